Background: an optimization exercise with open tools, aiming at small area. Do not read the settings as production practice.
At most, simulation tests tie the RTL to the original design; equivalence was not proved.
Order is by start time. A run may have started before the one above it ended, and the first run may already hold edits.
Not every run is shown, and edits may drop behaviour that the tests do not exercise.
The RTL of run 11 was laid out without a check of its function.

--- run.sh ---
#!/bin/bash
# synth_recipe.tcl (not shown) runs the flow's synth.tcl, then flattens the netlist and writes it again
# the make line also repeats each setting of config.mk as NAME=value (left out here)
make -C /OpenROAD-flow-scripts/flow DESIGN_CONFIG=/design/flow/config.mk WORK_HOME=/design/flow/orfs CLKGATE_MAP_FILE= SYNTH_SCRIPT=/design/flow/synth_recipe.tcl finish
--- config.mk ---
export PLATFORM = sky130hd
export DESIGN_NAME = wb_subsys
export DESIGN_NICKNAME = wb_subsys
export VERILOG_FILES = /design/flow/design.v
export SDC_FILE = /design/flow/constraint.sdc
export NUM_CORES = 4
export LEC_CHECK = 0
export CAP_MARGIN = 20
export CORE_MARGIN = 2
export CORE_UTILIZATION = 40
export SLEW_MARGIN = 20
--- constraint.sdc ---
create_clock -name core_clock -period 6.0 [get_ports {clk}]
set_input_delay 1.2000 -clock core_clock [delete_from_list [all_inputs] [get_ports {clk}]]
set_output_delay 1.2000 -clock core_clock [all_outputs]
set_load 0.01 [all_outputs]
--- design.v ---
`default_nettype none
package wb_pkg;
	localparam int ADDR_W = 32;
	localparam int DATA_W = 64;
	localparam int OFFSET_W = 3;
	localparam int ID_W = 4;
	localparam int LINE_W = ADDR_W + DATA_W;
	typedef logic [ADDR_W-1:0] addr_t;
	typedef logic [DATA_W-1:0] data_t;
	typedef logic [ID_W-1:0] axi_id_t;
	typedef enum logic {
		WBQ_IDLE,	 
		WBQ_READY	 
	} wbq_state_t;
endpackage
`default_nettype wire
`default_nettype none
module wb_fifo #(
	parameter int DEPTH = 4,
	parameter int WIDTH = 8
) (
	input  logic             clk,
	input  logic             rst_n,
	input  logic             push_i,
	input  logic [WIDTH-1:0] push_data_i,
	output logic             afull_o,
	output logic             empty_o,
	input  logic             pop_i,
	output logic [WIDTH-1:0] head_o
);
	localparam int PTR_W = (DEPTH > 1) ? $clog2(DEPTH) : 1;
	localparam int CNT_W = $clog2(DEPTH + 1);
	logic [WIDTH-1:0] mem [DEPTH];
	logic [PTR_W-1:0] wptr_q;
	logic [PTR_W-1:0] rptr_q;
	logic [CNT_W-1:0] count_q;
	logic             do_push;
	logic             do_pop;
	assign do_push = push_i && (count_q != CNT_W'(DEPTH));
	assign do_pop  = pop_i && (count_q != '0);
	always_ff @(posedge clk) begin
		if (!rst_n) begin
			wptr_q  <= '0;
			rptr_q  <= '0;
			count_q <= '0;
		end else begin
			if (do_push) begin
				wptr_q <= (wptr_q == PTR_W'(DEPTH - 1)) ? '0 : wptr_q + 1'b1;
			end
			if (do_pop) begin
				rptr_q <= (rptr_q == PTR_W'(DEPTH - 1)) ? '0 : rptr_q + 1'b1;
			end
			case ({do_push, do_pop})
				2'b10:   count_q <= count_q + 1'b1;
				2'b01:   count_q <= count_q - 1'b1;
				default: count_q <= count_q;
			endcase
		end
	end
	always_ff @(posedge clk) begin
		if (do_push) begin
			mem[wptr_q] <= push_data_i;
		end
	end
	assign head_o  = mem[rptr_q];	 
	assign empty_o = (count_q == '0);
	assign afull_o = (count_q >= CNT_W'(DEPTH - 1));
endmodule
`default_nettype wire
`default_nettype none
module wb_queue #(
	parameter int FIFO_DEPTH = 4
) (
	input  logic          clk,
	input  logic          rst_n,
	input  logic          push_i,
	input  wb_pkg::addr_t push_addr_i,
	input  wb_pkg::data_t push_data_i,
	output logic          afull_o,
	output logic          req_o,
	output wb_pkg::addr_t addr_o,
	output wb_pkg::data_t data_o,
	input  logic          gnt_ready_i
);
	wb_pkg::wbq_state_t state_q;
	wb_pkg::wbq_state_t state_d;
	logic [wb_pkg::LINE_W-1:0] fifo_head;
	logic                      fifo_empty;
	logic                      fifo_pop;
	logic                      load;
	wb_pkg::addr_t             head_addr;
	wb_pkg::addr_t             addr_q;
	wb_pkg::data_t             data_q;
	wb_fifo #(
		.DEPTH (FIFO_DEPTH),
		.WIDTH (wb_pkg::LINE_W)
	) u_fifo (
		.clk         (clk),
		.rst_n       (rst_n),
		.push_i      (push_i),
		.push_data_i ({push_addr_i, push_data_i}),
		.afull_o     (afull_o),
		.empty_o     (fifo_empty),
		.pop_i       (fifo_pop),
		.head_o      (fifo_head)
	);
	assign head_addr = fifo_head[wb_pkg::DATA_W +: wb_pkg::ADDR_W];
	always_comb begin
		state_d  = state_q;
		load     = 1'b0;
		fifo_pop = 1'b0;
		case (state_q)
			wb_pkg::WBQ_IDLE: begin
				if (!fifo_empty) begin
					load    = 1'b1;
					state_d = wb_pkg::WBQ_READY;
				end
			end
			wb_pkg::WBQ_READY: begin
				if (gnt_ready_i) begin
					fifo_pop = 1'b1;
					state_d  = wb_pkg::WBQ_IDLE;
				end
			end
			default: state_d = wb_pkg::WBQ_IDLE;
		endcase
	end
	always_ff @(posedge clk) begin
		if (!rst_n) begin
			state_q <= wb_pkg::WBQ_IDLE;
		end else begin
			state_q <= state_d;
		end
	end
	always_ff @(posedge clk) begin
		if (load) begin
			addr_q <= {head_addr[wb_pkg::ADDR_W-1:wb_pkg::OFFSET_W],
				{wb_pkg::OFFSET_W{1'b0}}};	 
			data_q <= fifo_head[wb_pkg::DATA_W-1:0];
		end
	end
	assign req_o  = (state_q == wb_pkg::WBQ_READY);	 
	assign addr_o = addr_q;
	assign data_o = data_q;
endmodule
`default_nettype wire
`default_nettype none
module evict_router #(
	parameter int NUM_BANKS = 4
) (
	input  logic                 evict_i,
	input  wb_pkg::addr_t        evict_addr_i,
	input  logic [NUM_BANKS-1:0] bank_afull_i,
	output logic [NUM_BANKS-1:0] push_o,
	output logic                 evict_afull_o
);
	localparam int BANK_W = (NUM_BANKS > 1) ? $clog2(NUM_BANKS) : 1;
	logic [BANK_W-1:0] bank_sel;
	generate
		if (NUM_BANKS > 1) begin : g_decode
			assign bank_sel = evict_addr_i[wb_pkg::OFFSET_W +: BANK_W];
		end else begin : g_single
			assign bank_sel = '0;
		end
	endgenerate
	always_comb begin
		push_o = '0;
		for (int k = 0; k < NUM_BANKS; k++) begin
			if (evict_i && (bank_sel == BANK_W'(k))) begin
				push_o[k] = 1'b1;
			end
		end
	end
	assign evict_afull_o = |bank_afull_i;
endmodule
`default_nettype wire
`default_nettype none
module axi_wr_arbiter #(
	parameter int NUM_BANKS = 4
) (
	input  logic                 clk,
	input  logic                 rst_n,
	input  logic [NUM_BANKS-1:0] req_i,
	input  logic [NUM_BANKS-1:0][wb_pkg::ADDR_W-1:0] addr_i,
	input  logic [NUM_BANKS-1:0][wb_pkg::DATA_W-1:0] data_i,
	output logic [NUM_BANKS-1:0] gnt_ready_o,
	output wb_pkg::axi_id_t      awid_o,
	output wb_pkg::addr_t        awaddr_o,
	output logic                 awvalid_o,
	input  logic                 awready_i,
	output wb_pkg::axi_id_t      wid_o,
	output wb_pkg::data_t        wdata_o,
	output logic                 wvalid_o,
	input  logic                 wready_i
);
	localparam int IDX_W = (NUM_BANKS > 1) ? $clog2(NUM_BANKS) : 1;
	logic [IDX_W-1:0] last_q;	 
	logic             locked_q;
	logic [IDX_W-1:0] lock_idx_q;
	logic [IDX_W-1:0] pick;
	logic             found;
	logic [IDX_W-1:0] sel;
	logic             valid;
	logic             handshake;
	always_comb begin
		pick  = last_q;
		found = 1'b0;
		for (int i = 1; i <= NUM_BANKS; i++) begin
			if (!found && req_i[(int'(last_q) + i) % NUM_BANKS]) begin
				pick  = IDX_W'((int'(last_q) + i) % NUM_BANKS);
				found = 1'b1;
			end
		end
	end
	assign sel       = locked_q ? lock_idx_q : pick;
	assign valid     = locked_q || found;
	assign handshake = valid && awready_i && wready_i;
	always_comb begin
		gnt_ready_o = '0;
		gnt_ready_o[sel] = handshake;
	end
	always_ff @(posedge clk) begin
		if (!rst_n) begin
			last_q     <= '0;
			locked_q   <= 1'b0;
			lock_idx_q <= '0;
		end else if (handshake) begin
			last_q   <= sel;
			locked_q <= 1'b0;
		end else if (valid) begin
			locked_q   <= 1'b1;
			lock_idx_q <= sel;
		end
	end
	assign awvalid_o = valid;
	assign wvalid_o  = valid;
	assign awid_o    = wb_pkg::axi_id_t'(sel);
	assign wid_o     = wb_pkg::axi_id_t'(sel);
	assign awaddr_o  = addr_i[sel];
	assign wdata_o   = data_i[sel];
endmodule
`default_nettype wire
`default_nettype none
module wb_subsys #(
	parameter int NUM_BANKS  = 4,
	parameter int FIFO_DEPTH = 4
) (
	input  logic            clk,
	input  logic            rst_n,
	input  logic            evict_i,
	input  wb_pkg::addr_t   evict_addr_i,
	input  wb_pkg::data_t   evict_data_i,
	output logic            evict_afull_o,
	output wb_pkg::axi_id_t awid_o,
	output wb_pkg::addr_t   awaddr_o,
	output logic            awvalid_o,
	input  logic            awready_i,
	output wb_pkg::axi_id_t wid_o,
	output wb_pkg::data_t   wdata_o,
	output logic            wvalid_o,
	input  logic            wready_i
);
	logic [NUM_BANKS-1:0] push;
	logic [NUM_BANKS-1:0] bank_afull;
	logic [NUM_BANKS-1:0] req;
	logic [NUM_BANKS-1:0] gnt_ready;
	logic [NUM_BANKS-1:0][wb_pkg::ADDR_W-1:0] q_addr;
	logic [NUM_BANKS-1:0][wb_pkg::DATA_W-1:0] q_data;
	evict_router #(
		.NUM_BANKS (NUM_BANKS)
	) u_router (
		.evict_i       (evict_i),
		.evict_addr_i  (evict_addr_i),
		.bank_afull_i  (bank_afull),
		.push_o        (push),
		.evict_afull_o (evict_afull_o)
	);
	generate
		for (genvar k = 0; k < NUM_BANKS; k++) begin : g_bank
			wb_queue #(
				.FIFO_DEPTH (FIFO_DEPTH)
			) u_queue (
				.clk         (clk),
				.rst_n       (rst_n),
				.push_i      (push[k]),
				.push_addr_i (evict_addr_i),
				.push_data_i (evict_data_i),
				.afull_o     (bank_afull[k]),
				.req_o       (req[k]),
				.addr_o      (q_addr[k]),
				.data_o      (q_data[k]),
				.gnt_ready_i (gnt_ready[k])
			);
		end
	endgenerate
	axi_wr_arbiter #(
		.NUM_BANKS (NUM_BANKS)
	) u_arbiter (
		.clk         (clk),
		.rst_n       (rst_n),
		.req_i       (req),
		.addr_i      (q_addr),
		.data_i      (q_data),
		.gnt_ready_o (gnt_ready),
		.awid_o      (awid_o),
		.awaddr_o    (awaddr_o),
		.awvalid_o   (awvalid_o),
		.awready_i   (awready_i),
		.wid_o       (wid_o),
		.wdata_o     (wdata_o),
		.wvalid_o    (wvalid_o),
		.wready_i    (wready_i)
	);
endmodule
`default_nettype wire
==> impl_metrics.toml, run 1 <==
[status]
outcome = "complete, no violations"

[floorplanning]
initial_core_util_pct = 40.1
design.core.area_sq_um = 180000
die_area_sq_um = 184000
core.rowCount = 156
die_y_um = 429
ios = 208
die_width_um = 429

[detailed_routing]
wl_per_cell_um = 30.4
vias_per_cell = 5.78
final_antenna_net_count = 0
vias = 34600
first_pass_iters = 9
drt-total-wl_um = 182000
remaining_drc_errors = 0
drt_iter0_drc = 3981

[timing]
worst_slew_pin_slew_ns = 0.974
setup-tns-final_ns = 0
slew_violations = 0
rsz0062_at_grt = "no"
hold_viol = 0
finalSetupViolCount = 0
fin_skew_ns = 0.0340
max_freq_ghz = 0.175
fin_crit_ns = 5.72
max_slew_margin_pct = 35.0
setup_slack_ns = 0.277
period_share_pct = 95.4

[synthesis]
synth_top_flop_cell = "edfxtp_1"
yosysWarnings = 4
synth_top_area_share_pct = 77.3
synthArstFlopShare_pct = 0
synthesis.area_sq_um = 72300
synth_seq_cells = 1897
syn_avg_cell_area_sq_um = 22.9
netlist_instances = 3156
synth.area.top_cells = "edfxtp_1 77%, mux4_2 12%, mux2_2 2.9%"
synth.most_common_cell = "edfxtp_1"
synth_cell_types = 55
synth_edf_count = 1860
yosysSeqAreaShare_pct = 78.3
synth_top_area_cell = "edfxtp_1"
synth_commonest_cells = "1860 x edfxtp_1, 372 x mux4_2, 186 x a222oi_1, 186 x mux2_2, 104 x clkbuf_1"

[finish]
multi_input_area_sq_um = 14800
layout.nets = 3579
fillCellCount = 14700
layout-drive-gt1-share_pct = 25.9
syn_to_final_growth_pct = 15.6
regArea_sq_um = 56600

[global_route]
antenna_found_initial = 23
grt_use_total_pct = 19.7
grt_pass1_vias = 35100
grt_overflow_total = 0
grt_max_degree = 94
grt_pass1_wl_um = 259000

[clock_tree]
cts-resized-gates = 0
htree_levels = 4
cts_buffers = 186
cts.path.max_buffers = 3
cts_hold_buf = 0
clk_latency_ns = 0.83
root_buffer = "clkbuf_16"
post_cts_buffers = 0
cts_tree = "built"
path_clk_slew_ns = 0.06
cts_num_sinks = 1897

[place]
port_buffers = 197
place_hpwl_um = 91900
gp_congestion = 0.752
place_ws_ns = 1.07

[setup_path]
r2r_cells = 14
critPathCaptureType = "output pin"
worstSetupPathType = "flop to output pin"
cp_max_fo = 34
crit_required_ns = 4.80
worstSetupStartpointType = "flop"
cp.arrival_ns = 4.52

[flow_run]
drv_cap = 0

[hold_path]
holdCritPathClass = "flop to flop"
min_path_cells = 2
==> cells in the final DEF, fill, tap and decap left out, drive strengths merged, types with 3 or more instances in the layout <==
master         instances
nand2                 17
nor3b                  4
fa                     4
mux2                 186
bufinv                 9
a21oi                 17
xor2                   8
or4                    3
diode                 13
a31oi                  5
or3                    7
clkdlybuf4s50        197
nor2b                  6
ha                    25
mux4                 372
edfxtp              1860
a22oi                  3
o21ai                 12
nor2                  32
a222oi               186
conb                   7
and2                  16
inv                   33
dfxtp                 37
buf                   94
clkbuf               240
mux2i                101
nor3                   5
nand3                  5
clkinv                85
==> metal layers <==
| layer | wire length [um] | track usage (%) |
|---|---|---|
| met3 | 10400 | 2.88 |
| met5 | 55 | 0 |
| met2 | 93700 | 33.8 |
| met1 | 72700 | 25.6 |
| met4 | 4880 | 6.86 |
==> sequential cells by signal, summed over array words and instances, names as in the netlist <==
signal	cells
g_bank.u_queue.u_fifo.mem	1488
g_bank.u_queue.data_q	256
g_bank.u_queue.addr_q	116
g_bank.u_queue.u_fifo.count_q	12
g_bank.u_queue.u_fifo.rptr_q	8
g_bank.u_queue.u_fifo.wptr_q	8
g_bank.u_queue.state_q	4
u_arbiter.last_q	2
u_arbiter.lock_idx_q	2
u_arbiter.locked_q	1
==> area by class of cell <==
class | count | area share [%]
Multi-Input combinational cell | 1045 | 17.7
Antenna cell | 13 | 0.0389
Sequential cell | 1897 | 67.7
Clock inverter | 100 | 1.06
Clock buffer | 240 | 5.81
Inverter | 28 | 0.126
Tap cell | 2370 | 3.55
Timing Repair Buffer | 291 | 3.95
==> metrics by stage <==
step	utilization [%]	instances	hold slack, ns	area, sq um
6_report	46.4	5984	0.495	83600
3_3_place_gp	43.2	5631	0.471	77800
5_1_grt	46.4	5981	0.540	83600
3_5_place_dp	43.2	5631	0.484	77800
4_1_cts	46.4	5971	0.492	83600
2_1_floorplan	-	3162	0.457	72300
==> critical path, cell delays in order (launching register included) <==
cell	delay (ns)
dfxtp_4	0.51
and2b_1	0.31
or3b_1	0.42
a22oi_4	0.28
or2_4	0.48
buf_4	0.54
mux2i_1	0.49
clkdlybuf4s50_1	0.63
==> cells by family after synthesis <==
group / after synthesis / synth area share (%)
DFF: 1897 / 78.3
muxes: 659 / 15.9
AOI/OAI and AO/OA: 237 / 3.05
buffers and inverters: 220 / 1.37
and+or+nand+nor: 105 / 0.767
adders and majority gates: 29 / 0.543
xor gates and xnor gates: 8 / 0.0969
other: 1 / 0.00519
==> path summary, 6_finish.rpt <==
kind	from	end	slack (ns)
max reg2reg	u_arbiter.locked_q	g_bank[3].u_queue.u_fifo.count_q[2]	1.25
min reg2reg	u_arbiter.lock_idx_q[0]	u_arbiter.lock_idx_q[0]	0.50
max	u_arbiter.locked_q	awaddr_o[11]	0.28
min	u_arbiter.lock_idx_q[0]	u_arbiter.lock_idx_q[0]	0.50
Power of run 1 is not shown: the default activity estimate is doubtful for this run.
==> inputs of run 2 (changes only) <==
==> design.v (replaced) <==
`default_nettype none
package wb_pkg;
	localparam int ADDR_W = 32;
	localparam int DATA_W = 64;
	localparam int OFFSET_W = 3;
	localparam int ID_W = 4;
	localparam int LINE_W = ADDR_W + DATA_W;
	typedef logic [ADDR_W-1:0] addr_t;
	typedef logic [DATA_W-1:0] data_t;
	typedef logic [ID_W-1:0] axi_id_t;
	typedef enum logic {
		WBQ_IDLE,	 
		WBQ_READY	 
	} wbq_state_t;
endpackage
`default_nettype wire
`default_nettype none
module wb_subsys #(
	parameter int NUM_BANKS  = 4,
	parameter int FIFO_DEPTH = 4
) (
	input  logic            clk,
	input  logic            rst_n,
	input  logic            evict_i,
	input  wb_pkg::addr_t   evict_addr_i,
	input  wb_pkg::data_t   evict_data_i,
	output logic            evict_afull_o,
	output wb_pkg::axi_id_t awid_o,
	output wb_pkg::addr_t   awaddr_o,
	output logic            awvalid_o,
	input  logic            awready_i,
	output wb_pkg::axi_id_t wid_o,
	output wb_pkg::data_t   wdata_o,
	output logic            wvalid_o,
	input  logic            wready_i
);
	localparam int N     = 10;	 
	localparam int HI_W  = wb_pkg::ADDR_W - 5;	 
	localparam int ENT_W = HI_W + wb_pkg::DATA_W;
	logic [2:0]     cnt_q [4];	 
	logic [3:0]     req_q;	 
	logic [1:0]     last_q;
	logic           locked_q;
	logic [1:0]     lock_idx_q;
	logic [N-1:0]   v_q;
	logic [1:0]     bank_q [N];
	logic [1:0]     pos_q  [N];
	logic [ENT_W-1:0] mem  [N];
	logic [1:0] pick;
	logic       found;
	logic [1:0] sel;
	logic       valid;
	logic       handshake;
	logic [3:0] gnt;
	always_comb begin
		pick  = last_q;
		found = 1'b0;
		for (int i = 1; i <= 4; i++) begin
			if (!found && req_q[2'(int'(last_q) + i)]) begin
				pick  = 2'(int'(last_q) + i);
				found = 1'b1;
			end
		end
	end
	assign sel       = locked_q ? lock_idx_q : pick;
	assign valid     = locked_q || found;
	assign handshake = valid && awready_i && wready_i;
	always_comb begin
		for (int k = 0; k < 4; k++) gnt[k] = handshake && (sel == 2'(k));
	end
	always_ff @(posedge clk) begin
		if (!rst_n) begin
			last_q     <= '0;
			locked_q   <= 1'b0;
			lock_idx_q <= '0;
		end else if (handshake) begin
			last_q   <= sel;
			locked_q <= 1'b0;
		end else if (valid) begin
			locked_q   <= 1'b1;
			lock_idx_q <= sel;
		end
	end
	logic [1:0] pb;
	logic       push;
	logic [3:0] push_k;
	logic [N-1:0] we;
	assign pb   = evict_addr_i[4:3];
	assign push = evict_i && !cnt_q[pb][2];	 
	always_comb begin
		for (int k = 0; k < 4; k++) push_k[k] = push && (pb == 2'(k));
	end
	always_comb begin
		logic taken;
		taken = 1'b0;
		for (int i = 0; i < N; i++) begin
			we[i] = push && !v_q[i] && !taken;
			taken = taken || !v_q[i];
		end
	end
	always_ff @(posedge clk) begin
		for (int k = 0; k < 4; k++) begin
			if (!rst_n) begin
				cnt_q[k] <= '0;
				req_q[k] <= 1'b0;
			end else begin
				cnt_q[k] <= cnt_q[k] + 3'(push_k[k]) - 3'(gnt[k]);
				req_q[k] <= req_q[k] ? !gnt[k] : (cnt_q[k] != '0);
			end
		end
	end
	assign evict_afull_o = (cnt_q[0] >= 3'd3) || (cnt_q[1] >= 3'd3) ||
	                       (cnt_q[2] >= 3'd3) || (cnt_q[3] >= 3'd3);
	always_ff @(posedge clk) begin
		for (int i = 0; i < N; i++) begin
			if (!rst_n) begin
				v_q[i] <= 1'b0;
			end else if (we[i]) begin
				v_q[i] <= 1'b1;
			end else if (v_q[i] && gnt[bank_q[i]] && pos_q[i] == '0) begin
				v_q[i] <= 1'b0;
			end
		end
	end
	always_ff @(posedge clk) begin
		for (int i = 0; i < N; i++) begin
			if (we[i]) begin
				bank_q[i] <= pb;
				pos_q[i]  <= 2'(cnt_q[pb] - 3'(gnt[pb]));
			end else if (gnt[bank_q[i]]) begin
				pos_q[i]  <= pos_q[i] - 2'd1;
			end
		end
	end
	always_ff @(posedge clk) begin
		for (int i = 0; i < N; i++) begin
			if (we[i]) mem[i] <= {evict_addr_i[wb_pkg::ADDR_W-1:5], evict_data_i};
		end
	end
	logic [N-1:0]     hit;
	logic [ENT_W-1:0] line;
	always_comb begin
		line = '0;
		for (int i = 0; i < N; i++) begin
			hit[i] = v_q[i] && pos_q[i] == '0 && bank_q[i] == sel;
			line   = line | ({ENT_W{hit[i]}} & mem[i]);
		end
	end
	assign awvalid_o = valid;
	assign wvalid_o  = valid;
	assign awid_o    = wb_pkg::axi_id_t'(sel);
	assign wid_o     = wb_pkg::axi_id_t'(sel);
	assign awaddr_o  = {line[wb_pkg::DATA_W +: HI_W], sel, 3'b000};
	assign wdata_o   = line[wb_pkg::DATA_W-1:0];
endmodule
`default_nettype wire
==> run 2 against run 1 <==
Effect of this change:
- clock skew fell by 0.0096 ns
- die area decreased by 46%
- sequential share of layout area decreased by 4.2 points
- routed wire length shrank 41%
- critical path depth grew 3
- flip-flop and latch count shrank 916
- fmax fell by 0.34%
- largest cell class unchanged
- area after synthesis down 47%
==> impl_metrics.toml, run 2 <==
[synthesis]
synth_top_area_share_pct = 74.0
synth_fa_ha_area_share_pct = 0.954
yosysSeqAreaShare_pct = 75.6
synth_simple_gate_area_share_pct = 10.9
synth_cell_types = 62
synthArstFlopShare_pct = 0
netlist_instances = 2509
syn_avg_cell_area_sq_um = 15.4
synth_compound_area_share_pct = 8.38
synth_top_area_cell = "edfxtp_1"
synth.area.top_cells = "edfxtp_1 74%, nor3_1 3.8%, a222oi_1 2.9%"
synth_comb_area_leader = "simple AND/OR/NAND/NOR gates"
synth_top_flop_cell = "edfxtp_1"
synthesis.area_sq_um = 38500
synth_commonest_cells = "950 x edfxtp_1, 299 x nand2_1, 292 x nor3_1, 131 x clkbuf_1, 113 x a222oi_1"
yosysWarnings = 5
synth_seq_cells = 981
synthMuxAreaShare_pct = 0.782
synth-xor-area-share_pct = 0.383
synth.most_common_cell = "edfxtp_1"
synth_edf_count = 950

[setup_path]
critPathCaptureType = "output pin"
timing.rr.start = "last_q[0]"
endpoint = "wdata_o[25]"
cp_max_fo = 18
r2r_cells = 14
worst-r2r-setup-slack_ns = 2.16
cp.arrival_ns = 4.54
worstSetupStartpointType = "flop"
worstSetupPathType = "flop to output pin"
crit_required_ns = 4.80
startpoint = "last_q[0]"
timing.rr.end = "cnt_q[0][2]"

[detailed_routing]
first_pass_iters = 9
vias = 24100
drt-total-wl_um = 107000
final_antenna_net_count = 0
vias_per_cell = 5.95
remaining_drc_errors = 0
wl_per_cell_um = 26.4
drt_iter0_drc = 3010

[floorplanning]
core.rowCount = 113
die_area_sq_um = 98900
initial_core_util_pct = 40.5
die_width_um = 314
ios = 208
design.core.area_sq_um = 95300
die_y_um = 314

[place]
placed_area_sq_um = 42400
place_ws_ns = 0.442
place_hpwl_um = 56800
dp.cells = 3861
port_buffers = 197
gp_congestion = 0.760

[finish]
final_cell_mix = "950 x edfxtp_1, 299 x nand2_1, 289 x nor3_1"
layout-drive-gt1-share_pct = 10.3
syn_to_final_growth_pct = 19.0
stdcell_area_sq_um = 45900
final_common_cell = "edfxtp_1"
layout.cells.non_filler = 4059
layout.nets = 2828
regMostFlops = "mem"
largest_registers = "mem x910, bank_q x20, pos_q x20"
largest_reg_flops = 910

[global_route]
grt_max_degree = 65
grt_use_total_pct = 21.4
grt_overflow_total = 0
antenna_found_initial = 14
grt_pass1_vias = 24400
grt_pass1_wl_um = 157000

[clock_tree]
root_buffer = "clkbuf_16"
clk_latency_ns = 0.67
cts_hold_buf = 0
path_clk_slew_ns = 0.06
cts_buffers = 98
cts_tree = "built"
cts_num_sinks = 981
cts.path.max_buffers = 3
htree_levels = 3

[timing]
hold_viol = 0
max_freq_ghz = 0.174
period_share_pct = 95.7
fin_crit_ns = 5.74
slew_violations = 0
rsz0062_at_grt = "yes"
setup-tns-final_ns = 0
fin_skew_ns = 0.0244
worst_slew_pin_slew_ns = 1.02
setup_slack_ns = 0.258
max_slew_margin_pct = 32.0
finalSetupViolCount = 0

[flow_run]
drv_cap = 0

[hold_path]
holdCritPathClass = "flop to flop"

[status]
outcome = "complete, no violations"
==> run 2: through the flow <==
| stage | hold WS [ns] | util, % |
|---|---|---|
| after floorplan | 0.497 | - |
| after global placement | 0.521 | 44.5 |
| after detailed placement | 0.538 | 44.5 |
| after CTS | 0.543 | 48.1 |
| after global routing | 0.571 | 48.1 |
| final | 0.536 | 48.2 |
==> run 2: worst min-delay path by stage <==
stage                   from  cells past startpoint  slack (ns)       endpoint
4_1_cts        lock_idx_q[1]                      2        0.54  lock_idx_q[1]
5_1_grt        lock_idx_q[1]                      2        0.57  lock_idx_q[1]
2_1_floorplan  lock_idx_q[1]                      2        0.50  lock_idx_q[1]
3_5_place_dp   lock_idx_q[1]                      2        0.54  lock_idx_q[1]
6_report       lock_idx_q[1]                      2        0.54  lock_idx_q[1]
3_3_place_gp   lock_idx_q[1]                      2        0.52  lock_idx_q[1]
==> run 2: cell type report <==
cell class | count | area (sq um)
tap | 1265 | 1580
antenna | 8 | 20.0
inverter | 46 | 173
multi-input combinational | 1291 | 8520
sequential | 981 | 29100
clock inverter | 73 | 860
fill | 8018 | 49400
timing repair buffer | 282 | 3060
clock buffer | 113 | 2530
==> run 2: logic make-up after synthesis <==
logic type	Yosys count
flip-flops	981
AND/OR/NAND/NOR	859
AO/OA/AOI/OAI	356
buffers and inverters	244
adder cells (fa/ha/maj)	27
multiplexers	25
XOR/XNOR	16
other	1
==> run 2: repair_timing <==
action	CTS	global route
pin swaps	1	1
setup buffers	3	0
gates cloned	0	1
gates resized for setup	1	8
endpoints found under the setup margin	74	14
==> run 2: critical path, cell delays in order, from the launching register on <==
cell and delay, ns:
dfxtp_1 0.56, nor2b_4 0.10, nor3_2 0.57, or2_1 0.40, buf_4 0.26, o311a_1 0.26, and4_4 0.44, buf_4 0.37
a221oi_1 0.16, nand3_1 0.16, clkdlybuf4s50_1 0.56
==> run 2: routing by layer <==
metal	wire, um	part of all wire (%)	GRT usage (%)
met1	44300	41	28.7
met2	51600	48	35.3
met3	8920	8.3	3.70
met4	2500	2.3	7.05
met5	51	0.048	0
Power of run 2 is not shown: the default activity estimate is doubtful for this run.
==> inputs of run 3 (changes only) <==
--- a/design.v
+++ b/design.v
@@ -142,7 +142,12 @@
 	always_comb begin
-		line = '0;
 		for (int i = 0; i < N; i++) begin
 			hit[i] = v_q[i] && pos_q[i] == '0 && bank_q[i] == sel;
-			line   = line | ({ENT_W{hit[i]}} & mem[i]);
 		end
+	end
+	for (genvar j = 0; j < ENT_W; j++) begin : g_line
+		logic [N-1:0] col;
+		for (genvar i = 0; i < N; i++) begin : g_col
+			assign col[i] = mem[i][j];
+		end
+		wb_line_mux #(.N(N)) u_mux (.hit_i(hit), .d_i(col), .q_o(line[j]));
 	end
@@ -156 +161,30 @@
 `default_nettype wire
+`default_nettype none
+module wb_line_mux #(
+	parameter int N = 10
+) (
+	input  logic [N-1:0] hit_i,
+	input  logic [N-1:0] d_i,
+	output logic         q_o
+);
+	logic [3:0] t_n;
+	wb_aoi3 u_t0 (.s_i(hit_i[2:0]), .d_i(d_i[2:0]), .y_no(t_n[0]));
+	wb_aoi3 u_t1 (.s_i(hit_i[5:3]), .d_i(d_i[5:3]), .y_no(t_n[1]));
+	wb_aoi3 u_t2 (.s_i(hit_i[8:6]), .d_i(d_i[8:6]), .y_no(t_n[2]));
+	assign t_n[3] = !(hit_i[9] && d_i[9]);
+	wb_nand4 u_or (.a_i(t_n), .y_no(q_o));
+endmodule
+module wb_aoi3 (
+	input  logic [2:0] s_i,
+	input  logic [2:0] d_i,
+	output logic       y_no
+);
+	assign y_no = !(|(s_i & d_i));
+endmodule
+module wb_nand4 (
+	input  logic [3:0] a_i,
+	output logic       y_no
+);
+	assign y_no = !(&a_i);
+endmodule
+`default_nettype wire
--- a/config.mk
+++ b/config.mk
@@ -7,5 +7,8 @@
 export LEC_CHECK = 0
-export CAP_MARGIN = 20
+export CAP_MARGIN = 0
 export CORE_MARGIN = 2
 export CORE_UTILIZATION = 40
-export SLEW_MARGIN = 20
+export CTS_BUF_LIST = sky130_fd_sc_hd__clkbuf_8
+export SLEW_MARGIN = 0
+export SYNTH_HIERARCHICAL = 1
+export SYNTH_MINIMUM_KEEP_SIZE = 0
==> run 3 against run 2 <==
Effect of this change:
- area after synthesis fell by 9.2%
- hold slack got worse by 0.044 ns
- critical path depth is the same
- clock skew is 0.019 ns higher
- non-clock buffer count decreased by 30
==> impl_metrics.toml, run 3 <==
[timing]
hold_viol = 0
slew_violations = 0
max_freq_ghz = 0.174
setup-tns-final_ns = 0
rsz0062_at_grt = "no"
period_share_pct = 95.7
setup_slack_ns = 0.260
fin_skew_ns = 0.0435
fin_crit_ns = 5.74
finalSetupViolCount = 0
worst_slew_pin_slew_ns = 0.818
max_slew_margin_pct = 45.3

[setup_path]
timing.rr.end = "cnt_q[3][2]"
critPathMaxStageDelay_ns = 0.59
cp_slowest_cell = "clkdlybuf4s50_1"
critPathBufInv = 2
timing.rr.start = "req_q[1]"
worstSetupPathType = "flop to output pin"
critPathCaptureType = "output pin"
cp_top_family = "simple AND/OR/NAND/NOR gates"
r2r_cells = 13
crit_cells = 10
startpoint = "req_q[1]"
cp.arrival_ns = 4.54
worstSetupStartpointType = "flop"
crit_required_ns = 4.80
worst-r2r-setup-slack_ns = 2.89
cp_max_fo = 37
cp_cell_sequence = "nor2b_2 -> nor3_2 -> o21a_1 -> nor3_1 -> nor4b_4 -> and2_4 -> buf_12 -> a222oi_1 -> nand4_1 -> clkdlybuf4s50_1"
endpoint = "awaddr_o[16]"

[place]
dp.cells = 3134
port_buffers = 197
placed_area_sq_um = 39200
place_ws_ns = 0.877
place_hpwl_um = 43700
gp_congestion = 0.720

[floorplanning]
die_y_um = 300
initial_core_util_pct = 40.4
core.rowCount = 108
die_width_um = 300
design.core.area_sq_um = 86800
die_area_sq_um = 89900
ios = 208

[detailed_routing]
drt-total-wl_um = 90200
remaining_drc_errors = 0
wl_per_cell_um = 26.3
final_antenna_net_count = 0
drt_iter0_drc = 2498
vias = 19700
vias_per_cell = 5.76
first_pass_iters = 7

[finish]
layout.cells.non_filler = 3424
final_cell_mix = "950 x edfxtp_1, 273 x a222oi_1, 197 x clkdlybuf4s50_1"
largest_registers = "mem x910, bank_q x20, pos_q x20"
stdcell_area_sq_um = 42100
largest_reg_flops = 910
layout.nets = 2270
syn_to_final_growth_pct = 20.2
regMostFlops = "mem"
final_common_cell = "edfxtp_1"
fillCellCount = 7224
layout-drive-gt1-share_pct = 12.0

[synthesis]
yosysWarnings = 11
synth_top_area_share_pct = 81.5
yosysSeqAreaShare_pct = 83.2
synth.area.top_cells = "edfxtp_1 81%, a222oi_1 7.8%, dfxtp_1 1.8%"
synth_commonest_cells = "950 x edfxtp_1, 273 x a222oi_1, 108 x nand2_1, 91 x nand4_1, 44 x inv_1"
synth_edf_count = 950
synth_seq_cells = 981
synth_top_flop_cell = "edfxtp_1"
synthArstFlopShare_pct = 0
synth_cell_types = 63
synth.most_common_cell = "edfxtp_1"
synth_top_area_cell = "edfxtp_1"
syn_avg_cell_area_sq_um = 20.0
synthesis.area_sq_um = 35000
netlist_instances = 1749

[clock_tree]
cts_num_sinks = 981
cts_hold_buf = 0
root_buffer = "clkbuf_8"
cts_tree = "built"
cts.path.max_buffers = 3
path_clk_slew_ns = 0.06
htree_levels = 4
cts_buffers = 156
clk_latency_ns = 0.81

[hold_path]
min_from = "req_q[0]"
holdCritPathClass = "flop to flop"

[global_route]
grt_use_total_pct = 19.6
grt_overflow_total = 0
grt_pass1_vias = 20000
grt_pass1_wl_um = 129000
grt_max_degree = 75
antenna_found_initial = 10

[flow_run]
drv_cap = 0

[status]
outcome = "complete, no violations"
## run 3: layout make-up
class	instances	area (sq um)	area share, %
sequential	981	29100	69.3
multi-input combinational	705	5760	13.7
timing repair buffer	252	2730	6.48
clock buffer	162	2230	5.30
tap	1155	1450	3.44
clock inverter	118	567	1.35
inverter	46	178	0.422
antenna	5	12.5	0.0297
## run 3: stage by stage
| stage | hold WS (ns) | utilization, % |
|---|---|---|
| after global placement | 0.475 | 45.2 |
| final | 0.493 | 48.5 |
| after CTS | 0.497 | 48.4 |
| after global routing | 0.547 | 48.5 |
| after floorplan | 0.450 | - |
| after detailed placement | 0.487 | 45.2 |
## run 3: worst min-delay path by stage
stage	endpoint	slack, ns	cells past startpoint
2_1_floorplan	req_q[0]	0.45	1
6_report	req_q[0]	0.49	1
3_5_place_dp	req_q[0]	0.49	1
5_1_grt	req_q[2]	0.55	1
4_1_cts	req_q[0]	0.50	1
3_3_place_gp	req_q[0]	0.48	1
## run 3: timing repair
item                       CTS  global route
setup buffers                3             0
gates cloned                 1             1
setup endpoints to repair    4            66
resized for setup            1             3
pin swaps                    1             1
## run 3: per-module statistics from Yosys, one instance, submodules excluded, a selection
module	cells inside	flip-flops and latches	copies in the design	cell area, sq um
wb_subsys	1294	981	1	31400
wb_nand4	1	0	91	6.26
wb_aoi3	1	0	273	10.0
## run 3: logic make-up (layout without fill, tap and decap cells)
group	after synthesis	count (layout)	synth area share (%)
xor+xnor	19	19	0.475
mux	25	25	0.804
flops	981	981	83.2
other cells	1	12	0.0107
buf+inv	71	578	0.943
simple gates	299	301	4.58
fa+ha+maj	27	27	1.05
compound gates	326	326	8.88
## run 3: routing by layer
layer | part of all wire [%] | GRT usage, % | vias up
met5 | 0.064 | 0 | -
met4 | 2.3 | 6.43 | 10
met1 | 41 | 26.0 | 10100
li1 | - | - | 8566
met2 | 49 | 32.5 | 901
met3 | 7.9 | 4.12 | 163
Power of run 3 is not shown: the default activity estimate is doubtful for this run.
==> inputs of run 4 (changes only) <==
--- a/config.mk
+++ b/config.mk
@@ -7,7 +7,7 @@
 export LEC_CHECK = 0
-export CAP_MARGIN = 0
+export CAP_MARGIN = 20
 export CORE_MARGIN = 2
 export CORE_UTILIZATION = 40
-export CTS_BUF_LIST = sky130_fd_sc_hd__clkbuf_8
-export SLEW_MARGIN = 0
+export CTS_BUF_LIST = sky130_fd_sc_hd__clkbuf_4
+export SLEW_MARGIN = 20
 export SYNTH_HIERARCHICAL = 1
==> run 4 against run 3 <==
Effect of this change:
- still clean on timing, DRC and antenna
- global-route usage rose by 0.27 points
- via count grew 2.9%
- non-clock buffer count up 3
- first-iteration DRC count grew 5.4%
- register-to-register slack got worse by 0.04 ns
- clock skew up 0.048 ns
- final cell count increased by 4.0%
- area after synthesis unchanged
- flip-flop and latch count unchanged
- critical path depth increased by 1
- highest routed layer unchanged
==> impl_metrics.toml, run 4 <==
[timing]
hold_viol = 0
worst_slew_pin_slew_ns = 0.846
finalSetupViolCount = 0
period_share_pct = 95.0
fin_crit_ns = 5.70
slew_violations = 0
fin_skew_ns = 0.0916
max_freq_ghz = 0.175
hold_slack_ns = 0.503
max_slew_margin_pct = 43.4
setup-tns-final_ns = 0
rsz0062_at_grt = "no"

[synthesis]
synth_cell_types = 63
synth_edf_count = 950
yosysSeqAreaShare_pct = 83.2
synth_seq_cells = 981
yosysWarnings = 11
synth_commonest_cells = "950 x edfxtp_1, 273 x a222oi_1, 108 x nand2_1, 91 x nand4_1, 44 x inv_1"
netlist_instances = 1749
synth.most_common_cell = "edfxtp_1"
synth_top_area_share_pct = 81.5
synthArstFlopShare_pct = 0
syn_avg_cell_area_sq_um = 20.0
synth.area.top_cells = "edfxtp_1 81%, a222oi_1 7.8%, dfxtp_1 1.8%"
synthesis.area_sq_um = 35000
synth_top_area_cell = "edfxtp_1"
synth_top_flop_cell = "edfxtp_1"

[setup_path]
worstSetupPathType = "flop to output pin"
crit_required_ns = 4.80
worstSetupStartpointType = "flop"
r2r_cells = 11
critPathCaptureType = "output pin"
cp.arrival_ns = 4.50
cp_max_fo = 20

[clock_tree]
cts_buffers = 239
cts.path.max_buffers = 3
path_clk_slew_ns = 0.07
htree_levels = 4
clk_latency_ns = 1.11
cts_num_sinks = 981
cts_tree = "built"
root_buffer = "clkbuf_4"
cts_hold_buf = 0

[detailed_routing]
vias = 20300
first_pass_iters = 7
wl_per_cell_um = 25.4
vias_per_cell = 5.69
remaining_drc_errors = 0
drt-total-wl_um = 90600
final_antenna_net_count = 0
drt_iter0_drc = 2634

[floorplanning]
die_area_sq_um = 89900
die_y_um = 300
design.core.area_sq_um = 86800
initial_core_util_pct = 40.4
ios = 208
die_width_um = 300
core.rowCount = 108

[place]
place_hpwl_um = 43700
port_buffers = 197
gp_congestion = 0.720
placed_area_sq_um = 39200

[finish]
layout.nets = 2356
regMostFlops = "mem"
regArea_sq_um = 29100
final_common_cell = "edfxtp_1"
fin_util_pct = 48.8
layout-drive-gt1-share_pct = 19.2
multi_input_area_sq_um = 5790
syn_to_final_growth_pct = 20.8
fillCellCount = 7245
final_cell_mix = "950 x edfxtp_1, 342 x clkbuf_4, 273 x a222oi_1"
largest_reg_flops = 910
stdcell_area_sq_um = 42300
largest_registers = "mem x910, bank_q x20, pos_q x20"

[global_route]
grt_max_degree = 75
grt_use_total_pct = 19.9
antenna_found_initial = 8
grt_overflow_total = 0
grt_pass1_vias = 20900
grt_pass1_wl_um = 131000

[status]
outcome = "complete, no violations"

[hold_path]
min_path_cells = 1
holdCritPathClass = "flop to flop"

[flow_run]
drv_cap = 0
-- run 4: changes by cell type in the layout (fill, tap and decap cells not counted), moves of 2 or more --
cell	delta
clkbuf_4	+342
inv_1	-69
clkinv_2	-4
clkinv_1	+17
buf_6	+2
clkbuf_8	-162
diode_2	+2
clkinvlp_4	-2
clkinv_8	+2
inv_6	+6
-- run 4: metal layers --
| metal | routed length, um | track usage (%) | up-vias |
|---|---|---|---|
| li1 | - | - | 8888 |
| met4 | 1690 | 7.17 | 8 |
| met1 | 36400 | 25.7 | 10200 |
| met5 | 48 | 0 | - |
| met3 | 7400 | 4.48 | 132 |
| met2 | 45000 | 33.1 | 1013 |
-- run 4: final cells by class --
| type | instances | share of cell area (%) |
|---|---|---|
| flip-flops and latches | 981 | 68.9 |
| multi-input cells | 705 | 13.7 |
| repair buffers | 255 | 6.53 |
| clock buffers | 342 | 6.07 |
| well taps | 1155 | 3.42 |
| clock inverters | 69 | 0.938 |
| inverters | 46 | 0.426 |
| diodes | 7 | 0.0414 |
-- run 4: worst paths after layout --
path                       to  startpoint  slack, ns
setup / recovery  wdata_o[15]    req_q[3]       0.30
hold / removal       req_q[0]    req_q[0]       0.50
setup reg to reg  cnt_q[1][2]    locked_q       2.85
hold reg to reg      req_q[0]    req_q[0]       0.50
-- run 4: per-stage QoR --
stage / cells / setup slack, ns
final: 3560 / 0.301
after global routing: 3560 / 0.00169
after global placement: 3134 / 0.958
after floorplan: 1755 / -0.325
after detailed placement: 3134 / 0.877
after CTS: 3551 / -0.00447
-- run 4: Yosys stat by module (local to each module, per instance), a selection --
module	flip-flops and latches	times used	area, sq um
wb_nand4	0	91	6.26
wb_subsys	981	1	31400
wb_aoi3	0	273	10.0
-- run 4: cells by family after synthesis --
kind of cell | Yosys count | synth area share [%]
muxes | 25 | 0.804
AOI/OAI and AO/OA | 326 | 8.88
and+or+nand+nor | 299 | 4.58
other | 1 | 0.0107
xor gates and xnor gates | 19 | 0.475
DFF | 981 | 83.2
buffers and inverters | 71 | 0.943
adders and majority gates | 27 | 1.05
-- run 4: timing repair --
item / in CTS / in global routing
resized for setup: 7 / 7
cloned: 2 / 0
pin swaps: 3 / 2
endpoints found under the hold margin: 0 / 0
setup endpoints to repair: 91 / 39
setup buffers: 4 / 2
-- run 4: worst max-delay path: stages (launching register included) --
cell	delay [ns]
dfxtp_1	0.43
nor2_1	0.07
nor4_1	0.27
a221o_1	0.21
buf_4	0.33
xor2_2	0.26
and4b_4	0.25
buf_12	0.15
buf_12	0.17
a222oi_1	0.37
nand4_1	0.29
clkdlybuf4s50_1	0.56
Power of run 4 is not shown: the default activity estimate is doubtful for this run.
==> inputs of run 5 (changes only) <==
==> flow/run.sh (new file) <==
#!/bin/bash
# Standard ORFS layout with two changes: port buffers use the smallest buffer
# cell, and CTS uses larger sink clusters without dummy loads.
set -o pipefail
export BUFFER_PORTS_ARGS="-buffer_cell sky130_fd_sc_hd__buf_1"
export CTS_ARGS="-sink_clustering_enable -repair_clock_nets -buf_list sky130_fd_sc_hd__clkbuf_16 -sink_clustering_size 30 -sink_clustering_max_diameter 80 -dont_use_dummy_load"
bash standard.sh > standard.log 2>&1
==> standard.sh (new file) <==
#!/bin/bash
# synth_recipe.tcl (not shown) runs the flow's synth.tcl, then flattens the netlist and writes it again
# the make line also repeats each setting of config.mk as NAME=value (left out here)
make -C /OpenROAD-flow-scripts/flow DESIGN_CONFIG=/design/flow/config.mk WORK_HOME=/design/flow/orfs CLKGATE_MAP_FILE= SYNTH_SCRIPT=/design/flow/synth_recipe.tcl "${@:-finish}"
--- a/config.mk
+++ b/config.mk
@@ -7,7 +7,7 @@
 export LEC_CHECK = 0
-export CAP_MARGIN = 20
+export CAP_MARGIN = 0
 export CORE_MARGIN = 2
 export CORE_UTILIZATION = 40
-export CTS_BUF_LIST = sky130_fd_sc_hd__clkbuf_4
-export SLEW_MARGIN = 20
+export CTS_BUF_LIST = sky130_fd_sc_hd__clkbuf_8
+export SLEW_MARGIN = 0
 export SYNTH_HIERARCHICAL = 1
removed: run.sh
==> run 5 against run 4 <==
Effect of this change:
- critical path type unchanged
- final cell count is 11% lower
- critical endpoint is now awaddr_o[16]
- area after synthesis stayed put
- setup slack better by 0.11 ns
- utilization is 3.9 points lower
==> impl_metrics.toml, run 5 <==
[status]
outcome = "complete, no violations"

[setup_path]
critPathCaptureType = "output pin"
cp_slowest_cell = "and4b_4"
crit_required_ns = 4.80
critPathMaxStageDelay_ns = 0.70
cp_cell_sequence = "nor2b_2 -> nor3_2 -> o21ai_1 -> nand2_1 -> clkinv_1 -> xnor2_1 -> and4b_4 -> buf_4 -> a222oi_1 -> nand4_1 -> buf_1"
timing.rr.end = "cnt_q[3][2]"
r2r_cells = 13
cp_top_family = "simple AND/OR/NAND/NOR gates"
cp_max_fo = 25
timing.rr.start = "req_q[1]"
worstSetupPathType = "flop to output pin"
worstSetupStartpointType = "flop"
cp.arrival_ns = 4.39
critPathBufInv = 3
worst-r2r-setup-slack_ns = 2.74

[synthesis]
synth.most_common_cell = "edfxtp_1"
yosysWarnings = 11
synth_cell_types = 63
yosysSeqAreaShare_pct = 83.2
synth_top_flop_cell = "edfxtp_1"
synth_seq_cells = 981
synth.area.top_cells = "edfxtp_1 81%, a222oi_1 7.8%, dfxtp_1 1.8%"
synth_edf_count = 950
synthArstFlopShare_pct = 0
syn_avg_cell_area_sq_um = 20.0
synth_top_area_cell = "edfxtp_1"
netlist_instances = 1749
synth_commonest_cells = "950 x edfxtp_1, 273 x a222oi_1, 108 x nand2_1, 91 x nand4_1, 44 x inv_1"
synth_top_area_share_pct = 81.5
synthesis.area_sq_um = 35000

[finish]
syn_to_final_growth_pct = 11.3
layout.cells.non_filler = 3178
fillCellCount = 7460
stdcell_area_sq_um = 39000
layout.nets = 2150
layout-drive-gt1-share_pct = 6.29
final_common_cell = "edfxtp_1"
regMostFlops = "mem"
largest_registers = "mem x910, bank_q x20, pos_q x20"
final_cell_mix = "950 x edfxtp_1, 273 x a222oi_1, 197 x buf_1"
largest_reg_flops = 910

[place]
place_ws_ns = 1.06
gp_congestion = 0.728
port_buffers = 197
dp.cells = 3131
place_hpwl_um = 43600
placed_area_sq_um = 37900

[hold_path]
holdCritPathClass = "flop to flop"
min_to = "req_q[0]"
min_from = "req_q[0]"
min_path_cells = 1

[detailed_routing]
vias_per_cell = 5.97
drt-total-wl_um = 88400
vias = 19000
first_pass_iters = 7
final_antenna_net_count = 0
wl_per_cell_um = 27.8
drt_iter0_drc = 2751
remaining_drc_errors = 0

[clock_tree]
root_buffer = "clkbuf_16"
cts_buffers = 44
cts.path.max_buffers = 3
cts_hold_buf = 0
clk_latency_ns = 0.61
cts_tree = "built"
cts_num_sinks = 981
post_cts_buffers = 0
htree_levels = 2
cts-resized-gates = 0
path_clk_slew_ns = 0.11

[floorplanning]
ios = 208
die_y_um = 300
initial_core_util_pct = 40.4
die_width_um = 300
design.core.area_sq_um = 86800
die_area_sq_um = 89900
core.rowCount = 108

[global_route]
grt_overflow_total = 0
grt_pass1_wl_um = 127000
antenna_found_initial = 8
grt_pass1_vias = 19000
grt_use_total_pct = 19.2
grt_max_degree = 94

[timing]
setup_slack_ns = 0.410
max_freq_ghz = 0.179
worst_slew_pin_slew_ns = 0.797
fin_crit_ns = 5.59
hold_viol = 0
slew_violations = 0
max_slew_margin_pct = 46.9
fin_skew_ns = 0.0872
period_share_pct = 93.2
setup-tns-final_ns = 0
rsz0062_at_grt = "no"
finalSetupViolCount = 0

[flow_run]
drv_cap = 0
[run 5: changes by cell type in the layout (fill, tap and decap cells not counted), sizes merged]
cell           before  now
diode               7    3
inv                53   45
buf                58  246
and2               14   13
and4b               3    2
clkdlybuf4s50     197    0
clkinv             58    1
clkbuf            342   44
clkinvlp            2    0
bufinv              2    0
[run 5: modules after synthesis (local to each module, per instance), a selection]
| module | flip-flops and latches | times used | cell area, sq um | cells inside |
|---|---|---|---|---|
| wb_subsys | 981 | 1 | 31400 | 1294 |
| wb_aoi3 | 0 | 273 | 10.0 | 1 |
| wb_nand4 | 0 | 91 | 6.26 | 1 |
[run 5: how the worst max path moves through the flow]
stage	slack, ns	start	cells after the start	to
global route	0.12	req_q[2]	11	wdata_o[34]
detailed placement	1.06	req_q[1]	11	awaddr_o[16]
global placement	1.15	req_q[1]	11	awaddr_o[16]
finish	0.41	req_q[1]	11	awaddr_o[16]
floorplan	-0.33	evict_addr_i[3]	6	bank_q[7][0]
CTS	0.37	req_q[1]	11	awaddr_o[16]
[run 5: kinds of logic after synthesis]
logic type                 synth area share (%)
other                                    0.0107
buffers and inverters                     0.943
DFF                                        83.2
adders and majority gates                  1.05
and+or+nand+nor                            4.58
AOI/OAI and AO/OA                          8.88
xor gates and xnor gates                  0.475
muxes                                     0.804
[run 5: cell type report]
type                            instances  area (sq um)  area share (%)
Multi-Input combinational cell        703          5730            14.7
Sequential cell                       981         29100            74.8
Antenna cell                            3          7.51          0.0193
Inverter                               46           178           0.456
Clock buffer                           44          1100            2.83
Tap cell                             1155          1450            3.71
Timing Repair Buffer                  246          1360            3.48
[run 5: routing by layer]
layer / vias up / GRT usage, % / share of wire [%]
met2: 778 / 32.5 / 49
met4: 12 / 3.74 / 1.7
met5: - / 0 / 0.087
met3: 101 / 3.01 / 7.9
li1: 8191 / - / -
met1: 9894 / 26.6 / 41
[run 5: per-stage QoR]
stage | utilization (%) | hold slack, ns
after floorplan | - | 0.450
after global placement | 43.6 | 0.469
after detailed placement | 43.6 | 0.488
after CTS | 44.9 | 0.512
after global routing | 44.9 | 0.548
final | 44.9 | 0.520
Power of run 5 is not shown: the default activity estimate is doubtful for this run.
==> inputs of run 6 (changes only) <==
==> flow/run.sh (replaced) <==
#!/bin/bash
# Standard ORFS layout with two changes: port buffers use the smallest buffer
# cell, and CTS uses larger sink clusters without dummy loads.
set -o pipefail
export BUFFER_PORTS_ARGS="-buffer_cell sky130_fd_sc_hd__buf_1"
export CTS_ARGS="-sink_clustering_enable -repair_clock_nets -buf_list sky130_fd_sc_hd__clkbuf_8 -sink_clustering_size 16 -sink_clustering_max_diameter 60 -dont_use_dummy_load"
bash standard.sh > standard.log 2>&1
==> run 6 against run 5 <==
Effect of this change:
- still clean on timing, DRC and antenna
- flip-flop and latch count unchanged
- sequential share of layout area about the same
- routed wire length grew 0.46%
- die area stayed put
==> impl_metrics.toml, run 6 <==
[status]
outcome = "complete, no violations"

[finish]
final_cell_mix = "950 x edfxtp_1, 273 x a222oi_1, 197 x buf_1"
final_common_cell = "edfxtp_1"
largest_registers = "mem x910, bank_q x20, pos_q x20"
regArea_sq_um = 29100
layout-drive-gt1-share_pct = 7.88
syn_to_final_growth_pct = 11.3
regMostFlops = "mem"
fin_util_pct = 44.9
layout.nets = 2185
fillCellCount = 7467
largest_reg_flops = 910
multi_input_area_sq_um = 5730

[floorplanning]
die_width_um = 300
core.rowCount = 108
die_area_sq_um = 89900
ios = 208
initial_core_util_pct = 40.4
die_y_um = 300
design.core.area_sq_um = 86800

[synthesis]
synth_top_area_cell = "edfxtp_1"
synth.area.top_cells = "edfxtp_1 81%, a222oi_1 7.8%, dfxtp_1 1.8%"
synth_commonest_cells = "950 x edfxtp_1, 273 x a222oi_1, 108 x nand2_1, 91 x nand4_1, 44 x inv_1"
synthesis.area_sq_um = 35000
yosysSeqAreaShare_pct = 83.2
synth_edf_count = 950
synth_top_area_share_pct = 81.5
synth_top_flop_cell = "edfxtp_1"
netlist_instances = 1749
synthArstFlopShare_pct = 0
syn_avg_cell_area_sq_um = 20.0
yosysWarnings = 11
synth_seq_cells = 981
synth_cell_types = 63
synth.most_common_cell = "edfxtp_1"

[clock_tree]
clk_latency_ns = 0.69
cts_num_sinks = 981
cts_hold_buf = 0
path_clk_slew_ns = 0.10
cts_buffers = 79
cts-resized-gates = 0
root_buffer = "clkbuf_8"
cts.path.max_buffers = 3
cts_tree = "built"
post_cts_buffers = 0
htree_levels = 3

[hold_path]
holdCritPathClass = "flop to flop"
min_from = "req_q[1]"

[detailed_routing]
first_pass_iters = 8
highest_layer = "met5"
final_antenna_net_count = 0
wl_met2_um = 43100
vias_per_cell = 5.91
wl_per_cell_um = 27.6
met3_length_um = 7560
drt-met1-wl_um = 36700
remaining_drc_errors = 0
vias = 19000
drt_iter0_drc = 2621
drt-total-wl_um = 88800

[global_route]
grt_use_total_pct = 19.4
grt_max_degree = 94
grt_pass1_wl_um = 128000
antenna_found_initial = 9
grt_pass1_vias = 19300
grt_overflow_total = 0

[setup_path]
timing.rr.start = "req_q[2]"
crit_required_ns = 4.80
worstSetupStartpointType = "flop"
critPathMaxStageDelay_ns = 0.71
cp_slowest_cell = "and4b_4"
cp_max_fo = 25
cp_cell_sequence = "nor2_1 -> a21oi_1 -> o21ai_1 -> nand2_1 -> clkinv_1 -> xnor2_1 -> and4b_4 -> buf_4 -> a222oi_1 -> nand4_1 -> buf_1"
cp.arrival_ns = 4.41
startpoint = "req_q[2]"
worstSetupPathType = "flop to output pin"
critPathCaptureType = "output pin"

[timing]
worst_slew_pin_slew_ns = 0.806
finalSetupViolCount = 0
fin_skew_ns = 0.0873
slew_violations = 0
fin_crit_ns = 5.61
rsz0062_at_grt = "no"
max_freq_ghz = 0.178
hold_viol = 0
max_slew_margin_pct = 46.1
hold_slack_ns = 0.512
period_share_pct = 93.5
setup-tns-final_ns = 0

[place]
port_buffers = 197
gp_congestion = 0.728
place_hpwl_um = 43600

[flow_run]
drv_cap = 0
==> run 6: layer usage <==
metal  track usage, %  vias up
li1                 -     8246
met1             26.5     9791
met2             32.5      839
met3             3.67      116
met4             4.39       10
met5                0        -
==> run 6: cell type report <==
class,instances,area share [%]
multi-input combinational,703,14.7
timing repair buffer,246,3.48
inverter,46,0.456
antenna,5,0.0321
tap,1155,3.71
clock buffer,79,2.79
sequential,981,74.8
==> run 6: Yosys stat by module (local to each module, per instance), a selection <==
| module | flip-flops and latches | cell area, sq um |
|---|---|---|
| wb_aoi3 | 0 | 10.0 |
| wb_nand4 | 0 | 6.26 |
| wb_subsys | 981 | 31400 |
==> run 6: final timing paths <==
path / end / slack, ns / cells after the start
hold / removal: req_q[1] / 0.51 / 1
hold reg to reg: req_q[1] / 0.51 / 1
setup reg to reg: cnt_q[3][2] / 2.80 / 13
setup / recovery: awaddr_o[16] / 0.39 / 11
==> run 6: critical path: cells and delay by family (launching register included) <==
family                 cells  cell delay (ns)
AND/OR/NAND/NOR            4             1.28
flip-flops                 1             0.42
XOR/XNOR                   1             0.50
buffers and inverters      3             0.99
AO/OA/AOI/OAI              3             0.53
==> run 6: kinds of logic after synthesis <==
group	Yosys count	synth area share, %
DFF	981	83.2
buffers and inverters	71	0.943
AOI/OAI and AO/OA	326	8.88
other	1	0.0107
adders and majority gates	27	1.05
muxes	25	0.804
and+or+nand+nor	299	4.58
xor gates and xnor gates	19	0.475
==> run 6: per-stage QoR <==
stage,setup slack (ns),instances,area (sq um)
5_1_grt,0.00624,3214,39000
4_1_cts,0.294,3210,38900
3_3_place_gp,1.15,3131,37900
2_1_floorplan,-0.325,1755,35200
6_report,0.388,3215,39000
3_5_place_dp,1.06,3131,37900
Power of run 6 is not shown: the default activity estimate is doubtful for this run.
==> inputs of run 7 (changes only) <==
==> flow/run.sh (replaced) <==
#!/bin/bash
# Standard ORFS layout with two changes: port buffers use the smallest buffer
# cell, and CTS uses larger sink clusters without dummy loads.
set -o pipefail
export BUFFER_PORTS_ARGS="-buffer_cell sky130_fd_sc_hd__buf_1"
export CTS_ARGS="-sink_clustering_enable -repair_clock_nets -buf_list sky130_fd_sc_hd__clkbuf_8 -sink_clustering_size 18 -sink_clustering_max_diameter 60 -dont_use_dummy_load"
bash standard.sh > standard.log 2>&1
--- a/config.mk
+++ b/config.mk
@@ -9,4 +9,4 @@
 export CORE_MARGIN = 2
-export CORE_UTILIZATION = 40
-export CTS_BUF_LIST = sky130_fd_sc_hd__clkbuf_8
+export CORE_UTILIZATION = 60
+export PLACE_DENSITY = 0.75
 export SLEW_MARGIN = 0
==> run 7 against run 6 <==
Effect of this change:
- still clean on timing, DRC and antenna
- flip-flop and latch count stayed put
- critical path depth stayed put
- clock skew is 0.022 ns lower
- fmax is 0.12% higher
- area after synthesis stayed put
- utilization is 22 points higher
- first-iteration DRC count is 21% higher
- final area is 1.6% lower
- register-to-register slack worse by 0.07 ns
==> impl_metrics.toml, run 7 <==
[synthesis]
yosysSeqAreaShare_pct = 83.2
synthesis.area_sq_um = 35000
synth_top_flop_cell = "edfxtp_1"
synth_top_area_share_pct = 81.5
synth.area.top_cells = "edfxtp_1 81%, a222oi_1 7.8%, dfxtp_1 1.8%"
yosysWarnings = 11
synth_top_area_cell = "edfxtp_1"
synth_commonest_cells = "950 x edfxtp_1, 273 x a222oi_1, 108 x nand2_1, 91 x nand4_1, 44 x inv_1"
synthArstFlopShare_pct = 0
synth_seq_cells = 981
netlist_instances = 1749
synth_cell_types = 63
syn_avg_cell_area_sq_um = 20.0
synth_edf_count = 950
synth.most_common_cell = "edfxtp_1"

[finish]
regArea_sq_um = 29100
largest_reg_flops = 910
largest_registers = "mem x910, bank_q x20, pos_q x20"
multi_input_area_sq_um = 5730
layout.nets = 2177
fin_util_pct = 66.5
final_cell_mix = "950 x edfxtp_1, 273 x a222oi_1, 197 x buf_1"
fillCellCount = 3778
syn_to_final_growth_pct = 9.51
final_common_cell = "edfxtp_1"
layout-drive-gt1-share_pct = 7.52
regMostFlops = "mem"
layout.cells.non_filler = 2819

[global_route]
grt_pass1_vias = 19500
antenna_found_initial = 10
grt_max_degree = 81
grt_overflow_total = 0
grt_pass1_wl_um = 120000
grt_use_total_pct = 27.1

[clock_tree]
clk_latency_ns = 0.70
cts_tree = "built"
htree_levels = 3
cts_hold_buf = 0
cts_num_sinks = 981
path_clk_slew_ns = 0.11
root_buffer = "clkbuf_8"
post_cts_buffers = 0
cts.path.max_buffers = 3
cts-resized-gates = 0
cts_buffers = 66

[place]
port_buffers = 197
place_hpwl_um = 43500
gp_congestion = 0.758
dp.cells = 2746

[setup_path]
crit_required_ns = 4.80
r2r_cells = 12
critPathCaptureType = "output pin"
cp.arrival_ns = 4.41
cp_max_fo = 39
worstSetupPathType = "flop to output pin"
timing.rr.start = "req_q[2]"
timing.rr.end = "cnt_q[0][2]"
worstSetupStartpointType = "flop"
worst-r2r-setup-slack_ns = 2.73

[timing]
max_freq_ghz = 0.178
hold_viol = 0
worst_slew_pin_slew_ns = 1.24
max_slew_margin_pct = 17.3
slew_violations = 0
finalSetupViolCount = 0
fin_skew_ns = 0.0655
hold_slack_ns = 0.509
fin_crit_ns = 5.61
period_share_pct = 93.4
rsz0062_at_grt = "no"

[detailed_routing]
drt_iter0_drc = 3179
remaining_drc_errors = 0
drt-total-wl_um = 81800
vias = 19400
met3_length_um = 9210
first_pass_iters = 9
wl_met2_um = 40800
final_antenna_net_count = 0
vias_per_cell = 6.87
wl_per_cell_um = 29.0
drt-met1-wl_um = 29800
highest_layer = "met5"

[floorplanning]
ios = 208
initial_core_util_pct = 60.7
die_y_um = 246
die_area_sq_um = 60300
die_width_um = 246
core.rowCount = 88
design.core.area_sq_um = 57700

[hold_path]
min_from = "req_q[0]"
holdCritPathClass = "flop to flop"
min_to = "req_q[0]"
min_path_cells = 1

[status]
outcome = "complete, no violations"

[flow_run]
drv_cap = 0
## run 7: cell counts after synthesis
No cell type changed its count.
## run 7: logic make-up (layout without fill, tap and decap cells)
| kind of cell | Yosys count | in the layout | synth area share, % |
|---|---|---|---|
| xor+xnor | 19 | 19 | 0.475 |
| flops | 981 | 981 | 83.2 |
| simple gates | 299 | 299 | 4.58 |
| other cells | 1 | 14 | 0.0107 |
| buf+inv | 71 | 363 | 0.943 |
| fa+ha+maj | 27 | 27 | 1.05 |
| compound gates | 326 | 326 | 8.88 |
| mux | 25 | 25 | 0.804 |
## run 7: through the flow
| step | setup WS, ns | TNS, ns | area, sq um |
|---|---|---|---|
| floorplan | -0.325 | -30.24 | 35200 |
| global placement | 1.22 | 0 | 37400 |
| detailed placement | 1.16 | 0 | 37400 |
| CTS | 0.373 | 0 | 38300 |
| global route | 0.172 | 0 | 38300 |
| finish | 0.395 | 0 | 38300 |
## run 7: routing by layer
| layer | up-vias | track usage (%) |
|---|---|---|
| met5 | - | 0 |
| met4 | 8 | 8.27 |
| met3 | 138 | 5.18 |
| met2 | 1221 | 45.1 |
| met1 | 9753 | 36.9 |
| li1 | 8251 | - |
## run 7: how the worst max path moves through the flow
stage	start	to	slack [ns]	cells after the start
3_5_place_dp	req_q[2]	awaddr_o[19]	1.16	11
6_report	req_q[2]	awaddr_o[18]	0.39	11
5_1_grt	req_q[1]	awaddr_o[18]	0.17	11
4_1_cts	req_q[2]	awaddr_o[19]	0.37	11
2_1_floorplan	evict_addr_i[3]	bank_q[7][0]	-0.33	6
3_3_place_gp	req_q[2]	awaddr_o[18]	1.22	11
## run 7: per-module statistics from Yosys (local to each module, per instance), excerpt
| module | flops+latches | times used | cells |
|---|---|---|---|
| wb_aoi3 | 0 | 273 | 1 |
| wb_nand4 | 0 | 91 | 1 |
| wb_subsys | 981 | 1 | 1294 |
## run 7: cell type report
cell class | count | area share [%]
Timing Repair Buffer | 251 | 3.67
Multi-Input combinational cell | 703 | 14.9
Antenna cell | 7 | 0.0457
Clock buffer | 66 | 2.37
Inverter | 46 | 0.463
Tap cell | 765 | 2.50
Sequential cell | 981 | 76.0
## run 7: critical path: stages, from the launching register on
cell and delay, ns:
dfxtp_1 0.43, nor2_1 0.11, a21oi_1 0.21, o21ai_1 0.21
nand2_1 0.23, clkinv_1 0.39, xnor2_1 0.40, and4b_4 0.79
buf_4 0.37, a222oi_1 0.11, nand4_1 0.23, buf_1 0.19
Power of run 7 is not shown: the default activity estimate is doubtful for this run.
==> inputs of run 8 (changes only) <==
--- a/design.v
+++ b/design.v
@@ -41,5 +41,4 @@
 	logic [3:0]     req_q;	 
-	logic [1:0]     last_q;
+	logic [1:0]     last_q;	 
 	logic           locked_q;
-	logic [1:0]     lock_idx_q;
 	logic [N-1:0]   v_q;
@@ -57,6 +56,10 @@
 		found = 1'b0;
-		for (int i = 1; i <= 4; i++) begin
-			if (!found && req_q[2'(int'(last_q) + i)]) begin
-				pick  = 2'(int'(last_q) + i);
-				found = 1'b1;
+		for (int l = 0; l < 4; l++) begin
+			if (last_q == 2'(l)) begin
+				for (int i = 1; i <= 4; i++) begin
+					if (!found && req_q[(l + i) % 4]) begin
+						pick  = 2'((l + i) % 4);
+						found = 1'b1;
+					end
+				end
 			end
@@ -64,3 +67,3 @@
 	end
-	assign sel       = locked_q ? lock_idx_q : pick;
+	assign sel       = locked_q ? last_q : pick;
 	assign valid     = locked_q || found;
@@ -72,19 +75,18 @@
 		if (!rst_n) begin
-			last_q     <= '0;
-			locked_q   <= 1'b0;
-			lock_idx_q <= '0;
-		end else if (handshake) begin
-			last_q   <= sel;
+			last_q   <= '0;
 			locked_q <= 1'b0;
 		end else if (valid) begin
-			locked_q   <= 1'b1;
-			lock_idx_q <= sel;
+			last_q   <= sel;
+			locked_q <= !handshake;
 		end
 	end
-	logic [1:0] pb;
-	logic       push;
-	logic [3:0] push_k;
+	logic [1:0]   pb;
+	logic [2:0]   pcnt;
+	logic         push;
+	logic [3:0]   push_k;
 	logic [N-1:0] we;
+	logic [1:0]   new_pos;
 	assign pb   = evict_addr_i[4:3];
-	assign push = evict_i && !cnt_q[pb][2];	 
+	assign pcnt = cnt_q[pb];
+	assign push = evict_i && !(pcnt[2] && !pcnt[0]);	 
 	always_comb begin
@@ -92,2 +94,3 @@
 	end
+	assign new_pos = gnt[pb] ? {pcnt[2], pcnt[1]} : {pcnt[1], pcnt[0] && !pcnt[2]};
 	always_comb begin
@@ -106,4 +109,8 @@
 			end else begin
-				cnt_q[k] <= cnt_q[k] + 3'(push_k[k]) - 3'(gnt[k]);
-				req_q[k] <= req_q[k] ? !gnt[k] : (cnt_q[k] != '0);
+				if (push_k[k] && !gnt[k]) begin
+					cnt_q[k] <= {cnt_q[k][1], cnt_q[k][0], !cnt_q[k][2]};
+				end else if (gnt[k] && !push_k[k]) begin
+					cnt_q[k] <= {!cnt_q[k][0], cnt_q[k][2], cnt_q[k][1]};
+				end
+				req_q[k] <= req_q[k] ? !gnt[k] : (cnt_q[k][0] || cnt_q[k][1]);
 			end
@@ -111,4 +118,11 @@
 	end
-	assign evict_afull_o = (cnt_q[0] >= 3'd3) || (cnt_q[1] >= 3'd3) ||
-	                       (cnt_q[2] >= 3'd3) || (cnt_q[3] >= 3'd3);
+	assign evict_afull_o = cnt_q[0][2] || cnt_q[1][2] || cnt_q[2][2] || cnt_q[3][2];
+	logic [N-1:0] mine;	 
+	logic [N-1:0] hit;	 
+	always_comb begin
+		for (int i = 0; i < N; i++) begin
+			mine[i] = (bank_q[i] == sel);
+			hit[i]  = v_q[i] && mine[i] && pos_q[i] == 2'b00;
+		end
+	end
 	always_ff @(posedge clk) begin
@@ -119,3 +133,3 @@
 				v_q[i] <= 1'b1;
-			end else if (v_q[i] && gnt[bank_q[i]] && pos_q[i] == '0) begin
+			end else if (hit[i] && handshake) begin
 				v_q[i] <= 1'b0;
@@ -128,5 +142,5 @@
 				bank_q[i] <= pb;
-				pos_q[i]  <= 2'(cnt_q[pb] - 3'(gnt[pb]));
-			end else if (gnt[bank_q[i]]) begin
-				pos_q[i]  <= pos_q[i] - 2'd1;
+				pos_q[i]  <= new_pos;
+			end else if (mine[i] && handshake) begin
+				pos_q[i]  <= {!pos_q[i][0], pos_q[i][1]};	 
 			end
@@ -139,9 +153,3 @@
 	end
-	logic [N-1:0]     hit;
 	logic [ENT_W-1:0] line;
-	always_comb begin
-		for (int i = 0; i < N; i++) begin
-			hit[i] = v_q[i] && pos_q[i] == '0 && bank_q[i] == sel;
-		end
-	end
 	for (genvar j = 0; j < ENT_W; j++) begin : g_line
--- a/config.mk
+++ b/config.mk
@@ -9,4 +9,4 @@
 export CORE_MARGIN = 2
-export CORE_UTILIZATION = 60
-export PLACE_DENSITY = 0.75
+export CORE_UTILIZATION = 40
+export CTS_BUF_LIST = sky130_fd_sc_hd__clkbuf_8
 export SLEW_MARGIN = 0
==> run 8 against run 7 <==
Effect of this change:
- clock-buffer cell count did not move
- critical path type unchanged
- highest routed layer unchanged
- final cell count up 12%
- sequential share of layout area is 0.29 points lower
- largest cell class unchanged
- final area grew 0.25%
- still clean
==> impl_metrics.toml, run 8 <==
[global_route]
antenna_found_initial = 9
grt_overflow_total = 0
grt_max_degree = 74
grt_use_total_pct = 19.6
grt_pass1_vias = 19000
grt_pass1_wl_um = 128000

[clock_tree]
cts-resized-gates = 0
post_cts_buffers = 0
cts_buffers = 66
cts_hold_buf = 0
htree_levels = 3
root_buffer = "clkbuf_8"
cts_tree = "built"
cts_num_sinks = 979
cts.path.max_buffers = 3
path_clk_slew_ns = 0.11
clk_latency_ns = 0.70

[synthesis]
synth_edf_count = 950
netlist_instances = 1704
synth_cell_types = 50
synth.most_common_cell = "edfxtp_1"
synth_top_area_share_pct = 82.5
syn_avg_cell_area_sq_um = 20.3
synthesis.area_sq_um = 34600
synth_top_flop_cell = "edfxtp_1"
yosysSeqAreaShare_pct = 84.2
synth_seq_cells = 979
yosysWarnings = 11
synth.area.top_cells = "edfxtp_1 82%, a222oi_1 7.9%, nand4_1 1.7%"
synth_top_area_cell = "edfxtp_1"
synthArstFlopShare_pct = 0
synth_commonest_cells = "950 x edfxtp_1, 273 x a222oi_1, 108 x nand2_1, 93 x nand4_1, 44 x nor2_1"

[setup_path]
worst-r2r-setup-slack_ns = 2.85
timing.rr.start = "req_q[0]"
crit_required_ns = 4.80
timing.rr.end = "v_q[3]"
worstSetupPathType = "flop to output pin"
worstSetupStartpointType = "flop"
critPathCaptureType = "output pin"
cp_max_fo = 32
cp.arrival_ns = 4.29
r2r_cells = 7

[finish]
largest_reg_flops = 910
layout-drive-gt1-share_pct = 8.79
syn_to_final_growth_pct = 11.1
final_common_cell = "edfxtp_1"
fin_util_pct = 45.0
stdcell_area_sq_um = 38400
regMostFlops = "mem"
final_cell_mix = "950 x edfxtp_1, 273 x a222oi_1, 197 x buf_1"
largest_registers = "mem x910, bank_q x20, pos_q x20"
layout.nets = 2121

[timing]
setup_slack_ns = 0.514
slew_violations = 0
worst_slew_pin_slew_ns = 1.25
hold_viol = 0
fin_skew_ns = 0.0725
fin_crit_ns = 5.49
period_share_pct = 91.4
rsz0062_at_grt = "no"
max_slew_margin_pct = 16.5
finalSetupViolCount = 0
max_freq_ghz = 0.182

[place]
placed_area_sq_um = 37500
place_hpwl_um = 46900
gp_congestion = 0.730
port_buffers = 197
place_ws_ns = 1.23

[hold_path]
min_path_cells = 2
holdCritPathClass = "flop to flop"
min_to = "v_q[5]"
min_from = "v_q[5]"

[detailed_routing]
drt_iter0_drc = 2605
drt-total-wl_um = 89300
vias_per_cell = 6.01
vias = 19000
wl_per_cell_um = 28.2
first_pass_iters = 8
remaining_drc_errors = 0
final_antenna_net_count = 0

[floorplanning]
initial_core_util_pct = 40.5
die_area_sq_um = 88800
die_width_um = 298
design.core.area_sq_um = 85400
die_y_um = 298
ios = 208
core.rowCount = 107

[status]
outcome = "complete, no violations"

[flow_run]
drv_cap = 0
## run 8: cell count changes in the layout (fill, tap and decap cells not counted), moves of 9 or more
cell,change
a21oi_1,+11
a211oi_1,+10
nor2_1,+30
mux2_2,+9
inv_1,-32
buf_4,+10
and2_1,-12
ha_1,-19
o21ai_0,-10
xnor2_1,-9
xor2_1,+10
## run 8: worst max-delay path by stage
stage                     from      endpoint  depth (start not counted)
6_report              req_q[0]   wdata_o[36]                         10
5_1_grt               req_q[0]  awaddr_o[13]                         10
4_1_cts               req_q[0]   wdata_o[36]                         10
3_5_place_dp          req_q[0]   wdata_o[36]                         10
3_3_place_gp          req_q[0]  awaddr_o[13]                         10
2_1_floorplan  evict_addr_i[3]   pos_q[7][0]                          6
## run 8: metrics by stage
step                cells  hold slack (ns)  setup TNS (ns)
CTS                  3158            0.510               0
global route         3161            0.565               0
floorplan            1710            0.470          -96.43
finish               3162            0.511               0
global placement     3092            0.493               0
detailed placement   3092            0.494               0
## run 8: layout make-up
type	instances	area, sq um
fillers	7309	47000
flip-flops and latches	979	29100
multi-input cells	697	5470
repair buffers	260	1460
well taps	1144	1430
clock buffers	66	908
inverters	12	47.5
diodes	4	10.0
## run 8: modules after synthesis (local to each module, per instance), excerpt
module | times used | cells inside
wb_subsys | 1 | 1249
wb_aoi3 | 273 | 1
wb_nand4 | 91 | 1
## run 8: logic make-up after synthesis
kind of cell / share of synthesized area, %
flops: 84.2
compound gates: 9.14
simple gates: 4.40
buf+inv: 0.517
mux: 1.12
xor+xnor: 0.506
fa+ha+maj: 0.145
other cells: 0.0108
## run 8: per-layer routing
layer	up-vias	wire length, um	part of all wire [%]	global-route usage, %
met5	-	96	0.11	0
met4	14	1590	1.8	4.88
met3	112	7510	8.4	3.40
met2	847	44000	49	33.2
met1	9882	36100	40	26.3
li1	8145	-	-	-
## run 8: critical path, cell delays in order (launching register included)
cell and delay [ns]:
dfxtp_1 0.49, nor2_1 0.10, o31ai_1 0.51, nand2_2 0.49, xor2_1 0.27, nor2_1 0.21
and3_4 0.64, buf_12 0.34, a222oi_1 0.14, nand4_1 0.14, buf_1 0.27
Power of run 8 is not shown: the default activity estimate is doubtful for this run.
==> inputs of run 9 (changes only) <==
==> flow/run.sh (replaced) <==
#!/bin/bash
# Standard ORFS layout with two changes: port buffers use the smallest buffer
# cell, and CTS uses larger sink clusters without dummy loads.
set -o pipefail
export BUFFER_PORTS_ARGS="-buffer_cell sky130_fd_sc_hd__buf_1"
export CTS_ARGS="-sink_clustering_enable -repair_clock_nets -buf_list sky130_fd_sc_hd__clkbuf_16 -sink_clustering_size 36 -sink_clustering_max_diameter 60 -dont_use_dummy_load"
bash standard.sh > standard.log 2>&1
==> run 9 against run 8 <==
Effect of this change:
- via count decreased by 0.86%
- sequential share of layout area is 0.53 points lower
- clock skew up 0.018 ns
- highest routed layer unchanged
- critical path depth did not move
- final area rose by 0.70%
- clock-buffer cell count decreased by 19
- hold slack worse by 0.0061 ns
- fmax rose by 1.4%
- utilization rose by 0.32 points
- global-route usage decreased by 0.21 points
==> impl_metrics.toml, run 9 <==
[synthesis]
synth.most_common_cell = "edfxtp_1"
synth_top_area_cell = "edfxtp_1"
netlist_instances = 1704
synth.area.top_cells = "edfxtp_1 82%, a222oi_1 7.9%, nand4_1 1.7%"
synth_commonest_cells = "950 x edfxtp_1, 273 x a222oi_1, 108 x nand2_1, 93 x nand4_1, 44 x nor2_1"
synthArstFlopShare_pct = 0
yosysWarnings = 11
syn_avg_cell_area_sq_um = 20.3
synth_top_area_share_pct = 82.5
synth_cell_types = 50
synth_top_flop_cell = "edfxtp_1"
synth_edf_count = 950
synthesis.area_sq_um = 34600
synth_seq_cells = 979
yosysSeqAreaShare_pct = 84.2

[timing]
period_share_pct = 90.2
finalSetupViolCount = 0
max_freq_ghz = 0.185
rsz0062_at_grt = "no"
slew_violations = 0
fin_crit_ns = 5.41
worst_slew_pin_slew_ns = 1.28
hold_viol = 0
max_slew_margin_pct = 14.5
fin_skew_ns = 0.0909

[setup_path]
crit_required_ns = 4.80
critPathCaptureType = "output pin"
cp.arrival_ns = 4.21
cp_max_fo = 32
worstSetupStartpointType = "flop"
worstSetupPathType = "flop to output pin"

[clock_tree]
clk_latency_ns = 0.65
cts.path.max_buffers = 3
cts-resized-gates = 0
cts_hold_buf = 0
cts_num_sinks = 979
root_buffer = "clkbuf_16"
cts_tree = "built"
path_clk_slew_ns = 0.08
htree_levels = 2
post_cts_buffers = 0
cts_buffers = 47

[detailed_routing]
drt-total-wl_um = 88800
vias_per_cell = 5.99
wl_per_cell_um = 28.2
vias = 18800
first_pass_iters = 8
remaining_drc_errors = 0
drt_iter0_drc = 2800
final_antenna_net_count = 0

[hold_path]
holdCritPathClass = "flop to flop"

[global_route]
antenna_found_initial = 9
grt_pass1_vias = 18800
grt_pass1_wl_um = 127000
grt_max_degree = 74
grt_use_total_pct = 19.4
grt_overflow_total = 0

[finish]
layout-drive-gt1-share_pct = 7.92
syn_to_final_growth_pct = 11.9
largest_reg_flops = 910
largest_registers = "mem x910, bank_q x20, pos_q x20"
stdcell_area_sq_um = 38700
regMostFlops = "mem"
fillCellCount = 7266
multi_input_area_sq_um = 5470
regArea_sq_um = 29100
layout.nets = 2102
final_common_cell = "edfxtp_1"
final_cell_mix = "950 x edfxtp_1, 273 x a222oi_1, 197 x buf_1"

[floorplanning]
die_y_um = 298
design.core.area_sq_um = 85400
core.rowCount = 107
initial_core_util_pct = 40.5
die_width_um = 298
ios = 208
die_area_sq_um = 88800

[place]
place_hpwl_um = 46900
port_buffers = 197
gp_congestion = 0.730
placed_area_sq_um = 37500

[flow_run]
drv_cap = 0

[status]
outcome = "complete, no violations"
==> run 9: area by class of cell <==
| type | instances | area share, % |
|---|---|---|
| flip-flops and latches | 979 | 75.2 |
| inverters | 12 | 0.123 |
| well taps | 1144 | 3.70 |
| multi-input cells | 697 | 14.1 |
| repair buffers | 260 | 3.78 |
| diodes | 5 | 0.0323 |
| clock buffers | 47 | 3.04 |
==> run 9: modules after synthesis, one instance, submodules excluded, a selection <==
module     flip-flops and latches  cells  copies in the design
wb_nand4                        0      1                    91
wb_aoi3                         0      1                   273
wb_subsys                     979   1249                     1
==> run 9: critical path, stage by stage, from the launching register on <==
cell and delay, ns:
dfxtp_1 0.47, nor2_1 0.10, o31ai_1 0.51, nand2_2 0.50, xor2_1 0.27, nor2_1 0.21, and3_4 0.64, buf_12 0.34
a222oi_1 0.14, nand4_1 0.14, buf_1 0.26
==> run 9: through the flow <==
step	setup TNS, ns	utilization (%)	cells	setup slack [ns]	hold slack [ns]
5_1_grt	0	45.3	3141	0.311	0.559
2_1_floorplan	-96.43	-	1710	-0.750	0.470
3_5_place_dp	0	43.9	3092	1.23	0.494
4_1_cts	0	45.3	3139	0.551	0.506
6_report	0	45.3	3144	0.590	0.505
3_3_place_gp	0	43.9	3092	1.35	0.493
==> run 9: layer usage <==
layer / vias to the layer above / track usage [%] / routed length, um
li1: 8126 / - / -
met1: 9800 / 26.1 / 35900
met2: 810 / 33.1 / 44000
met3: 91 / 3.44 / 7400
met4: 10 / 3.88 / 1390
met5: - / 0 / 69
==> run 9: cells by family after synthesis <==
group	count (synthesis)	synth area share (%)
simple gates	298	4.40
flops	979	84.2
xor+xnor	20	0.506
other cells	1	0.0108
compound gates	335	9.14
fa+ha+maj	4	0.145
buf+inv	34	0.517
mux	33	1.12
==> run 9: worst paths after layout <==
check | start | end | slack (ns) | cells after the start
setup reg to reg | req_q[0] | v_q[3] | 2.89 | 7
hold reg to reg | v_q[5] | v_q[5] | 0.50 | 2
setup / recovery | req_q[0] | wdata_o[36] | 0.59 | 10
hold / removal | v_q[5] | v_q[5] | 0.50 | 2
Power of run 9 is not shown: the default activity estimate is doubtful for this run.
==> inputs of run 10 (changes only) <==
==> flow/run.sh (replaced) <==
#!/bin/bash
# Standard ORFS layout with two changes: port buffers use the smallest buffer
# cell, and CTS uses larger sink clusters without dummy loads.
set -o pipefail
export BUFFER_PORTS_ARGS="-buffer_cell sky130_fd_sc_hd__buf_1"
export CTS_ARGS="-sink_clustering_enable -repair_clock_nets -buf_list sky130_fd_sc_hd__clkbuf_8 -sink_clustering_size 21 -sink_clustering_max_diameter 50 -dont_use_dummy_load"
bash standard.sh > standard.log 2>&1
==> run 10 against run 9 <==
Effect of this change:
- highest routed layer unchanged
- final cell count up 0.99%
- die area did not move
- global-route usage up 0.16 points
- largest cell class unchanged
==> impl_metrics.toml, run 10 <==
[setup_path]
cp_slowest_cell = "and3_4"
worstSetupPathType = "flop to output pin"
critPathCaptureType = "output pin"
worst-r2r-setup-slack_ns = 2.85
cp_max_fo = 32
worstSetupStartpointType = "flop"
startpoint = "req_q[0]"
critPathBufInv = 2
cp.arrival_ns = 4.27
timing.rr.start = "req_q[0]"
cp_common_cell = "nor2_1"
critPathMaxStageDelay_ns = 0.64
crit_required_ns = 4.80
cp_top_family = "simple AND/OR/NAND/NOR gates"
cp_cell_sequence = "nor2_1 -> o31ai_1 -> nand2_2 -> xor2_1 -> nor2_1 -> and3_4 -> buf_12 -> a222oi_1 -> nand4_1 -> buf_1"

[place]
place_hpwl_um = 46900
gp_congestion = 0.730
place_ws_ns = 1.23
port_buffers = 197
placed_area_sq_um = 37500

[timing]
hold_viol = 0
period_share_pct = 91.2
slew_violations = 0
setup_slack_ns = 0.529
max_freq_ghz = 0.183
hold_slack_ns = 0.505
fin_skew_ns = 0.0696
finalSetupViolCount = 0
fin_crit_ns = 5.47
max_slew_margin_pct = 12.9
worst_slew_pin_slew_ns = 1.30
rsz0062_at_grt = "no"

[floorplanning]
die_width_um = 298
ios = 208
core.rowCount = 107
die_y_um = 298
die_area_sq_um = 88800
design.core.area_sq_um = 85400
initial_core_util_pct = 40.5

[synthesis]
synthArstFlopShare_pct = 0
synth_commonest_cells = "950 x edfxtp_1, 273 x a222oi_1, 108 x nand2_1, 93 x nand4_1, 44 x nor2_1"
syn_avg_cell_area_sq_um = 20.3
synth_cell_types = 50
synth_simple_gate_area_share_pct = 4.40
synthMuxAreaShare_pct = 1.12
synth_top_flop_cell = "edfxtp_1"
synthesis.area_sq_um = 34600
synth-xor-area-share_pct = 0.506
netlist_instances = 1704
synth.area.top_cells = "edfxtp_1 82%, a222oi_1 7.9%, nand4_1 1.7%"
synth_comb_area_leader = "compound AO/OA/AOI/OAI gates"
synth_seq_cells = 979
synth_top_area_share_pct = 82.5
synth.most_common_cell = "edfxtp_1"
yosysSeqAreaShare_pct = 84.2
synth_compound_area_share_pct = 9.14
synth_edf_count = 950
yosysWarnings = 11
synth_fa_ha_area_share_pct = 0.145
synth_top_area_cell = "edfxtp_1"

[finish]
multi_input_area_sq_um = 5470
regMostFlops = "mem"
stdcell_area_sq_um = 38600
largest_reg_flops = 910
layout.nets = 2132
syn_to_final_growth_pct = 11.6
final_cell_mix = "950 x edfxtp_1, 273 x a222oi_1, 197 x buf_1"
fillCellCount = 7320
layout-drive-gt1-share_pct = 9.28
largest_registers = "mem x910, bank_q x20, pos_q x20"
regArea_sq_um = 29100
fin_util_pct = 45.2
final_common_cell = "edfxtp_1"

[clock_tree]
cts-resized-gates = 0
cts.path.max_buffers = 3
path_clk_slew_ns = 0.07
post_cts_buffers = 0
cts_hold_buf = 0
cts_buffers = 77
cts_tree = "built"
clk_latency_ns = 0.68
cts_num_sinks = 979
root_buffer = "clkbuf_8"
htree_levels = 3

[global_route]
antenna_found_initial = 11
grt_max_degree = 74
grt_use_total_pct = 19.5
grt_pass1_vias = 19000
grt_pass1_wl_um = 128000
grt_overflow_total = 0

[detailed_routing]
vias = 19100
remaining_drc_errors = 0
final_antenna_net_count = 0
wl_per_cell_um = 28.1
drt_iter0_drc = 2705
vias_per_cell = 6.01
drt-total-wl_um = 89200
first_pass_iters = 8

[hold_path]
min_from = "v_q[5]"
holdCritPathClass = "flop to flop"

[status]
outcome = "complete, no violations"

[flow_run]
drv_cap = 0
==> run 10: worst min-delay path, delay by kind of cell (launching register included) <==
kind | cells | cell delay [ns]
AOI/OAI and AO/OA | 2 | 0.13
DFF | 1 | 0.33
==> run 10: worst paths after layout <==
check / endpoint / cells past startpoint
worst max-delay path: wdata_o[36] / 10
worst min-delay path: v_q[5] / 2
worst max register to register: v_q[3] / 7
worst min register to register: v_q[5] / 2
==> run 10: per-module statistics from Yosys, one instance, submodules excluded, a selection <==
| module | cell area, sq um | flops+latches | times used |
|---|---|---|---|
| wb_aoi3 | 10.0 | 0 | 273 |
| wb_nand4 | 6.26 | 0 | 91 |
| wb_subsys | 30900 | 979 | 1 |
==> run 10: kinds of logic after synthesis <==
| logic type | Yosys count |
|---|---|
| compound gates | 335 |
| xor+xnor | 20 |
| fa+ha+maj | 4 |
| buf+inv | 34 |
| flops | 979 |
| mux | 33 |
| other cells | 1 |
| simple gates | 298 |
==> run 10: cell type report <==
type                            instances  share of cell area [%]
Inverter                               12                   0.123
Clock buffer                           77                    2.75
Timing Repair Buffer                  260                    3.79
Multi-Input combinational cell        697                    14.2
Sequential cell                       979                    75.4
Tap cell                             1144                    3.71
Antenna cell                            6                  0.0389
==> run 10: stage by stage <==
| step | setup TNS (ns) | instances |
|---|---|---|
| floorplan | -96.43 | 1710 |
| global placement | 0 | 3092 |
| detailed placement | 0 | 3092 |
| CTS | 0 | 3169 |
| global route | 0 | 3174 |
| finish | 0 | 3175 |
==> run 10: routing by layer <==
layer	part of all wire [%]	vias up	GRT usage (%)
met5	0.11	-	0
met4	2.1	14	5.08
met3	8.6	126	3.57
met2	49	867	33.0
met1	40	9897	26.1
li1	-	8167	-
Power of run 10 is not shown: the default activity estimate is doubtful for this run.
==> inputs of run 11 (changes only) <==
--- a/design.v
+++ b/design.v
@@ -82,2 +82,10 @@
 	end
+	logic [N-1:0] mine;	 
+	logic [N-1:0] head;	 
+	always_comb begin
+		for (int i = 0; i < N; i++) begin
+			mine[i] = (bank_q[i] == sel);
+			head[i] = v_q[i] && pos_q[i] == 2'b00;
+		end
+	end
 	logic [1:0]   pb;
@@ -87,2 +95,3 @@
 	logic [N-1:0] we;
+	logic [N-1:0] first_free;	 
 	logic [1:0]   new_pos;
@@ -95,2 +104,4 @@
 	assign new_pos = gnt[pb] ? {pcnt[2], pcnt[1]} : {pcnt[1], pcnt[0] && !pcnt[2]};
+	logic [ENT_W-1:0] line_in;
+	assign line_in = {evict_addr_i[wb_pkg::ADDR_W-1:5], evict_data_i};
 	always_comb begin
@@ -99,3 +110,3 @@
 		for (int i = 0; i < N; i++) begin
-			we[i] = push && !v_q[i] && !taken;
+			first_free[i] = !v_q[i] && !taken;
 			taken = taken || !v_q[i];
@@ -103,2 +114,13 @@
 	end
+	localparam int NG = 3;
+	localparam int GW = (ENT_W + NG - 1) / NG;
+	logic [N-1:0] we_g  [NG];
+	logic [N-1:0] hit_g [NG];
+	for (genvar g = 0; g < NG; g++) begin : g_grp
+		for (genvar i = 0; i < N; i++) begin : g_ent
+			wb_and2 u_we  (.a_i(push),     .b_i(first_free[i]), .y_o(we_g[g][i]));
+			wb_and2 u_hit (.a_i(head[i]),  .b_i(mine[i]),       .y_o(hit_g[g][i]));
+		end
+	end
+	assign we  = we_g[0];
 	always_ff @(posedge clk) begin
@@ -119,10 +141,4 @@
 	assign evict_afull_o = cnt_q[0][2] || cnt_q[1][2] || cnt_q[2][2] || cnt_q[3][2];
-	logic [N-1:0] mine;	 
 	logic [N-1:0] hit;	 
-	always_comb begin
-		for (int i = 0; i < N; i++) begin
-			mine[i] = (bank_q[i] == sel);
-			hit[i]  = v_q[i] && mine[i] && pos_q[i] == 2'b00;
-		end
-	end
+	assign hit = hit_g[0];
 	always_ff @(posedge clk) begin
@@ -150,3 +166,7 @@
 		for (int i = 0; i < N; i++) begin
-			if (we[i]) mem[i] <= {evict_addr_i[wb_pkg::ADDR_W-1:5], evict_data_i};
+			for (int g = 0; g < NG; g++) begin
+				for (int j = g * GW; j < (g + 1) * GW && j < ENT_W; j++) begin
+					if (we_g[g][i]) mem[i][j] <= line_in[j];
+				end
+			end
 		end
@@ -159,3 +179,3 @@
 		end
-		wb_line_mux #(.N(N)) u_mux (.hit_i(hit), .d_i(col), .q_o(line[j]));
+		wb_line_mux #(.N(N)) u_mux (.hit_i(hit_g[j / GW]), .d_i(col), .q_o(line[j]));
 	end
@@ -198 +218,10 @@
 `default_nettype wire
+`default_nettype none
+module wb_and2 (
+	input  logic a_i,
+	input  logic b_i,
+	output logic y_o
+);
+	assign y_o = a_i && b_i;
+endmodule
+`default_nettype wire
==> flow/run.sh (replaced) <==
#!/bin/bash
# Standard ORFS layout with two changes: port buffers use the smallest buffer
# cell, and CTS uses larger sink clusters without dummy loads.
set -o pipefail
export BUFFER_PORTS_ARGS="-buffer_cell sky130_fd_sc_hd__buf_1"
export CTS_ARGS="-sink_clustering_enable -repair_clock_nets -buf_list sky130_fd_sc_hd__clkbuf_8 -sink_clustering_size 18 -sink_clustering_max_diameter 60 -dont_use_dummy_load"
bash standard.sh > standard.log 2>&1
==> run 11 against run 10 <==
Effect of this change:
- first-iteration DRC count increased by 0.48%
- flip-flop and latch count unchanged
- fmax increased by 1.6%
- critical endpoint is now awaddr_o[21]
==> impl_metrics.toml, run 11 <==
[setup_path]
crit_required_ns = 4.80
critPathCaptureType = "output pin"
worstSetupPathType = "flop to output pin"
cp_max_fo = 11
cp.arrival_ns = 4.18
worstSetupStartpointType = "flop"

[synthesis]
synth_top_flop_cell = "edfxtp_1"
yosysSeqAreaShare_pct = 83.1
netlist_instances = 1794
synth_cell_types = 50
synth.most_common_cell = "edfxtp_1"
synth_top_area_cell = "edfxtp_1"
syn_avg_cell_area_sq_um = 19.5
synthArstFlopShare_pct = 0
synth_seq_cells = 979
synth_commonest_cells = "950 x edfxtp_1, 273 x a222oi_1, 112 x nand2_1, 94 x nand4_1, 62 x nor2_1"
yosysWarnings = 17
synth_edf_count = 950
synth.area.top_cells = "edfxtp_1 81%, a222oi_1 7.8%, nand4_1 1.7%"
synth_top_area_share_pct = 81.5
synthesis.area_sq_um = 35000

[global_route]
grt_pass1_wl_um = 128000
grt_overflow_total = 0
grt_max_degree = 34
grt_use_total_pct = 19.4
antenna_found_initial = 8
grt_pass1_vias = 19600

[timing]
slew_violations = 0
hold_viol = 0
fin_crit_ns = 5.38
finalSetupViolCount = 0
rsz0062_at_grt = "no"
max_freq_ghz = 0.186
worst_slew_pin_slew_ns = 1.11
fin_skew_ns = 0.128
period_share_pct = 89.7
setup-tns-final_ns = 0
max_slew_margin_pct = 26.1

[floorplanning]
core.rowCount = 108
die_area_sq_um = 89900
initial_core_util_pct = 40.4
design.core.area_sq_um = 86800
die_y_um = 300
die_width_um = 300
ios = 208

[finish]
final_common_cell = "edfxtp_1"
layout.nets = 2230
syn_to_final_growth_pct = 10.8
regMostFlops = "mem"
layout-drive-gt1-share_pct = 9.70
fillCellCount = 7538
largest_registers = "mem x910, bank_q x20, pos_q x20"
largest_reg_flops = 910
final_cell_mix = "950 x edfxtp_1, 273 x a222oi_1, 197 x buf_1"
regArea_sq_um = 29100
stdcell_area_sq_um = 38800
multi_input_area_sq_um = 5720

[clock_tree]
cts_tree = "built"
cts_buffers = 79
cts_hold_buf = 0
cts-resized-gates = 0
path_clk_slew_ns = 0.08
htree_levels = 3
cts_num_sinks = 979
post_cts_buffers = 0
cts.path.max_buffers = 3
clk_latency_ns = 0.73
root_buffer = "clkbuf_8"

[detailed_routing]
drt_iter0_drc = 2718
wl_per_cell_um = 27.2
vias_per_cell = 5.91
vias = 19400
drt-total-wl_um = 89400
remaining_drc_errors = 0
final_antenna_net_count = 0
first_pass_iters = 6

[place]
gp_congestion = 0.759
placed_area_sq_um = 37700
place_hpwl_um = 48000
port_buffers = 197

[hold_path]
holdCritPathClass = "flop to flop"

[flow_run]
drv_cap = 0

[status]
outcome = "complete, no violations"
==> run 11: logic make-up after synthesis <==
family / count (synthesis) / synth area share (%)
flip-flops: 979 / 83.1
AND/OR/NAND/NOR: 372 / 5.52
AO/OA/AOI/OAI: 358 / 9.57
buffers and inverters: 49 / 0.715
XOR/XNOR: 20 / 0.500
multiplexers: 11 / 0.422
adder cells (fa/ha/maj): 4 / 0.143
other: 1 / 0.0107
==> run 11: per-module statistics from Yosys (local to each module, per instance), a selection <==
module     flip-flops and latches  cells
wb_and2                         0      1
wb_aoi3                         0      1
wb_nand4                        0      1
wb_subsys                     979   1279
==> run 11: routing by layer <==
metal  vias to the layer above  global-route usage (%)  part of all wire, %
li1                       8443                       -                    -
met1                      9970                    25.2                   39
met2                       844                    33.4                   50
met3                       139                    3.40                  7.8
met4                         8                    6.11                  2.4
met5                         -                       0                0.051
==> run 11: path summary, 6_finish.rpt <==
check | cells past startpoint | from | to | slack, ns
worst max register to register | 11 | last_q[0] | v_q[5] | 2.59
worst max-delay path | 12 | last_q[0] | awaddr_o[21] | 0.62
worst min register to register | 2 | cnt_q[1][2] | cnt_q[1][2] | 0.54
worst min-delay path | 2 | cnt_q[1][2] | cnt_q[1][2] | 0.54
==> run 11: worst max-delay path: stages (launching register included) <==
cell and delay [ns]:
dfxtp_1 0.47, nor2b_2 0.09, a21o_1 0.21, o21ai_0 0.19, o31a_1 0.52, buf_4 0.29, xnor2_1 0.10, nor2_1 0.21
and2_1 0.59, buf_4 0.35, a222oi_1 0.13, nand4_1 0.18, buf_1 0.17
==> run 11: metrics by stage <==
step                      utilization, %  cells  hold slack (ns)  setup WS (ns)
after floorplan                        -   1800            0.472           2.05
after global placement              43.5   3199            0.498           1.39
after detailed placement            43.5   3199            0.526           1.31
after CTS                           44.7   3278            0.540          0.540
after global routing                44.7   3281            0.566          0.299
final                               44.7   3281            0.543          0.615
==> run 11: cell type report <==
class / count / share of cell area (%)
Antenna cell: 3 / 0.0193
Clock buffer: 79 / 2.80
Timing Repair Buffer: 269 / 3.49
Multi-Input combinational cell: 772 / 14.7
Sequential cell: 979 / 75.0
Tap cell: 1155 / 3.72
Inverter: 24 / 0.232
Power of run 11 is not shown: the default activity estimate is doubtful for this run.
==> inputs of run 12 (changes only) <==
--- a/design.v
+++ b/design.v
@@ -82,10 +82,2 @@
 	end
-	logic [N-1:0] mine;	 
-	logic [N-1:0] head;	 
-	always_comb begin
-		for (int i = 0; i < N; i++) begin
-			mine[i] = (bank_q[i] == sel);
-			head[i] = v_q[i] && pos_q[i] == 2'b00;
-		end
-	end
 	logic [1:0]   pb;
@@ -95,3 +87,2 @@
 	logic [N-1:0] we;
-	logic [N-1:0] first_free;	 
 	logic [1:0]   new_pos;
@@ -104,4 +95,2 @@
 	assign new_pos = gnt[pb] ? {pcnt[2], pcnt[1]} : {pcnt[1], pcnt[0] && !pcnt[2]};
-	logic [ENT_W-1:0] line_in;
-	assign line_in = {evict_addr_i[wb_pkg::ADDR_W-1:5], evict_data_i};
 	always_comb begin
@@ -110,3 +99,3 @@
 		for (int i = 0; i < N; i++) begin
-			first_free[i] = !v_q[i] && !taken;
+			we[i] = push && !v_q[i] && !taken;
 			taken = taken || !v_q[i];
@@ -114,13 +103,2 @@
 	end
-	localparam int NG = 3;
-	localparam int GW = (ENT_W + NG - 1) / NG;
-	logic [N-1:0] we_g  [NG];
-	logic [N-1:0] hit_g [NG];
-	for (genvar g = 0; g < NG; g++) begin : g_grp
-		for (genvar i = 0; i < N; i++) begin : g_ent
-			wb_and2 u_we  (.a_i(push),     .b_i(first_free[i]), .y_o(we_g[g][i]));
-			wb_and2 u_hit (.a_i(head[i]),  .b_i(mine[i]),       .y_o(hit_g[g][i]));
-		end
-	end
-	assign we  = we_g[0];
 	always_ff @(posedge clk) begin
@@ -141,4 +119,10 @@
 	assign evict_afull_o = cnt_q[0][2] || cnt_q[1][2] || cnt_q[2][2] || cnt_q[3][2];
+	logic [N-1:0] mine;	 
 	logic [N-1:0] hit;	 
-	assign hit = hit_g[0];
+	always_comb begin
+		for (int i = 0; i < N; i++) begin
+			mine[i] = (bank_q[i] == sel);
+			hit[i]  = v_q[i] && mine[i] && pos_q[i] == 2'b00;
+		end
+	end
 	always_ff @(posedge clk) begin
@@ -166,7 +150,3 @@
 		for (int i = 0; i < N; i++) begin
-			for (int g = 0; g < NG; g++) begin
-				for (int j = g * GW; j < (g + 1) * GW && j < ENT_W; j++) begin
-					if (we_g[g][i]) mem[i][j] <= line_in[j];
-				end
-			end
+			if (we[i]) mem[i] <= {evict_addr_i[wb_pkg::ADDR_W-1:5], evict_data_i};
 		end
@@ -179,3 +159,3 @@
 		end
-		wb_line_mux #(.N(N)) u_mux (.hit_i(hit_g[j / GW]), .d_i(col), .q_o(line[j]));
+		wb_line_mux #(.N(N)) u_mux (.hit_i(hit), .d_i(col), .q_o(line[j]));
 	end
@@ -218,10 +198 @@
 `default_nettype wire
-`default_nettype none
-module wb_and2 (
-	input  logic a_i,
-	input  logic b_i,
-	output logic y_o
-);
-	assign y_o = a_i && b_i;
-endmodule
-`default_nettype wire
--- a/config.mk
+++ b/config.mk
@@ -10,3 +10,3 @@
 export CORE_UTILIZATION = 40
-export CTS_BUF_LIST = sky130_fd_sc_hd__clkbuf_8
+export PLACE_DENSITY = 0.72
 export SLEW_MARGIN = 0
==> run 12 against run 11 <==
Effect of this change:
- still clean
- highest routed layer unchanged
- non-clock buffer count decreased by 22
- critical path type unchanged
- flip-flop and latch count did not move
- register-to-register slack better by 0.03 ns
- global-route usage shrank 0.46 points
- clock-buffer cell count decreased by 2
- clock skew fell by 0.022 ns
- final area shrank 0.64%
==> impl_metrics.toml, run 12 <==
[synthesis]
synth.area.top_cells = "edfxtp_1 82%, a222oi_1 7.9%, nand4_1 1.7%"
synth_top_area_cell = "edfxtp_1"
synth_commonest_cells = "950 x edfxtp_1, 273 x a222oi_1, 108 x nand2_1, 93 x nand4_1, 44 x nor2_1"
synth_top_area_share_pct = 82.5
synth_seq_cells = 979
netlist_instances = 1704
synth.most_common_cell = "edfxtp_1"
synth_edf_count = 950
synth_cell_types = 50
synthesis.area_sq_um = 34600
synth_top_flop_cell = "edfxtp_1"
synthArstFlopShare_pct = 0
yosysSeqAreaShare_pct = 84.2
yosysWarnings = 11
syn_avg_cell_area_sq_um = 20.3

[detailed_routing]
vias_per_cell = 6.09
highest_layer = "met5"
final_antenna_net_count = 0
wl_per_cell_um = 27.3
first_pass_iters = 9
remaining_drc_errors = 0
met3_length_um = 8080
vias = 19300
drt-met1-wl_um = 33100
drt-total-wl_um = 86400
wl_met2_um = 43500
drt_iter0_drc = 2947

[timing]
worst_slew_pin_slew_ns = 1.01
max_slew_margin_pct = 32.4
fin_crit_ns = 5.74
max_freq_ghz = 0.174
fin_skew_ns = 0.106
finalSetupViolCount = 0
rsz0062_at_grt = "no"
period_share_pct = 95.6
slew_violations = 0
hold_viol = 0

[finish]
layout.nets = 2119
regMostFlops = "mem"
largest_reg_flops = 910
layout-drive-gt1-share_pct = 8.65
largest_registers = "mem x910, bank_q x20, pos_q x20"
final_cell_mix = "950 x edfxtp_1, 273 x a222oi_1, 197 x buf_1"
final_common_cell = "edfxtp_1"
stdcell_area_sq_um = 38600
syn_to_final_growth_pct = 11.5

[clock_tree]
htree_levels = 3
cts_tree = "built"
path_clk_slew_ns = 0.11
clk_latency_ns = 0.71
post_cts_buffers = 0
cts-resized-gates = 0
cts_hold_buf = 0
cts.path.max_buffers = 3
cts_num_sinks = 979
root_buffer = "clkbuf_8"
cts_buffers = 77

[setup_path]
r2r_cells = 7
cp.arrival_ns = 4.54
timing.rr.end = "v_q[8]"
critPathCaptureType = "output pin"
worstSetupPathType = "flop to output pin"
crit_required_ns = 4.80
timing.rr.start = "req_q[0]"
worst-r2r-setup-slack_ns = 2.62
cp_max_fo = 49
worstSetupStartpointType = "flop"

[floorplanning]
die_area_sq_um = 88800
initial_core_util_pct = 40.5
die_width_um = 298
die_y_um = 298
ios = 208
design.core.area_sq_um = 85400
core.rowCount = 107

[flow_run]
drv_cap = 0

[global_route]
grt_max_degree = 80
grt_pass1_vias = 19400
grt_use_total_pct = 19.0
antenna_found_initial = 10
grt_pass1_wl_um = 125000
grt_overflow_total = 0

[place]
port_buffers = 197
placed_area_sq_um = 37500
place_hpwl_um = 44200
gp_congestion = 0.728

[status]
outcome = "complete, no violations"

[hold_path]
min_path_cells = 2
min_from = "v_q[5]"
holdCritPathClass = "flop to flop"
min_to = "v_q[5]"
run 12: cell types whose count changed after synthesis, moves of 9 or more:
cell and delta:
and2_1 -60, xnor2_1 -20, xor2_1 +20, nor2_1 -18, nor3b_1 -14, a21oi_1 -12
inv_1 -12, a22oi_2 -10, mux2_2 +10, mux2i_1 +10, a31oi_1 -9
run 12: cells by family after synthesis:
kind of cell / synth area share [%]
and+or+nand+nor: 4.40
DFF: 84.2
adders and majority gates: 0.145
buffers and inverters: 0.517
AOI/OAI and AO/OA: 9.14
other: 0.0108
xor gates and xnor gates: 0.506
muxes: 1.12
run 12: worst max-delay path by stage:
| stage | from | endpoint | slack (ns) | depth (start not counted) |
|---|---|---|---|---|
| final | req_q[0] | awaddr_o[10] | 0.26 | 9 |
| after global routing | req_q[0] | awaddr_o[10] | 0.05 | 9 |
| after CTS | req_q[0] | awaddr_o[10] | 0.30 | 9 |
| after detailed placement | req_q[0] | awaddr_o[10] | 1.09 | 9 |
| after global placement | req_q[0] | wdata_o[16] | 1.23 | 9 |
| after floorplan | evict_addr_i[3] | pos_q[7][0] | -0.75 | 6 |
run 12: layout make-up:
class	instances	area (sq um)
Timing Repair Buffer	247	1440
Clock buffer	77	1060
Antenna cell	5	12.5
Multi-Input combinational cell	697	5470
Fill cell	7275	46800
Tap cell	1144	1430
Sequential cell	979	29100
Inverter	12	47.5
run 12: layer usage:
layer,global-route usage (%),up-vias
met5,0,-
met4,5.59,10
met3,3.33,125
met2,32.3,1083
met1,24.9,9887
li1,-,8145
run 12: Yosys stat by module (local to each module, per instance), a selection:
module / copies in the design / cells
wb_subsys: 1 / 1249
wb_aoi3: 273 / 1
wb_nand4: 91 / 1
run 12: metrics by stage:
step / std cells / hold slack [ns] / worst slack, ns / utilization, % / TNS [ns]
2_1_floorplan: 1710 / 0.470 / -0.750 / - / -96.43
3_3_place_gp: 3079 / 0.483 / 1.23 / 43.9 / 0
3_5_place_dp: 3079 / 0.500 / 1.09 / 43.9 / 0
4_1_cts: 3156 / 0.512 / 0.300 / 45.1 / 0
5_1_grt: 3159 / 0.545 / 0.0514 / 45.1 / 0
6_report: 3161 / 0.512 / 0.263 / 45.2 / 0
run 12: critical path, cell delays in order, from the launching register on:
cell and delay [ns]:
dfxtp_1 0.46, and3b_1 0.23, o31ai_1 0.45, nand3_2 0.62
xor2_1 0.37, nor3_4 0.30, buf_4 0.71, a222oi_1 0.27
nand4_1 0.23, buf_1 0.18
Power of run 12 is not shown: the default activity estimate is doubtful for this run.
==> inputs of run 13 (changes only) <==
==> flow/run.sh (replaced) <==
#!/bin/bash
# Standard ORFS layout with two changes: port buffers use the smallest buffer
# cell, and CTS uses larger sink clusters without dummy loads.
set -o pipefail
export BUFFER_PORTS_ARGS="-buffer_cell sky130_fd_sc_hd__buf_1"
export CTS_ARGS="-sink_clustering_enable -repair_clock_nets -buf_list {sky130_fd_sc_hd__clkbuf_4 sky130_fd_sc_hd__clkbuf_8} -sink_clustering_size 18 -sink_clustering_max_diameter 60 -dont_use_dummy_load"
bash standard.sh > standard.log 2>&1
--- a/config.mk
+++ b/config.mk
@@ -10,3 +10,3 @@
 export CORE_UTILIZATION = 40
-export PLACE_DENSITY = 0.72
+export CTS_BUF_LIST = sky130_fd_sc_hd__clkbuf_8
 export SLEW_MARGIN = 0
==> run 13 against run 12 <==
Effect of this change:
- still clean on timing, DRC and antenna
- clock-buffer cell count decreased by 11
- final cell count about the same
- register-to-register slack gained 0.23 ns
- sequential share of layout area increased by 0.25 points
- utilization fell by 0.15 points
- global-route usage up 0.61 points
- synthesized cell count did not move
- via count down 1.3%
- non-clock buffer count grew 13
- setup slack better by 0.25 ns
- critical path depth is 1 higher
==> impl_metrics.toml, run 13 <==
[setup_path]
critPathCaptureType = "output pin"
worstSetupStartpointType = "flop"
timing.rr.end = "v_q[3]"
worstSetupPathType = "flop to output pin"
cp_slowest_cell = "and3_4"
r2r_cells = 7
crit_required_ns = 4.80
worst-r2r-setup-slack_ns = 2.85
timing.rr.start = "req_q[0]"
critPathMaxStageDelay_ns = 0.64
cp_common_cell = "nor2_1"
cp_top_family = "simple AND/OR/NAND/NOR gates"
cp_cell_sequence = "nor2_1 -> o31ai_1 -> nand2_2 -> xor2_1 -> nor2_1 -> and3_4 -> buf_12 -> a222oi_1 -> nand4_1 -> buf_1"
cp.arrival_ns = 4.29
cp_max_fo = 32
critPathBufInv = 2
startpoint = "req_q[0]"

[synthesis]
synth_cell_types = 50
synthesis.area_sq_um = 34600
synth_top_area_cell = "edfxtp_1"
synth_edf_count = 950
netlist_instances = 1704
synth_commonest_cells = "950 x edfxtp_1, 273 x a222oi_1, 108 x nand2_1, 93 x nand4_1, 44 x nor2_1"
synth_top_area_share_pct = 82.5
synthArstFlopShare_pct = 0
synth_seq_cells = 979
yosysWarnings = 11
synth.most_common_cell = "edfxtp_1"
synth.area.top_cells = "edfxtp_1 82%, a222oi_1 7.9%, nand4_1 1.7%"
syn_avg_cell_area_sq_um = 20.3
synth_top_flop_cell = "edfxtp_1"
yosysSeqAreaShare_pct = 84.2

[clock_tree]
post_cts_buffers = 0
cts_hold_buf = 0
cts_buffers = 66
cts.path.max_buffers = 3
root_buffer = "clkbuf_8"
clk_latency_ns = 0.70
path_clk_slew_ns = 0.11
htree_levels = 3
cts_num_sinks = 979
cts-resized-gates = 0
cts_tree = "built"

[finish]
fin_util_pct = 45.0
largest_reg_flops = 910
stdcell_area_sq_um = 38400
layout-drive-gt1-share_pct = 8.79
regMostFlops = "mem"
layout.nets = 2121
final_common_cell = "edfxtp_1"
syn_to_final_growth_pct = 11.1
largest_registers = "mem x910, bank_q x20, pos_q x20"
final_cell_mix = "950 x edfxtp_1, 273 x a222oi_1, 197 x buf_1"

[timing]
setup-tns-final_ns = 0
max_freq_ghz = 0.182
slew_violations = 0
max_slew_margin_pct = 16.5
setup_slack_ns = 0.514
period_share_pct = 91.4
fin_skew_ns = 0.0725
fin_crit_ns = 5.49
worst_slew_pin_slew_ns = 1.25
hold_viol = 0
rsz0062_at_grt = "no"
finalSetupViolCount = 0

[floorplanning]
die_area_sq_um = 88800
core.rowCount = 107
design.core.area_sq_um = 85400
initial_core_util_pct = 40.5
ios = 208
die_width_um = 298
die_y_um = 298

[hold_path]
min_to = "v_q[5]"
holdCritPathClass = "flop to flop"
min_from = "v_q[5]"
min_path_cells = 2

[detailed_routing]
wl_per_cell_um = 28.2
highest_layer = "met5"
drt_iter0_drc = 2605
wl_met2_um = 44000
vias = 19000
drt-total-wl_um = 89300
vias_per_cell = 6.01
remaining_drc_errors = 0
met3_length_um = 7510
drt-met1-wl_um = 36100
final_antenna_net_count = 0
first_pass_iters = 8

[place]
port_buffers = 197
placed_area_sq_um = 37500
place_hpwl_um = 46900
gp_congestion = 0.730
place_ws_ns = 1.23

[global_route]
grt_use_total_pct = 19.6
grt_overflow_total = 0
grt_pass1_wl_um = 128000
antenna_found_initial = 9
grt_pass1_vias = 19000
grt_max_degree = 74

[flow_run]
drv_cap = 0

[status]
outcome = "complete, no violations"
-- run 13: cell counts after synthesis --
Identical to the previous run, type by type.
-- run 13: routing by layer --
layer | global-route usage [%] | vias to the layer above
met5 | 0 | -
met4 | 4.88 | 14
met3 | 3.40 | 112
met2 | 33.2 | 847
met1 | 26.3 | 9882
li1 | - | 8145
-- run 13: per-stage QoR --
stage / instances / hold WS, ns
finish: 3162 / 0.511
global route: 3161 / 0.565
CTS: 3158 / 0.510
detailed placement: 3092 / 0.494
global placement: 3092 / 0.493
floorplan: 1710 / 0.470
-- run 13: how the worst max path moves through the flow --
stage	end	slack [ns]	cells past startpoint
CTS	wdata_o[36]	0.45	10
floorplan	pos_q[7][0]	-0.75	6
global placement	awaddr_o[13]	1.35	10
finish	wdata_o[36]	0.51	10
global route	awaddr_o[13]	0.21	10
detailed placement	wdata_o[36]	1.23	10
-- run 13: worst register-to-register path: cells and delay by family (launching register included) --
kind / cells / cell delay [ns]
flip-flops: 1 / 0.49
XOR/XNOR: 1 / 0.32
AND/OR/NAND/NOR: 3 / 0.85
buffers and inverters: 1 / 0.62
AO/OA/AOI/OAI: 2 / 0.68
-- run 13: logic make-up (layout without fill, tap and decap cells) --
logic type	after synthesis	count (layout)	share of synthesized area [%]
other	1	11	0.0108
DFF	979	979	84.2
adders and majority gates	4	4	0.145
buffers and inverters	34	338	0.517
and+or+nand+nor	298	298	4.40
xor gates and xnor gates	20	20	0.506
AOI/OAI and AO/OA	335	335	9.14
muxes	33	33	1.12
-- run 13: cell type report --
| type | instances | area (sq um) |
|---|---|---|
| well taps | 1144 | 1430 |
| fillers | 7309 | 47000 |
| multi-input cells | 697 | 5470 |
| clock buffers | 66 | 908 |
| repair buffers | 260 | 1460 |
| diodes | 4 | 10.0 |
| inverters | 12 | 47.5 |
| flip-flops and latches | 979 | 29100 |
-- run 13: modules after synthesis (local to each module, per instance), excerpt --
module     flops+latches  cell area (sq um)
wb_subsys            979              30900
wb_aoi3                0               10.0
wb_nand4               0               6.26
Power of run 13 is not shown: the default activity estimate is doubtful for this run.
==> inputs of run 14 (changes only) <==
==> flow/run.sh (replaced) <==
#!/bin/bash
# Standard ORFS layout with two changes: port buffers use the smallest buffer
# cell, and CTS uses larger sink clusters without dummy loads.
set -o pipefail
export BUFFER_PORTS_ARGS="-buffer_cell sky130_fd_sc_hd__buf_1"
export CTS_ARGS="-sink_clustering_enable -repair_clock_nets -buf_list sky130_fd_sc_hd__clkbuf_8 -sink_clustering_size 18 -sink_clustering_max_diameter 60 -dont_use_dummy_load"
bash standard.sh > standard.log 2>&1
--- a/config.mk
+++ b/config.mk
@@ -9,4 +9,3 @@
 export CORE_MARGIN = 2
-export CORE_UTILIZATION = 40
-export CTS_BUF_LIST = sky130_fd_sc_hd__clkbuf_8
+export CORE_UTILIZATION = 50
 export SLEW_MARGIN = 0
==> run 14 against run 13 <==
Effect of this change:
- synthesized cell count stayed put
- highest routed layer unchanged
- still clean
- hold slack better by 0.021 ns
- utilization increased by 11 points
==> impl_metrics.toml, run 14 <==
[place]
place_hpwl_um = 42100
gp_congestion = 0.746
port_buffers = 197

[detailed_routing]
final_antenna_net_count = 0
vias_per_cell = 6.43
drt_iter0_drc = 2767
remaining_drc_errors = 0
drt-total-wl_um = 85400
vias = 18900
first_pass_iters = 7
wl_per_cell_um = 29.1

[timing]
worst_slew_pin_slew_ns = 0.862
finalSetupViolCount = 0
max_slew_margin_pct = 41.4
max_freq_ghz = 0.176
hold_viol = 0
slew_violations = 0
rsz0062_at_grt = "no"
hold_slack_ns = 0.532
fin_skew_ns = 0.0437
period_share_pct = 94.5
fin_crit_ns = 5.67

[synthesis]
synth_top_area_cell = "edfxtp_1"
synth-xor-area-share_pct = 0.506
synth_cell_types = 50
synthArstFlopShare_pct = 0
synthMuxAreaShare_pct = 1.12
synth_top_flop_cell = "edfxtp_1"
yosysWarnings = 11
synth_compound_area_share_pct = 9.14
synth.area.top_cells = "edfxtp_1 82%, a222oi_1 7.9%, nand4_1 1.7%"
synth_seq_cells = 979
yosysSeqAreaShare_pct = 84.2
syn_avg_cell_area_sq_um = 20.3
synthesis.area_sq_um = 34600
synth_top_area_share_pct = 82.5
synth.most_common_cell = "edfxtp_1"
synth_edf_count = 950
synth_simple_gate_area_share_pct = 4.40
synth_fa_ha_area_share_pct = 0.145
netlist_instances = 1704
synth_comb_area_leader = "compound AO/OA/AOI/OAI gates"
synth_commonest_cells = "950 x edfxtp_1, 273 x a222oi_1, 108 x nand2_1, 93 x nand4_1, 44 x nor2_1"

[setup_path]
worstSetupPathType = "flop to output pin"
cp_max_fo = 39
cp.arrival_ns = 4.47
critPathCaptureType = "output pin"
crit_required_ns = 4.80
worstSetupStartpointType = "flop"

[global_route]
grt_max_degree = 96
antenna_found_initial = 11
grt_overflow_total = 0
grt_pass1_vias = 18800
grt_pass1_wl_um = 123000
grt_use_total_pct = 23.8

[clock_tree]
root_buffer = "clkbuf_8"
clk_latency_ns = 0.68
cts_buffers = 67
path_clk_slew_ns = 0.09
cts.path.max_buffers = 3
cts-resized-gates = 0
post_cts_buffers = 0
cts_hold_buf = 0
htree_levels = 3
cts_tree = "built"
cts_num_sinks = 979

[floorplanning]
die_area_sq_um = 71300
ios = 208
initial_core_util_pct = 50.4
die_width_um = 267
design.core.area_sq_um = 68600
die_y_um = 267
core.rowCount = 96

[status]
outcome = "complete, no violations"

[flow_run]
drv_cap = 0

[finish]
fillCellCount = 5284
largest_registers = "mem x910, bank_q x20, pos_q x20"
regArea_sq_um = 29100
regMostFlops = "mem"
largest_reg_flops = 910
final_cell_mix = "950 x edfxtp_1, 273 x a222oi_1, 197 x buf_1"
multi_input_area_sq_um = 5470
syn_to_final_growth_pct = 10.1
layout-drive-gt1-share_pct = 8.24
final_common_cell = "edfxtp_1"
layout.nets = 2110

[hold_path]
holdCritPathClass = "flop to flop"
-- run 14: stage by stage --
step / util [%] / cell area [sq um] / cells / setup slack, ns / setup TNS, ns
floorplan: - / 34700 / 1710 / -0.750 / -96.43
global placement: 54.2 / 37200 / 2867 / 1.07 / 0
detailed placement: 54.2 / 37200 / 2867 / 1.06 / 0
CTS: 55.5 / 38100 / 2934 / 0.313 / 0
global route: 55.5 / 38100 / 2939 / 0.112 / 0
finish: 55.5 / 38100 / 2939 / 0.329 / 0
-- run 14: per-layer routing --
| metal | vias to the layer above | share of wire (%) | track usage, % |
|---|---|---|---|
| met5 | - | 0.051 | 0 |
| met4 | 8 | 1.6 | 5.97 |
| met3 | 94 | 8.3 | 3.27 |
| met2 | 826 | 50 | 40.0 |
| met1 | 9858 | 40 | 33.2 |
| li1 | 8123 | - | - |
-- run 14: layout make-up --
type | instances | share of cell area (%)
antenna | 5 | 0.0328
sequential | 979 | 76.4
inverter | 12 | 0.125
timing repair buffer | 248 | 3.60
clock buffer | 67 | 2.42
multi-input combinational | 697 | 14.4
tap | 931 | 3.06
-- run 14: worst max-delay path, stage by stage, from the launching register on --
cell	delay (ns)
dfxtp_1	0.48
and3b_1	0.23
o31ai_1	0.34
nand3_2	0.56
xor2_1	0.34
nor2_1	0.18
and3_4	0.74
buf_4	0.40
a222oi_1	0.11
nand4_1	0.12
buf_1	0.29
-- run 14: Yosys stat by module (local to each module, per instance), excerpt --
module	cell area, sq um	cells	copies in the design
wb_subsys	30900	1249	1
wb_aoi3	10.0	1	273
wb_nand4	6.26	1	91
-- run 14: path summary, 6_finish.rpt --
check	from	end	slack, ns	cells past startpoint
hold / removal	req_q[2]	req_q[2]	0.53	1
setup / recovery	req_q[0]	wdata_o[20]	0.33	10
setup reg to reg	req_q[0]	v_q[3]	2.88	7
hold reg to reg	req_q[2]	req_q[2]	0.53	1
-- run 14: kinds of logic after synthesis --
family                   after synthesis
flip-flops                           979
multiplexers                          33
other                                  1
buffers and inverters                 34
adder cells (fa/ha/maj)                4
XOR/XNOR                              20
AO/OA/AOI/OAI                        335
AND/OR/NAND/NOR                      298
Power of run 14 is not shown: the default activity estimate is doubtful for this run.
==> inputs of run 15 (changes only) <==
==> flow/run.sh (replaced) <==
#!/bin/bash
# Standard ORFS layout with two changes: port buffers use the smallest buffer
# cell, and CTS uses larger sink clusters without dummy loads.
set -o pipefail
export BUFFER_PORTS_ARGS="-buffer_cell sky130_fd_sc_hd__buf_1"
export CTS_ARGS="-sink_clustering_enable -repair_clock_nets -buf_list sky130_fd_sc_hd__clkbuf_8 -sink_clustering_size 20 -sink_clustering_max_diameter 60 -dont_use_dummy_load"
bash standard.sh > standard.log 2>&1
--- a/config.mk
+++ b/config.mk
@@ -9,3 +9,4 @@
 export CORE_MARGIN = 2
-export CORE_UTILIZATION = 50
+export CORE_UTILIZATION = 40
+export CTS_BUF_LIST = sky130_fd_sc_hd__clkbuf_8
 export SLEW_MARGIN = 0
==> run 15 against run 14 <==
Effect of this change:
- clock skew is 0.048 ns higher
- area after synthesis is the same
- fmax rose by 2.3%
- final area grew 0.61%
- clock-buffer cell count decreased by 9
- hold slack worse by 0.027 ns
- critical path depth is the same
==> impl_metrics.toml, run 15 <==
[finish]
regMostFlops = "mem"
largest_registers = "mem x910, bank_q x20, pos_q x20"
fin_util_pct = 44.9
syn_to_final_growth_pct = 10.8
final_cell_mix = "950 x edfxtp_1, 273 x a222oi_1, 197 x buf_1"
layout.nets = 2113
layout-drive-gt1-share_pct = 8.42
final_common_cell = "edfxtp_1"
largest_reg_flops = 910

[global_route]
grt_overflow_total = 0
grt_use_total_pct = 19.4
met3_usage_pct = 3.49
grt-busiest-layer = "met2"
grt_use_met1_pct = 26.1
antenna_found_initial = 9
grt_max_degree = 74
grt_pass1_wl_um = 128000
grtUsageMet2_pct = 33.2
grt_pass1_vias = 18900

[place]
place_hpwl_um = 46900
port_buffers = 197
gp_congestion = 0.730
place_ws_ns = 1.23

[synthesis]
synth_top_area_share_pct = 82.5
synthArstFlopShare_pct = 0
synthesis.area_sq_um = 34600
synth_edf_count = 950
synth_top_area_cell = "edfxtp_1"
synth_commonest_cells = "950 x edfxtp_1, 273 x a222oi_1, 108 x nand2_1, 93 x nand4_1, 44 x nor2_1"
synth_seq_cells = 979
netlist_instances = 1704
yosysSeqAreaShare_pct = 84.2
synth.area.top_cells = "edfxtp_1 82%, a222oi_1 7.9%, nand4_1 1.7%"
yosysWarnings = 11
synth_cell_types = 50
synth_top_flop_cell = "edfxtp_1"
synth.most_common_cell = "edfxtp_1"
syn_avg_cell_area_sq_um = 20.3

[setup_path]
worstSetupPathType = "flop to output pin"
cp_top_family = "simple AND/OR/NAND/NOR gates"
critPathBufInv = 2
cp.arrival_ns = 4.34
critPathCaptureType = "output pin"
crit_required_ns = 4.80
cp_common_cell = "nor2_1"
cp_cell_sequence = "nor2_1 -> o31ai_1 -> nand2_2 -> xor2_1 -> nor2_1 -> and3_4 -> buf_12 -> a222oi_1 -> nand4_1 -> buf_1"
critPathMaxStageDelay_ns = 0.63
cp_slowest_cell = "and3_4"
worstSetupStartpointType = "flop"
cp_max_fo = 32

[detailed_routing]
vias = 18900
vias_per_cell = 6.00
final_antenna_net_count = 0
wl_per_cell_um = 28.3
drt_iter0_drc = 2651
remaining_drc_errors = 0
first_pass_iters = 8
drt-total-wl_um = 89200

[clock_tree]
cts_buffers = 58
cts.path.max_buffers = 3
path_clk_slew_ns = 0.12
cts_tree = "built"
htree_levels = 2
post_cts_buffers = 0
root_buffer = "clkbuf_8"
clk_latency_ns = 0.73
cts_hold_buf = 0
cts-resized-gates = 0
cts_num_sinks = 979

[flow_run]
drv_cap = 0

[timing]
worst_slew_pin_slew_ns = 1.25
period_share_pct = 92.4
finalSetupViolCount = 0
max_freq_ghz = 0.180
hold_viol = 0
fin_skew_ns = 0.0921
fin_crit_ns = 5.54
setup-tns-final_ns = 0
slew_violations = 0
setup_slack_ns = 0.456
rsz0062_at_grt = "no"
max_slew_margin_pct = 16.2

[floorplanning]
ios = 208
die_width_um = 298
die_area_sq_um = 88800
initial_core_util_pct = 40.5
core.rowCount = 107
die_y_um = 298
design.core.area_sq_um = 85400

[status]
outcome = "complete, no violations"

[hold_path]
holdCritPathClass = "flop to flop"
## run 15: cell counts after synthesis
Identical to the previous run, type by type.
## run 15: worst register-to-register path: stages (launching register included)
cell     delay, ns
dfxtp_1       0.41
nor4_1        0.60
a21o_1        0.61
a211o_1       0.23
a22oi_4       0.08
mux2i_2       0.68
mux2i_1       0.18
## run 15: area by class of cell
class / instances / area (sq um)
clock buffers: 58 / 798
multi-input cells: 697 / 5470
repair buffers: 260 / 1460
flip-flops and latches: 979 / 29100
inverters: 12 / 47.5
diodes: 4 / 10.0
well taps: 1144 / 1430
fillers: 7300 / 47100
## run 15: Yosys stat by module (local to each module, per instance), a selection
module | copies in the design | cells inside | flip-flops and latches
wb_nand4 | 91 | 1 | 0
wb_aoi3 | 273 | 1 | 0
wb_subsys | 1 | 1249 | 979
## run 15: through the flow
stage | area [sq um] | instances | hold slack (ns)
after CTS | 38300 | 3150 | 0.505
after detailed placement | 37500 | 3092 | 0.494
after global routing | 38300 | 3153 | 0.552
after floorplan | 34700 | 1710 | 0.470
after global placement | 37500 | 3092 | 0.493
final | 38300 | 3154 | 0.504
## run 15: logic make-up after synthesis
family / Yosys count / synth area share [%]
buffers and inverters: 34 / 0.517
adder cells (fa/ha/maj): 4 / 0.145
other: 1 / 0.0108
multiplexers: 33 / 1.12
XOR/XNOR: 20 / 0.506
flip-flops: 979 / 84.2
AO/OA/AOI/OAI: 335 / 9.14
AND/OR/NAND/NOR: 298 / 4.40
## run 15: layer usage
metal | vias up | wire length, um
li1 | 8135 | -
met1 | 9837 | 36100
met2 | 824 | 44100
met3 | 101 | 7620
met4 | 12 | 1330
met5 | - | 84
## run 15: path summary, 6_finish.rpt
path | from | endpoint | slack [ns] | cells past startpoint
setup / recovery | req_q[0] | wdata_o[38] | 0.46 | 10
hold / removal | v_q[5] | v_q[5] | 0.50 | 2
setup reg to reg | req_q[0] | pos_q[2][1] | 2.85 | 6
hold reg to reg | v_q[5] | v_q[5] | 0.50 | 2
Power of run 15 is not shown: the default activity estimate is doubtful for this run.
==> inputs of run 16 (changes only) <==
==> flow/run.sh (replaced) <==
#!/bin/bash
# Standard ORFS layout with two changes: port buffers use the smallest buffer
# cell, and CTS uses larger sink clusters without dummy loads.
set -o pipefail
export BUFFER_PORTS_ARGS="-buffer_cell sky130_fd_sc_hd__buf_1"
export CTS_ARGS="-sink_clustering_enable -repair_clock_nets -buf_list sky130_fd_sc_hd__clkbuf_8 -sink_clustering_size 19 -sink_clustering_max_diameter 60 -dont_use_dummy_load"
bash standard.sh > standard.log 2>&1
--- a/config.mk
+++ b/config.mk
@@ -9,4 +9,3 @@
 export CORE_MARGIN = 2
-export CORE_UTILIZATION = 40
-export CTS_BUF_LIST = sky130_fd_sc_hd__clkbuf_8
+export CORE_UTILIZATION = 50
 export SLEW_MARGIN = 0
==> run 16 against run 15 <==
Effect of this change:
- global-route usage grew 4.3 points
- routed wire length shrank 4.4%
- final cell count shrank 7.0%
- fmax shrank 2.3%
- hold slack gained 0.024 ns
- highest routed layer unchanged
- die area shrank 20%
- area after synthesis is the same
- register-to-register slack gained 0.04 ns
- first-iteration DRC count grew 2.8%
- flip-flop and latch count is the same
- utilization grew 11 points
- non-clock buffer count shrank 12
==> impl_metrics.toml, run 16 <==
[place]
placed_area_sq_um = 37200
place_hpwl_um = 42100
port_buffers = 197
gp_congestion = 0.746

[timing]
max_slew_margin_pct = 40.8
setup-tns-final_ns = 0
hold_viol = 0
slew_violations = 0
period_share_pct = 94.6
fin_skew_ns = 0.0595
max_freq_ghz = 0.176
rsz0062_at_grt = "no"
worst_slew_pin_slew_ns = 0.870
finalSetupViolCount = 0
fin_crit_ns = 5.67

[synthesis]
synthArstFlopShare_pct = 0
syn_avg_cell_area_sq_um = 20.3
netlist_instances = 1704
synth_commonest_cells = "950 x edfxtp_1, 273 x a222oi_1, 108 x nand2_1, 93 x nand4_1, 44 x nor2_1"
yosysWarnings = 11
synth.area.top_cells = "edfxtp_1 82%, a222oi_1 7.9%, nand4_1 1.7%"
synth_cell_types = 50
synthesis.area_sq_um = 34600
synth_seq_cells = 979
synth_edf_count = 950
synth.most_common_cell = "edfxtp_1"
synth_top_flop_cell = "edfxtp_1"
yosysSeqAreaShare_pct = 84.2
synth_top_area_share_pct = 82.5
synth_top_area_cell = "edfxtp_1"

[floorplanning]
die_width_um = 267
design.core.area_sq_um = 68600
initial_core_util_pct = 50.4
die_area_sq_um = 71300
die_y_um = 267
ios = 208
core.rowCount = 96

[flow_run]
drv_cap = 0

[global_route]
grt_pass1_vias = 18800
antenna_found_initial = 11
grt_max_degree = 96
grt_use_total_pct = 23.7
grt_pass1_wl_um = 123000
grt_overflow_total = 0

[detailed_routing]
remaining_drc_errors = 0
final_antenna_net_count = 0
drt-total-wl_um = 85300
vias = 18800
first_pass_iters = 6
drt_iter0_drc = 2724
vias_per_cell = 6.43
wl_per_cell_um = 29.1

[clock_tree]
post_cts_buffers = 0
path_clk_slew_ns = 0.10
root_buffer = "clkbuf_8"
htree_levels = 2
cts_num_sinks = 979
cts_hold_buf = 0
cts_buffers = 61
clk_latency_ns = 0.73
cts-resized-gates = 0
cts_tree = "built"
cts.path.max_buffers = 3

[setup_path]
worstSetupStartpointType = "flop"
cp_max_fo = 39
cp.arrival_ns = 4.47
worstSetupPathType = "flop to output pin"
worst-r2r-setup-slack_ns = 2.89
timing.rr.start = "req_q[0]"
timing.rr.end = "v_q[3]"
critPathCaptureType = "output pin"
crit_required_ns = 4.80
r2r_cells = 7

[finish]
final_cell_mix = "950 x edfxtp_1, 273 x a222oi_1, 197 x buf_1"
final_common_cell = "edfxtp_1"
multi_input_area_sq_um = 5470
fillCellCount = 5290
regMostFlops = "mem"
largest_reg_flops = 910
syn_to_final_growth_pct = 9.90
largest_registers = "mem x910, bank_q x20, pos_q x20"
layout-drive-gt1-share_pct = 7.96
layout.nets = 2104
regArea_sq_um = 29100
stdcell_area_sq_um = 38000

[hold_path]
min_path_cells = 1
min_from = "req_q[2]"
min_to = "req_q[2]"
holdCritPathClass = "flop to flop"

[status]
outcome = "complete, no violations"
## run 16: cell counts after synthesis
Identical to the previous run, type by type.
## run 16: metal layers
| layer | share of wire [%] | up-vias | track usage, % | routed length [um] |
|---|---|---|---|---|
| li1 | - | 8114 | - | - |
| met1 | 40 | 9786 | 32.9 | 33800 |
| met4 | 1.9 | 10 | 5.31 | 1590 |
| met5 | 0.060 | - | 0 | 51 |
| met3 | 8.3 | 112 | 3.57 | 7120 |
| met2 | 50 | 827 | 40.0 | 42700 |
## run 16: cells by family after synthesis
| group | Yosys count | share of synthesized area (%) |
|---|---|---|
| buf+inv | 34 | 0.517 |
| fa+ha+maj | 4 | 0.145 |
| simple gates | 298 | 4.40 |
| compound gates | 335 | 9.14 |
| other cells | 1 | 0.0108 |
| flops | 979 | 84.2 |
| xor+xnor | 20 | 0.506 |
| mux | 33 | 1.12 |
## run 16: critical path, stage by stage, from the launching register on
cell and delay, ns:
dfxtp_1 0.49, and3b_1 0.23, o31ai_1 0.34, nand3_2 0.56
xor2_1 0.34, nor2_1 0.18, and3_4 0.73, buf_4 0.39
a222oi_1 0.10, nand4_1 0.10, buf_1 0.28
## run 16: layout make-up
cell class	count	share of cell area, %
flip-flops and latches	979	76.6
well taps	931	3.06
clock buffers	61	2.21
diodes	5	0.0329
inverters	12	0.125
repair buffers	248	3.61
multi-input cells	697	14.4
## run 16: per-module statistics from Yosys, one instance, submodules excluded, excerpt
module     area, sq um  flip-flops and latches
wb_aoi3           10.0                       0
wb_nand4          6.26                       0
wb_subsys        30900                     979
## run 16: how the worst max path moves through the flow
stage / from / end / cells past startpoint
floorplan: evict_addr_i[3] / pos_q[7][0] / 6
global placement: req_q[0] / awaddr_o[26] / 10
detailed placement: req_q[0] / wdata_o[20] / 10
CTS: req_q[0] / wdata_o[20] / 10
global route: req_q[0] / awaddr_o[26] / 10
finish: req_q[0] / awaddr_o[26] / 10
## run 16: through the flow
stage,setup WS [ns],utilization [%],cells,hold slack (ns)
floorplan,-0.750,-,1710,0.470
global placement,1.07,54.2,2867,0.495
detailed placement,1.06,54.2,2867,0.506
CTS,0.253,55.4,2928,0.528
global route,0.0502,55.4,2933,0.562
finish,0.327,55.4,2933,0.528
Power of run 16 is not shown: the default activity estimate is doubtful for this run.
==> inputs of run 17 (changes only) <==
--- a/config.mk
+++ b/config.mk
@@ -9,3 +9,4 @@
 export CORE_MARGIN = 2
-export CORE_UTILIZATION = 50
+export CORE_UTILIZATION = 60
+export PLACE_DENSITY = 0.7
 export SLEW_MARGIN = 0
==> run 17 against run 16 <==
Effect of this change:
- first-iteration DRC count rose by 9.5%
- routed wire length fell by 5.4%
- synthesized cell count did not move
- global-route usage rose by 3.0 points
- non-clock buffer count rose by 4
- critical path type unchanged
- flip-flop and latch count did not move
- sequential share of layout area rose by 0.37 points
- critical path depth fell by 1
- hold slack improved by 0.0026 ns
==> impl_metrics.toml, run 17 <==
[status]
outcome = "complete, no violations"

[finish]
largest_registers = "mem x910, bank_q x20, pos_q x20"
final_common_cell = "edfxtp_1"
regArea_sq_um = 29100
fillCellCount = 3802
layout-drive-gt1-share_pct = 8.10
regMostFlops = "mem"
final_cell_mix = "950 x edfxtp_1, 273 x a222oi_1, 197 x buf_1"
layout.cells.non_filler = 2771
layout.nets = 2106
largest_reg_flops = 910
syn_to_final_growth_pct = 9.37
multi_input_area_sq_um = 5470

[synthesis]
synth_top_area_cell = "edfxtp_1"
synth_top_flop_cell = "edfxtp_1"
synth_cell_types = 50
synth.most_common_cell = "edfxtp_1"
synth_top_area_share_pct = 82.5
synthArstFlopShare_pct = 0
synth_seq_cells = 979
synthesis.area_sq_um = 34600
synth.area.top_cells = "edfxtp_1 82%, a222oi_1 7.9%, nand4_1 1.7%"
yosysWarnings = 11
syn_avg_cell_area_sq_um = 20.3
synth_edf_count = 950
synth_commonest_cells = "950 x edfxtp_1, 273 x a222oi_1, 108 x nand2_1, 93 x nand4_1, 44 x nor2_1"
netlist_instances = 1704
yosysSeqAreaShare_pct = 84.2

[clock_tree]
cts_hold_buf = 0
path_clk_slew_ns = 0.12
cts_buffers = 59
clk_latency_ns = 0.73
cts-resized-gates = 0
cts_num_sinks = 979
cts.path.max_buffers = 3
htree_levels = 2
post_cts_buffers = 0
cts_tree = "built"
root_buffer = "clkbuf_8"

[setup_path]
cp.arrival_ns = 4.50
worstSetupStartpointType = "flop"
cp_max_fo = 18
worstSetupPathType = "flop to output pin"
crit_required_ns = 4.80
critPathCaptureType = "output pin"
r2r_cells = 6

[global_route]
grt_max_degree = 73
grt_pass1_wl_um = 117000
grt_use_total_pct = 26.8
grt_overflow_total = 0
antenna_found_initial = 5
grt_pass1_vias = 18700

[timing]
fin_crit_ns = 5.70
hold_viol = 0
rsz0062_at_grt = "no"
max_freq_ghz = 0.175
worst_slew_pin_slew_ns = 1.11
finalSetupViolCount = 0
max_slew_margin_pct = 25.8
hold_slack_ns = 0.531
fin_skew_ns = 0.0654
slew_violations = 0
period_share_pct = 95.0

[detailed_routing]
wl_per_cell_um = 29.1
drt_iter0_drc = 2982
vias_per_cell = 6.89
final_antenna_net_count = 0
remaining_drc_errors = 0
first_pass_iters = 8
vias = 19100
drt-total-wl_um = 80600

[floorplanning]
die_width_um = 244
initial_core_util_pct = 60.3
design.core.area_sq_um = 57400
die_area_sq_um = 59600
ios = 208
die_y_um = 244
core.rowCount = 88

[hold_path]
min_path_cells = 2
holdCritPathClass = "flop to flop"

[place]
gp_congestion = 0.756
port_buffers = 197
dp.cells = 2705
place_hpwl_um = 41800

[flow_run]
drv_cap = 0
-- run 17: cell counts after synthesis --
No cell type changed its count.
-- run 17: cell type report --
class | instances | area share [%]
Multi-Input combinational cell | 697 | 14.5
Clock buffer | 59 | 2.15
Timing Repair Buffer | 252 | 3.74
Sequential cell | 979 | 76.9
Inverter | 12 | 0.126
Tap cell | 765 | 2.53
Antenna cell | 7 | 0.0463
-- run 17: worst max-delay path, stage by stage (launching register included) --
cell and delay [ns]:
dfxtp_1 0.47, and3b_1 0.23, o31ai_1 0.36, nand3_2 0.55, xor2_1 0.36, nor3_4 0.95
buf_4 0.38, a222oi_1 0.15, nand4_1 0.16, buf_1 0.17
-- run 17: path summary, 6_finish.rpt --
| kind | slack (ns) | start | to |
|---|---|---|---|
| hold / removal | 0.53 | v_q[5] | v_q[5] |
| setup reg to reg | 2.74 | req_q[0] | v_q[3] |
| hold reg to reg | 0.53 | v_q[5] | v_q[5] |
| setup / recovery | 0.30 | req_q[0] | awaddr_o[19] |
-- run 17: cells by family (layout without fill, tap and decap cells) --
family	Yosys count	in the layout	synth area share (%)
simple gates	298	298	4.40
flops	979	979	84.2
compound gates	335	335	9.14
fa+ha+maj	4	4	0.145
mux	33	33	1.12
xor+xnor	20	20	0.506
buf+inv	34	323	0.517
other cells	1	14	0.0108
-- run 17: stage by stage --
step | TNS (ns) | util [%] | area, sq um | worst slack, ns
after floorplan | -96.43 | - | 34700 | -0.750
after global placement | 0 | 64.5 | 37000 | 1.15
after detailed placement | 0 | 64.5 | 37000 | 1.07
after CTS | 0 | 65.9 | 37800 | 0.254
after global routing | 0 | 65.9 | 37800 | 0.0614
final | 0 | 65.9 | 37800 | 0.299
-- run 17: metal layers --
layer | wire, um | vias to the layer above | GRT usage (%) | share of wire [%]
met5 | 13 | - | 0 | 0.016
met4 | 1930 | 2 | 7.32 | 2.4
met3 | 8310 | 128 | 3.83 | 10
met2 | 39800 | 1115 | 44.2 | 49
met1 | 30600 | 9727 | 38.0 | 38
li1 | - | 8116 | - | -
-- run 17: modules after synthesis (local to each module, per instance), excerpt --
module,cells,flops+latches
wb_nand4,1,0
wb_aoi3,1,0
wb_subsys,1249,979
Power of run 17 is not shown: the default activity estimate is doubtful for this run.
==> inputs of run 18 (changes only) <==
--- a/config.mk
+++ b/config.mk
@@ -9,4 +9,4 @@
 export CORE_MARGIN = 2
-export CORE_UTILIZATION = 60
-export PLACE_DENSITY = 0.7
+export CORE_UTILIZATION = 50
+export GPL_ROUTABILITY_DRIVEN = 0
 export SLEW_MARGIN = 0
==> run 18 against run 17 <==
Effect of this change:
- via count is 1.3% lower
- hold slack got worse by 0.0026 ns
- utilization decreased by 11 points
- critical endpoint is now awaddr_o[26]
- routed wire length grew 5.7%
- flip-flop and latch count unchanged
- final cell count is 5.8% higher
- clock skew is 0.0058 ns lower
- still clean on timing, DRC and antenna
- sequential share of layout area down 0.37 points
==> impl_metrics.toml, run 18 <==
[clock_tree]
path_clk_slew_ns = 0.10
cts.path.max_buffers = 3
root_buffer = "clkbuf_8"
cts_tree = "built"
clk_latency_ns = 0.73
post_cts_buffers = 0
cts-resized-gates = 0
cts_hold_buf = 0
htree_levels = 2
cts_num_sinks = 979
cts_buffers = 61

[setup_path]
cp_slowest_cell = "and3_4"
cp_cell_sequence = "and3b_1 -> o31ai_1 -> nand3_2 -> xor2_1 -> nor2_1 -> and3_4 -> buf_4 -> a222oi_1 -> nand4_1 -> buf_1"
critPathBufInv = 2
crit_required_ns = 4.80
r2r_cells = 7
worst-r2r-setup-slack_ns = 2.89
worstSetupStartpointType = "flop"
cp_top_family = "simple AND/OR/NAND/NOR gates"
cp_max_fo = 39
critPathCaptureType = "output pin"
timing.rr.start = "req_q[0]"
worstSetupPathType = "flop to output pin"
critPathMaxStageDelay_ns = 0.73
cp.arrival_ns = 4.47
timing.rr.end = "v_q[3]"

[finish]
largest_registers = "mem x910, bank_q x20, pos_q x20"
final_common_cell = "edfxtp_1"
layout-drive-gt1-share_pct = 7.96
multi_input_area_sq_um = 5470
regMostFlops = "mem"
final_cell_mix = "950 x edfxtp_1, 273 x a222oi_1, 197 x buf_1"
regArea_sq_um = 29100
fillCellCount = 5290
layout.nets = 2104
largest_reg_flops = 910
syn_to_final_growth_pct = 9.90

[detailed_routing]
drt-total-wl_um = 85300
vias = 18800
drt_iter0_drc = 2724
vias_per_cell = 6.43
final_antenna_net_count = 0
remaining_drc_errors = 0
first_pass_iters = 6
wl_per_cell_um = 29.1

[hold_path]
min_from = "req_q[2]"
holdCritPathClass = "flop to flop"
min_to = "req_q[2]"
min_path_cells = 1

[synthesis]
synth.area.top_cells = "edfxtp_1 82%, a222oi_1 7.9%, nand4_1 1.7%"
yosysSeqAreaShare_pct = 84.2
netlist_instances = 1704
yosysWarnings = 11
synth_top_area_share_pct = 82.5
synth.most_common_cell = "edfxtp_1"
synthesis.area_sq_um = 34600
synth_edf_count = 950
synth_top_flop_cell = "edfxtp_1"
synth_cell_types = 50
synthArstFlopShare_pct = 0
synth_commonest_cells = "950 x edfxtp_1, 273 x a222oi_1, 108 x nand2_1, 93 x nand4_1, 44 x nor2_1"
synth_seq_cells = 979
syn_avg_cell_area_sq_um = 20.3
synth_top_area_cell = "edfxtp_1"

[floorplanning]
initial_core_util_pct = 50.4
die_area_sq_um = 71300
die_y_um = 267
design.core.area_sq_um = 68600
die_width_um = 267
core.rowCount = 96
ios = 208

[timing]
finalSetupViolCount = 0
max_slew_margin_pct = 40.8
fin_crit_ns = 5.67
fin_skew_ns = 0.0595
worst_slew_pin_slew_ns = 0.870
period_share_pct = 94.6
slew_violations = 0
rsz0062_at_grt = "no"
max_freq_ghz = 0.176
hold_viol = 0
setup-tns-final_ns = 0

[global_route]
grt_pass1_vias = 18800
grt_use_total_pct = 23.7
grt_max_degree = 96
grt_pass1_wl_um = 123000
grt_overflow_total = 0
antenna_found_initial = 11

[place]
port_buffers = 197
place_hpwl_um = 42100

[flow_run]
drv_cap = 0

[status]
outcome = "complete, no violations"
==> run 18: Yosys stat by module, one instance, submodules excluded, a selection <==
module / copies in the design / flip-flops and latches / cells
wb_nand4: 91 / 0 / 1
wb_aoi3: 273 / 0 / 1
wb_subsys: 1 / 979 / 1249
==> run 18: stage by stage <==
step / utilization [%] / hold WS (ns) / instances / worst slack [ns] / cell area (sq um)
floorplan: - / 0.470 / 1710 / -0.750 / 34700
global placement: 54.2 / 0.495 / 2867 / 1.07 / 37200
detailed placement: 54.2 / 0.506 / 2867 / 1.06 / 37200
CTS: 55.4 / 0.528 / 2928 / 0.253 / 38000
global route: 55.4 / 0.562 / 2933 / 0.0502 / 38000
finish: 55.4 / 0.528 / 2933 / 0.327 / 38000
==> run 18: how the worst max path moves through the flow <==
| stage | from | end | depth (start not counted) |
|---|---|---|---|
| 2_1_floorplan | evict_addr_i[3] | pos_q[7][0] | 6 |
| 3_3_place_gp | req_q[0] | awaddr_o[26] | 10 |
| 3_5_place_dp | req_q[0] | wdata_o[20] | 10 |
| 4_1_cts | req_q[0] | wdata_o[20] | 10 |
| 5_1_grt | req_q[0] | awaddr_o[26] | 10 |
| 6_report | req_q[0] | awaddr_o[26] | 10 |
==> run 18: cells by family after synthesis <==
kind of cell / synth area share [%]
DFF: 84.2
AOI/OAI and AO/OA: 9.14
and+or+nand+nor: 4.40
buffers and inverters: 0.517
muxes: 1.12
xor gates and xnor gates: 0.506
adders and majority gates: 0.145
other: 0.0108
==> run 18: layout make-up <==
type / count / area share [%]
Tap cell: 931 / 3.06
Sequential cell: 979 / 76.6
Antenna cell: 5 / 0.0329
Timing Repair Buffer: 248 / 3.61
Clock buffer: 61 / 2.21
Multi-Input combinational cell: 697 / 14.4
Inverter: 12 / 0.125
==> run 18: routing by layer <==
layer | GRT usage, % | wire (um) | vias to the layer above
met4 | 5.31 | 1590 | 10
met3 | 3.57 | 7120 | 112
met5 | 0 | 51 | -
met1 | 32.9 | 33800 | 9786
met2 | 40.0 | 42700 | 827
li1 | - | - | 8114
Power of run 18 is not shown: the default activity estimate is doubtful for this run.
==> inputs of run 19 (changes only) <==
--- a/config.mk
+++ b/config.mk
@@ -9,4 +9,3 @@
 export CORE_MARGIN = 2
-export CORE_UTILIZATION = 50
-export GPL_ROUTABILITY_DRIVEN = 0
+export CORE_UTILIZATION = 45
 export SLEW_MARGIN = 0
==> run 19 against run 18 <==
Effect of this change:
- still clean
- fmax rose by 2.5%
- final cell count rose by 3.8%
- routed wire length rose by 1.7%
- clock skew rose by 0.039 ns
- synthesized cell count did not move
- via count rose by 0.81%
- sequential share of layout area fell by 0.61 points
- non-clock buffer count rose by 1
- setup slack improved by 0.14 ns
- flip-flop and latch count did not move
- highest routed layer unchanged
==> impl_metrics.toml, run 19 <==
[status]
outcome = "complete, no violations"

[timing]
rsz0062_at_grt = "no"
fin_crit_ns = 5.54
period_share_pct = 92.3
max_slew_margin_pct = 35.2
slew_violations = 0
max_freq_ghz = 0.181
hold_viol = 0
fin_skew_ns = 0.0981
finalSetupViolCount = 0
setup_slack_ns = 0.465
worst_slew_pin_slew_ns = 0.969

[setup_path]
critPathBufInv = 3
cp_max_fo = 24
cp_common_cell = "buf_4"
cp_top_family = "simple AND/OR/NAND/NOR gates"
r2r_cells = 6
crit_cells = 11
cp.arrival_ns = 4.34
timing.rr.start = "req_q[0]"
worstSetupStartpointType = "flop"
cp_cell_sequence = "and3b_1 -> o31ai_1 -> nand3_2 -> buf_4 -> xor2_1 -> nor2_1 -> and3_4 -> buf_4 -> a222oi_1 -> nand4_1 -> buf_1"
cp_slowest_cell = "and3_4"
startpoint = "req_q[0]"
crit_required_ns = 4.80
critPathCaptureType = "output pin"
worstSetupPathType = "flop to output pin"
critPathMaxStageDelay_ns = 0.52
endpoint = "wdata_o[48]"
worst-r2r-setup-slack_ns = 3.02
timing.rr.end = "pos_q[9][1]"

[synthesis]
synth_commonest_cells = "950 x edfxtp_1, 273 x a222oi_1, 108 x nand2_1, 93 x nand4_1, 44 x nor2_1"
synth_top_area_cell = "edfxtp_1"
synth_edf_count = 950
synth_top_area_share_pct = 82.5
synth_cell_types = 50
netlist_instances = 1704
yosysWarnings = 11
synth.area.top_cells = "edfxtp_1 82%, a222oi_1 7.9%, nand4_1 1.7%"
synthesis.area_sq_um = 34600
synth_top_flop_cell = "edfxtp_1"
yosysSeqAreaShare_pct = 84.2
synthArstFlopShare_pct = 0
syn_avg_cell_area_sq_um = 20.3
synth_seq_cells = 979
synth.most_common_cell = "edfxtp_1"

[finish]
largest_reg_flops = 910
layout-drive-gt1-share_pct = 8.65
syn_to_final_growth_pct = 10.8
final_cell_mix = "950 x edfxtp_1, 273 x a222oi_1, 197 x buf_1"
fin_util_pct = 50.4
fillCellCount = 6177
layout.nets = 2119
regArea_sq_um = 29100
regMostFlops = "mem"
final_common_cell = "edfxtp_1"
multi_input_area_sq_um = 5470
largest_registers = "mem x910, bank_q x20, pos_q x20"

[floorplanning]
ios = 208
die_width_um = 281
die_y_um = 281
design.core.area_sq_um = 76100
initial_core_util_pct = 45.5
die_area_sq_um = 79100
core.rowCount = 101

[clock_tree]
cts_tree = "built"
cts_hold_buf = 0
cts.path.max_buffers = 3
post_cts_buffers = 0
htree_levels = 3
root_buffer = "clkbuf_8"
clk_latency_ns = 0.72
cts_num_sinks = 979
path_clk_slew_ns = 0.10
cts_buffers = 75
cts-resized-gates = 0

[global_route]
grt_max_degree = 96
antenna_found_initial = 6
grt_pass1_vias = 19200
grt_pass1_wl_um = 125000
grt_use_total_pct = 21.7
grt_overflow_total = 0

[flow_run]
drv_cap = 0

[place]
place_ws_ns = 1.21
place_hpwl_um = 43200
gp_congestion = 0.745
port_buffers = 197

[hold_path]
holdCritPathClass = "flop to flop"

[detailed_routing]
wl_per_cell_um = 28.5
drt_iter0_drc = 2903
remaining_drc_errors = 0
vias = 19000
drt-total-wl_um = 86700
vias_per_cell = 6.24
first_pass_iters = 7
final_antenna_net_count = 0
-- run 19: Yosys stat by module, one instance, submodules excluded, excerpt --
module / copies in the design / area, sq um
wb_aoi3: 273 / 10.0
wb_nand4: 91 / 6.26
wb_subsys: 1 / 30900
-- run 19: worst min-delay path, cell delays in order, from the launching register on --
cell and delay (ns):
dfxtp_1 0.32, inv_1 0.09, a211oi_1 0.07
-- run 19: metrics by stage --
stage | hold slack (ns) | cell area, sq um | cells | setup TNS [ns]
finish | 0.529 | 38300 | 3044 | 0
global placement | 0.494 | 37300 | 2967 | 0
detailed placement | 0.502 | 37300 | 2967 | 0
CTS | 0.528 | 38300 | 3042 | 0
floorplan | 0.470 | 34700 | 1710 | -96.43
global route | 0.542 | 38300 | 3043 | 0
-- run 19: worst min path at each step --
| stage | depth (start not counted) | slack [ns] | to | startpoint |
|---|---|---|---|---|
| after detailed placement | 1 | 0.50 | req_q[2] | req_q[2] |
| after global placement | 2 | 0.49 | v_q[5] | v_q[5] |
| after global routing | 2 | 0.54 | v_q[5] | v_q[5] |
| after floorplan | 2 | 0.47 | v_q[5] | v_q[5] |
| final | 2 | 0.53 | cnt_q[3][2] | cnt_q[3][2] |
| after CTS | 1 | 0.53 | req_q[2] | req_q[2] |
-- run 19: cells by family (layout without fill, tap and decap cells) --
kind of cell    count (synthesis)  after routing  synth area share [%]
simple gates                  298            298                  4.40
other cells                     1              9                0.0108
flops                         979            979                  84.2
compound gates                335            335                  9.14
fa+ha+maj                       4              4                 0.145
buf+inv                        34            336                 0.517
xor+xnor                       20             20                 0.506
mux                            33             33                  1.12
-- run 19: routing by layer --
| metal | up-vias | GRT usage (%) | share of wire (%) | wire length [um] |
|---|---|---|---|---|
| li1 | 8131 | - | - | - |
| met1 | 9927 | 30.2 | 40 | 35100 |
| met2 | 829 | 36.0 | 49 | 42400 |
| met3 | 104 | 3.96 | 8.9 | 7690 |
| met4 | 10 | 4.87 | 1.7 | 1500 |
| met5 | - | 0 | 0.068 | 59 |
-- run 19: final cells by class --
| cell class | count | share of cell area, % |
|---|---|---|
| inverters | 12 | 0.124 |
| diodes | 2 | 0.0131 |
| repair buffers | 249 | 3.57 |
| multi-input cells | 697 | 14.3 |
| well taps | 1030 | 3.36 |
| flip-flops and latches | 979 | 76.0 |
| clock buffers | 75 | 2.69 |
Power of run 19 is not shown: the default activity estimate is doubtful for this run.

static timing again, ports no longer ideal:
No port has a modelled driver above. Below, the same layouts with a new extraction and two added sets of constraints.
Step 1 (the two cells are an assumption about what drives the block):
set clk [get_ports {clk}]
set_driving_cell -lib_cell sky130_fd_sc_hd__clkbuf_16 $clk
set_driving_cell -lib_cell sky130_fd_sc_hd__buf_2 [delete_from_list [all_inputs] $clk]
Step 2 adds t to the input delays and takes it off the output delays; t is the mean of the earliest and latest rising clock arrival at the registers after step 1. Input paths then give back, and output paths get back, about the clock's delay inside the block.
Slacks: no drivers / after step 1 / after step 2; pairs: no drivers / after step 1.
run | t, ns | setup WS [ns] | hold WS [ns] | slew at the worst register clock pin (ns) | cell pins on the clock port's net
run 1 | 0.899 | 0.277 / 0.191 / 1.091 | 0.495 / 0.495 / 0.495 | 0.07 / 0.07 | 1
run 2 | 0.730 | 0.258 / 0.193 / 0.847 | 0.536 / 0.536 / 0.536 | 0.07 / 0.07 | 1
run 3 | 0.849 | 0.260 / 0.196 / 1.045 | 0.493 / 0.493 / 0.493 | 0.07 / 0.07 | 1
run 4 | 1.126 | 0.301 / 0.239 / 1.229 | 0.503 / 0.503 / 0.503 | 0.07 / 0.07 | 1
run 5 | 0.637 | 0.410 / 0.344 / 0.981 | 0.520 / 0.520 / 0.520 | 0.11 / 0.11 | 1
run 6 | 0.711 | 0.388 / 0.324 / 1.035 | 0.512 / 0.512 / 0.512 | 0.10 / 0.10 | 1
run 7 | 0.728 | 0.395 / 0.331 / 1.059 | 0.509 / 0.509 / 0.509 | 0.11 / 0.11 | 1
run 8 | 0.724 | 0.514 / 0.452 / 1.176 | 0.511 / 0.511 / 0.511 | 0.11 / 0.11 | 1
run 9 | 0.671 | 0.590 / 0.520 / 1.192 | 0.505 / 0.505 / 0.505 | 0.12 / 0.12 | 1
run 10 | 0.721 | 0.529 / 0.468 / 1.189 | 0.505 / 0.505 / 0.505 | 0.12 / 0.12 | 1
run 11 | 0.726 | 0.615 / 0.554 / 1.280 | 0.543 / 0.543 / 0.543 | 0.11 / 0.11 | 1
run 12 | 0.714 | 0.263 / 0.201 / 0.915 | 0.512 / 0.512 / 0.512 | 0.11 / 0.11 | 1
run 13 | 0.724 | 0.514 / 0.452 / 1.176 | 0.511 / 0.511 / 0.511 | 0.11 / 0.11 | 1
run 14 | 0.710 | 0.329 / 0.273 / 0.983 | 0.532 / 0.532 / 0.532 | 0.12 / 0.12 | 1
run 15 | 0.747 | 0.456 / 0.396 / 1.143 | 0.504 / 0.504 / 0.504 | 0.12 / 0.12 | 1
run 16 | 0.761 | 0.327 / 0.262 / 1.023 | 0.528 / 0.528 / 0.528 | 0.12 / 0.12 | 1
run 17 | 0.759 | 0.299 / 0.237 / 0.996 | 0.531 / 0.531 / 0.531 | 0.12 / 0.12 | 1
run 18 | 0.761 | 0.327 / 0.262 / 1.023 | 0.528 / 0.528 / 0.528 | 0.12 / 0.12 | 1
run 19 | 0.723 | 0.465 / 0.409 / 1.131 | 0.529 / 0.529 / 0.529 | 0.11 / 0.11 | 1
After both steps every run listed still meets setup and hold.
